Background: an optimization exercise with open tools, aiming at small area, a short achievable clock period and few clock cycles per item. Do not read the settings as production practice.
Function was checked by simulation only, so behaviour that the tests miss may differ from the original.
The runs stand in the order in which they began. Some may have run side by side, so a run need not build on the results above it, and the first need not be the original design.
The series may have gaps, and a smaller design here may also do less where the tests do not look.
Power and IR drop assume default switching activity.

[design/flow/constraint.sdc]
create_clock -name core_clock -period 14.0 [get_ports {clk}]
set_input_delay 2.8000 -clock core_clock [delete_from_list [all_inputs] [get_ports {clk}]]
set_output_delay 2.8000 -clock core_clock [all_outputs]
set_load 0.01 [all_outputs]
[design/flow/config.mk]
export PLATFORM = sky130hd
export DESIGN_NAME = scalar_warp_core
export DESIGN_NICKNAME = scalar_warp_core
export VERILOG_FILES = /design/flow/design.v
export SDC_FILE = /design/flow/constraint.sdc
export NUM_CORES = 4
export LEC_CHECK = 0
export CAP_MARGIN = 20
export CORE_MARGIN = 2
export CORE_UTILIZATION = 25
export GPL_ROUTABILITY_DRIVEN = 1
export PLACE_DENSITY = 0.35
export SLEW_MARGIN = 20
[design/flow/design.v]
`timescale 1ns/10ps
package warp_types_pkg;
    localparam int DATA_WIDTH = 32;
    localparam int REG_ADDR_WIDTH = 5;
    localparam int PC_WIDTH = 8;
    localparam int CREDIT_WIDTH = 2;
    localparam int SHAMT_WIDTH = 5;
    localparam int NUM_REGS = 32;
    localparam int ZERO_REG = 0;
    localparam int EXEC_MASK_REG = 31;
    localparam int INSTR_CREDITS = 2;
    localparam int RESULT_CREDITS = 2;
    typedef logic [DATA_WIDTH-1:0] data_t;
    typedef logic [REG_ADDR_WIDTH-1:0] reg_addr_t;
    typedef logic [PC_WIDTH-1:0] pc_t;
    typedef logic [CREDIT_WIDTH-1:0] credit_t;
endpackage
`timescale 1ns/10ps
package isa_pkg;
    localparam int INSTR_WIDTH = 32;
    localparam int OPCODE_MSB = 31;
    localparam int OPCODE_LSB = 28;
    localparam int RD_MSB = 27;
    localparam int RD_LSB = 23;
    localparam int RS1_MSB = 22;
    localparam int RS1_LSB = 18;
    localparam int RS2_MSB = 17;
    localparam int RS2_LSB = 13;
    localparam int IMM_MSB = 12;
    localparam int IMM_LSB = 0;
    localparam int IMM_WIDTH = IMM_MSB - IMM_LSB + 1;
    typedef logic [INSTR_WIDTH-1:0] instr_t;
    typedef enum logic [3:0] {
        OP_NOP  = 4'd0,
        OP_ADD  = 4'd1,
        OP_SUB  = 4'd2,
        OP_AND  = 4'd3,
        OP_OR   = 4'd4,
        OP_XOR  = 4'd5,
        OP_SLL  = 4'd6,
        OP_SRL  = 4'd7,
        OP_ADDI = 4'd8,
        OP_LI   = 4'd9,
        OP_LINK = 4'd10
    } opcode_t;
    typedef enum logic [2:0] {
        ALU_ADD = 3'd0,
        ALU_SUB = 3'd1,
        ALU_AND = 3'd2,
        ALU_OR  = 3'd3,
        ALU_XOR = 3'd4,
        ALU_SLL = 3'd5,
        ALU_SRL = 3'd6
    } alu_op_t;
    typedef enum logic [1:0] {
        ALU_OUT   = 2'd0,
        IMMEDIATE = 2'd1,
        PC_PLUS_1 = 2'd2
    } reg_input_mux_t;
    typedef enum logic [1:0] {
        WARP_IDLE    = 2'd0,
        WARP_REQUEST = 2'd1,
        WARP_UPDATE  = 2'd2
    } warp_state_t;
endpackage
`timescale 1ns/10ps
module instr_decoder
(
    input  isa_pkg::instr_t         instr,
    output warp_types_pkg::reg_addr_t      rd_address,
    output warp_types_pkg::reg_addr_t      rs1_address,
    output warp_types_pkg::reg_addr_t      rs2_address,
    output warp_types_pkg::data_t          immediate,
    output isa_pkg::alu_op_t        alu_op,
    output logic           use_immediate,
    output logic           reg_write_enable,
    output isa_pkg::reg_input_mux_t reg_input_mux
);
    isa_pkg::opcode_t opcode;
    assign opcode = isa_pkg::opcode_t'(instr[isa_pkg::OPCODE_MSB:isa_pkg::OPCODE_LSB]);
    assign immediate = {{(warp_types_pkg::DATA_WIDTH-isa_pkg::IMM_WIDTH){instr[isa_pkg::IMM_MSB]}}, instr[isa_pkg::IMM_MSB:isa_pkg::IMM_LSB]};
    always_comb begin
        rd_address = instr[isa_pkg::RD_MSB:isa_pkg::RD_LSB];
        rs1_address = instr[isa_pkg::RS1_MSB:isa_pkg::RS1_LSB];
        rs2_address = instr[isa_pkg::RS2_MSB:isa_pkg::RS2_LSB];
        alu_op = isa_pkg::ALU_ADD;
        use_immediate = 1'b0;
        reg_write_enable = 1'b1;
        reg_input_mux = isa_pkg::ALU_OUT;
        case (opcode)
            isa_pkg::OP_ADD: alu_op = isa_pkg::ALU_ADD;
            isa_pkg::OP_SUB: alu_op = isa_pkg::ALU_SUB;
            isa_pkg::OP_AND: alu_op = isa_pkg::ALU_AND;
            isa_pkg::OP_OR:  alu_op = isa_pkg::ALU_OR;
            isa_pkg::OP_XOR: alu_op = isa_pkg::ALU_XOR;
            isa_pkg::OP_SLL: alu_op = isa_pkg::ALU_SLL;
            isa_pkg::OP_SRL: alu_op = isa_pkg::ALU_SRL;
            isa_pkg::OP_ADDI: begin
                use_immediate = 1'b1;
            end
            isa_pkg::OP_LI: reg_input_mux = isa_pkg::IMMEDIATE;
            isa_pkg::OP_LINK: reg_input_mux = isa_pkg::PC_PLUS_1;
            default: begin
                rd_address = warp_types_pkg::reg_addr_t'(warp_types_pkg::ZERO_REG);
                rs1_address = warp_types_pkg::reg_addr_t'(warp_types_pkg::ZERO_REG);
                rs2_address = warp_types_pkg::reg_addr_t'(warp_types_pkg::ZERO_REG);
                reg_write_enable = 1'b0;
            end
        endcase
    end
endmodule
`timescale 1ns/10ps
module scalar_alu
(
    input  isa_pkg::alu_op_t alu_op,
    input  warp_types_pkg::data_t   operand_a,
    input  warp_types_pkg::data_t   operand_b,
    input  warp_types_pkg::data_t   immediate,
    input  logic    use_immediate,
    output warp_types_pkg::data_t   alu_out
);
    warp_types_pkg::data_t                  operand_sel;
    logic [warp_types_pkg::SHAMT_WIDTH-1:0] shamt;
    assign operand_sel = use_immediate ? immediate : operand_b;
    assign shamt = operand_sel[warp_types_pkg::SHAMT_WIDTH-1:0];
    always_comb begin
        case (alu_op)
            isa_pkg::ALU_ADD: alu_out = operand_a + operand_sel;
            isa_pkg::ALU_SUB: alu_out = operand_a - operand_sel;
            isa_pkg::ALU_AND: alu_out = operand_a & operand_sel;
            isa_pkg::ALU_OR:  alu_out = operand_a | operand_sel;
            isa_pkg::ALU_XOR: alu_out = operand_a ^ operand_sel;
            isa_pkg::ALU_SLL: alu_out = operand_a << shamt;
            isa_pkg::ALU_SRL: alu_out = operand_a >> shamt;
            default: alu_out = '0;
        endcase
    end
endmodule
`timescale 1ns/10ps
module scalar_reg_file
(
    input  logic           clk,
    input  logic           reset,
    input  isa_pkg::warp_state_t    warp_state,
    input  logic           update_go,
    input  logic           reg_write_enable,
    input  isa_pkg::reg_input_mux_t reg_input_mux,
    input  warp_types_pkg::data_t          immediate,
    input  warp_types_pkg::reg_addr_t      rd_address,
    input  warp_types_pkg::reg_addr_t      rs1_address,
    input  warp_types_pkg::reg_addr_t      rs2_address,
    input  warp_types_pkg::data_t          alu_out,
    input  warp_types_pkg::pc_t            pc,
    output warp_types_pkg::data_t          warp_execution_mask,
    output warp_types_pkg::data_t          rs1,
    output warp_types_pkg::data_t          rs2,
    output warp_types_pkg::data_t          wb_data
);
    warp_types_pkg::data_t registers [warp_types_pkg::NUM_REGS];
    logic  write_now;
    assign warp_execution_mask = registers[warp_types_pkg::EXEC_MASK_REG];
    assign rs1 = (rs1_address == warp_types_pkg::reg_addr_t'(warp_types_pkg::ZERO_REG)) ? '0 : registers[rs1_address];
    assign rs2 = (rs2_address == warp_types_pkg::reg_addr_t'(warp_types_pkg::ZERO_REG)) ? '0 : registers[rs2_address];
    always_comb begin
        case (reg_input_mux)
            isa_pkg::ALU_OUT:   wb_data = alu_out;
            isa_pkg::IMMEDIATE: wb_data = immediate;
            isa_pkg::PC_PLUS_1: wb_data = warp_types_pkg::data_t'(pc) + warp_types_pkg::data_t'(1);
            default:   wb_data = '0;
        endcase
    end
    assign write_now = (warp_state == isa_pkg::WARP_UPDATE) && update_go && reg_write_enable
                       && (rd_address != warp_types_pkg::reg_addr_t'(warp_types_pkg::ZERO_REG));
    always_ff @(posedge clk) begin
        if (reset) begin
            for (int i = 0; i < warp_types_pkg::NUM_REGS; i++) begin
                registers[i] <= '0;
            end
            registers[warp_types_pkg::EXEC_MASK_REG] <= '1;
        end else if (write_now) begin
            registers[rd_address] <= wb_data;
        end
    end
endmodule
`timescale 1ns/10ps
module warp_sequencer
(
    input  logic        clk,
    input  logic        reset,
    input  logic        instr_valid,
    input  isa_pkg::instr_t      instr,
    input  logic        result_credit,
    input  warp_types_pkg::data_t       wb_data,
    input  warp_types_pkg::reg_addr_t   rd_address,
    output logic        instr_credit,
    output isa_pkg::instr_t      cur_instr,
    output isa_pkg::warp_state_t warp_state,
    output warp_types_pkg::pc_t         pc,
    output logic        update_go,
    output logic        result_valid,
    output warp_types_pkg::reg_addr_t   result_rd,
    output warp_types_pkg::data_t       result_data
);
    isa_pkg::instr_t                           buf_mem [warp_types_pkg::INSTR_CREDITS];
    logic [$clog2(warp_types_pkg::INSTR_CREDITS)-1:0] wr_ptr;
    logic [$clog2(warp_types_pkg::INSTR_CREDITS)-1:0] rd_ptr;
    warp_types_pkg::credit_t                          buf_count;
    warp_types_pkg::credit_t                          result_credits;
    isa_pkg::warp_state_t                      next_state;
    logic                             buf_pop;
    logic                             load_cur;
    assign buf_pop = (warp_state == isa_pkg::WARP_REQUEST);
    assign instr_credit = buf_pop;
    assign update_go = (warp_state == isa_pkg::WARP_UPDATE) && (result_credits != '0);
    assign result_valid = update_go;
    assign result_rd = rd_address;
    assign result_data = wb_data;
    always_comb begin
        next_state = warp_state;
        case (warp_state)
            isa_pkg::WARP_IDLE: begin
                if (buf_count != '0) next_state = isa_pkg::WARP_REQUEST;
            end
            isa_pkg::WARP_REQUEST: next_state = isa_pkg::WARP_UPDATE;
            isa_pkg::WARP_UPDATE: begin
                if (update_go) begin
                    next_state = (buf_count != '0) ? isa_pkg::WARP_REQUEST : isa_pkg::WARP_IDLE;
                end
            end
            default: next_state = isa_pkg::WARP_IDLE;
        endcase
    end
    assign load_cur = (next_state == isa_pkg::WARP_REQUEST) && (warp_state != isa_pkg::WARP_REQUEST);
    always_ff @(posedge clk) begin
        if (instr_valid) buf_mem[wr_ptr] <= instr;
        if (load_cur) cur_instr <= buf_mem[rd_ptr];
    end
    always_ff @(posedge clk) begin
        if (reset) begin
            warp_state <= isa_pkg::WARP_IDLE;
            wr_ptr <= '0;
            rd_ptr <= '0;
            buf_count <= '0;
            result_credits <= warp_types_pkg::credit_t'(warp_types_pkg::RESULT_CREDITS);
            pc <= '0;
        end else begin
            warp_state <= next_state;
            wr_ptr <= wr_ptr + instr_valid;
            rd_ptr <= rd_ptr + buf_pop;
            buf_count <= buf_count + warp_types_pkg::credit_t'(instr_valid) - warp_types_pkg::credit_t'(buf_pop);
            result_credits <= result_credits + warp_types_pkg::credit_t'(result_credit) - warp_types_pkg::credit_t'(update_go);
            if (update_go) pc <= pc + warp_types_pkg::pc_t'(1);
        end
    end
endmodule
`timescale 1ns/10ps
module scalar_warp_core
(
    input  logic      clk,
    input  logic      reset,
    input  logic      instr_valid,
    input  isa_pkg::instr_t    instr,
    input  logic      result_credit,
    output logic      instr_credit,
    output logic      result_valid,
    output warp_types_pkg::reg_addr_t result_rd,
    output warp_types_pkg::data_t     result_data,
    output warp_types_pkg::data_t     warp_execution_mask
);
    isa_pkg::instr_t         cur_instr;
    warp_types_pkg::reg_addr_t      rd_address;
    warp_types_pkg::reg_addr_t      rs1_address;
    warp_types_pkg::reg_addr_t      rs2_address;
    warp_types_pkg::data_t          immediate;
    isa_pkg::alu_op_t        alu_op;
    logic           use_immediate;
    logic           reg_write_enable;
    isa_pkg::reg_input_mux_t reg_input_mux;
    warp_types_pkg::data_t          rs1;
    warp_types_pkg::data_t          rs2;
    warp_types_pkg::data_t          alu_out;
    warp_types_pkg::data_t          wb_data;
    isa_pkg::warp_state_t    warp_state;
    warp_types_pkg::pc_t            pc;
    logic           update_go;
    instr_decoder i_decoder (
        .instr            (cur_instr),
        .rd_address       (rd_address),
        .rs1_address      (rs1_address),
        .rs2_address      (rs2_address),
        .immediate        (immediate),
        .alu_op           (alu_op),
        .use_immediate    (use_immediate),
        .reg_write_enable (reg_write_enable),
        .reg_input_mux    (reg_input_mux)
    );
    scalar_alu i_alu (
        .alu_op        (alu_op),
        .operand_a     (rs1),
        .operand_b     (rs2),
        .immediate     (immediate),
        .use_immediate (use_immediate),
        .alu_out       (alu_out)
    );
    scalar_reg_file i_reg_file (
        .clk                 (clk),
        .reset               (reset),
        .warp_state          (warp_state),
        .update_go           (update_go),
        .reg_write_enable    (reg_write_enable),
        .reg_input_mux       (reg_input_mux),
        .immediate           (immediate),
        .rd_address          (rd_address),
        .rs1_address         (rs1_address),
        .rs2_address         (rs2_address),
        .alu_out             (alu_out),
        .pc                  (pc),
        .warp_execution_mask (warp_execution_mask),
        .rs1                 (rs1),
        .rs2                 (rs2),
        .wb_data             (wb_data)
    );
    warp_sequencer i_sequencer (
        .clk           (clk),
        .reset         (reset),
        .instr_valid   (instr_valid),
        .instr         (instr),
        .result_credit (result_credit),
        .wb_data       (wb_data),
        .rd_address    (rd_address),
        .instr_credit  (instr_credit),
        .cur_instr     (cur_instr),
        .warp_state    (warp_state),
        .pc            (pc),
        .update_go     (update_go),
        .result_valid  (result_valid),
        .result_rd     (result_rd),
        .result_data   (result_data)
    );
endmodule
[design/flow/run.sh]
#!/bin/bash
# synth_recipe.tcl (not shown) runs the flow's synth.tcl, then flattens the netlist and writes it again
# the make line also repeats each setting of config.mk as NAME=value (left out here)
make -C /OpenROAD-flow-scripts/flow DESIGN_CONFIG=/design/flow/config.mk WORK_HOME=/design/flow/orfs CLKGATE_MAP_FILE= SYNTH_SCRIPT=/design/flow/synth_recipe.tcl finish
==> flow_summary.toml, run 1 <==
[critical_path]
start_kind = "flop"
crit_top_cell = "buf_4"
arrival_ns = 10.87
crit_buf_inv = 7
crit_path_end_kind = "output pin"
worst-path-max-fanout = 24
cp_slowest_cell = "or4_1"
path_class = "flop to output pin"
slowest_delay_ns = 1.02
crit_family = "compound AO/OA/AOI/OAI gates"
reg2reg_setup_slack_ns = 3.67
required_ns = 11.20

[timing]
finalCritPeriodShare_pct = 97.6
fin_crit_ns = 13.67
worst_slew_pin_slew_ns = 1.21
setup_tns_ns = 0
finClkSkew_ns = 0.0599
setup_viol = 0
timing.fmax_mhz = 73.2
max-slew-margin-rel_pct = 19.4
maxSlewViolCount = 0
final_hold_viol_count = 0
rsz0062_at_grt = "false"

[floorplan]
die_area_um2 = 275000
io_pins = 107
core_area_um2 = 270000
die_w_um = 524
start_util_pct = 25.1
rows = 191
die_y_um = 524

[clock_network]
clk_latency_ns = 0.88
cts-hold-fix-buffers = 0
cts_max_level = 4
max-clock-path-buffers = 4
path_clk_slew_ns = 0.06
cts_resized = 0
cts_made_buffers = 153
cts_tree = "built"
cts_setup_buffers = 0
cts_root_buf = "clkbuf_16"
clock_sinks = 1127

[synth]
async_reset_ff_share_pct = 0
seq_area_frac_synth_pct = 49.7
synth_edf_count = 1111
synth_common_cells = "1,111 x edfxtp_1, 1,101 x nor2_1, 616 x nand2_1"
synthTopCellsByArea = "edfxtp_1 49%, mux2i_1 7.2%, nor2_1 6.1%"
synth_area_per_cell_um2 = 10.1
synth_most_common_cell = "edfxtp_1"
synth_area_um2 = 67700
synth.distinct_cells = 106
syn_inst = 6712
synthFlopType = "edfxtp_1"
synth_seq_cells = 1127
ys_warn_count = 4
synth_top_cell_area_share_pct = 49.3
yosysTopAreaCell = "edfxtp_1"

[layout]
fillers = 28100
final-seq-area_um2 = 33700
multiInputGateArea_um2 = 31200
nNetsFinal = 6889
syn2layout_area_growth_pct = 16.3
drive_above_1_share_pct = 12.2

[global_routing]
grt_pass1_wl_mm = 550
grt_max_degree = 76
grt_usage_pct = 29.0
grt_pass1_vias = 58500
grt_overflow = 0
antenna_found_initial = 19

[hold_path]
holdCritPathClass = "flop to flop"

[flow_run]
drv_cap = 0

[route]
dr_total_vias = 60600
wl_per_cell_um = 39.6
via_per_inst = 5.81
drc = 0
firstDrtPassIters = 6
drtIter0Drc = 7859
wl_mm = 413
antenna_left = 0

[place]
dp_hpwl_mm = 288
gp_congestion = 0.942
portBuffers = 106

[status]
status = "timing/DRC/antenna clean"
area by class of cell:
cell class | instances | share of cell area, %
flip-flops and latches | 1127 | 42.8
multi-input cells | 4851 | 39.7
well taps | 3570 | 5.67
repair buffers | 487 | 5.22
clock buffers | 190 | 5.15
clock inverters | 67 | 0.865
inverters | 128 | 0.620
diodes | 8 | 0.0254
cells by family after synthesis:
kind of cell,after synthesis,share of synthesized area [%]
and+or+nand+nor,2281,14.5
AOI/OAI and AO/OA,1801,18.8
DFF,1127,49.7
buffers and inverters,756,5.36
muxes,577,8.80
adders and majority gates,105,1.95
xor gates and xnor gates,64,0.828
other,1,0.00554
layout by cell type, fill, tap and decap left out, drive strengths merged, types with 47 or more instances in the layout:
| master | instances |
|---|---|
| inv | 130 |
| nand2 | 617 |
| nand3 | 147 |
| clkdlybuf4s50 | 105 |
| xnor2 | 47 |
| ha | 104 |
| a221o | 56 |
| o221ai | 89 |
| clkinv | 49 |
| mux2i | 486 |
| nor2 | 1103 |
| a21oi | 432 |
| a2111oi | 62 |
| clkbuf | 190 |
| mux2 | 85 |
| nor2b | 150 |
| buf | 382 |
| edfxtp | 1111 |
| a211oi | 157 |
| a22oi | 155 |
| nor3 | 73 |
| o211ai | 113 |
| o21ai | 260 |
| o22ai | 63 |
| a221oi | 132 |
through the flow:
| stage | hold slack [ns] | util (%) | std cells | worst slack [ns] | cell area, um^2 |
|---|---|---|---|---|---|
| 3_3_place_gp | 0.467 | 27.4 | 10200 | 1.20 | 73900 |
| 6_report | 0.477 | 29.2 | 10400 | 0.331 | 78700 |
| 4_1_cts | 0.478 | 29.1 | 10400 | 0.233 | 78700 |
| 3_5_place_dp | 0.470 | 27.4 | 10200 | 1.16 | 74000 |
| 2_1_floorplan | 0.454 | - | 6734 | 4.73 | 67800 |
| 5_1_grt | 0.506 | 29.1 | 10400 | 0.0929 | 78700 |
path summary, 6_finish.rpt:
check	end	from	depth (start not counted)
max	result_data[22]	i_sequencer.cur_instr[30]$_DFFE_PP_	26
min	i_sequencer.pc[1]$_SDFFE_PP0P_	i_sequencer.pc[1]$_SDFFE_PP0P_	2
max reg2reg	i_reg_file.registers[14][16]$_SDFFCE_PN0P_	i_sequencer.cur_instr[30]$_DFFE_PP_	25
min reg2reg	i_sequencer.pc[1]$_SDFFE_PP0P_	i_sequencer.pc[1]$_SDFFE_PP0P_	2
flip-flops by register name, indices dropped and copies added (netlist names):
name and flops:
i_sequencer.rd_ptr 1, i_sequencer.wr_ptr 1, i_sequencer.buf_count 2, i_reg_file.registers 1015, i_sequencer.result_credits 2, i_sequencer.warp_state 2, i_sequencer.cur_instr 32, i_sequencer.pc 8
i_sequencer.buf_mem 64
layer usage:
layer	up-vias	wire, um	GRT usage [%]
li1	25200	-	-
met1	31400	175000	38.6
met2	3290	182000	44.8
met3	719	28300	4.27
met4	2	27500	16.8
met5	-	13	0
worst min-delay path: stages (launching register included):
cell and delay [ns]:
dfxtp_1 0.32, nand2_1 0.06, a21oi_1 0.05
Testbench counts, summed over its fixed seeds: cycles 6,416, items 3,200.
Power of run 1 is not shown: default switching activity piles up to over one toggle a cycle in this logic, so the estimate is an artifact.
==> run 2, diff against run 1 <==
==> design/flow/design.v (replaced) <==
`timescale 1ns/10ps
package warp_types_pkg;
    localparam int DATA_WIDTH = 32;
    localparam int REG_ADDR_WIDTH = 5;
    localparam int PC_WIDTH = 8;
    localparam int CREDIT_WIDTH = 2;
    localparam int SHAMT_WIDTH = 5;
    localparam int NUM_REGS = 32;
    localparam int ZERO_REG = 0;
    localparam int EXEC_MASK_REG = 31;
    localparam int INSTR_CREDITS = 2;
    localparam int RESULT_CREDITS = 2;
    typedef logic [DATA_WIDTH-1:0] data_t;
    typedef logic [REG_ADDR_WIDTH-1:0] reg_addr_t;
    typedef logic [PC_WIDTH-1:0] pc_t;
    typedef logic [CREDIT_WIDTH-1:0] credit_t;
endpackage
`timescale 1ns/10ps
package isa_pkg;
    localparam int INSTR_WIDTH = 32;
    localparam int OPCODE_MSB = 31;
    localparam int OPCODE_LSB = 28;
    localparam int RD_MSB = 27;
    localparam int RD_LSB = 23;
    localparam int RS1_MSB = 22;
    localparam int RS1_LSB = 18;
    localparam int RS2_MSB = 17;
    localparam int RS2_LSB = 13;
    localparam int IMM_MSB = 12;
    localparam int IMM_LSB = 0;
    localparam int IMM_WIDTH = IMM_MSB - IMM_LSB + 1;
    typedef logic [INSTR_WIDTH-1:0] instr_t;
    typedef enum logic [3:0] {
        OP_NOP  = 4'd0,
        OP_ADD  = 4'd1,
        OP_SUB  = 4'd2,
        OP_AND  = 4'd3,
        OP_OR   = 4'd4,
        OP_XOR  = 4'd5,
        OP_SLL  = 4'd6,
        OP_SRL  = 4'd7,
        OP_ADDI = 4'd8,
        OP_LI   = 4'd9,
        OP_LINK = 4'd10
    } opcode_t;
    typedef enum logic [2:0] {
        ALU_ADD = 3'd0,
        ALU_SUB = 3'd1,
        ALU_AND = 3'd2,
        ALU_OR  = 3'd3,
        ALU_XOR = 3'd4,
        ALU_SLL = 3'd5,
        ALU_SRL = 3'd6
    } alu_op_t;
    typedef enum logic [1:0] {
        ALU_OUT   = 2'd0,
        IMMEDIATE = 2'd1,
        PC_PLUS_1 = 2'd2
    } reg_input_mux_t;
    typedef enum logic [1:0] {
        WARP_IDLE    = 2'd0,
        WARP_REQUEST = 2'd1,
        WARP_UPDATE  = 2'd2
    } warp_state_t;
endpackage
`timescale 1ns/10ps
`timescale 1ns/10ps
module scalar_alu
(
    input  logic [5:0]  op,
    input  logic [31:0] a,
    input  logic [31:0] b,
    output logic [31:0] y
);
    logic [31:0] sum;
    logic        is_arith;
    assign sum = op[5] ? (a - b) : (a + b);
    assign is_arith = ~(op[4] | op[3] | op[2] | op[1] | op[0]);
    assign y = ({32{is_arith}} & sum)
             | ({32{op[4]}} & (a << b[4:0]))
             | ({32{op[3]}} & (a >> b[4:0]))
             | ({32{op[2]}} & (a & b))
             | ({32{op[1]}} & (a | b))
             | ({32{op[0]}} & (a ^ b));
endmodule
`timescale 1ns/10ps
module scalar_reg_file
(
    input  logic        clk,
    input  logic        reset,
    input  logic        wr_en,
    input  logic [4:0]  wr_addr,
    input  logic [31:0] wr_data,
    input  logic [4:0]  rs1,
    input  logic [4:0]  rs2,
    output logic [31:0] rd1,
    output logic [31:0] rd2,
    output logic [31:0] mask
);
    logic [31:0] regs [32];
    logic [31:0] vld;
    logic [31:0] r31;
    assign regs[0]  = 32'd0;
    assign regs[31] = r31;
    assign mask = r31;
    genvar i;
    generate
        for (i = 1; i < 31; i++) begin : g_reg
            logic [31:0] r;
            always_ff @(posedge clk) begin
                if (wr_en && wr_addr == 5'(i)) r <= wr_data;
            end
            assign regs[i] = r;
        end
    endgenerate
    always_ff @(posedge clk) begin
        if (reset) r31 <= '1;
        else if (wr_en && wr_addr == 5'd31) r31 <= wr_data;
    end
    logic [30:1] v;
    always_ff @(posedge clk) begin
        if (reset) v <= '0;
        else if (wr_en && wr_addr != 5'd31 && wr_addr != 5'd0) v[wr_addr] <= 1'b1;
    end
    assign vld = {1'b1, v, 1'b0};
    assign rd1 = regs[rs1] & {32{vld[rs1]}};
    assign rd2 = regs[rs2] & {32{vld[rs2]}};
endmodule
`timescale 1ns/10ps
`timescale 1ns/10ps
module scalar_warp_core
(
    input  logic      clk,
    input  logic      reset,
    input  logic      instr_valid,
    input  isa_pkg::instr_t    instr,
    input  logic      result_credit,
    output logic      instr_credit,
    output logic      result_valid,
    output warp_types_pkg::reg_addr_t result_rd,
    output warp_types_pkg::data_t     result_data,
    output warp_types_pkg::data_t     warp_execution_mask
);
    logic [31:0] q0, q1;
    logic        occ0, occ1;
    logic        wr_ptr, rd_ptr;
    logic        o_v;
    logic [4:0]  o_rd;
    logic        o_we;
    logic [31:0] o_d;
    logic        has_credit;
    logic [1:0]  credits;
    logic        e_v;
    logic [4:0]  e_rd;
    logic        e_we;
    logic [31:0] e_a, e_b;
    logic        e_fwd_a, e_fwd_b;
    logic [5:0]  e_op;
    logic [7:0]  pc;
    logic        stall, send, d_go;
    logic [31:0] head;
    logic        head_v;
    assign send  = o_v & has_credit;
    assign stall = o_v & ~has_credit;
    assign head   = rd_ptr ? q1 : q0;
    assign head_v = rd_ptr ? occ1 : occ0;
    assign d_go   = head_v & ~stall;
    assign instr_credit = d_go;
    assign result_valid = send;
    assign result_rd    = o_rd;
    assign result_data  = o_d;
    always_ff @(posedge clk) begin
        if (!occ0) q0 <= instr;
        if (!occ1) q1 <= instr;
    end
    always_ff @(posedge clk) begin
        if (reset) begin
            occ0 <= 1'b0;
            occ1 <= 1'b0;
            wr_ptr <= 1'b0;
            rd_ptr <= 1'b0;
        end else begin
            if (instr_valid) wr_ptr <= ~wr_ptr;
            if (d_go) rd_ptr <= ~rd_ptr;
            occ0 <= (occ0 & ~(d_go & ~rd_ptr)) | (instr_valid & ~wr_ptr);
            occ1 <= (occ1 & ~(d_go & rd_ptr)) | (instr_valid & wr_ptr);
        end
    end
    logic [3:0]  opc;
    logic [4:0]  rd, rs1, rs2;
    logic [31:0] imm;
    logic        is_r, is_addi, is_li, is_link, is_valid;
    assign opc = head[31:28];
    assign rd  = head[27:23];
    assign rs1 = head[22:18];
    assign rs2 = head[17:13];
    assign imm = {{19{head[12]}}, head[12:0]};
    assign is_r     = (opc >= 4'd1) && (opc <= 4'd7);
    assign is_addi  = (opc == 4'd8);
    assign is_li    = (opc == 4'd9);
    assign is_link  = (opc == 4'd10);
    assign is_valid = is_r | is_addi | is_li | is_link;
    logic [31:0] ra, rb;
    logic        wr_en;
    assign wr_en = send & o_we;
    scalar_reg_file i_rf (
        .clk        (clk),
        .reset      (reset),
        .wr_en      (wr_en),
        .wr_addr    (o_rd),
        .wr_data    (o_d),
        .rs1        (rs1),
        .rs2        (rs2),
        .rd1        (ra),
        .rd2        (rb),
        .mask       (warp_execution_mask)
    );
    logic [31:0] ra_b, rb_b;
    logic        use_a, use_b;
    assign use_a = is_r | is_addi;
    assign use_b = is_r;
    assign ra_b = (o_v & o_we & (o_rd == rs1)) ? o_d : ra;
    assign rb_b = (o_v & o_we & (o_rd == rs2)) ? o_d : rb;
    logic [8:0] link_val;
    assign link_val = {1'b0, pc} + 9'd1;
    logic [5:0] d_op;
    always_comb begin
        d_op = 6'b000000;
        if (is_r) begin
            case (opc[2:0])
                3'd2: d_op = 6'b100000;
                3'd3: d_op = 6'b000100;
                3'd4: d_op = 6'b000010;
                3'd5: d_op = 6'b000001;
                3'd6: d_op = 6'b010000;
                3'd7: d_op = 6'b001000;
                default: d_op = 6'b000000;
            endcase
        end
    end
    always_ff @(posedge clk) begin
        if (reset) begin
            e_v <= 1'b0;
            o_v <= 1'b0;
            pc <= 8'd0;
            credits <= 2'd2;
            has_credit <= 1'b1;
        end else begin
            if (!stall) begin
                e_v <= head_v;
                o_v <= e_v;
            end
            if (d_go) pc <= pc + 8'd1;
            credits <= credits + {1'b0, result_credit} - {1'b0, send};
            has_credit <= (credits + {1'b0, result_credit} - {1'b0, send}) != 2'd0;
        end
    end
    logic [31:0] alu_out;
    always_ff @(posedge clk) begin
        if (!stall) begin
            e_rd <= is_valid ? rd : 5'd0;
            e_we <= is_valid & (rd != 5'd0);
            e_op <= d_op;
            e_fwd_a <= use_a & e_v & e_we & (e_rd == rs1);
            e_fwd_b <= use_b & e_v & e_we & (e_rd == rs2);
            e_a <= use_a ? ra_b : 32'd0;
            e_b <= use_b ? rb_b : (is_addi | is_li) ? imm : is_link ? {23'd0, link_val} : 32'd0;
            o_rd <= e_rd;
            o_we <= e_we;
            o_d <= alu_out;
        end
    end
    logic [31:0] opa, opb;
    assign opa = e_fwd_a ? o_d : e_a;
    assign opb = e_fwd_b ? o_d : e_b;
    scalar_alu i_alu (
        .op   (e_op),
        .a    (opa),
        .b    (opb),
        .y    (alu_out)
    );
endmodule
==> flow_summary.toml, run 2 <==
[timing]
setup_tns_ns = 0
finalCritPeriodShare_pct = 49.3
worst_hold_slack_ns = 0.483
max-slew-margin-rel_pct = 16.0
finClkSkew_ns = 0.0390
worst_slew_pin_slew_ns = 1.26
setup_viol = 0
fin_crit_ns = 6.90
final_hold_viol_count = 0
timing.fmax_mhz = 145
rsz0062_at_grt = "false"
maxSlewViolCount = 0

[place]
portBuffers = 106
dp_hpwl_mm = 247
dpl_cell_area_um2 = 67000
gp_congestion = 0.916

[critical_path]
path_class = "flop to flop"
r2r_start = "e_fwd_b$_DFFE_PN_"
crit_start = "e_fwd_b$_DFFE_PN_"
crit_path_end_kind = "flop"
arrival_ns = 7.49
required_ns = 14.58
start_kind = "flop"
worst-path-max-fanout = 49

[hold_path]
hold_start = "i_rf.v[30]$_SDFFE_PP0P_"
holdCritPathClass = "flop to flop"

[floorplan]
die_y_um = 496
start_util_pct = 25.2
die_w_um = 496
rows = 180
die_area_um2 = 246000
core_area_um2 = 241000
io_pins = 107

[clock_network]
path_clk_slew_ns = 0.06
cts_resized = 0
cts_made_buffers = 150
cts-hold-fix-buffers = 0
cts_root_buf = "clkbuf_16"
cts_setup_buffers = 0
max-clock-path-buffers = 3
cts_tree = "built"
cts_max_level = 4
clk_latency_ns = 0.85
clock_sinks = 1219

[layout]
top_register = "i_rf.g.r"
final_cell_mix = "1,140 x edfxtp_1, 507 x a22oi_1, 263 x nand2_1, 254 x buf_4, 236 x mux2i_1"
syn2layout_area_growth_pct = 18.7
final_area_um2 = 71900
largest_register_ffs = 960
drive_above_1_share_pct = 13.2
final_common_cell = "edfxtp_1"
nNetsFinal = 5243

[pwr]
power_density_nw_per_um2 = 160
irDropWorstVdd_mv = 0.0836
p_leak_nw = 23.8

[global_routing]
grt_overflow = 0
grt_usage_pct = 31.4
grt_pass1_wl_mm = 514
grt_max_degree = 69
antenna_found_initial = 34
grt_pass1_vias = 51200

[synth]
synth_area_um2 = 60600
synth_edf_count = 1140
seq_area_frac_synth_pct = 59.1
synth_area_per_cell_um2 = 12.3
synth_seq_cells = 1219
synth_common_cells = "1,140 x edfxtp_1, 507 x a22oi_1, 282 x nor2_1"
ys_warn_count = 3
synthTopCellsByArea = "edfxtp_1 56%, a22oi_1 6.3%, mux2i_1 4.0%"
synth.distinct_cells = 97
synthFlopType = "edfxtp_1"
async_reset_ff_share_pct = 0
synth_top_cell_area_share_pct = 56.5
yosysTopAreaCell = "edfxtp_1"
synth_most_common_cell = "edfxtp_1"
syn_inst = 4924

[route]
wl_mm = 397
antenna_left = 0
firstDrtPassIters = 7
wl_per_cell_um = 47.3
drtIter0Drc = 9037
via_per_inst = 6.41
dr_total_vias = 53900
drc = 0

[flow_run]
drv_cap = 0

[status]
status = "timing/DRC/antenna clean"
==> run 2: final timing paths <==
path | cells after the start | slack (ns) | end
worst max-delay path | 19 | 7.10 | o_d[26]$_DFFE_PN_
worst max register to register | 19 | 7.10 | o_d[26]$_DFFE_PN_
worst min register to register | 2 | 0.48 | i_rf.v[30]$_SDFFE_PP0P_
worst min-delay path | 2 | 0.48 | i_rf.v[30]$_SDFFE_PP0P_
==> run 2: cells by family (layout without fill, tap and decap cells) <==
group                      count (synthesis)  after routing  share of synthesized area, %
AOI/OAI and AO/OA                       1612           1612                          19.8
xor gates and xnor gates                  91             91                          1.31
buffers and inverters                    437            728                          3.07
other                                      0             11                             0
and+or+nand+nor                         1171           1171                          9.51
DFF                                     1219           1219                          59.1
muxes                                    281            281                          4.90
adders and majority gates                113            113                          2.34
==> run 2: through the flow <==
stage,utilization (%),instances,worst slack (ns),power [mW]
2_1_floorplan,-,4924,8.43,5.93
3_3_place_gp,27.8,8122,7.04,7.51
3_5_place_dp,27.8,8125,7.12,7.48
4_1_cts,29.8,8398,7.12,11.4
5_1_grt,29.9,8401,6.76,11.7
6_report,29.9,8411,7.10,11.5
==> run 2: area by class of cell <==
cell class | count | area (um^2)
fillers | 24400 | 169000
flip-flops and latches | 1219 | 35800
multi-input cells | 3268 | 23800
clock buffers | 194 | 4070
well taps | 3185 | 3990
repair buffers | 366 | 3110
clock inverters | 79 | 758
inverters | 89 | 339
diodes | 11 | 27.5
==> run 2: layer usage <==
layer  track usage (%)  share of wire (%)  up-vias
met5                 0              0.039        -
met4              18.6                7.3       24
met3              9.45                 11     1303
met2              47.0                 43     4448
met1              39.8                 38    27700
li1                  -                  -    20400
==> run 2: power breakdown <==
part | total [mW] | leakage, nW | switching, mW | internal, mW
Sequential | 4.54 | 11.4 | 0.0922 | 4.45
Combinational | 2.99 | 10.1 | 2.27 | 0.728
Clock | 3.94 | 2.36 | 1.71 | 2.23
Total | 11.5 | 23.8 | 4.07 | 7.41
==> run 2: critical path: stages (launching register included) <==
cell       delay, ns
edfxtp_1        0.32
buf_4           0.52
mux2i_4         0.32
buf_4           0.57
ha_1            0.37
o21ai_0         0.18
or2_2           0.34
nor3_1          0.67
and2_1          0.35
a21oi_1         0.12
xnor2_1         0.18
ha_1            0.42
and4_1          0.28
nand3_1         0.11
nor2_1          0.04
a2111oi_0       0.29
o31ai_1         0.22
a311oi_1        0.85
xnor2_1         0.13
a211o_1         0.31
Testbench counts for the RTL of run 2, summed over its fixed seeds: cycles 3,224, items 3,200.
==> run 3, diff against run 2 <==
==> design/flow/design.v (replaced) <==
`timescale 1ns/10ps
package warp_types_pkg;
    localparam int DATA_WIDTH = 32;
    localparam int REG_ADDR_WIDTH = 5;
    localparam int PC_WIDTH = 8;
    localparam int CREDIT_WIDTH = 2;
    localparam int SHAMT_WIDTH = 5;
    localparam int NUM_REGS = 32;
    localparam int ZERO_REG = 0;
    localparam int EXEC_MASK_REG = 31;
    localparam int INSTR_CREDITS = 2;
    localparam int RESULT_CREDITS = 2;
    typedef logic [DATA_WIDTH-1:0] data_t;
    typedef logic [REG_ADDR_WIDTH-1:0] reg_addr_t;
    typedef logic [PC_WIDTH-1:0] pc_t;
    typedef logic [CREDIT_WIDTH-1:0] credit_t;
endpackage
`timescale 1ns/10ps
package isa_pkg;
    localparam int INSTR_WIDTH = 32;
    localparam int OPCODE_MSB = 31;
    localparam int OPCODE_LSB = 28;
    localparam int RD_MSB = 27;
    localparam int RD_LSB = 23;
    localparam int RS1_MSB = 22;
    localparam int RS1_LSB = 18;
    localparam int RS2_MSB = 17;
    localparam int RS2_LSB = 13;
    localparam int IMM_MSB = 12;
    localparam int IMM_LSB = 0;
    localparam int IMM_WIDTH = IMM_MSB - IMM_LSB + 1;
    typedef logic [INSTR_WIDTH-1:0] instr_t;
    typedef enum logic [3:0] {
        OP_NOP  = 4'd0,
        OP_ADD  = 4'd1,
        OP_SUB  = 4'd2,
        OP_AND  = 4'd3,
        OP_OR   = 4'd4,
        OP_XOR  = 4'd5,
        OP_SLL  = 4'd6,
        OP_SRL  = 4'd7,
        OP_ADDI = 4'd8,
        OP_LI   = 4'd9,
        OP_LINK = 4'd10
    } opcode_t;
    typedef enum logic [2:0] {
        ALU_ADD = 3'd0,
        ALU_SUB = 3'd1,
        ALU_AND = 3'd2,
        ALU_OR  = 3'd3,
        ALU_XOR = 3'd4,
        ALU_SLL = 3'd5,
        ALU_SRL = 3'd6
    } alu_op_t;
    typedef enum logic [1:0] {
        ALU_OUT   = 2'd0,
        IMMEDIATE = 2'd1,
        PC_PLUS_1 = 2'd2
    } reg_input_mux_t;
    typedef enum logic [1:0] {
        WARP_IDLE    = 2'd0,
        WARP_REQUEST = 2'd1,
        WARP_UPDATE  = 2'd2
    } warp_state_t;
endpackage
`timescale 1ns/10ps
`timescale 1ns/10ps
module scalar_alu
(
    input  logic [4:0]  op,
    input  logic        cin,
    input  logic [31:0] a,
    input  logic [31:0] b,
    output logic [31:0] y
);
    logic [31:0] sum, shl, shr, p, g, lg;
    logic        is_arith;
    assign p = a ^ b;
    assign g = a & b;
    assign sum = a + b + {31'd0, cin};
    assign shl = a << b[4:0];
    always_comb for (int k = 0; k < 32; k++) shr[k] = shl[31-k];
    assign is_arith = ~(op[4] | op[3] | op[2] | op[1] | op[0]);
    assign lg = ({32{op[2]}} & g) | ({32{op[1]}} & (p | g)) | ({32{op[0]}} & p);
    assign y = ({32{is_arith}} & sum)
             | ({32{op[4]}} & shl)
             | ({32{op[3]}} & shr)
             | lg;
endmodule
`timescale 1ns/10ps
module scalar_reg_file
(
    input  logic        clk,
    input  logic        reset,
    input  logic        wr_en,
    input  logic [4:0]  wr_addr,
    input  logic [31:0] wr_data,
    input  logic [4:0]  rs1,
    input  logic [4:0]  rs2,
    output logic [31:0] rd1,
    output logic [31:0] rd2,
    output logic [31:0] mask
);
    logic [31:0] regs [32];
    logic [31:0] vld;
    logic [31:0] r31;
    logic [31:0] we;
    always_comb begin
        we = '0;
        we[wr_addr] = wr_en;
    end
    assign regs[0]  = 32'd0;
    assign regs[31] = r31;
    assign mask = r31;
    genvar i;
    generate
        for (i = 1; i < 31; i++) begin : g_reg
            logic [31:0] r;
            logic        v;
            always_ff @(posedge clk) begin
                if (we[i]) r <= wr_data;
            end
            always_ff @(posedge clk) begin
                if (reset) v <= 1'b0;
                else if (we[i]) v <= 1'b1;
            end
            assign regs[i] = r;
            assign vld[i] = v;
        end
    endgenerate
    always_ff @(posedge clk) begin
        if (reset) r31 <= '1;
        else if (we[31]) r31 <= wr_data;
    end
    assign vld[0]  = 1'b0;
    assign vld[31] = 1'b1;
    assign rd1 = regs[rs1] & {32{vld[rs1]}};
    assign rd2 = regs[rs2] & {32{vld[rs2]}};
endmodule
`timescale 1ns/10ps
`timescale 1ns/10ps
module scalar_warp_core
(
    input  logic      clk,
    input  logic      reset,
    input  logic      instr_valid,
    input  isa_pkg::instr_t    instr,
    input  logic      result_credit,
    output logic      instr_credit,
    output logic      result_valid,
    output warp_types_pkg::reg_addr_t result_rd,
    output warp_types_pkg::data_t     result_data,
    output warp_types_pkg::data_t     warp_execution_mask
);
    logic [31:0] q0, q1;           
    logic        v0, v1;
    logic        e_v;
    logic [4:0]  e_rd;
    logic        e_we;
    logic [31:0] e_a, e_b;
    logic        e_c;
    logic        e_fa, e_fb;       
    logic [4:0]  e_op;             
    logic        o_v;
    logic [4:0]  o_rd;
    logic        o_we;
    logic [31:0] o_d;
    logic [1:0]  credits;
    logic [7:0]  pc;
    logic        stall_r;          
    logic        send_r;           
    logic        efree_r;          
    logic        dgo_r;            
    assign instr_credit = dgo_r;
    assign result_valid = send_r;
    assign result_rd    = o_rd;
    assign result_data  = o_d;
    logic q0load;
    logic v0_n, v1_n, e_v_n, o_v_n, e_fa_n, e_fb_n;
    logic [1:0] credits_n;
    logic hc_n, stall_n, efree_n;
    assign q0load = ~v0 | dgo_r;
    assign v0_n   = q0load ? (v1 | instr_valid) : 1'b1;
    assign v1_n   = q0load ? (v1 & instr_valid) : (v1 | instr_valid);
    assign e_v_n  = efree_r ? v0 : 1'b1;
    assign o_v_n  = stall_r ? o_v : (e_v & ~(e_fa | e_fb));
    assign credits_n = credits + {1'b0, result_credit} - {1'b0, send_r};
    assign hc_n    = credits_n != 2'd0;
    assign stall_n = o_v_n & ~hc_n;
    assign efree_n = ~e_v_n | (~(e_fa_n | e_fb_n) & ~stall_n);
    always_ff @(posedge clk) begin
        if (reset) begin
            v0 <= 1'b0;
            v1 <= 1'b0;
            e_v <= 1'b0;
            e_fa <= 1'b0;
            e_fb <= 1'b0;
            o_v <= 1'b0;
            credits <= 2'd2;
            pc <= 8'd0;
            stall_r <= 1'b0;
            send_r <= 1'b0;
            efree_r <= 1'b1;
            dgo_r <= 1'b0;
        end else begin
            v0 <= v0_n;
            v1 <= v1_n;
            e_v <= e_v_n;
            e_fa <= e_fa_n;
            e_fb <= e_fb_n;
            o_v <= o_v_n;
            credits <= credits_n;
            if (dgo_r) pc <= pc + 8'd1;
            stall_r <= stall_n;
            send_r <= o_v_n & hc_n;
            efree_r <= efree_n;
            dgo_r <= v0_n & efree_n;
        end
    end
    always_ff @(posedge clk) begin
        if (q0load) q0 <= v1 ? q1 : instr;
        if (q0load | ~v1) q1 <= instr;
    end
    logic [3:0]  opc;
    logic [4:0]  rd, rs1, rs2;
    logic [31:0] imm;
    logic        is_r, is_addi, is_li, is_link, is_valid, is_sub, is_srl;
    assign opc = q0[31:28];
    assign rd  = q0[27:23];
    assign rs1 = q0[22:18];
    assign rs2 = q0[17:13];
    assign imm = {{19{q0[12]}}, q0[12:0]};
    assign is_r     = (opc >= 4'd1) && (opc <= 4'd7);
    assign is_addi  = (opc == 4'd8);
    assign is_li    = (opc == 4'd9);
    assign is_link  = (opc == 4'd10);
    assign is_valid = is_r | is_addi | is_li | is_link;
    assign is_sub   = (opc == 4'd2);
    assign is_srl   = (opc == 4'd7);
    logic use_a, use_b;
    assign use_a = is_r | is_addi;
    assign use_b = is_r;
    logic [4:0] d_op;
    always_comb begin
        d_op = 5'b00000;
        case (opc)
            4'd3: d_op = 5'b00100;
            4'd4: d_op = 5'b00010;
            4'd5: d_op = 5'b00001;
            4'd6: d_op = 5'b10000;
            4'd7: d_op = 5'b01000;
            default: d_op = 5'b00000;
        endcase
    end
    assign e_fa_n = dgo_r & use_a & e_v & e_we & (e_rd == rs1);
    assign e_fb_n = dgo_r & use_b & e_v & e_we & (e_rd == rs2);
    logic [31:0] ra, rb;
    scalar_reg_file i_rf (
        .clk        (clk),
        .reset      (reset),
        .wr_en      (send_r & o_we),
        .wr_addr    (o_rd),
        .wr_data    (o_d),
        .rs1        (rs1),
        .rs2        (rs2),
        .rd1        (ra),
        .rd2        (rb),
        .mask       (warp_execution_mask)
    );
    logic [31:0] ra_b, rb_b;
    assign ra_b = (o_v & o_we & (o_rd == rs1)) ? o_d : ra;
    assign rb_b = (o_v & o_we & (o_rd == rs2)) ? o_d : rb;
    logic [8:0] link_val;
    assign link_val = {1'b0, pc} + 9'd1;
    function automatic logic [31:0] rev32(input logic [31:0] x);
        for (int k = 0; k < 32; k++) rev32[k] = x[31-k];
    endfunction
    logic [31:0] alu_out;
    always_ff @(posedge clk) begin
        if (efree_r) begin
            e_rd <= is_valid ? rd : 5'd0;
            e_we <= is_valid & (rd != 5'd0);
            e_op <= d_op;
            e_c  <= is_sub;
            e_a  <= use_a ? (is_srl ? rev32(ra_b) : ra_b) : 32'd0;
            e_b  <= use_b ? (is_sub ? ~rb_b : rb_b)
                  : (is_addi | is_li) ? imm
                  : is_link ? {23'd0, link_val} : 32'd0;
        end else begin
            if (e_fa) e_a <= e_op[3] ? rev32(o_d) : o_d;
            if (e_fb) e_b <= e_c ? ~o_d : o_d;
        end
        if (!stall_r) begin
            o_rd <= e_rd;
            o_we <= e_we;
            o_d  <= alu_out;
        end
    end
    scalar_alu i_alu (
        .op   (e_op),
        .cin  (e_c),
        .a    (e_a),
        .b    (e_b),
        .y    (alu_out)
    );
endmodule
==> design/flow/flow/run.sh (new file) <==
#!/bin/bash
# The standard layout (standard.sh, unchanged synthesis), with the
# timing repair steps aiming for a larger setup slack than the default.
set -euo pipefail
bash standard.sh SETUP_SLACK_MARGIN=9 finish > standard_flow.log 2>&1
==> design/flow/standard.sh (new file) <==
#!/bin/bash
# synth_recipe.tcl (not shown) runs the flow's synth.tcl, then flattens the netlist and writes it again
# the make line also repeats each setting of config.mk as NAME=value (left out here)
make -C /OpenROAD-flow-scripts/flow DESIGN_CONFIG=/design/flow/config.mk WORK_HOME=/design/flow/orfs CLKGATE_MAP_FILE= SYNTH_SCRIPT=/design/flow/synth_recipe.tcl "${@:-finish}"
--- a/design/flow/config.mk
+++ b/design/flow/config.mk
@@ -7,7 +7,7 @@
 export LEC_CHECK = 0
 export CAP_MARGIN = 20
 export CORE_MARGIN = 2
-export CORE_UTILIZATION = 25
+export CORE_UTILIZATION = 35
 export GPL_ROUTABILITY_DRIVEN = 1
-export PLACE_DENSITY = 0.35
+export PLACE_DENSITY = 0.45
 export SLEW_MARGIN = 20
removed: design/flow/run.sh
==> flow_summary.toml, run 3 <==
[status]
status = "timing/DRC/antenna clean"

[timing]
worst_slew_pin_slew_ns = 1.29
fin_crit_ns = 5.09
setup_tns_ns = 0
rsz0062_at_grt = "true"
final_hold_viol_count = 0
worst_hold_slack_ns = 0.455
finClkSkew_ns = 0.0447
timing.fmax_mhz = 197
setup_viol = 0
finalCritPeriodShare_pct = 36.3
maxSlewViolCount = 0
max-slew-margin-rel_pct = 13.1

[critical_path]
crit_start = "q0[22]$_DFFE_PN_"
path_class = "flop to flop"
arrival_ns = 5.62
r2r_start = "q0[22]$_DFFE_PN_"
worstSetupEndpoint = "e_a[8]$_DFFE_PP_"
required_ns = 14.53
reg2reg_depth = 11
start_kind = "flop"
worst-path-max-fanout = 36
r2r-end = "e_a[8]$_DFFE_PP_"
crit_path_end_kind = "flop"
reg2reg_setup_slack_ns = 8.91

[global_routing]
grt_usage_pct = 36.4
antenna_found_initial = 39
grt_pass1_wl_mm = 426
use_met2_pct = 51.2
grt_pass1_vias = 47400
grt_max_degree = 95
top_usage_layer = "met2"
use_met1_pct = 48.3
met3_usage_pct = 11.4
grt_overflow = 0

[synth]
synth_most_common_cell = "edfxtp_1"
synth_common_cells = "1,138 x edfxtp_1, 667 x a22oi_1, 461 x and3_1"
synthTopCellsByArea = "edfxtp_1 58%, a22oi_1 8.5%, and3_1 4.9%"
syn_inst = 4696
synth_area_per_cell_um2 = 12.6
yosysTopAreaCell = "edfxtp_1"
seq_area_frac_synth_pct = 60.6
synth_area_um2 = 59100
synth_seq_cells = 1220
synth_top_cell_area_share_pct = 57.8
synth_edf_count = 1138
synthFlopType = "edfxtp_1"
ys_warn_count = 4
synth.distinct_cells = 79
async_reset_ff_share_pct = 0

[layout]
syn2layout_area_growth_pct = 15.7
top_register = "i_rf.g.r"
largest_register_ffs = 960
final_cell_mix = "1,138 x edfxtp_1, 667 x a22oi_1, 459 x and3_1, 188 x buf_4, 185 x nand3_1"
nNetsFinal = 4865
fillers = 15700
final_common_cell = "edfxtp_1"
drive_above_1_share_pct = 13.8

[route]
wl_mm = 324
antenna_left = 0
via_per_inst = 7.17
dr_total_vias = 50900
drtIter0Drc = 11700
drc = 0
firstDrtPassIters = 8
wl_per_cell_um = 45.6

[floorplan]
rows = 150
die_area_um2 = 172000
core_area_um2 = 167000
start_util_pct = 35.3
die_y_um = 415
die_w_um = 415
io_pins = 107

[clock_network]
cts_made_buffers = 142
path_clk_slew_ns = 0.06
cts_max_level = 4
cts_root_buf = "clkbuf_16"
max-clock-path-buffers = 3
cts_tree = "built"
clock_sinks = 1220
clk_latency_ns = 0.83

[pwr]
p_leak_nw = 24.6
power_density_nw_per_um2 = 147
irDropWorstVdd_mv = 0.111

[place]
gp_congestion = 0.943
dp_hpwl_mm = 186
portBuffers = 106

[hold_path]
holdCritPathClass = "flop to flop"

[flow_run]
drv_cap = 0
==> run 3: cell count changes after synthesis, moves of 52 or more <==
cell and change:
a221oi_1 -168, a2111oi_0 +124, a22oi_1 +160, a21oi_1 -151, a22o_1 -163, xor2_1 +52
nand2_1 -107, buf_2 -55, and3_1 +449, mux2i_1 -140, clkbuf_1 +117, nor2_1 -110
==> run 3: layout make-up <==
class                   instances  area (um^2)  share of cell area (%)
flip-flops and latches       1220        35800                    52.3
multi-input cells            2961        21900                    32.0
clock buffers                 184         3870                    5.66
repair buffers                316         2770                    4.05
well taps                    2204         2760                    4.03
clock inverters                81          831                    1.21
inverters                     117          439                   0.642
diodes                         21         52.6                  0.0768
==> run 3: cells by family (layout without fill, tap and decap cells) <==
kind of cell | after synthesis | in the layout | synth area share [%]
fa+ha+maj | 71 | 71 | 1.53
other cells | 0 | 21 | 0
flops | 1220 | 1220 | 60.6
mux | 184 | 184 | 4.05
xor+xnor | 107 | 107 | 1.59
compound gates | 1266 | 1266 | 16.3
buf+inv | 515 | 698 | 3.48
simple gates | 1333 | 1333 | 12.4
==> run 3: worst min-delay path by stage <==
stage,from,endpoint,cells after the start
2_1_floorplan,e_we$_DFFE_PP_,o_we$_DFFE_PN_,0
3_3_place_gp,e_we$_DFFE_PP_,o_we$_DFFE_PN_,0
3_5_place_dp,e_we$_DFFE_PP_,o_we$_DFFE_PN_,0
4_1_cts,e_we$_DFFE_PP_,o_we$_DFFE_PN_,0
5_1_grt,e_we$_DFFE_PP_,o_we$_DFFE_PN_,0
6_report,e_we$_DFFE_PP_,o_we$_DFFE_PN_,0
==> run 3: critical path: stages, from the launching register on <==
cell,delay [ns]
edfxtp_1,0.57
and2_2,0.26
buf_4,0.32
buf_4,0.43
and2_2,0.41
buf_4,0.42
a2111oi_0,0.51
nand3_1,0.16
nor4_2,1.02
a2bb2oi_1,0.33
mux2i_1,0.13
o2bb2ai_1,0.15
==> run 3: what timing repair did <==
item / CTS / global route
resized for setup: 14 / 4
endpoints found under the setup margin: 18 / 5
hold buffers: 0 / 0
setup buffers: 4 / 2
gates cloned: 0 / 0
==> run 3: per-stage QoR <==
stage	instance area (um^2)	power (mW)	cells	worst slack, ns	util [%]
3_3_place_gp	63400	6.23	6809	9.03	37.9
6_report	68400	10.1	7104	8.91	40.9
3_5_place_dp	63500	6.23	6811	9.23	37.9
4_1_cts	68300	10.0	7080	8.95	40.8
5_1_grt	68400	10.3	7086	8.98	40.8
2_1_floorplan	59100	5.29	4696	10.09	-
==> run 3: power breakdown <==
group | internal (mW) | switching, mW | total, mW
registers | 4.32 | 0.0933 | 4.41
clock network | 2.19 | 1.62 | 3.81
logic | 0.491 | 1.36 | 1.85
total | 7.00 | 3.08 | 10.1
==> run 3: per-layer routing <==
layer / vias to the layer above / share of wire [%]
li1: 19100 / -
met1: 25600 / 38
met2: 4966 / 41
met3: 1309 / 13
met4: 6 / 7.8
met5: - / 0.010
Testbench counts for the RTL of run 3, summed over its fixed seeds: cycles 3,351, items 3,200.
==> run 4, diff against run 3 <==
--- a/design/flow/design.v
+++ b/design/flow/design.v
@@ -171,15 +171,19 @@
     logic        send_r;           
     logic        efree_r;          
     logic        dgo_r;            
+    logic        q0load_r;         
+    logic        wen_r;            
+    logic [31:0] r_d;              
     assign instr_credit = dgo_r;
     assign result_valid = send_r;
     assign result_rd    = o_rd;
-    assign result_data  = o_d;
+    assign result_data  = r_d;
     logic q0load;
     logic v0_n, v1_n, e_v_n, o_v_n, e_fa_n, e_fb_n;
     logic [1:0] credits_n;
-    logic hc_n, stall_n, efree_n;
-    assign q0load = ~v0 | dgo_r;
+    logic hc_n, stall_n, efree_n, o_we_n;
+    assign o_we_n = stall_r ? o_we : e_we;
+    assign q0load = q0load_r;
     assign v0_n   = q0load ? (v1 | instr_valid) : 1'b1;
     assign v1_n   = q0load ? (v1 & instr_valid) : (v1 | instr_valid);
     assign e_v_n  = efree_r ? v0 : 1'b1;
@@ -202,6 +206,8 @@
             send_r <= 1'b0;
             efree_r <= 1'b1;
             dgo_r <= 1'b0;
+            q0load_r <= 1'b1;
+            wen_r <= 1'b0;
         end else begin
             v0 <= v0_n;
             v1 <= v1_n;
@@ -215,6 +221,8 @@
             send_r <= o_v_n & hc_n;
             efree_r <= efree_n;
             dgo_r <= v0_n & efree_n;
+            q0load_r <= ~v0_n | (v0_n & efree_n);
+            wen_r <= o_v_n & hc_n & o_we_n;
         end
     end
     always_ff @(posedge clk) begin
@@ -258,7 +266,7 @@
     scalar_reg_file i_rf (
         .clk        (clk),
         .reset      (reset),
-        .wr_en      (send_r & o_we),
+        .wr_en      (wen_r),
         .wr_addr    (o_rd),
         .wr_data    (o_d),
         .rs1        (rs1),
@@ -295,6 +303,7 @@
             o_we <= e_we;
             o_d  <= alu_out;
         end
+        if (!stall_r && e_v) r_d <= alu_out;
     end
     scalar_alu i_alu (
         .op   (e_op),
==> design/flow/flow/run.sh (replaced) <==
#!/bin/bash
# The standard layout (standard.sh, unchanged synthesis), with the
# timing repair steps aiming for a larger setup slack than the default.
set -euo pipefail
bash standard.sh SETUP_SLACK_MARGIN=10 finish > standard_flow.log 2>&1
==> flow_summary.toml, run 4 <==
[status]
status = "timing/DRC/antenna clean"

[floorplan]
start_util_pct = 35.1
rows = 152
die_y_um = 418
die_area_um2 = 175000
core_area_um2 = 171000
die_w_um = 418
io_pins = 107

[layout]
final_cell_mix = "1,169 x edfxtp_1, 660 x a22oi_1, 414 x and3_1, 245 x buf_4, 229 x nand3_1"
fillers = 15900
syn2layout_area_growth_pct = 17.6
largest_register_ffs = 960
top_register = "i_rf.g.r"
nNetsFinal = 4990
drive_above_1_share_pct = 17.6
final_common_cell = "edfxtp_1"

[clock_network]
cts-hold-fix-buffers = 0
cts_made_buffers = 144
cts_max_level = 4
clock_sinks = 1254
max-clock-path-buffers = 3
cts_root_buf = "clkbuf_16"
path_clk_slew_ns = 0.06
clk_latency_ns = 0.82
cts_tree = "built"

[route]
antenna_left = 0
wl_mm = 322
wl_per_cell_um = 44.4
firstDrtPassIters = 9
dr_total_vias = 51200
via_per_inst = 7.06
drtIter0Drc = 10300
drc = 0

[place]
post-place-ws_ns = 8.99
portBuffers = 106
gp_congestion = 0.969
dp_hpwl_mm = 185

[critical_path]
arrival_ns = 1.43
cp_slowest_cell = "edfxtp_1"
crit_family = "flip-flops"
worst-path-max-fanout = 1
reg2reg_setup_slack_ns = 9.90
crit_buf_inv = 1
required_ns = 11.20
crit_cells = 1
path_class = "flop to output pin"
reg2reg_depth = 12
start_kind = "flop"
crit_path_end_kind = "output pin"
path_cells = "buf_6"
slowest_delay_ns = 0.46

[synth]
synthTopCellsByArea = "edfxtp_1 58%, a22oi_1 8.3%, and3_1 4.3%"
synth_seq_cells = 1254
async_reset_ff_share_pct = 0
syn_inst = 4743
synth_edf_count = 1169
synth_area_per_cell_um2 = 12.7
synth.distinct_cells = 80
yosysTopAreaCell = "edfxtp_1"
synth_most_common_cell = "edfxtp_1"
synth_top_cell_area_share_pct = 58.4
synthFlopType = "edfxtp_1"
seq_area_frac_synth_pct = 61.2
synth_area_um2 = 60100
synth_common_cells = "1,169 x edfxtp_1, 661 x a22oi_1, 416 x and3_1"
ys_warn_count = 4

[global_routing]
grt_pass1_vias = 48000
grt_pass1_wl_mm = 427
grt_max_degree = 83
antenna_found_initial = 37
grt_usage_pct = 35.8
grt_overflow = 0

[flow_run]
drv_cap = 0

[timing]
setup_slack_ns = 9.77
timing.fmax_mhz = 236
worst_slew_pin_slew_ns = 1.25
fin_crit_ns = 4.23
setup_viol = 0
finClkSkew_ns = 0.0380
finalCritPeriodShare_pct = 30.2
max-slew-margin-rel_pct = 16.9
maxSlewViolCount = 0
setup_tns_ns = 0
rsz0062_at_grt = "true"
final_hold_viol_count = 0

[pwr]
power_density_nw_per_um2 = 127
p_leak_nw = 25.3
irDropWorstVdd_mv = 0.0858

[hold_path]
holdPathStages = 2
holdCritPathClass = "flop to flop"
## run 4: cells by family after synthesis
| kind of cell | count (synthesis) | share of synthesized area, % |
|---|---|---|
| buffers and inverters | 513 | 3.43 |
| adders and majority gates | 71 | 1.50 |
| AOI/OAI and AO/OA | 1251 | 15.8 |
| muxes | 189 | 4.12 |
| DFF | 1254 | 61.2 |
| xor gates and xnor gates | 105 | 1.53 |
| and+or+nand+nor | 1360 | 12.4 |
## run 4: worst paths after layout
kind / end / from
setup / recovery: result_data[22] / r_d[22]$_DFFE_PP_
hold / removal: e_v$_SDFF_PP0_ / v0$_SDFF_PP0_
setup reg to reg: e_a[15]$_DFFE_PP_ / q0[22]$_DFFE_PP_
hold reg to reg: e_v$_SDFF_PP0_ / v0$_SDFF_PP0_
## run 4: per-layer routing
layer / vias up / global-route usage, % / share of wire [%]
met4: 18 / 21.7 / 7.8
met2: 4788 / 52.7 / 42
met3: 1402 / 11.7 / 14
met1: 25500 / 45.7 / 36
li1: 19400 / - / -
met5: - / 0 / 0.040
## run 4: cell type report
cell class,count,area [um^2],share of cell area [%]
Inverter,117,444,0.628
Clock inverter,68,727,1.03
Antenna cell,16,40.0,0.0566
Clock buffer,198,4070,5.75
Sequential cell,1254,36900,52.2
Tap cell,2233,2790,3.95
Multi-Input combinational cell,2979,22400,31.7
Timing Repair Buffer,387,3260,4.61
## run 4: metrics by stage
stage / cell area, um^2 / instances / power, mW / hold slack (ns) / utilization [%]
finish: 70700 / 7252 / 8.99 / 0.464 / 41.3
global route: 70700 / 7238 / 9.17 / 0.518 / 41.3
CTS: 70200 / 7213 / 8.96 / 0.469 / 41.0
detailed placement: 64700 / 6894 / 5.09 / 0.442 / 37.8
global placement: 64600 / 6890 / 5.09 / 0.452 / 37.7
floorplan: 60100 / 4743 / 4.68 / 0.425 / -
## run 4: power by group
group,leakage [nW],internal [mW],switching [mW]
registers,11.9,4.20,0.0302
logic,11.1,0.219,0.641
clock network,2.34,2.25,1.65
## run 4: repair_timing
action / in CTS / in global routing
setup buffers: 50 / 23
gates resized for setup: 484 / 77
endpoints found under the setup margin: 160 / 177
pin swaps: 8 / 15
cloned: 3 / 0
Testbench counts for the RTL of run 4, summed over its fixed seeds: cycles 3,351, items 3,200.
==> run 5, diff against run 4 <==
--- a/design/flow/design.v
+++ b/design/flow/design.v
@@ -69,16 +69,33 @@
 (
     input  logic [4:0]  op,
     input  logic        cin,
-    input  logic [31:0] a,
-    input  logic [31:0] b,
+    input  logic [31:0] p,
+    input  logic [31:0] g,
     output logic [31:0] y
 );
-    logic [31:0] sum, shl, shr, p, g, lg;
+    logic [31:0] gg [6];
+    logic [31:0] pp [6];
+    logic [31:0] c, sum, shl, shr, lg;
     logic        is_arith;
-    assign p = a ^ b;
-    assign g = a & b;
-    assign sum = a + b + {31'd0, cin};
-    assign shl = a << b[4:0];
+    always_comb begin
+        gg[0] = g;
+        pp[0] = p;
+        gg[0][0] = g[0] | (p[0] & cin);
+        for (int l = 0; l < 5; l++) begin
+            for (int i = 0; i < 32; i++) begin
+                if (i >= (1 << l)) begin
+                    gg[l+1][i] = gg[l][i] | (pp[l][i] & gg[l][i - (1 << l)]);
+                    pp[l+1][i] = pp[l][i] & pp[l][i - (1 << l)];
+                end else begin
+                    gg[l+1][i] = gg[l][i];
+                    pp[l+1][i] = pp[l][i];
+                end
+            end
+        end
+        c = {gg[5][30:0], cin};
+    end
+    assign sum = p ^ c;
+    assign shl = p << g[4:0];
     always_comb for (int k = 0; k < 32; k++) shr[k] = shl[31-k];
     assign is_arith = ~(op[4] | op[3] | op[2] | op[1] | op[0]);
     assign lg = ({32{op[2]}} & g) | ({32{op[1]}} & (p | g)) | ({32{op[0]}} & p);
@@ -95,8 +112,10 @@
     input  logic        wr_en,
     input  logic [4:0]  wr_addr,
     input  logic [31:0] wr_data,
-    input  logic [4:0]  rs1,
-    input  logic [4:0]  rs2,
+    input  logic [3:0]  s1hi,       
+    input  logic [7:0]  s1lo,       
+    input  logic [3:0]  s2hi,
+    input  logic [7:0]  s2lo,
     output logic [31:0] rd1,
     output logic [31:0] rd2,
     output logic [31:0] mask
@@ -134,8 +153,19 @@
     end
     assign vld[0]  = 1'b0;
     assign vld[31] = 1'b1;
-    assign rd1 = regs[rs1] & {32{vld[rs1]}};
-    assign rd2 = regs[rs2] & {32{vld[rs2]}};
+    logic [31:0] sel1, sel2;
+    always_comb begin
+        for (int k = 0; k < 32; k++) begin
+            sel1[k] = s1hi[k >> 3] & s1lo[k & 7] & vld[k];
+            sel2[k] = s2hi[k >> 3] & s2lo[k & 7] & vld[k];
+        end
+        rd1 = '0;
+        rd2 = '0;
+        for (int k = 1; k < 32; k++) begin
+            rd1 = rd1 | (regs[k] & {32{sel1[k]}});
+            rd2 = rd2 | (regs[k] & {32{sel2[k]}});
+        end
+    end
 endmodule
 `timescale 1ns/10ps
 `timescale 1ns/10ps
@@ -154,17 +184,19 @@
 );
     logic [31:0] q0, q1;           
     logic        v0, v1;
+    logic [3:0]  s1hi, s2hi;       
+    logic [7:0]  s1lo, s2lo;
     logic        e_v;
     logic [4:0]  e_rd;
     logic        e_we;
-    logic [31:0] e_a, e_b;
+    logic [31:0] e_p, e_g;         
     logic        e_c;
-    logic        e_fa, e_fb;       
     logic [4:0]  e_op;             
     logic        o_v;
     logic [4:0]  o_rd;
     logic        o_we;
     logic [31:0] o_d;
+    logic [31:0] r_d;              
     logic [1:0]  credits;
     logic [7:0]  pc;
     logic        stall_r;          
@@ -173,32 +205,78 @@
     logic        dgo_r;            
     logic        q0load_r;         
     logic        wen_r;            
-    logic [31:0] r_d;              
     assign instr_credit = dgo_r;
     assign result_valid = send_r;
     assign result_rd    = o_rd;
     assign result_data  = r_d;
-    logic q0load;
-    logic v0_n, v1_n, e_v_n, o_v_n, e_fa_n, e_fb_n;
+    function automatic logic f_use_a(input logic [3:0] op);
+        f_use_a = (op >= 4'd1) && (op <= 4'd8);
+    endfunction
+    function automatic logic f_use_b(input logic [3:0] op);
+        f_use_b = (op >= 4'd1) && (op <= 4'd7);
+    endfunction
+    function automatic logic f_we(input logic [31:0] w);
+        f_we = (w[31:28] >= 4'd1) && (w[31:28] <= 4'd10) && (w[27:23] != 5'd0);
+    endfunction
+    logic [3:0]  opc;
+    logic [4:0]  rd, rs1, rs2;
+    logic [31:0] imm;
+    logic        is_r, is_addi, is_li, is_link, is_valid, is_sub, is_srl, is_sh;
+    logic        use_a, use_b;
+    assign opc = q0[31:28];
+    assign rd  = q0[27:23];
+    assign rs1 = q0[22:18];
+    assign rs2 = q0[17:13];
+    assign imm = {{19{q0[12]}}, q0[12:0]};
+    assign is_r     = (opc >= 4'd1) && (opc <= 4'd7);
+    assign is_addi  = (opc == 4'd8);
+    assign is_li    = (opc == 4'd9);
+    assign is_link  = (opc == 4'd10);
+    assign is_valid = is_r | is_addi | is_li | is_link;
+    assign is_sub   = (opc == 4'd2);
+    assign is_srl   = (opc == 4'd7);
+    assign is_sh    = (opc == 4'd6) | (opc == 4'd7);
+    assign use_a    = f_use_a(opc);
+    assign use_b    = f_use_b(opc);
+    logic [4:0] d_op;
+    always_comb begin
+        d_op = 5'b00000;
+        case (opc)
+            4'd3: d_op = 5'b00100;
+            4'd4: d_op = 5'b00010;
+            4'd5: d_op = 5'b00001;
+            4'd6: d_op = 5'b10000;
+            4'd7: d_op = 5'b01000;
+            default: d_op = 5'b00000;
+        endcase
+    end
+    logic [31:0] q0_n, head_n;
+    logic v0_n, v1_n, e_v_n, o_v_n, e_we_n, o_we_n;
+    logic [4:0] e_rd_n;
     logic [1:0] credits_n;
-    logic hc_n, stall_n, efree_n, o_we_n;
+    logic hc_n, stall_n, efree_n, haz_n, dgo_n;
+    assign q0_n   = v1 ? q1 : instr;
+    assign head_n = q0load_r ? q0_n : q0;
+    assign v0_n   = q0load_r ? (v1 | instr_valid) : 1'b1;
+    assign v1_n   = q0load_r ? (v1 & instr_valid) : (v1 | instr_valid);
+    assign e_v_n  = efree_r ? dgo_r : 1'b1;
+    assign e_we_n = dgo_r ? f_we(q0) : e_we;
+    assign e_rd_n = dgo_r ? rd : e_rd;
+    assign o_v_n  = stall_r ? o_v : e_v;
     assign o_we_n = stall_r ? o_we : e_we;
-    assign q0load = q0load_r;
-    assign v0_n   = q0load ? (v1 | instr_valid) : 1'b1;
-    assign v1_n   = q0load ? (v1 & instr_valid) : (v1 | instr_valid);
-    assign e_v_n  = efree_r ? v0 : 1'b1;
-    assign o_v_n  = stall_r ? o_v : (e_v & ~(e_fa | e_fb));
     assign credits_n = credits + {1'b0, result_credit} - {1'b0, send_r};
     assign hc_n    = credits_n != 2'd0;
     assign stall_n = o_v_n & ~hc_n;
-    assign efree_n = ~e_v_n | (~(e_fa_n | e_fb_n) & ~stall_n);
+    assign efree_n = ~e_v_n | ~stall_n;
+    assign haz_n   = e_v_n & e_we_n
+                   & ((f_use_a(head_n[31:28]) & (head_n[22:18] == e_rd_n))
+                    | (f_use_b(head_n[31:28]) & (head_n[17:13] == e_rd_n)));
+    assign dgo_n   = v0_n & efree_n & ~haz_n;
     always_ff @(posedge clk) begin
         if (reset) begin
             v0 <= 1'b0;
             v1 <= 1'b0;
             e_v <= 1'b0;
-            e_fa <= 1'b0;
-            e_fb <= 1'b0;
             o_v <= 1'b0;
             credits <= 2'd2;
             pc <= 8'd0;
@@ -212,56 +290,27 @@
             v0 <= v0_n;
             v1 <= v1_n;
             e_v <= e_v_n;
-            e_fa <= e_fa_n;
-            e_fb <= e_fb_n;
             o_v <= o_v_n;
             credits <= credits_n;
             if (dgo_r) pc <= pc + 8'd1;
             stall_r <= stall_n;
             send_r <= o_v_n & hc_n;
             efree_r <= efree_n;
-            dgo_r <= v0_n & efree_n;
-            q0load_r <= ~v0_n | (v0_n & efree_n);
+            dgo_r <= dgo_n;
+            q0load_r <= ~v0_n | dgo_n;
             wen_r <= o_v_n & hc_n & o_we_n;
         end
     end
     always_ff @(posedge clk) begin
-        if (q0load) q0 <= v1 ? q1 : instr;
-        if (q0load | ~v1) q1 <= instr;
-    end
-    logic [3:0]  opc;
-    logic [4:0]  rd, rs1, rs2;
-    logic [31:0] imm;
-    logic        is_r, is_addi, is_li, is_link, is_valid, is_sub, is_srl;
-    assign opc = q0[31:28];
-    assign rd  = q0[27:23];
-    assign rs1 = q0[22:18];
-    assign rs2 = q0[17:13];
-    assign imm = {{19{q0[12]}}, q0[12:0]};
-    assign is_r     = (opc >= 4'd1) && (opc <= 4'd7);
-    assign is_addi  = (opc == 4'd8);
-    assign is_li    = (opc == 4'd9);
-    assign is_link  = (opc == 4'd10);
-    assign is_valid = is_r | is_addi | is_li | is_link;
-    assign is_sub   = (opc == 4'd2);
-    assign is_srl   = (opc == 4'd7);
-    logic use_a, use_b;
-    assign use_a = is_r | is_addi;
-    assign use_b = is_r;
-    logic [4:0] d_op;
-    always_comb begin
-        d_op = 5'b00000;
-        case (opc)
-            4'd3: d_op = 5'b00100;
-            4'd4: d_op = 5'b00010;
-            4'd5: d_op = 5'b00001;
-            4'd6: d_op = 5'b10000;
-            4'd7: d_op = 5'b01000;
-            default: d_op = 5'b00000;
-        endcase
+        if (q0load_r) begin
+            q0 <= q0_n;
+            s1hi <= 4'b0001 << q0_n[22:21];
+            s1lo <= 8'b00000001 << q0_n[20:18];
+            s2hi <= 4'b0001 << q0_n[17:16];
+            s2lo <= 8'b00000001 << q0_n[15:13];
+        end
+        if (q0load_r | ~v1) q1 <= instr;
     end
-    assign e_fa_n = dgo_r & use_a & e_v & e_we & (e_rd == rs1);
-    assign e_fb_n = dgo_r & use_b & e_v & e_we & (e_rd == rs2);
     logic [31:0] ra, rb;
     scalar_reg_file i_rf (
         .clk        (clk),
@@ -269,8 +318,10 @@
         .wr_en      (wen_r),
         .wr_addr    (o_rd),
         .wr_data    (o_d),
-        .rs1        (rs1),
-        .rs2        (rs2),
+        .s1hi       (s1hi),
+        .s1lo       (s1lo),
+        .s2hi       (s2hi),
+        .s2lo       (s2lo),
         .rd1        (ra),
         .rd2        (rb),
         .mask       (warp_execution_mask)
@@ -283,20 +334,20 @@
     function automatic logic [31:0] rev32(input logic [31:0] x);
         for (int k = 0; k < 32; k++) rev32[k] = x[31-k];
     endfunction
+    logic [31:0] opa, opb;
+    assign opa = use_a ? ra_b : 32'd0;
+    assign opb = use_b ? (is_sub ? ~rb_b : rb_b)
+               : (is_addi | is_li) ? imm
+               : is_link ? {23'd0, link_val} : 32'd0;
     logic [31:0] alu_out;
     always_ff @(posedge clk) begin
         if (efree_r) begin
             e_rd <= is_valid ? rd : 5'd0;
-            e_we <= is_valid & (rd != 5'd0);
+            e_we <= f_we(q0);
             e_op <= d_op;
             e_c  <= is_sub;
-            e_a  <= use_a ? (is_srl ? rev32(ra_b) : ra_b) : 32'd0;
-            e_b  <= use_b ? (is_sub ? ~rb_b : rb_b)
-                  : (is_addi | is_li) ? imm
-                  : is_link ? {23'd0, link_val} : 32'd0;
-        end else begin
-            if (e_fa) e_a <= e_op[3] ? rev32(o_d) : o_d;
-            if (e_fb) e_b <= e_c ? ~o_d : o_d;
+            e_p  <= is_sh ? (is_srl ? rev32(opa) : opa) : (opa ^ opb);
+            e_g  <= is_sh ? {27'd0, rb_b[4:0]} : (opa & opb);
         end
         if (!stall_r) begin
             o_rd <= e_rd;
@@ -308,8 +359,8 @@
     scalar_alu i_alu (
         .op   (e_op),
         .cin  (e_c),
-        .a    (e_a),
-        .b    (e_b),
+        .p    (e_p),
+        .g    (e_g),
         .y    (alu_out)
     );
 endmodule
--- a/design/flow/config.mk
+++ b/design/flow/config.mk
@@ -8,6 +8,7 @@
 export CAP_MARGIN = 20
 export CORE_MARGIN = 2
 export CORE_UTILIZATION = 35
+export CTS_CLUSTER_SIZE = 30
 export GPL_ROUTABILITY_DRIVEN = 1
 export PLACE_DENSITY = 0.45
 export SLEW_MARGIN = 20
==> flow_summary.toml, run 5 <==
[pwr]
power_density_nw_per_um2 = 132
p_leak_nw = 22.0
irDropWorstVdd_mv = 0.139

[route]
wl_mm = 291
firstDrtPassIters = 10
via_per_inst = 7.04
drtIter0Drc = 9644
drc = 0
antenna_left = 0
wl_per_cell_um = 43.8
dr_total_vias = 46700

[clock_network]
cts_tree = "built"
path_clk_slew_ns = 0.06
cts-hold-fix-buffers = 0
clock_sinks = 1275
cts_max_level = 4
cts_made_buffers = 145
max-clock-path-buffers = 3
clk_latency_ns = 0.82
cts_root_buf = "clkbuf_16"

[layout]
largest_register_ffs = 960
drive_above_1_share_pct = 17.8
final_area_um2 = 66500
nNetsFinal = 4407
final_cell_mix = "1,179 x edfxtp_1, 652 x a22oi_1, 212 x buf_4, 201 x nor2_1, 187 x nand4_1"
syn2layout_area_growth_pct = 16.5
top_register = "i_rf.g.r"
final_common_cell = "edfxtp_1"

[critical_path]
crit_path_end_kind = "flop"
path_cells = "and3_2 > buf_4 > buf_4 > a22o_1 > a221oi_1 > nand4_1 > nor3_1 > a211oi_2 > ha_1 > nand2_1 > nand2_1"
worst-path-max-fanout = 20
cp_slowest_cell = "nor3_1"
required_ns = 14.55
arrival_ns = 4.78
reg2reg_depth = 11
slowest_delay_ns = 0.89
start_kind = "flop"
crit_start = "s1hi[0]$_SDFFCE_PP0P_"
path_class = "flop to flop"
r2r_start = "s1hi[0]$_SDFFCE_PP0P_"

[timing]
setup_viol = 0
rsz0062_at_grt = "true"
final_hold_viol_count = 0
maxSlewViolCount = 0
fin_crit_ns = 4.23
finClkSkew_ns = 0.0401
finalCritPeriodShare_pct = 30.2
setup_slack_ns = 9.77
worst_slew_pin_slew_ns = 1.22
max-slew-margin-rel_pct = 18.8
timing.fmax_mhz = 236
setup_tns_ns = 0

[global_routing]
antenna_found_initial = 10
grt_overflow = 0
grt_usage_pct = 33.9
grt_pass1_wl_mm = 388
grt_pass1_vias = 43900
grt_max_degree = 66

[hold_path]
holdPathStages = 0
hold_start = "e_rd[1]$_SDFFCE_PN0P_"
holdCritPathClass = "flop to flop"

[floorplan]
core_area_um2 = 162000
die_w_um = 408
die_y_um = 408
die_area_um2 = 166000
io_pins = 107
rows = 148
start_util_pct = 35.1

[place]
dp_hpwl_mm = 163
post-place-ws_ns = 9.22
portBuffers = 106
dpl_cell_area_um2 = 61000
gp_congestion = 0.929

[status]
status = "timing/DRC/antenna clean"

[synth]
synth_top_cell_area_share_pct = 62.0
async_reset_ff_share_pct = 0
synth_common_cells = "1,179 x edfxtp_1, 657 x a22oi_1, 269 x clkbuf_1"
synthTopCellsByArea = "edfxtp_1 62%, a22oi_1 8.6%, dfxtp_1 3.4%"
synth.distinct_cells = 74
yosysTopAreaCell = "edfxtp_1"
synth_area_per_cell_um2 = 13.5
synth_edf_count = 1179
synthFlopType = "edfxtp_1"
syn_inst = 4239
synth_most_common_cell = "edfxtp_1"
ys_warn_count = 6
synth_area_um2 = 57100
seq_area_frac_synth_pct = 65.4
synth_seq_cells = 1275

[flow_run]
drv_cap = 0
-- run 5: cell types whose count changed in the layout (fill, tap and decap cells not counted), sizes merged, moves of 63 or more --
cell / before / now
nand4: 103 / 187
inv: 125 / 35
a22o: 15 / 143
mux2i: 109 / 46
a2111oi: 133 / 0
nand3: 229 / 52
and3: 416 / 71
a221oi: 6 / 152
-- run 5: cell type report --
type | count | area [um^2]
Sequential cell | 1275 | 37400
Timing Repair Buffer | 331 | 2700
Clock buffer | 201 | 4090
Fill cell | 15100 | 95900
Tap cell | 2175 | 2720
Multi-Input combinational cell | 2551 | 18800
Inverter | 29 | 109
Clock inverter | 69 | 672
Antenna cell | 8 | 20.0
-- run 5: routing by layer --
layer | wire length, um | track usage, %
met3 | 38700 | 10.9
met2 | 121000 | 48.9
met5 | 241 | 0.632
met1 | 110000 | 44.8
met4 | 20700 | 19.2
-- run 5: report_power, final --
| part | switching [mW] | internal (mW) |
|---|---|---|
| Sequential | 0.107 | 4.33 |
| Clock | 1.64 | 2.22 |
| Combinational | 0.351 | 0.133 |
| Total | 2.10 | 6.69 |
-- run 5: metrics by stage --
| step | power [mW] | utilization (%) | hold WS, ns | instances |
|---|---|---|---|---|
| 2_1_floorplan | 4.72 | - | 0.426 | 4239 |
| 4_1_cts | 8.79 | 40.7 | 0.469 | 6616 |
| 3_5_place_dp | 4.99 | 37.6 | 0.448 | 6308 |
| 6_report | 8.79 | 41.0 | 0.467 | 6639 |
| 5_1_grt | 9.00 | 40.9 | 0.479 | 6631 |
| 3_3_place_gp | 4.99 | 37.5 | 0.448 | 6308 |
-- run 5: path summary, 6_finish.rpt --
path / endpoint / slack, ns
hold reg to reg: o_rd[1]$_DFFE_PN_ / 0.47
hold / removal: o_rd[1]$_DFFE_PN_ / 0.47
setup / recovery: e_p[18]$_DFFE_PP_ / 9.77
setup reg to reg: e_p[18]$_DFFE_PP_ / 9.77
-- run 5: cell families (layout without fill, tap and decap cells) --
logic type      count (synthesis)  after routing  share of synthesized area [%]
compound gates               1396           1396                           19.0
fa+ha+maj                      38             38                          0.833
simple gates                  929            929                           8.17
mux                           100            100                           2.25
flops                        1275           1275                           65.4
other cells                     0              8                              0
buf+inv                       413            630                           2.96
xor+xnor                       88             88                           1.35
-- run 5: critical path: cells and delay by family (launching register included) --
| family | cells | cell delay [ns] |
|---|---|---|
| simple gates | 5 | 1.45 |
| compound gates | 3 | 0.85 |
| buf+inv | 2 | 0.68 |
| flops | 1 | 0.53 |
| fa+ha+maj | 1 | 0.36 |
-- run 5: timing repair --
action                                 4_1_cts  5_1_grt
gates resized for setup                    408       37
endpoints found under the hold margin        0        0
pin swaps                                    0        3
setup endpoints to repair                   98      119
setup buffers                               38        6
Testbench counts for the RTL of run 5, summed over its fixed seeds: cycles 3,351, items 3,200.
==> run 6, diff against run 5 <==
--- a/design/flow/design.v
+++ b/design/flow/design.v
@@ -197,6 +197,7 @@
     logic        o_we;
     logic [31:0] o_d;
     logic [31:0] r_d;              
+    logic [4:0]  r_rd;             
     logic [1:0]  credits;
     logic [7:0]  pc;
     logic        stall_r;          
@@ -207,7 +208,7 @@
     logic        wen_r;            
     assign instr_credit = dgo_r;
     assign result_valid = send_r;
-    assign result_rd    = o_rd;
+    assign result_rd    = r_rd;
     assign result_data  = r_d;
     function automatic logic f_use_a(input logic [3:0] op);
         f_use_a = (op >= 4'd1) && (op <= 4'd8);
@@ -354,7 +355,8 @@
             o_we <= e_we;
             o_d  <= alu_out;
         end
-        if (!stall_r && e_v) r_d <= alu_out;
+        r_d  <= (stall_r | ~e_v) ? o_d : alu_out;
+        r_rd <= (stall_r | ~e_v) ? o_rd : e_rd;
     end
     scalar_alu i_alu (
         .op   (e_op),
==> flow_summary.toml, run 6 <==
[status]
status = "timing/DRC/antenna clean"

[layout]
final_cell_mix = "1,147 x edfxtp_1, 589 x a22oi_1, 220 x nor2_1, 194 x nand2_1, 193 x buf_4"
final-seq-area_um2 = 37300
fillers = 15200
final_area_um2 = 66700
nNetsFinal = 4457
final_common_cell = "edfxtp_1"
drive_above_1_share_pct = 17.6
multiInputGateArea_um2 = 19300
syn2layout_area_growth_pct = 16.6
largest_register_ffs = 960
top_register = "i_rf.g.r"

[critical_path]
start_kind = "flop"
cp_slowest_cell = "and3_2"
crit_start = "s1hi[0]$_SDFFCE_PP0P_"
path_class = "flop to flop"
worst-path-max-fanout = 18
crit_family = "simple AND/OR/NAND/NOR gates"
r2r_start = "s1hi[0]$_SDFFCE_PP0P_"
crit_top_cell = "nand2_1"
reg2reg_depth = 9
path_cells = "and3_2 > buf_4 > a22oi_1 > nand4_1 > nor4_4 > a211oi_1 > ha_1 > nand2_1 > nand2_1"
arrival_ns = 4.67
crit_cells = 9
r2r-end = "e_p[16]$_DFFE_PP_"
crit_buf_inv = 1
slowest_delay_ns = 0.87
reg2reg_setup_slack_ns = 9.87
required_ns = 14.54
crit_path_end_kind = "flop"

[clock_network]
cts_root_buf = "clkbuf_16"
clock_sinks = 1280
clk_latency_ns = 0.81
cts_tree = "built"
path_clk_slew_ns = 0.06
cts_max_level = 4
cts-hold-fix-buffers = 0
cts_made_buffers = 144
max-clock-path-buffers = 3

[synth]
synth_common_cells = "1,147 x edfxtp_1, 590 x a22oi_1, 288 x clkbuf_1"
synth_most_common_cell = "edfxtp_1"
synthFlopType = "edfxtp_1"
synth_top_cell_area_share_pct = 60.2
ys_warn_count = 6
seq_area_frac_synth_pct = 64.9
synth_edf_count = 1147
yosysTopAreaCell = "edfxtp_1"
synth.distinct_cells = 71
synth_area_per_cell_um2 = 13.3
synth_seq_cells = 1280
synth_area_um2 = 57200
syn_inst = 4306
synthTopCellsByArea = "edfxtp_1 60%, a22oi_1 7.7%, dfxtp_1 4.7%"
async_reset_ff_share_pct = 0

[route]
wl_mm = 294
wl_per_cell_um = 44.0
via_per_inst = 7.05
drc = 0
dr_total_vias = 47100
drtIter0Drc = 8501
antenna_left = 0
firstDrtPassIters = 10

[timing]
max-slew-margin-rel_pct = 11.8
worst_hold_slack_ns = 0.491
timing.fmax_mhz = 242
setup_viol = 0
final_hold_viol_count = 0
finClkSkew_ns = 0.0366
finalCritPeriodShare_pct = 29.5
setup_tns_ns = 0
worst_slew_pin_slew_ns = 1.32
maxSlewViolCount = 0
rsz0062_at_grt = "true"
fin_crit_ns = 4.13

[global_routing]
grt_max_degree = 66
use_met1_pct = 44.7
use_met2_pct = 48.9
met3_usage_pct = 12.4
grt_pass1_vias = 44200
grt_overflow = 0
top_usage_layer = "met2"
antenna_found_initial = 9
grt_pass1_wl_mm = 390
grt_usage_pct = 34.2

[pwr]
irDropWorstVdd_mv = 0.0956
p_leak_nw = 22.3
power_density_nw_per_um2 = 133

[hold_path]
hold_start = "i_rf.g_reg[6].v$_SDFFE_PP0P_"
holdCritPathClass = "flop to flop"
holdPathStages = 2
hold-path-endpoint = "i_rf.g_reg[6].v$_SDFFE_PP0P_"

[floorplan]
rows = 148
die_area_um2 = 167000
start_util_pct = 35.2
die_w_um = 408
core_area_um2 = 163000
die_y_um = 408
io_pins = 107

[place]
gp_congestion = 0.922
dp_hpwl_mm = 164
dpl_cell_area_um2 = 61100
portBuffers = 106

[flow_run]
drv_cap = 0
==> run 6: cells by family after synthesis <==
logic type,count (synthesis),synth area share [%]
AOI/OAI and AO/OA,1403,18.9
xor gates and xnor gates,93,1.42
adders and majority gates,38,0.831
buffers and inverters,415,2.91
DFF,1280,64.9
muxes,124,2.75
and+or+nand+nor,953,8.26
==> run 6: per-stage QoR <==
| step | total power [mW] | util (%) | cells | worst slack, ns |
|---|---|---|---|---|
| after floorplan | 4.77 | - | 4306 | 9.82 |
| after global placement | 5.09 | 37.5 | 6364 | 8.73 |
| after detailed placement | 5.09 | 37.6 | 6366 | 8.72 |
| after CTS | 8.83 | 40.8 | 6661 | 9.79 |
| after global routing | 9.04 | 41.0 | 6672 | 9.84 |
| final | 8.84 | 41.0 | 6679 | 9.87 |
==> run 6: area by class of cell <==
class | count | share of cell area [%]
Antenna cell | 7 | 0.0263
Clock buffer | 203 | 6.17
Clock inverter | 57 | 0.782
Inverter | 28 | 0.158
Multi-Input combinational cell | 2611 | 28.9
Sequential cell | 1280 | 55.9
Tap cell | 2175 | 4.08
Timing Repair Buffer | 318 | 4.05
==> run 6: routing by layer <==
| layer | wire (um) | up-vias | part of all wire, % |
|---|---|---|---|
| met4 | 21200 | 12 | 7.2 |
| met3 | 40400 | 1125 | 14 |
| met2 | 122000 | 4280 | 41 |
| met1 | 111000 | 23800 | 38 |
| li1 | - | 17800 | - |
| met5 | 163 | - | 0.055 |
==> run 6: how the worst max path moves through the flow <==
stage / to / slack (ns)
2_1_floorplan: q0load_r$_SDFF_PP1_ / 9.82
4_1_cts: instr_credit / 9.79
3_5_place_dp: q0load_r$_SDFF_PP1_ / 8.72
3_3_place_gp: q0load_r$_SDFF_PP1_ / 8.73
5_1_grt: warp_execution_mask[30] / 9.84
6_report: e_p[16]$_DFFE_PP_ / 9.87
==> run 6: worst reg2reg max path, stage by stage (launching register included) <==
cell      delay (ns)
edfxtp_1        0.59
and3_2          0.87
buf_4           0.61
a22oi_1         0.18
nand4_1         0.22
nor4_4          0.13
a211oi_1        0.79
ha_1            0.38
nand2_1         0.06
nand2_1         0.05
==> run 6: what timing repair did <==
action                     4_1_cts  5_1_grt
resized for setup              477       61
setup endpoints to repair      113      105
pin swaps                        9        6
setup buffers                   35        6
==> run 6: power by group <==
| group | leakage, nW | internal, mW | switching (mW) |
|---|---|---|---|
| Combinational | 8.03 | 0.164 | 0.411 |
| Clock | 2.29 | 2.19 | 1.62 |
| Sequential | 12.0 | 4.35 | 0.0995 |
Testbench counts for the RTL of run 6, summed over its fixed seeds: cycles 3,351, items 3,200.
==> run 7, diff against run 6 <==
--- a/design/flow/design.v
+++ b/design/flow/design.v
@@ -302,14 +302,14 @@
             wen_r <= o_v_n & hc_n & o_we_n;
         end
     end
+    logic [31:0] head_src;
+    assign head_src = q0load_r ? q0_n : q0;
     always_ff @(posedge clk) begin
-        if (q0load_r) begin
-            q0 <= q0_n;
-            s1hi <= 4'b0001 << q0_n[22:21];
-            s1lo <= 8'b00000001 << q0_n[20:18];
-            s2hi <= 4'b0001 << q0_n[17:16];
-            s2lo <= 8'b00000001 << q0_n[15:13];
-        end
+        if (q0load_r) q0 <= q0_n;
+        s1hi <= 4'b0001 << head_src[22:21];
+        s1lo <= 8'b00000001 << head_src[20:18];
+        s2hi <= 4'b0001 << head_src[17:16];
+        s2lo <= 8'b00000001 << head_src[15:13];
         if (q0load_r | ~v1) q1 <= instr;
     end
     logic [31:0] ra, rb;
--- a/design/flow/config.mk
+++ b/design/flow/config.mk
@@ -7,8 +7,7 @@
 export LEC_CHECK = 0
 export CAP_MARGIN = 20
 export CORE_MARGIN = 2
-export CORE_UTILIZATION = 35
-export CTS_CLUSTER_SIZE = 30
+export CORE_UTILIZATION = 40
 export GPL_ROUTABILITY_DRIVEN = 1
-export PLACE_DENSITY = 0.45
+export PLACE_DENSITY = 0.5
 export SLEW_MARGIN = 20
==> flow_summary.toml, run 7 <==
[critical_path]
cp_slowest_cell = "nor3_1"
crit_start = "s1hi[2]$_SDFF_PN0_"
crit_path_end_kind = "flop"
crit_family = "simple AND/OR/NAND/NOR gates"
start_kind = "flop"
slowest_delay_ns = 1.02
path_cells = "and3_2 > buf_4 > a22o_1 > a221oi_1 > nand4_1 > nor3_1 > a211o_1 > inv_1 > ha_1 > nand2_1 > o21ai_0"
crit_buf_inv = 2
worst-path-max-fanout = 22
arrival_ns = 4.73
path_class = "flop to flop"
required_ns = 14.49
r2r_start = "s1hi[2]$_SDFF_PN0_"

[layout]
drive_above_1_share_pct = 17.9
final_area_um2 = 66300
largest_register_ffs = 960
final_common_cell = "edfxtp_1"
fillers = 12700
top_register = "i_rf.g.r"
nNetsFinal = 4501
syn2layout_area_growth_pct = 15.6
final_cell_mix = "1,123 x edfxtp_1, 518 x a22oi_1, 215 x nor2_1, 203 x nand2_1, 203 x a221oi_1"

[timing]
timing.fmax_mhz = 236
worst_slew_pin_slew_ns = 1.31
setup_viol = 0
setup_tns_ns = 0
finalCritPeriodShare_pct = 30.3
finClkSkew_ns = 0.0362
final_hold_viol_count = 0
rsz0062_at_grt = "true"
max-slew-margin-rel_pct = 11.7
maxSlewViolCount = 0
fin_crit_ns = 4.24
setup_slack_ns = 9.76

[route]
highest_layer = "met5"
drc = 0
firstDrtPassIters = 14
wl_met3_mm = 41.9
antenna_left = 0
drtIter0Drc = 9874
route.met2.wl_mm = 115
dr_total_vias = 47200
wl_mm = 282
met1_length_mm = 103
wl_per_cell_um = 43.8
via_per_inst = 7.33

[global_routing]
grt_pass1_wl_mm = 378
grt_overflow = 0
grt_usage_pct = 37.6
antenna_found_initial = 15
grt_pass1_vias = 44300
grt_max_degree = 99

[flow_run]
drv_cap = 0

[pwr]
irDropWorstVdd_mv = 0.105
p_leak_nw = 22.5
p_sw_mw = 2.11
power_frac_comb_pct = 6.5
power_density_nw_per_um2 = 134
swShare_pct = 23.8
clockPowerShare_pct = 43.3
p_total_mw = 8.86
p_int_mw = 6.75
power_frac_seq_pct = 50.2

[clock_network]
clk_latency_ns = 0.79
cts_made_buffers = 143
clock_sinks = 1280
cts_max_level = 4
cts_root_buf = "clkbuf_16"
max-clock-path-buffers = 3
cts_tree = "built"
path_clk_slew_ns = 0.06

[synth]
synthTopCellsByArea = "edfxtp_1 59%, a22oi_1 6.8%, dfxtp_1 5.5%"
async_reset_ff_share_pct = 0
seq_area_frac_synth_pct = 64.3
synth_area_um2 = 57400
synth_edf_count = 1123
synth_most_common_cell = "edfxtp_1"
syn_inst = 4350
synth_common_cells = "1,123 x edfxtp_1, 518 x a22oi_1, 276 x clkbuf_1"
ys_warn_count = 6
synth.distinct_cells = 79
yosysTopAreaCell = "edfxtp_1"
synth_seq_cells = 1280
synthFlopType = "edfxtp_1"
synth_top_cell_area_share_pct = 58.8
synth_area_per_cell_um2 = 13.2

[hold_path]
hold_start = "i_rf.g_reg[9].v$_SDFFE_PP0P_"
holdCritPathClass = "flop to flop"

[place]
gp_congestion = 0.932
dpl_cell_area_um2 = 60800
dp_hpwl_mm = 155
portBuffers = 106
post-place-ws_ns = 9.12

[floorplan]
rows = 138
die_area_um2 = 146000
die_w_um = 383
start_util_pct = 40.4
die_y_um = 383
io_pins = 107
core_area_um2 = 142000

[status]
status = "timing/DRC/antenna clean"
-- run 7: cell types whose count changed after synthesis, moves of 28 or more --
cell	delta
a211o_1	+28
a211oi_1	-34
inv_1	+36
a22oi_1	-72
-- run 7: final cells by class --
class	instances	area, um^2	area share [%]
sequential	1280	37000	55.8
multi-input combinational	2620	19300	29.1
clock buffer	188	3920	5.90
timing repair buffer	315	2700	4.07
tap	1890	2360	3.57
clock inverter	73	758	1.14
inverter	67	255	0.385
antenna	11	27.5	0.0415
-- run 7: power groups by stage --
stage | clock (mW) | sequential (mW) | combinational (mW)
2_1_floorplan | 0 | 4.55 | 0.228
5_1_grt | 4.00 | 4.46 | 0.605
3_3_place_gp | 0 | 4.53 | 0.550
6_report | 3.84 | 4.45 | 0.574
3_5_place_dp | 0 | 4.53 | 0.551
4_1_cts | 3.84 | 4.44 | 0.541
-- run 7: stage by stage --
stage / hold WS (ns) / std cells / util (%)
final: 0.478 / 6444 / 46.7
after global routing: 0.509 / 6433 / 46.7
after CTS: 0.479 / 6416 / 46.4
after detailed placement: 0.466 / 6122 / 42.8
after global placement: 0.459 / 6122 / 42.8
after floorplan: 0.446 / 4350 / -
-- run 7: final timing paths --
path | slack [ns] | cells past startpoint | to
max | 9.76 | 11 | e_p[13]$_DFFE_PP_
min | 0.48 | 2 | i_rf.g_reg[9].v$_SDFFE_PP0P_
max reg2reg | 9.76 | 11 | e_p[13]$_DFFE_PP_
min reg2reg | 0.48 | 2 | i_rf.g_reg[9].v$_SDFFE_PP0P_
-- run 7: metal layers --
metal | GRT usage (%) | vias to the layer above
met5 | 0.794 | -
met4 | 22.4 | 32
li1 | - | 17900
met3 | 14.0 | 1189
met2 | 52.5 | 4533
met1 | 49.5 | 23600
-- run 7: kinds of logic after synthesis --
logic type	Yosys count	share of synthesized area [%]
buffers and inverters	450	3.18
AO/OA/AOI/OAI	1381	18.7
adder cells (fa/ha/maj)	38	0.829
XOR/XNOR	88	1.34
flip-flops	1280	64.3
multiplexers	147	3.33
AND/OR/NAND/NOR	966	8.37
-- run 7: timing repair --
action / 4_1_cts / 5_1_grt
endpoints found under the setup margin: 86 / 131
hold buffers: 0 / 0
resized for setup: 418 / 76
setup buffers: 33 / 15
pin swaps: 0 / 17
-- run 7: worst register-to-register path: stages, from the launching register on --
cell	delay (ns)
dfxtp_1	0.40
and3_2	0.51
buf_4	0.50
a22o_1	0.37
a221oi_1	0.22
nand4_1	0.17
nor3_1	1.02
a211o_1	0.29
inv_1	0.06
ha_1	0.27
nand2_1	0.06
o21ai_0	0.11
Testbench counts for the RTL of run 7, summed over its fixed seeds: cycles 3,351, items 3,200.
==> run 8, diff against run 7 <==
--- a/design/flow/design.v
+++ b/design/flow/design.v
@@ -116,6 +116,10 @@
     input  logic [7:0]  s1lo,       
     input  logic [3:0]  s2hi,
     input  logic [7:0]  s2lo,
+    input  logic [3:0]  s1hi_u,     
+    input  logic [7:0]  s1lo_u,
+    input  logic [3:0]  s2hi_u,
+    input  logic [7:0]  s2lo_u,
     output logic [31:0] rd1,
     output logic [31:0] rd2,
     output logic [31:0] mask
@@ -153,17 +157,21 @@
     end
     assign vld[0]  = 1'b0;
     assign vld[31] = 1'b1;
-    logic [31:0] sel1, sel2;
+    logic [31:0] sel1, sel2, sel1_u, sel2_u;
     always_comb begin
         for (int k = 0; k < 32; k++) begin
-            sel1[k] = s1hi[k >> 3] & s1lo[k & 7] & vld[k];
-            sel2[k] = s2hi[k >> 3] & s2lo[k & 7] & vld[k];
+            sel1[k]   = s1hi[k >> 3] & s1lo[k & 7] & vld[k];
+            sel2[k]   = s2hi[k >> 3] & s2lo[k & 7] & vld[k];
+            sel1_u[k] = s1hi_u[k >> 3] & s1lo_u[k & 7] & vld[k];
+            sel2_u[k] = s2hi_u[k >> 3] & s2lo_u[k & 7] & vld[k];
         end
         rd1 = '0;
         rd2 = '0;
         for (int k = 1; k < 32; k++) begin
-            rd1 = rd1 | (regs[k] & {32{sel1[k]}});
-            rd2 = rd2 | (regs[k] & {32{sel2[k]}});
+            rd1[15:0]  = rd1[15:0]  | (regs[k][15:0]  & {16{sel1[k]}});
+            rd2[15:0]  = rd2[15:0]  | (regs[k][15:0]  & {16{sel2[k]}});
+            rd1[31:16] = rd1[31:16] | (regs[k][31:16] & {16{sel1_u[k]}});
+            rd2[31:16] = rd2[31:16] | (regs[k][31:16] & {16{sel2_u[k]}});
         end
     end
 endmodule
@@ -186,6 +194,8 @@
     logic        v0, v1;
     logic [3:0]  s1hi, s2hi;       
     logic [7:0]  s1lo, s2lo;
+    logic [3:0]  s1hi_u, s2hi_u;   
+    logic [7:0]  s1lo_u, s2lo_u;
     logic        e_v;
     logic [4:0]  e_rd;
     logic        e_we;
@@ -310,6 +320,10 @@
         s1lo <= 8'b00000001 << head_src[20:18];
         s2hi <= 4'b0001 << head_src[17:16];
         s2lo <= 8'b00000001 << head_src[15:13];
+        s1hi_u <= q0load_r ? 4'b0001 << q0_n[22:21] : s1hi;
+        s1lo_u <= q0load_r ? 8'b00000001 << q0_n[20:18] : s1lo;
+        s2hi_u <= q0load_r ? 4'b0001 << q0_n[17:16] : s2hi;
+        s2lo_u <= q0load_r ? 8'b00000001 << q0_n[15:13] : s2lo;
         if (q0load_r | ~v1) q1 <= instr;
     end
     logic [31:0] ra, rb;
@@ -323,6 +337,10 @@
         .s1lo       (s1lo),
         .s2hi       (s2hi),
         .s2lo       (s2lo),
+        .s1hi_u     (s1hi_u),
+        .s1lo_u     (s1lo_u),
+        .s2hi_u     (s2hi_u),
+        .s2lo_u     (s2lo_u),
         .rd1        (ra),
         .rd2        (rb),
         .mask       (warp_execution_mask)
==> flow_summary.toml, run 8 <==
[route]
drtIter0Drc = 10100
wl_per_cell_um = 43.5
wl_mm = 288
drc = 0
via_per_inst = 7.33
firstDrtPassIters = 10
antenna_left = 0
dr_total_vias = 48500

[synth]
synthTopCellsByArea = "edfxtp_1 58%, a22oi_1 7.7%, dfxtp_1 6.2%"
yosysTopAreaCell = "edfxtp_1"
synth_area_per_cell_um2 = 13.0
synth.distinct_cells = 70
seq_area_frac_synth_pct = 64.0
synth_most_common_cell = "edfxtp_1"
async_reset_ff_share_pct = 0
synth_top_cell_area_share_pct = 57.8
synth_area_um2 = 58300
synth_edf_count = 1123
synth_common_cells = "1,123 x edfxtp_1, 597 x a22oi_1, 366 x clkbuf_1"
ys_warn_count = 6
synthFlopType = "edfxtp_1"
synth_seq_cells = 1304
syn_inst = 4478

[hold_path]
holdCritPathClass = "flop to flop"
hold_start = "e_rd[0]$_SDFFCE_PN0P_"

[clock_network]
max-clock-path-buffers = 3
cts_tree = "built"
cts_root_buf = "clkbuf_16"
clock_sinks = 1304
cts-hold-fix-buffers = 0
cts_made_buffers = 144
cts_max_level = 4
path_clk_slew_ns = 0.06
clk_latency_ns = 0.81

[timing]
max-slew-margin-rel_pct = 17.6
setup_tns_ns = 0
timing.fmax_mhz = 240
final_hold_viol_count = 0
rsz0062_at_grt = "true"
fin_crit_ns = 4.17
finalCritPeriodShare_pct = 29.8
maxSlewViolCount = 0
setup_viol = 0
worst_slew_pin_slew_ns = 1.24
finClkSkew_ns = 0.0363

[floorplan]
start_util_pct = 40.2
rows = 140
io_pins = 107
die_area_um2 = 149000
die_w_um = 386
die_y_um = 386
core_area_um2 = 145000

[global_routing]
grt_max_degree = 78
grt_overflow = 0
grt_pass1_vias = 45000
grt_pass1_wl_mm = 384
grt_usage_pct = 37.9
antenna_found_initial = 3

[pwr]
p_total_mw = 9.00
power_density_nw_per_um2 = 133
irDropWorstVdd_mv = 0.127
p_leak_nw = 23.3

[status]
status = "timing/DRC/antenna clean"

[place]
dp_hpwl_mm = 162
portBuffers = 106
gp_congestion = 0.950

[layout]
fillers = 12800
syn2layout_area_growth_pct = 16.1
largest_register_ffs = 960
final_cell_mix = "1,123 x edfxtp_1, 597 x a22oi_1, 245 x nor2_1, 243 x buf_4, 170 x nand4_1"
final_common_cell = "edfxtp_1"
top_register = "i_rf.g.r"
nNetsFinal = 4659
drive_above_1_share_pct = 18.4

[critical_path]
r2r_start = "s1hi[3]$_SDFF_PN0_"
crit_start = "s1hi[3]$_SDFF_PN0_"
start_kind = "flop"
reg2reg_setup_slack_ns = 9.83
arrival_ns = 4.73
worst-path-max-fanout = 24
worstSetupEndpoint = "e_p[8]$_DFFE_PP_"
path_class = "flop to flop"
required_ns = 14.55
r2r-end = "e_p[8]$_DFFE_PP_"
crit_path_end_kind = "flop"
reg2reg_depth = 11

[flow_run]
drv_cap = 0
run 8: cell count changes in the layout (fill, tap and decap cells not counted), moves of 28 or more:
cell / before / now
a22oi_1: 518 / 597
a22o_1: 200 / 133
nand2_1: 203 / 136
nand3_1: 27 / 78
and3_1: 9 / 58
a221oi_1: 203 / 157
buf_4: 201 / 243
a221o_1: 12 / 49
nand4_1: 202 / 170
dfxtp_1: 94 / 124
nor2_1: 215 / 245
and3_2: 46 / 74
run 8: cell type report:
class / count / area, um^2 / share of cell area [%]
Antenna cell: 6 / 15.0 / 0.0222
Sequential cell: 1304 / 37500 / 55.4
Multi-Input combinational cell: 2702 / 19900 / 29.3
Clock inverter: 70 / 726 / 1.07
Timing Repair Buffer: 355 / 2980 / 4.40
Tap cell: 1917 / 2400 / 3.54
Clock buffer: 191 / 3960 / 5.84
Inverter: 78 / 297 / 0.438
run 8: cell families after synthesis:
| family | Yosys count | synth area share (%) |
|---|---|---|
| adders and majority gates | 38 | 0.815 |
| muxes | 148 | 3.17 |
| buffers and inverters | 472 | 3.13 |
| xor gates and xnor gates | 57 | 0.856 |
| DFF | 1304 | 64.0 |
| AOI/OAI and AO/OA | 1398 | 18.8 |
| and+or+nand+nor | 1061 | 9.22 |
run 8: how the worst min path moves through the flow:
stage | end | slack, ns | cells past startpoint
CTS | o_rd[0]$_DFFE_PN_ | 0.48 | 0
global route | o_rd[0]$_DFFE_PN_ | 0.50 | 0
floorplan | o_rd[0]$_DFFE_PN_ | 0.45 | 0
global placement | o_rd[2]$_DFFE_PN_ | 0.46 | 0
finish | o_rd[0]$_DFFE_PN_ | 0.47 | 0
detailed placement | o_rd[0]$_DFFE_PN_ | 0.46 | 0
run 8: repair_timing:
item,4_1_cts,5_1_grt
pin swaps,9,12
endpoints found under the setup margin,78,104
gates resized for setup,433,48
cloned,0,0
setup buffers,48,8
run 8: metal layers:
metal | part of all wire [%] | global-route usage (%)
met2 | 41 | 53.8
met4 | 7.0 | 20.6
met3 | 15 | 13.7
met1 | 37 | 50.1
met5 | 0.041 | 0.422
run 8: critical path, stage by stage, from the launching register on:
cell	delay, ns
dfxtp_1	0.29
buf_4	0.29
and3_1	0.28
buf_4	0.28
a32o_1	0.28
a221oi_1	0.25
nand3_1	0.14
nor4_2	0.94
a211o_1	0.45
inv_1	0.08
ha_1	0.28
a221o_1	0.30
run 8: report_power, final:
| part | internal (mW) | switching [mW] | total, mW |
|---|---|---|---|
| sequential | 4.42 | 0.107 | 4.52 |
| combinational | 0.185 | 0.438 | 0.622 |
| clock | 2.24 | 1.61 | 3.85 |
run 8: stage by stage:
stage	hold WS [ns]	worst slack, ns	instances	cell area (um^2)	utilization, %
after global routing	0.496	9.85	6617	67700	46.6
after CTS	0.476	9.74	6607	67400	46.4
after floorplan	0.449	9.91	4478	58400	-
after detailed placement	0.461	8.83	6298	62200	42.8
final	0.473	9.83	6623	67700	46.6
after global placement	0.457	8.87	6295	62200	42.8
Testbench counts for the RTL of run 8, summed over its fixed seeds: cycles 3,351, items 3,200.
==> run 9, diff against run 8 <==
==> design/flow/design.v: back to that of run 7 <==
==> design/flow/flow/run.sh (replaced) <==
#!/bin/bash
# The standard layout (standard.sh, unchanged synthesis), with the
# timing repair steps aiming for a larger setup slack than the default and
# allowed to resize cells to other footprints.
set -euo pipefail
bash standard.sh SETUP_SLACK_MARGIN=10 MATCH_CELL_FOOTPRINT=0 finish > standard_flow.log 2>&1
==> flow_summary.toml, run 9 <==
[status]
status = "timing/DRC/antenna clean"

[timing]
maxSlewViolCount = 0
setup_tns_ns = 0
setup_slack_ns = 9.76
fin_crit_ns = 4.24
max-slew-margin-rel_pct = 12.2
finalCritPeriodShare_pct = 30.3
final_hold_viol_count = 0
worst_slew_pin_slew_ns = 1.31
timing.fmax_mhz = 236
finClkSkew_ns = 0.0378
rsz0062_at_grt = "true"
worst_hold_slack_ns = 0.480
setup_viol = 0

[synth]
synth_seq_cells = 1280
synth_common_cells = "1,123 x edfxtp_1, 518 x a22oi_1, 276 x clkbuf_1"
synth_top_cell_area_share_pct = 58.8
yosysTopAreaCell = "edfxtp_1"
synthTopCellsByArea = "edfxtp_1 59%, a22oi_1 6.8%, dfxtp_1 5.5%"
synth_area_um2 = 57400
synth_area_per_cell_um2 = 13.2
syn_inst = 4350
synth_edf_count = 1123
ys_warn_count = 6
async_reset_ff_share_pct = 0
seq_area_frac_synth_pct = 64.3
synthFlopType = "edfxtp_1"
synth.distinct_cells = 79
synth_most_common_cell = "edfxtp_1"

[layout]
fillers = 12700
syn2layout_area_growth_pct = 15.6
drive_above_1_share_pct = 17.9
final-seq-area_um2 = 37000
final_core_util_pct = 46.7
final_cell_mix = "1,123 x edfxtp_1, 518 x a22oi_1, 215 x nor2_1, 203 x nand2_1, 203 x a221oi_1"
largest_register_ffs = 960
nNetsFinal = 4501
multiInputGateArea_um2 = 19300
top_register = "i_rf.g.r"
final_common_cell = "edfxtp_1"

[floorplan]
die_area_um2 = 146000
start_util_pct = 40.4
rows = 138
io_pins = 107
die_y_um = 383
die_w_um = 383
core_area_um2 = 142000

[global_routing]
grt_usage_pct = 37.6
grt_overflow = 0
grt_pass1_wl_mm = 378
grt_max_degree = 99
grt_pass1_vias = 44300
antenna_found_initial = 15

[route]
wl_per_cell_um = 43.7
drtIter0Drc = 9371
drc = 0
firstDrtPassIters = 10
dr_total_vias = 47300
via_per_inst = 7.35
wl_mm = 282
antenna_left = 0

[clock_network]
cts-hold-fix-buffers = 0
cts_max_level = 4
clk_latency_ns = 0.79
max-clock-path-buffers = 3
cts_root_buf = "clkbuf_16"
cts_tree = "built"
path_clk_slew_ns = 0.06
clock_sinks = 1280
cts_made_buffers = 143

[hold_path]
hold-path-endpoint = "i_rf.g_reg[9].v$_SDFFE_PP0P_"
holdCritPathClass = "flop to flop"
hold_start = "i_rf.g_reg[9].v$_SDFFE_PP0P_"
holdPathStages = 2

[critical_path]
worst-path-max-fanout = 22
crit_path_end_kind = "flop"
start_kind = "flop"
required_ns = 14.49
reg2reg_depth = 11
r2r_start = "s1hi[2]$_SDFF_PN0_"
arrival_ns = 4.72
reg2reg_setup_slack_ns = 9.76
path_class = "flop to flop"
r2r-end = "e_p[13]$_DFFE_PP_"

[place]
dp_hpwl_mm = 155
gp_congestion = 0.932
post-place-ws_ns = 9.12
portBuffers = 106

[flow_run]
drv_cap = 0

[pwr]
p_total_mw = 8.86
irDropWorstVdd_mv = 0.105
p_leak_nw = 22.5
power_density_nw_per_um2 = 134
run 9: area by class of cell:
| type | instances | area share (%) |
|---|---|---|
| multi-input combinational | 2620 | 29.1 |
| clock buffer | 188 | 5.90 |
| clock inverter | 73 | 1.14 |
| timing repair buffer | 315 | 4.07 |
| antenna | 12 | 0.0453 |
| inverter | 67 | 0.385 |
| sequential | 1280 | 55.8 |
| tap | 1890 | 3.57 |
run 9: worst max-delay path by stage:
stage,from,to,slack (ns),cells past startpoint
floorplan,instr[18],q0load_r$_SDFF_PP1_,10.02,9
global placement,instr[19],q0load_r$_SDFF_PP1_,9.10,9
detailed placement,instr[29],q0load_r$_SDFF_PP1_,9.12,9
CTS,dgo_r$_SDFF_PP0_,instr_credit,9.86,1
global route,i_rf.r31[1]$_SDFFE_PP1P_,warp_execution_mask[1],9.86,1
finish,s1hi[2]$_SDFF_PN0_,e_p[13]$_DFFE_PP_,9.76,11
run 9: cells by family after synthesis:
group | after synthesis | synth area share, %
compound gates | 1381 | 18.7
xor+xnor | 88 | 1.34
fa+ha+maj | 38 | 0.829
buf+inv | 450 | 3.18
flops | 1280 | 64.3
mux | 147 | 3.33
simple gates | 966 | 8.37
run 9: layer usage:
layer / wire (um) / global-route usage, % / part of all wire (%) / up-vias
met1: 104000 / 49.5 / 37 / 23600
met4: 22000 / 22.4 / 7.8 / 18
met2: 115000 / 52.5 / 41 / 4601
li1: - / - / - / 17900
met3: 41400 / 14.0 / 15 / 1262
met5: 141 / 0.794 / 0.050 / -
run 9: power by group:
group | internal (mW) | switching [mW]
Combinational | 0.172 | 0.401
Clock | 2.23 | 1.61
Sequential | 4.34 | 0.103
run 9: worst max-delay path, stage by stage (launching register included):
cell,delay [ns]
dfxtp_1,0.40
and3_2,0.50
buf_4,0.47
a22o_1,0.35
a221oi_1,0.23
nand4_1,0.16
nor3_1,1.01
a211o_1,0.29
inv_1,0.06
ha_1,0.27
nand2_1,0.06
o21ai_0,0.11
run 9: stage by stage:
step	std cells	cell area [um^2]
global placement	6122	60800
finish	6445	66300
global route	6433	66300
floorplan	4350	57400
detailed placement	6122	60800
CTS	6416	65800
run 9: what timing repair did:
item,in CTS,in global routing
resized for setup,345,78
pin swaps,0,17
endpoints found under the hold margin,0,0
setup endpoints to repair,86,131
setup buffers,33,15
Testbench counts for the RTL of run 9, summed over its fixed seeds: cycles 3,351, items 3,200.
==> run 10, diff against run 9 <==
==> design/flow/flow/run.sh (replaced) <==
#!/bin/bash
# The standard layout (standard.sh, unchanged synthesis), with the
# timing repair steps aiming for a larger setup slack than the default.
set -euo pipefail
bash standard.sh SETUP_SLACK_MARGIN=10 finish > standard_flow.log 2>&1
--- a/design/flow/config.mk
+++ b/design/flow/config.mk
@@ -9,5 +9,6 @@
 export CORE_MARGIN = 2
 export CORE_UTILIZATION = 40
 export GPL_ROUTABILITY_DRIVEN = 1
+export GPL_TIMING_DRIVEN = 1
 export PLACE_DENSITY = 0.5
 export SLEW_MARGIN = 20
==> flow_summary.toml, run 10 <==
[clock_network]
clk_latency_ns = 0.79
cts-hold-fix-buffers = 0
cts_max_level = 4
max-clock-path-buffers = 3
clock_sinks = 1280
path_clk_slew_ns = 0.06
cts_made_buffers = 143
cts_tree = "built"
cts_root_buf = "clkbuf_16"

[pwr]
power_density_nw_per_um2 = 134
irDropWorstVdd_mv = 0.105
p_leak_nw = 22.5
p_total_mw = 8.86

[synth]
synth_edf_count = 1123
seq_area_frac_synth_pct = 64.3
async_reset_ff_share_pct = 0
ys_warn_count = 6
synthFlopType = "edfxtp_1"
syn_inst = 4350
synth.distinct_cells = 79
yosysTopAreaCell = "edfxtp_1"
synth_area_per_cell_um2 = 13.2
synth_top_cell_area_share_pct = 58.8
synthTopCellsByArea = "edfxtp_1 59%, a22oi_1 6.8%, dfxtp_1 5.5%"
synth_most_common_cell = "edfxtp_1"
synth_seq_cells = 1280
synth_area_um2 = 57400
synth_common_cells = "1,123 x edfxtp_1, 518 x a22oi_1, 276 x clkbuf_1"

[layout]
final_core_util_pct = 46.7
nNetsFinal = 4501
largest_register_ffs = 960
top_register = "i_rf.g.r"
final_cell_mix = "1,123 x edfxtp_1, 518 x a22oi_1, 215 x nor2_1, 203 x nand2_1, 203 x a221oi_1"
drive_above_1_share_pct = 17.9
final_area_um2 = 66300
syn2layout_area_growth_pct = 15.6
final_common_cell = "edfxtp_1"
fillers = 12700

[timing]
finClkSkew_ns = 0.0362
setup_tns_ns = 0
final_hold_viol_count = 0
finalCritPeriodShare_pct = 30.3
timing.fmax_mhz = 236
setup_viol = 0
rsz0062_at_grt = "true"
fin_crit_ns = 4.24
worst_slew_pin_slew_ns = 1.31
maxSlewViolCount = 0
max-slew-margin-rel_pct = 11.7

[global_routing]
grt_overflow = 0
use_met1_pct = 49.5
grt_max_degree = 99
met3_usage_pct = 14.0
grt_usage_pct = 37.6
antenna_found_initial = 15
grt_pass1_vias = 44300
top_usage_layer = "met2"
grt_pass1_wl_mm = 378
use_met2_pct = 52.5

[place]
gp_congestion = 0.932
dpl_cell_area_um2 = 60800
dp_hpwl_mm = 155
portBuffers = 106

[floorplan]
io_pins = 107
core_area_um2 = 142000
die_w_um = 383
die_y_um = 383
die_area_um2 = 146000
start_util_pct = 40.4
rows = 138

[critical_path]
r2r_start = "s1hi[2]$_SDFF_PN0_"
reg2reg_depth = 11
arrival_ns = 4.73
reg2reg_setup_slack_ns = 9.76
start_kind = "flop"
required_ns = 14.49
worstSetupEndpoint = "e_p[13]$_DFFE_PP_"
path_class = "flop to flop"
r2r-end = "e_p[13]$_DFFE_PP_"
crit_path_end_kind = "flop"
crit_start = "s1hi[2]$_SDFF_PN0_"
worst-path-max-fanout = 22

[status]
status = "timing/DRC/antenna clean"

[route]
firstDrtPassIters = 14
dr_total_vias = 47200
via_per_inst = 7.33
wl_per_cell_um = 43.8
drtIter0Drc = 9874
antenna_left = 0
drc = 0
wl_mm = 282

[hold_path]
holdCritPathClass = "flop to flop"

[flow_run]
drv_cap = 0
## run 10: kinds of logic after synthesis
logic type               Yosys count  synth area share [%]
AND/OR/NAND/NOR                  966                  8.37
flip-flops                      1280                  64.3
adder cells (fa/ha/maj)           38                 0.829
buffers and inverters            450                  3.18
AO/OA/AOI/OAI                   1381                  18.7
multiplexers                     147                  3.33
XOR/XNOR                          88                  1.34
## run 10: worst min path at each step
stage | cells after the start | start | slack (ns) | end
CTS | 2 | i_rf.g_reg[9].v$_SDFFE_PP0P_ | 0.48 | i_rf.g_reg[9].v$_SDFFE_PP0P_
detailed placement | 2 | i_rf.g_reg[9].v$_SDFFE_PP0P_ | 0.47 | i_rf.g_reg[9].v$_SDFFE_PP0P_
finish | 2 | i_rf.g_reg[9].v$_SDFFE_PP0P_ | 0.48 | i_rf.g_reg[9].v$_SDFFE_PP0P_
floorplan | 2 | i_rf.g_reg[10].v$_SDFFE_PP0P_ | 0.45 | i_rf.g_reg[10].v$_SDFFE_PP0P_
global route | 0 | e_rd[4]$_SDFFCE_PN0P_ | 0.51 | o_rd[4]$_DFFE_PN_
global placement | 2 | i_rf.g_reg[15].v$_SDFFE_PP0P_ | 0.46 | i_rf.g_reg[15].v$_SDFFE_PP0P_
## run 10: power breakdown
group | internal [mW] | switching (mW)
Sequential | 4.34 | 0.103
Clock | 2.23 | 1.61
Combinational | 0.172 | 0.402
Total | 6.75 | 2.11
## run 10: cell type report
type                    instances  area, um^2  share of cell area (%)
diodes                         11        27.5                  0.0415
clock buffers                 188        3920                    5.90
clock inverters                73         758                    1.14
inverters                      67         255                   0.385
multi-input cells            2620       19300                    29.1
flip-flops and latches       1280       37000                    55.8
well taps                    1890        2360                    3.57
repair buffers                315        2700                    4.07
## run 10: what timing repair did
| action | in CTS | in global routing |
|---|---|---|
| setup buffers | 33 | 15 |
| pin swaps | 0 | 17 |
| endpoints found under the setup margin | 86 | 131 |
| resized for setup | 418 | 76 |
## run 10: metal layers
metal / vias to the layer above / share of wire (%)
li1: 17900 / -
met1: 23600 / 37
met2: 4533 / 41
met3: 1189 / 15
met4: 32 / 7.7
met5: - / 0.091
## run 10: worst max-delay path: stages, from the launching register on
cell and delay (ns):
dfxtp_1 0.40, and3_2 0.51, buf_4 0.47, a22o_1 0.34, a221oi_1 0.22, nand4_1 0.17
nor3_1 1.02, a211o_1 0.29, inv_1 0.06, ha_1 0.27, nand2_1 0.06, o21ai_0 0.11
## run 10: metrics by stage
stage	setup WS (ns)	hold slack, ns	cells
CTS	9.86	0.479	6416
floorplan	10.02	0.446	4350
global placement	9.10	0.459	6122
finish	9.76	0.478	6444
global route	9.87	0.509	6433
detailed placement	9.12	0.466	6122
==> run 11, diff against run 10 <==
--- a/design/flow/config.mk
+++ b/design/flow/config.mk
@@ -8,7 +8,8 @@
 export CAP_MARGIN = 20
 export CORE_MARGIN = 2
 export CORE_UTILIZATION = 40
+export CTS_CLUSTER_DIAMETER = 80
+export CTS_CLUSTER_SIZE = 20
 export GPL_ROUTABILITY_DRIVEN = 1
-export GPL_TIMING_DRIVEN = 1
 export PLACE_DENSITY = 0.5
 export SLEW_MARGIN = 20
==> flow_summary.toml, run 11 <==
[layout]
top_register = "i_rf.g.r"
fillers = 12900
final_common_cell = "edfxtp_1"
final-seq-area_um2 = 37000
drive_above_1_share_pct = 16.1
syn2layout_area_growth_pct = 11.8
finalNonFillerCells = 6333
final_cell_mix = "1,123 x edfxtp_1, 518 x a22oi_1, 215 x nor2_1, 204 x buf_4"
final_area_um2 = 64200
final_core_util_pct = 45.2
largest_register_ffs = 960
multiInputGateArea_um2 = 19300
nNetsFinal = 4441

[pwr]
p_total_mw = 7.60
p_sw_mw = 1.93
power_frac_comb_pct = 7.5
p_leak_nw = 21.4
power_density_nw_per_um2 = 118
p_int_mw = 5.66
power_frac_seq_pct = 58.4
irDropWorstVdd_mv = 0.102
clockPowerShare_pct = 34.1
swShare_pct = 25.5

[critical_path]
path_cells = "and3_2 > buf_4 > a221oi_1 > nand4_1 > nor3_2 > a21oi_1 > xor2_1 > a22o_1 > ha_1 > nand2_1 > o21ai_0"
crit_buf_inv = 1
crit_start = "s2hi[0]$_SDFF_PP0_"
path_class = "flop to flop"
crit_family = "compound AO/OA/AOI/OAI gates"
crit_path_end_kind = "flop"
arrival_ns = 4.67
start_kind = "flop"
required_ns = 14.45
worst-path-max-fanout = 20
slowest_delay_ns = 0.80
r2r_start = "s2hi[0]$_SDFF_PP0_"
cp_slowest_cell = "and3_2"

[route]
drc = 0
dr_total_vias = 46800
wl_mm = 280
drtIter0Drc = 9490
wl_per_cell_um = 44.2
via_per_inst = 7.39
firstDrtPassIters = 9
antenna_left = 0

[synth]
synth_edf_count = 1123
synth_area_per_cell_um2 = 13.2
synth_area_um2 = 57400
ys_warn_count = 6
syn_inst = 4350
seq_area_frac_synth_pct = 64.3
synth_seq_cells = 1280
yosysTopAreaCell = "edfxtp_1"
synth_top_cell_area_share_pct = 58.8
synth_common_cells = "1,123 x edfxtp_1, 518 x a22oi_1, 276 x clkbuf_1"
synthTopCellsByArea = "edfxtp_1 59%, a22oi_1 6.8%, dfxtp_1 5.5%"
synth_most_common_cell = "edfxtp_1"
synthFlopType = "edfxtp_1"
async_reset_ff_share_pct = 0
synth.distinct_cells = 79

[global_routing]
grt_max_degree = 99
grt_usage_pct = 37.2
grt_pass1_wl_mm = 374
grt_overflow = 0
antenna_found_initial = 13
grt_pass1_vias = 43800

[flow_run]
drv_cap = 0

[timing]
worst_slew_pin_slew_ns = 1.19
finClkSkew_ns = 0.0528
maxSlewViolCount = 0
rsz0062_at_grt = "true"
setup_tns_ns = 0
fin_crit_ns = 4.21
max-slew-margin-rel_pct = 20.7
worst_hold_slack_ns = 0.483
final_hold_viol_count = 0
setup_viol = 0
setup_slack_ns = 9.79
finalCritPeriodShare_pct = 30.1
timing.fmax_mhz = 237

[place]
gp_congestion = 0.932
dpl_cell_area_um2 = 60800
post-place-ws_ns = 9.12
dp.cells = 6122
dp_hpwl_mm = 155
portBuffers = 106

[floorplan]
start_util_pct = 40.4
rows = 138
core_area_um2 = 142000
die_area_um2 = 146000
die_w_um = 383
die_y_um = 383
io_pins = 107

[clock_network]
path_clk_slew_ns = 0.09
max-clock-path-buffers = 3
cts_root_buf = "clkbuf_16"
clock_sinks = 1280
cts_max_level = 3
cts_made_buffers = 82
cts-hold-fix-buffers = 0
cts_tree = "built"
clk_latency_ns = 0.76

[hold_path]
holdCritPathClass = "flop to flop"
hold_start = "i_rf.g_reg[9].v$_SDFFE_PP0P_"

[status]
status = "timing/DRC/antenna clean"
run 11: worst register-to-register path, stage by stage (launching register included):
cell,delay [ns]
dfxtp_1,0.50
and3_2,0.81
buf_4,0.64
a221oi_1,0.22
nand4_1,0.15
nor3_2,0.10
a21oi_1,0.62
xor2_1,0.13
a22o_1,0.30
ha_1,0.32
nand2_1,0.05
o21ai_0,0.11
run 11: final cells by class:
class                      count  area share (%)
clock buffer                 118            3.41
timing repair buffer         316            4.16
inverter                      67           0.392
antenna                       14          0.0546
tap                         1890            3.69
clock inverter                28           0.606
multi-input combinational   2620            30.0
sequential                  1280            57.7
run 11: power groups by stage:
stage                     clock network [mW]  logic, mW  registers, mW
final                                   2.59      0.572           4.44
after floorplan                            0      0.228           4.55
after CTS                               2.59      0.539           4.44
after detailed placement                   0      0.551           4.53
after global placement                     0      0.550           4.53
after global routing                    2.72      0.604           4.45
run 11: path summary, 6_finish.rpt:
check                                                    end  slack [ns]  cells after the start
worst min register to register  i_rf.g_reg[9].v$_SDFFE_PP0P_        0.48                      2
worst max-delay path                       e_p[11]$_DFFE_PP_        9.79                     11
worst max register to register             e_p[11]$_DFFE_PP_        9.79                     11
worst min-delay path            i_rf.g_reg[9].v$_SDFFE_PP0P_        0.48                      2
run 11: cells by family after synthesis:
family | Yosys count | synth area share, %
AO/OA/AOI/OAI | 1381 | 18.7
adder cells (fa/ha/maj) | 38 | 0.829
AND/OR/NAND/NOR | 966 | 8.37
XOR/XNOR | 88 | 1.34
buffers and inverters | 450 | 3.18
flip-flops | 1280 | 64.3
multiplexers | 147 | 3.33
run 11: metal layers:
layer	up-vias	global-route usage (%)	wire length, um
li1	17700	-	-
met1	23200	49.3	103000
met2	4665	51.9	113000
met3	1169	13.8	41900
met4	10	21.9	21800
met5	-	0.496	62
run 11: what timing repair did:
action | in CTS | in global routing
cloned | 0 | 0
gates resized for setup | 418 | 59
setup buffers | 34 | 12
endpoints found under the setup margin | 90 | 105
pin swaps | 1 | 15
==> run 12, diff against run 11 <==
==> design/flow/design.v: back to that of run 8 <==
==> flow_summary.toml, run 12 <==
[route]
met1_length_mm = 107
drtIter0Drc = 10100
wl_per_cell_um = 44.2
highest_layer = "met5"
wl_met3_mm = 42.7
via_per_inst = 7.40
dr_total_vias = 48200
antenna_left = 0
wl_mm = 288
firstDrtPassIters = 13
drc = 0
route.met2.wl_mm = 119

[synth]
ys_warn_count = 6
synth_common_cells = "1,123 x edfxtp_1, 597 x a22oi_1, 366 x clkbuf_1"
synth_edf_count = 1123
synthTopCellsByArea = "edfxtp_1 58%, a22oi_1 7.7%, dfxtp_1 6.2%"
synth_top_cell_area_share_pct = 57.8
yosysTopAreaCell = "edfxtp_1"
synth_most_common_cell = "edfxtp_1"
synthFlopType = "edfxtp_1"
synth_area_um2 = 58300
syn_inst = 4478
synth_area_per_cell_um2 = 13.0
seq_area_frac_synth_pct = 64.0
synth.distinct_cells = 70
synth_seq_cells = 1304
async_reset_ff_share_pct = 0

[clock_network]
max-clock-path-buffers = 3
cts_max_level = 3
cts-hold-fix-buffers = 0
cts_made_buffers = 82
clock_sinks = 1304
cts_tree = "built"
clk_latency_ns = 0.74
path_clk_slew_ns = 0.09
cts_root_buf = "clkbuf_16"

[hold_path]
holdPathStages = 0
holdCritPathClass = "flop to flop"

[layout]
syn2layout_area_growth_pct = 12.5
drive_above_1_share_pct = 16.6
final_common_cell = "edfxtp_1"
final-seq-area_um2 = 37500
largest_register_ffs = 960
fillers = 13000
multiInputGateArea_um2 = 19900
top_register = "i_rf.g.r"
final_cell_mix = "1,123 x edfxtp_1, 597 x a22oi_1, 245 x nor2_1, 241 x buf_4, 170 x nand4_1"
finalNonFillerCells = 6511
nNetsFinal = 4596

[critical_path]
path_class = "flop to output pin"
cp_slowest_cell = "dfxtp_4"
crit_family = "flip-flops"
slowest_delay_ns = 0.41
path_cells = "buf_6"
crit_buf_inv = 1
required_ns = 11.20
crit_cells = 1
reg2reg_depth = 11
arrival_ns = 1.26
crit_path_end_kind = "output pin"
worst-path-max-fanout = 2
start_kind = "flop"

[floorplan]
die_w_um = 386
start_util_pct = 40.2
core_area_um2 = 145000
io_pins = 107
die_y_um = 386
die_area_um2 = 149000
rows = 140

[place]
dp.cells = 6298
gp_congestion = 0.950
dp_hpwl_mm = 162
portBuffers = 106

[global_routing]
grt_max_degree = 78
grt_pass1_wl_mm = 382
grt_usage_pct = 37.6
antenna_found_initial = 5
grt_overflow = 0
grt_pass1_vias = 44500

[timing]
maxSlewViolCount = 0
final_hold_viol_count = 0
timing.fmax_mhz = 246
rsz0062_at_grt = "true"
max-slew-margin-rel_pct = 18.0
setup_viol = 0
finClkSkew_ns = 0.0382
fin_crit_ns = 4.06
finalCritPeriodShare_pct = 29.0
worst_slew_pin_slew_ns = 1.23
setup_tns_ns = 0

[status]
status = "timing/DRC/antenna clean"

[pwr]
power_density_nw_per_um2 = 118
p_leak_nw = 22.2
irDropWorstVdd_mv = 0.0902

[flow_run]
drv_cap = 0
[run 12: changes by cell type after synthesis, sizes merged, moves of 37 or more]
cell	before	now
clkbuf	276	367
a221o	12	49
and3	69	132
nand3	28	79
a22oi	518	597
a22o	200	133
buf	107	27
nand2	203	142
a221oi	203	157
[run 12: worst paths after layout]
kind                                           endpoint  slack (ns)                      start
worst min register to register        o_rd[1]$_DFFE_PN_        0.48      e_rd[1]$_SDFFCE_PN0P_
worst min-delay path                  o_rd[1]$_DFFE_PN_        0.48      e_rd[1]$_SDFFCE_PN0P_
worst max register to register         e_p[9]$_DFFE_PP_        9.97         s2hi[2]$_SDFF_PN0_
worst max-delay path            warp_execution_mask[10]        9.94  i_rf.r31[10]$_SDFFE_PP1P_
[run 12: cell type report]
type / count / area share (%)
flip-flops and latches: 1304 / 57.1
multi-input cells: 2702 / 30.3
inverters: 78 / 0.452
repair buffers: 354 / 4.48
diodes: 4 / 0.0153
well taps: 1917 / 3.66
clock buffers: 125 / 3.44
clock inverters: 27 / 0.513
[run 12: cell families (layout without fill, tap and decap cells)]
kind of cell               count (synthesis)  after routing  synth area share, %
AOI/OAI and AO/OA                       1398           1398                 18.8
xor gates and xnor gates                  57             57                0.856
adders and majority gates                 38             38                0.815
buffers and inverters                    472            584                 3.13
DFF                                     1304           1304                 64.0
muxes                                    148            148                 3.17
other                                      0              4                    0
and+or+nand+nor                         1061           1061                 9.22
[run 12: per-layer routing]
layer	global-route usage, %	vias to the layer above
li1	-	18300
met1	50.3	24000
met2	53.8	4663
met3	13.1	1129
met4	19.1	8
met5	0.227	-
[run 12: timing repair]
item,CTS,global route
resized for setup,438,48
setup buffers,50,4
cloned,0,0
setup endpoints to repair,78,62
pin swaps,10,10
endpoints found under the hold margin,0,0
[run 12: power breakdown]
part / leakage (nW) / switching (mW) / internal (mW)
registers: 12.1 / 0.106 / 4.41
clock network: 1.24 / 1.42 / 1.21
logic: 8.89 / 0.439 / 0.183
[run 12: through the flow]
| stage | utilization, % | instance area [um^2] | total power, mW | hold slack [ns] | setup WS, ns |
|---|---|---|---|---|---|
| floorplan | - | 58400 | 4.86 | 0.449 | 9.91 |
| global placement | 42.8 | 62200 | 5.20 | 0.457 | 8.87 |
| detailed placement | 42.8 | 62200 | 5.20 | 0.461 | 8.83 |
| CTS | 45.0 | 65300 | 7.74 | 0.483 | 9.83 |
| global route | 45.2 | 65600 | 7.94 | 0.500 | 9.91 |
| finish | 45.2 | 65600 | 7.77 | 0.478 | 9.94 |
Testbench counts for the RTL of run 12, summed over its fixed seeds: cycles 3,351, items 3,200.
==> run 13, diff against run 12 <==
==> design/flow/design.v: back to that of run 7 <==
--- a/design/flow/config.mk
+++ b/design/flow/config.mk
@@ -9,7 +9,7 @@
 export CORE_MARGIN = 2
 export CORE_UTILIZATION = 40
 export CTS_CLUSTER_DIAMETER = 80
-export CTS_CLUSTER_SIZE = 20
+export CTS_CLUSTER_SIZE = 24
 export GPL_ROUTABILITY_DRIVEN = 1
 export PLACE_DENSITY = 0.5
 export SLEW_MARGIN = 20
==> flow_summary.toml, run 13 <==
[synth]
synth.distinct_cells = 79
synth_area_um2 = 57400
synth_area_per_cell_um2 = 13.2
synth_xor_area_share_pct = 1.34
synth_top_cell_area_share_pct = 58.8
yosysTopAreaCell = "edfxtp_1"
synth_seq_cells = 1280
syn_inst = 4350
synthAdderAreaFrac_pct = 0.829
ys_warn_count = 6
async_reset_ff_share_pct = 0
synth_most_common_cell = "edfxtp_1"
synth_common_cells = "1,123 x edfxtp_1, 518 x a22oi_1, 276 x clkbuf_1"
synth_simple_gate_area_share_pct = 8.37
yosys-mux-area-fraction_pct = 3.33
synth_comb_area_leader = "compound AO/OA/AOI/OAI gates"
synthFlopType = "edfxtp_1"
synthTopCellsByArea = "edfxtp_1 59%, a22oi_1 6.8%, dfxtp_1 5.5%"
synth_edf_count = 1123
synth-compound-area-share_pct = 18.7
seq_area_frac_synth_pct = 64.3

[floorplan]
core_area_um2 = 142000
start_util_pct = 40.4
die_w_um = 383
io_pins = 107
die_y_um = 383
die_area_um2 = 146000
rows = 138

[place]
post-place-ws_ns = 9.12
dp_hpwl_mm = 155
portBuffers = 106
gp_congestion = 0.932
dpl_cell_area_um2 = 60800

[critical_path]
reg2reg_depth = 12
crit_path_end_kind = "flop"
worst-path-max-fanout = 20
start_kind = "flop"
path_class = "flop to flop"
r2r-end = "e_p[24]$_DFFE_PP_"
arrival_ns = 4.60
r2r_start = "s2hi[2]$_SDFF_PN0_"
required_ns = 14.43
reg2reg_setup_slack_ns = 9.83

[clock_network]
cts_tree = "built"
cts_root_buf = "clkbuf_16"
cts_made_buffers = 75
cts-hold-fix-buffers = 0
max-clock-path-buffers = 3
cts_max_level = 3
clock_sinks = 1280
path_clk_slew_ns = 0.10
clk_latency_ns = 0.73

[timing]
setup_slack_ns = 9.83
finalCritPeriodShare_pct = 29.8
worst_hold_slack_ns = 0.482
rsz0062_at_grt = "true"
setup_tns_ns = 0
finClkSkew_ns = 0.0486
max-slew-margin-rel_pct = 17.7
fin_crit_ns = 4.17
setup_viol = 0
maxSlewViolCount = 0
timing.fmax_mhz = 240
worst_slew_pin_slew_ns = 1.23
final_hold_viol_count = 0

[global_routing]
grt_usage_pct = 37.2
grt_max_degree = 99
antenna_found_initial = 13
grt_pass1_vias = 43800
grt_overflow = 0
grt_pass1_wl_mm = 374

[hold_path]
hold-path-endpoint = "i_rf.g_reg[9].v$_SDFFE_PP0P_"
holdPathStages = 2
holdCritPathClass = "flop to flop"
hold_start = "i_rf.g_reg[9].v$_SDFFE_PP0P_"

[route]
drtIter0Drc = 9525
dr_total_vias = 46700
drc = 0
wl_mm = 280
wl_per_cell_um = 44.4
firstDrtPassIters = 10
via_per_inst = 7.39
antenna_left = 0

[pwr]
p_int_mw = 5.60
irDropWorstVdd_mv = 0.108
p_leak_nw = 21.4
power_frac_seq_pct = 58.8
p_sw_mw = 1.94
clockPowerShare_pct = 33.7
power_density_nw_per_um2 = 118
power_frac_comb_pct = 7.5
swShare_pct = 25.8

[layout]
final_cell_mix = "1,123 x edfxtp_1, 518 x a22oi_1, 215 x nor2_1, 204 x buf_4"
final_area_um2 = 63900
nNetsFinal = 4435
multiInputGateArea_um2 = 19300
syn2layout_area_growth_pct = 11.4
fillers = 12900
final_common_cell = "edfxtp_1"
largest_register_ffs = 960
drive_above_1_share_pct = 16.0
top_register = "i_rf.g.r"
final_core_util_pct = 45.0
final-seq-area_um2 = 37000

[flow_run]
drv_cap = 0

[status]
status = "timing/DRC/antenna clean"
==> run 13: cell count changes after synthesis, moves of 30 or more <==
cell | before | now
a21oi_1 | 94 | 124
a221o_1 | 49 | 12
a221oi_1 | 157 | 203
a22o_1 | 133 | 200
a22oi_1 | 597 | 518
and3_1 | 132 | 69
buf_2 | 14 | 67
clkbuf_1 | 366 | 276
nand2_1 | 142 | 203
nand3_1 | 79 | 28
nand4_1 | 170 | 202
nor2_1 | 277 | 247
==> run 13: logic make-up (layout without fill, tap and decap cells) <==
group | count (synthesis) | count (layout)
AO/OA/AOI/OAI | 1381 | 1381
flip-flops | 1280 | 1280
AND/OR/NAND/NOR | 966 | 966
buffers and inverters | 450 | 517
multiplexers | 147 | 147
XOR/XNOR | 88 | 88
adder cells (fa/ha/maj) | 38 | 38
other | 0 | 8
==> run 13: how the worst max path moves through the flow <==
stage / startpoint / endpoint / slack (ns)
floorplan: instr[18] / q0load_r$_SDFF_PP1_ / 10.02
global route: s2hi[2]$_SDFF_PN0_ / e_p[11]$_DFFE_PP_ / 9.89
global placement: instr[19] / q0load_r$_SDFF_PP1_ / 9.10
finish: s2hi[2]$_SDFF_PN0_ / e_p[24]$_DFFE_PP_ / 9.83
detailed placement: instr[29] / q0load_r$_SDFF_PP1_ / 9.12
CTS: dgo_r$_SDFF_PP0_ / instr_credit / 9.83
==> run 13: layout make-up <==
type                    count  area share, %
flip-flops and latches   1280           57.9
multi-input cells        2620           30.2
repair buffers            316           3.99
well taps                1890           3.70
clock buffers              94           3.08
clock inverters            39          0.752
inverters                  67          0.399
diodes                      8         0.0313
repair inverters            1        0.00783
==> run 13: power by group through the flow <==
| stage | registers [mW] | clock network (mW) | logic, mW |
|---|---|---|---|
| floorplan | 4.55 | 0 | 0.228 |
| global placement | 4.53 | 0 | 0.550 |
| detailed placement | 4.53 | 0 | 0.551 |
| CTS | 4.44 | 2.54 | 0.536 |
| global route | 4.44 | 2.67 | 0.596 |
| finish | 4.43 | 2.54 | 0.564 |
==> run 13: layer usage <==
| metal | share of wire, % | up-vias | wire length, um | track usage [%] |
|---|---|---|---|---|
| met5 | 0.027 | - | 76 | 0.562 |
| met4 | 8.2 | 8 | 22900 | 22.9 |
| met3 | 15 | 1185 | 42900 | 13.1 |
| met2 | 40 | 4549 | 112000 | 51.7 |
| met1 | 36 | 23200 | 102000 | 49.4 |
| li1 | - | 17700 | - | - |
==> run 13: stage by stage <==
step / instances / power [mW]
after global placement: 6122 / 5.08
after detailed placement: 6122 / 5.08
after CTS: 6290 / 7.51
after global routing: 6308 / 7.71
final: 6315 / 7.54
after floorplan: 4350 / 4.77
==> run 13: worst max-delay path: stages (launching register included) <==
cell and delay, ns:
dfxtp_1 0.41, and3_2 0.52, buf_4 0.45, a22o_1 0.26, a221oi_1 0.23, nand4_1 0.14
nor3_1 0.72, a21oi_1 0.31, xnor2_1 0.21, a21oi_1 0.09, ha_1 0.34, nand2_1 0.05
o21ai_0 0.10
==> run 13: repair_timing <==
item / CTS / global route
endpoints found under the setup margin: 88 / 88
pin swaps: 3 / 19
cloned: 0 / 1
gates resized for setup: 399 / 52
setup buffers: 35 / 13
Testbench counts for the RTL of run 13, summed over its fixed seeds: cycles 3,351, items 3,200.

what the ideal ports hide:
In the flow no input, the clock included, has a driving cell. The finished layouts below were timed again as built, in two steps. Step 1 assumes that a clkbuf_16 drives the clock port and a buf_2 every other input. Step 2, shift: input delay + t, output delay - t, t = (earliest + latest rising clock arrival at the registers) / 2. This alone moves slack from input paths to output paths. Slacks: ideal ports / drivers / drivers and shift; pairs: ideal ports / drivers.
run | shift t [ns] | setup slack, ns | hold WS [ns] | worst data-port slew with drivers (ns)
run 1 | 0.936 | 0.331 / 0.242 / 1.178 | 0.477 / 0.477 / 0.477 | 0.05
run 2 | 0.932 | 7.099 / 7.099 / 7.099 | 0.483 / 0.483 / 0.483 | 0.06
run 3 | 0.885 | 8.911 / 8.911 / 8.911 | 0.455 / 0.455 / 0.455 | 0.04
run 4 | 0.877 | 9.766 / 9.683 / 9.396 | 0.464 / 0.464 / 0.464 | 0.04
run 5 | 0.888 | 9.766 / 9.691 / 9.301 | 0.467 / 0.467 / 0.467 | 0.04
run 6 | 0.874 | 9.869 / 9.791 / 9.235 | 0.491 / 0.491 / 0.491 | 0.07
run 7 | 0.849 | 9.757 / 9.757 / 9.350 | 0.478 / 0.478 / 0.478 | 0.06
run 8 | 0.873 | 9.825 / 9.785 / 9.290 | 0.473 / 0.473 / 0.473 | 0.10
run 9 | 0.849 | 9.765 / 9.765 / 9.339 | 0.480 / 0.480 / 0.480 | 0.06
run 10 | 0.849 | 9.757 / 9.757 / 9.350 | 0.478 / 0.478 / 0.478 | 0.06
run 11 | 0.819 | 9.786 / 9.786 / 9.373 | 0.483 / 0.483 / 0.483 | 0.06
run 12 | 0.803 | 9.935 / 9.848 / 9.361 | 0.478 / 0.478 / 0.478 | 0.10
run 13 | 0.790 | 9.830 / 9.830 / 9.396 | 0.482 / 0.482 / 0.482 | 0.05
After both steps setup and hold are still met in every run listed. For run 6, which loses most, drivers alone change the setup slack by -0.078 ns; drivers and shift together by -0.634 ns.
